This design comes from an exercise in tuning for small area and a short achievable clock period on the open sky130 flow, not from production work. At most, simulation tests tie the RTL to the original design; equivalence was not proved. Order is by start time. A run may have started before the one above it ended, and the first run may already hold edits. Not every run is shown, and edits may drop behaviour that the tests do not exercise. No functional check of the RTL was part of runs 2 to 6, 12 and 18. No activity file was given, so power comes from the tool's default toggle rates.

===== design.v =====
`timescale 1ns/1ps
package mul_pkg;
    localparam int OP_W   = 32;
    localparam int PROD_W = 2 * OP_W;
    localparam int NUM_COLS = PROD_W - 1;
    localparam int MAX_HEIGHT = OP_W;
    localparam int NUM_STAGES = 8;
    localparam int SPLIT_STAGE = 4;
    typedef logic [OP_W-1:0] operand_t;
    typedef logic [OP_W-1:0] half_t;
    typedef logic [MAX_HEIGHT-1:0] column_t;
    typedef logic [NUM_COLS*MAX_HEIGHT-1:0] col_matrix_t;
endpackage
`timescale 1ns/1ps
import mul_pkg::*;
module partial_products (
    input  mul_pkg::operand_t    a,
    input  mul_pkg::operand_t    b,
    output mul_pkg::col_matrix_t cols
);
    for (genvar w = 0; w < NUM_COLS; w++)
    begin : g_col
        localparam int LOW    = (w < OP_W) ? 0 : w - OP_W + 1;
        localparam int HEIGHT = (w < OP_W) ? w + 1 : PROD_W - 1 - w;
        mul_pkg::column_t col;
        always_comb
        begin
            col = '0;
            for (int k = 0; k < HEIGHT; k++)
            begin
                col[k] = a[w - LOW - k] & b[LOW + k];
            end
        end
        assign cols[w*MAX_HEIGHT +: MAX_HEIGHT] = col;
    end
endmodule
`timescale 1ns/1ps
import mul_pkg::*;
module dadda_stage #(
    parameter int STEP = NUM_STAGES - 1
) (
    input  mul_pkg::col_matrix_t cols_in,
    output mul_pkg::col_matrix_t cols_out
);
    function automatic logic [31:0] plan_word(input int idx);
        case (idx)
            0: plan_word = 32'h01000000;
            1: plan_word = 32'h02000000;
            2: plan_word = 32'h03000000;
            3: plan_word = 32'h04000000;
            4: plan_word = 32'h05000000;
            5: plan_word = 32'h06000000;
            6: plan_word = 32'h07000000;
            7: plan_word = 32'h08000000;
            8: plan_word = 32'h09000000;
            9: plan_word = 32'h0a000000;
            10: plan_word = 32'h0b000000;
            11: plan_word = 32'h0c000000;
            12: plan_word = 32'h0d000000;
            13: plan_word = 32'h0e000000;
            14: plan_word = 32'h0f000000;
            15: plan_word = 32'h10000000;
            16: plan_word = 32'h11000000;
            17: plan_word = 32'h12000000;
            18: plan_word = 32'h13000000;
            19: plan_word = 32'h14000000;
            20: plan_word = 32'h15000000;
            21: plan_word = 32'h16000000;
            22: plan_word = 32'h17000000;
            23: plan_word = 32'h18000000;
            24: plan_word = 32'h19000000;
            25: plan_word = 32'h1a000000;
            26: plan_word = 32'h1b000000;
            27: plan_word = 32'h1c000000;
            28: plan_word = 32'h1d000001;
            29: plan_word = 32'h1e010101;
            30: plan_word = 32'h1f020201;
            31: plan_word = 32'h20030301;
            32: plan_word = 32'h1f040301;
            33: plan_word = 32'h1e040300;
            34: plan_word = 32'h1d030200;
            35: plan_word = 32'h1c020100;
            36: plan_word = 32'h1b010000;
            37: plan_word = 32'h1a000000;
            38: plan_word = 32'h19000000;
            39: plan_word = 32'h18000000;
            40: plan_word = 32'h17000000;
            41: plan_word = 32'h16000000;
            42: plan_word = 32'h15000000;
            43: plan_word = 32'h14000000;
            44: plan_word = 32'h13000000;
            45: plan_word = 32'h12000000;
            46: plan_word = 32'h11000000;
            47: plan_word = 32'h10000000;
            48: plan_word = 32'h0f000000;
            49: plan_word = 32'h0e000000;
            50: plan_word = 32'h0d000000;
            51: plan_word = 32'h0c000000;
            52: plan_word = 32'h0b000000;
            53: plan_word = 32'h0a000000;
            54: plan_word = 32'h09000000;
            55: plan_word = 32'h08000000;
            56: plan_word = 32'h07000000;
            57: plan_word = 32'h06000000;
            58: plan_word = 32'h05000000;
            59: plan_word = 32'h04000000;
            60: plan_word = 32'h03000000;
            61: plan_word = 32'h02000000;
            62: plan_word = 32'h01000000;
            64: plan_word = 32'h01000000;
            65: plan_word = 32'h02000000;
            66: plan_word = 32'h03000000;
            67: plan_word = 32'h04000000;
            68: plan_word = 32'h05000000;
            69: plan_word = 32'h06000000;
            70: plan_word = 32'h07000000;
            71: plan_word = 32'h08000000;
            72: plan_word = 32'h09000000;
            73: plan_word = 32'h0a000000;
            74: plan_word = 32'h0b000000;
            75: plan_word = 32'h0c000000;
            76: plan_word = 32'h0d000000;
            77: plan_word = 32'h0e000000;
            78: plan_word = 32'h0f000000;
            79: plan_word = 32'h10000000;
            80: plan_word = 32'h11000000;
            81: plan_word = 32'h12000000;
            82: plan_word = 32'h13000000;
            83: plan_word = 32'h14000001;
            84: plan_word = 32'h15010101;
            85: plan_word = 32'h16020201;
            86: plan_word = 32'h17030301;
            87: plan_word = 32'h18040401;
            88: plan_word = 32'h19050501;
            89: plan_word = 32'h1a060601;
            90: plan_word = 32'h1b070701;
            91: plan_word = 32'h1c080801;
            92: plan_word = 32'h1c090900;
            93: plan_word = 32'h1c090900;
            94: plan_word = 32'h1c090900;
            95: plan_word = 32'h1c090900;
            96: plan_word = 32'h1c090900;
            97: plan_word = 32'h1c090900;
            98: plan_word = 32'h1c090900;
            99: plan_word = 32'h1c090900;
            100: plan_word = 32'h1c090900;
            101: plan_word = 32'h1a090800;
            102: plan_word = 32'h19080700;
            103: plan_word = 32'h18070600;
            104: plan_word = 32'h17060500;
            105: plan_word = 32'h16050400;
            106: plan_word = 32'h15040300;
            107: plan_word = 32'h14030200;
            108: plan_word = 32'h13020100;
            109: plan_word = 32'h12010000;
            110: plan_word = 32'h11000000;
            111: plan_word = 32'h10000000;
            112: plan_word = 32'h0f000000;
            113: plan_word = 32'h0e000000;
            114: plan_word = 32'h0d000000;
            115: plan_word = 32'h0c000000;
            116: plan_word = 32'h0b000000;
            117: plan_word = 32'h0a000000;
            118: plan_word = 32'h09000000;
            119: plan_word = 32'h08000000;
            120: plan_word = 32'h07000000;
            121: plan_word = 32'h06000000;
            122: plan_word = 32'h05000000;
            123: plan_word = 32'h04000000;
            124: plan_word = 32'h03000000;
            125: plan_word = 32'h02000000;
            126: plan_word = 32'h01000000;
            128: plan_word = 32'h01000000;
            129: plan_word = 32'h02000000;
            130: plan_word = 32'h03000000;
            131: plan_word = 32'h04000000;
            132: plan_word = 32'h05000000;
            133: plan_word = 32'h06000000;
            134: plan_word = 32'h07000000;
            135: plan_word = 32'h08000000;
            136: plan_word = 32'h09000000;
            137: plan_word = 32'h0a000000;
            138: plan_word = 32'h0b000000;
            139: plan_word = 32'h0c000000;
            140: plan_word = 32'h0d000000;
            141: plan_word = 32'h0e000001;
            142: plan_word = 32'h0f010101;
            143: plan_word = 32'h10020201;
            144: plan_word = 32'h11030301;
            145: plan_word = 32'h12040401;
            146: plan_word = 32'h13050501;
            147: plan_word = 32'h13060600;
            148: plan_word = 32'h13060600;
            149: plan_word = 32'h13060600;
            150: plan_word = 32'h13060600;
            151: plan_word = 32'h13060600;
            152: plan_word = 32'h13060600;
            153: plan_word = 32'h13060600;
            154: plan_word = 32'h13060600;
            155: plan_word = 32'h13060600;
            156: plan_word = 32'h13060600;
            157: plan_word = 32'h13060600;
            158: plan_word = 32'h13060600;
            159: plan_word = 32'h13060600;
            160: plan_word = 32'h13060600;
            161: plan_word = 32'h13060600;
            162: plan_word = 32'h13060600;
            163: plan_word = 32'h13060600;
            164: plan_word = 32'h13060600;
            165: plan_word = 32'h13060600;
            166: plan_word = 32'h13060600;
            167: plan_word = 32'h13060600;
            168: plan_word = 32'h13060600;
            169: plan_word = 32'h13060600;
            170: plan_word = 32'h13060600;
            171: plan_word = 32'h13060600;
            172: plan_word = 32'h13060600;
            173: plan_word = 32'h13060600;
            174: plan_word = 32'h11060500;
            175: plan_word = 32'h10050400;
            176: plan_word = 32'h0f040300;
            177: plan_word = 32'h0e030200;
            178: plan_word = 32'h0d020100;
            179: plan_word = 32'h0c010000;
            180: plan_word = 32'h0b000000;
            181: plan_word = 32'h0a000000;
            182: plan_word = 32'h09000000;
            183: plan_word = 32'h08000000;
            184: plan_word = 32'h07000000;
            185: plan_word = 32'h06000000;
            186: plan_word = 32'h05000000;
            187: plan_word = 32'h04000000;
            188: plan_word = 32'h03000000;
            189: plan_word = 32'h02000000;
            190: plan_word = 32'h01000000;
            192: plan_word = 32'h01000000;
            193: plan_word = 32'h02000000;
            194: plan_word = 32'h03000000;
            195: plan_word = 32'h04000000;
            196: plan_word = 32'h05000000;
            197: plan_word = 32'h06000000;
            198: plan_word = 32'h07000000;
            199: plan_word = 32'h08000000;
            200: plan_word = 32'h09000000;
            201: plan_word = 32'h0a000001;
            202: plan_word = 32'h0b010101;
            203: plan_word = 32'h0c020201;
            204: plan_word = 32'h0d030301;
            205: plan_word = 32'h0d040400;
            206: plan_word = 32'h0d040400;
            207: plan_word = 32'h0d040400;
            208: plan_word = 32'h0d040400;
            209: plan_word = 32'h0d040400;
            210: plan_word = 32'h0d040400;
            211: plan_word = 32'h0d040400;
            212: plan_word = 32'h0d040400;
            213: plan_word = 32'h0d040400;
            214: plan_word = 32'h0d040400;
            215: plan_word = 32'h0d040400;
            216: plan_word = 32'h0d040400;
            217: plan_word = 32'h0d040400;
            218: plan_word = 32'h0d040400;
            219: plan_word = 32'h0d040400;
            220: plan_word = 32'h0d040400;
            221: plan_word = 32'h0d040400;
            222: plan_word = 32'h0d040400;
            223: plan_word = 32'h0d040400;
            224: plan_word = 32'h0d040400;
            225: plan_word = 32'h0d040400;
            226: plan_word = 32'h0d040400;
            227: plan_word = 32'h0d040400;
            228: plan_word = 32'h0d040400;
            229: plan_word = 32'h0d040400;
            230: plan_word = 32'h0d040400;
            231: plan_word = 32'h0d040400;
            232: plan_word = 32'h0d040400;
            233: plan_word = 32'h0d040400;
            234: plan_word = 32'h0d040400;
            235: plan_word = 32'h0d040400;
            236: plan_word = 32'h0d040400;
            237: plan_word = 32'h0d040400;
            238: plan_word = 32'h0d040400;
            239: plan_word = 32'h0d040400;
            240: plan_word = 32'h0d040400;
            241: plan_word = 32'h0d040400;
            242: plan_word = 32'h0d040400;
            243: plan_word = 32'h0d040400;
            244: plan_word = 32'h0b040300;
            245: plan_word = 32'h0a030200;
            246: plan_word = 32'h09020100;
            247: plan_word = 32'h08010000;
            248: plan_word = 32'h07000000;
            249: plan_word = 32'h06000000;
            250: plan_word = 32'h05000000;
            251: plan_word = 32'h04000000;
            252: plan_word = 32'h03000000;
            253: plan_word = 32'h02000000;
            254: plan_word = 32'h01000000;
            256: plan_word = 32'h01000000;
            257: plan_word = 32'h02000000;
            258: plan_word = 32'h03000000;
            259: plan_word = 32'h04000000;
            260: plan_word = 32'h05000000;
            261: plan_word = 32'h06000000;
            262: plan_word = 32'h07000001;
            263: plan_word = 32'h08010101;
            264: plan_word = 32'h09020201;
            265: plan_word = 32'h09030300;
            266: plan_word = 32'h09030300;
            267: plan_word = 32'h09030300;
            268: plan_word = 32'h09030300;
            269: plan_word = 32'h09030300;
            270: plan_word = 32'h09030300;
            271: plan_word = 32'h09030300;
            272: plan_word = 32'h09030300;
            273: plan_word = 32'h09030300;
            274: plan_word = 32'h09030300;
            275: plan_word = 32'h09030300;
            276: plan_word = 32'h09030300;
            277: plan_word = 32'h09030300;
            278: plan_word = 32'h09030300;
            279: plan_word = 32'h09030300;
            280: plan_word = 32'h09030300;
            281: plan_word = 32'h09030300;
            282: plan_word = 32'h09030300;
            283: plan_word = 32'h09030300;
            284: plan_word = 32'h09030300;
            285: plan_word = 32'h09030300;
            286: plan_word = 32'h09030300;
            287: plan_word = 32'h09030300;
            288: plan_word = 32'h09030300;
            289: plan_word = 32'h09030300;
            290: plan_word = 32'h09030300;
            291: plan_word = 32'h09030300;
            292: plan_word = 32'h09030300;
            293: plan_word = 32'h09030300;
            294: plan_word = 32'h09030300;
            295: plan_word = 32'h09030300;
            296: plan_word = 32'h09030300;
            297: plan_word = 32'h09030300;
            298: plan_word = 32'h09030300;
            299: plan_word = 32'h09030300;
            300: plan_word = 32'h09030300;
            301: plan_word = 32'h09030300;
            302: plan_word = 32'h09030300;
            303: plan_word = 32'h09030300;
            304: plan_word = 32'h09030300;
            305: plan_word = 32'h09030300;
            306: plan_word = 32'h09030300;
            307: plan_word = 32'h09030300;
            308: plan_word = 32'h09030300;
            309: plan_word = 32'h09030300;
            310: plan_word = 32'h09030300;
            311: plan_word = 32'h09030300;
            312: plan_word = 32'h07030200;
            313: plan_word = 32'h06020100;
            314: plan_word = 32'h05010000;
            315: plan_word = 32'h04000000;
            316: plan_word = 32'h03000000;
            317: plan_word = 32'h02000000;
            318: plan_word = 32'h01000000;
            320: plan_word = 32'h01000000;
            321: plan_word = 32'h02000000;
            322: plan_word = 32'h03000000;
            323: plan_word = 32'h04000000;
            324: plan_word = 32'h05000001;
            325: plan_word = 32'h06010101;
            326: plan_word = 32'h06020200;
            327: plan_word = 32'h06020200;
            328: plan_word = 32'h06020200;
            329: plan_word = 32'h06020200;
            330: plan_word = 32'h06020200;
            331: plan_word = 32'h06020200;
            332: plan_word = 32'h06020200;
            333: plan_word = 32'h06020200;
            334: plan_word = 32'h06020200;
            335: plan_word = 32'h06020200;
            336: plan_word = 32'h06020200;
            337: plan_word = 32'h06020200;
            338: plan_word = 32'h06020200;
            339: plan_word = 32'h06020200;
            340: plan_word = 32'h06020200;
            341: plan_word = 32'h06020200;
            342: plan_word = 32'h06020200;
            343: plan_word = 32'h06020200;
            344: plan_word = 32'h06020200;
            345: plan_word = 32'h06020200;
            346: plan_word = 32'h06020200;
            347: plan_word = 32'h06020200;
            348: plan_word = 32'h06020200;
            349: plan_word = 32'h06020200;
            350: plan_word = 32'h06020200;
            351: plan_word = 32'h06020200;
            352: plan_word = 32'h06020200;
            353: plan_word = 32'h06020200;
            354: plan_word = 32'h06020200;
            355: plan_word = 32'h06020200;
            356: plan_word = 32'h06020200;
            357: plan_word = 32'h06020200;
            358: plan_word = 32'h06020200;
            359: plan_word = 32'h06020200;
            360: plan_word = 32'h06020200;
            361: plan_word = 32'h06020200;
            362: plan_word = 32'h06020200;
            363: plan_word = 32'h06020200;
            364: plan_word = 32'h06020200;
            365: plan_word = 32'h06020200;
            366: plan_word = 32'h06020200;
            367: plan_word = 32'h06020200;
            368: plan_word = 32'h06020200;
            369: plan_word = 32'h06020200;
            370: plan_word = 32'h06020200;
            371: plan_word = 32'h06020200;
            372: plan_word = 32'h06020200;
            373: plan_word = 32'h06020200;
            374: plan_word = 32'h06020200;
            375: plan_word = 32'h06020200;
            376: plan_word = 32'h06020200;
            377: plan_word = 32'h06020200;
            378: plan_word = 32'h06020200;
            379: plan_word = 32'h04020100;
            380: plan_word = 32'h03010000;
            381: plan_word = 32'h02000000;
            382: plan_word = 32'h01000000;
            384: plan_word = 32'h01000000;
            385: plan_word = 32'h02000000;
            386: plan_word = 32'h03000000;
            387: plan_word = 32'h04000001;
            388: plan_word = 32'h04010100;
            389: plan_word = 32'h04010100;
            390: plan_word = 32'h04010100;
            391: plan_word = 32'h04010100;
            392: plan_word = 32'h04010100;
            393: plan_word = 32'h04010100;
            394: plan_word = 32'h04010100;
            395: plan_word = 32'h04010100;
            396: plan_word = 32'h04010100;
            397: plan_word = 32'h04010100;
            398: plan_word = 32'h04010100;
            399: plan_word = 32'h04010100;
            400: plan_word = 32'h04010100;
            401: plan_word = 32'h04010100;
            402: plan_word = 32'h04010100;
            403: plan_word = 32'h04010100;
            404: plan_word = 32'h04010100;
            405: plan_word = 32'h04010100;
            406: plan_word = 32'h04010100;
            407: plan_word = 32'h04010100;
            408: plan_word = 32'h04010100;
            409: plan_word = 32'h04010100;
            410: plan_word = 32'h04010100;
            411: plan_word = 32'h04010100;
            412: plan_word = 32'h04010100;
            413: plan_word = 32'h04010100;
            414: plan_word = 32'h04010100;
            415: plan_word = 32'h04010100;
            416: plan_word = 32'h04010100;
            417: plan_word = 32'h04010100;
            418: plan_word = 32'h04010100;
            419: plan_word = 32'h04010100;
            420: plan_word = 32'h04010100;
            421: plan_word = 32'h04010100;
            422: plan_word = 32'h04010100;
            423: plan_word = 32'h04010100;
            424: plan_word = 32'h04010100;
            425: plan_word = 32'h04010100;
            426: plan_word = 32'h04010100;
            427: plan_word = 32'h04010100;
            428: plan_word = 32'h04010100;
            429: plan_word = 32'h04010100;
            430: plan_word = 32'h04010100;
            431: plan_word = 32'h04010100;
            432: plan_word = 32'h04010100;
            433: plan_word = 32'h04010100;
            434: plan_word = 32'h04010100;
            435: plan_word = 32'h04010100;
            436: plan_word = 32'h04010100;
            437: plan_word = 32'h04010100;
            438: plan_word = 32'h04010100;
            439: plan_word = 32'h04010100;
            440: plan_word = 32'h04010100;
            441: plan_word = 32'h04010100;
            442: plan_word = 32'h04010100;
            443: plan_word = 32'h04010100;
            444: plan_word = 32'h04010100;
            445: plan_word = 32'h02010000;
            446: plan_word = 32'h01000000;
            448: plan_word = 32'h01000000;
            449: plan_word = 32'h02000000;
            450: plan_word = 32'h03000001;
            451: plan_word = 32'h03010100;
            452: plan_word = 32'h03010100;
            453: plan_word = 32'h03010100;
            454: plan_word = 32'h03010100;
            455: plan_word = 32'h03010100;
            456: plan_word = 32'h03010100;
            457: plan_word = 32'h03010100;
            458: plan_word = 32'h03010100;
            459: plan_word = 32'h03010100;
            460: plan_word = 32'h03010100;
            461: plan_word = 32'h03010100;
            462: plan_word = 32'h03010100;
            463: plan_word = 32'h03010100;
            464: plan_word = 32'h03010100;
            465: plan_word = 32'h03010100;
            466: plan_word = 32'h03010100;
            467: plan_word = 32'h03010100;
            468: plan_word = 32'h03010100;
            469: plan_word = 32'h03010100;
            470: plan_word = 32'h03010100;
            471: plan_word = 32'h03010100;
            472: plan_word = 32'h03010100;
            473: plan_word = 32'h03010100;
            474: plan_word = 32'h03010100;
            475: plan_word = 32'h03010100;
            476: plan_word = 32'h03010100;
            477: plan_word = 32'h03010100;
            478: plan_word = 32'h03010100;
            479: plan_word = 32'h03010100;
            480: plan_word = 32'h03010100;
            481: plan_word = 32'h03010100;
            482: plan_word = 32'h03010100;
            483: plan_word = 32'h03010100;
            484: plan_word = 32'h03010100;
            485: plan_word = 32'h03010100;
            486: plan_word = 32'h03010100;
            487: plan_word = 32'h03010100;
            488: plan_word = 32'h03010100;
            489: plan_word = 32'h03010100;
            490: plan_word = 32'h03010100;
            491: plan_word = 32'h03010100;
            492: plan_word = 32'h03010100;
            493: plan_word = 32'h03010100;
            494: plan_word = 32'h03010100;
            495: plan_word = 32'h03010100;
            496: plan_word = 32'h03010100;
            497: plan_word = 32'h03010100;
            498: plan_word = 32'h03010100;
            499: plan_word = 32'h03010100;
            500: plan_word = 32'h03010100;
            501: plan_word = 32'h03010100;
            502: plan_word = 32'h03010100;
            503: plan_word = 32'h03010100;
            504: plan_word = 32'h03010100;
            505: plan_word = 32'h03010100;
            506: plan_word = 32'h03010100;
            507: plan_word = 32'h03010100;
            508: plan_word = 32'h03010100;
            509: plan_word = 32'h03010100;
            510: plan_word = 32'h01010000;
            default: plan_word = 32'h0;
        endcase
    endfunction
    for (genvar w = 0; w < NUM_COLS; w++)
    begin : g_col
        localparam logic [31:0] PLAN = plan_word(64 * STEP + w);
        localparam int P_HEIGHT = int'(PLAN[31:24]);
        localparam int P_CIN    = int'(PLAN[23:16]);
        localparam int P_NFA    = int'(PLAN[15:8]);
        localparam int P_NHA    = int'(PLAN[7:0]);
        localparam int NCARRY = P_NFA + P_NHA;
        localparam int USED   = 3 * P_NFA + 2 * P_NHA;
        localparam int KEEP   = P_HEIGHT - USED;
        localparam int HA_POS = 3 * P_NFA;
        mul_pkg::column_t below;
        mul_pkg::column_t carry;
        mul_pkg::column_t result;
        if (w == 0)
        begin : g_first
            assign below = '0;
        end
        else
        begin : g_chain
            assign below = g_col[w-1].carry;
        end
        always_comb
        begin
            logic x;
            logic y;
            logic z;
            x = 1'b0;
            y = 1'b0;
            z = 1'b0;
            carry  = '0;
            result = '0;
            for (int k = 0; k < P_CIN; k++)
            begin
                result[k] = below[k];
            end
            for (int i = 0; i < P_NFA; i++)
            begin
                x = cols_in[w*MAX_HEIGHT + 3*i];
                y = cols_in[w*MAX_HEIGHT + 3*i + 1];
                z = cols_in[w*MAX_HEIGHT + 3*i + 2];
                result[P_CIN + i] = x ^ y ^ z;
                carry[i] = (x & y) | (z & (x ^ y));
            end
            if (P_NHA > 0)
            begin
                x = cols_in[w*MAX_HEIGHT + HA_POS];
                y = cols_in[w*MAX_HEIGHT + HA_POS + 1];
                result[P_CIN + P_NFA] = x ^ y;
                carry[P_NFA] = x & y;
            end
            for (int k = 0; k < KEEP; k++)
            begin
                result[P_CIN + NCARRY + k] = cols_in[w*MAX_HEIGHT + USED + k];
            end
        end
        assign cols_out[w*MAX_HEIGHT +: MAX_HEIGHT] = result;
    end
endmodule
`timescale 1ns/1ps
import mul_pkg::*;
module dadda_tree #(
    parameter int FIRST = 0,
    parameter int LAST  = mul_pkg::NUM_STAGES - 1
) (
    input  logic                 clk,
    input  logic                 rst,
    input  logic                 valid_in,
    input  mul_pkg::col_matrix_t cols_in,
    output logic                 valid_out,
    output mul_pkg::col_matrix_t cols_out
);
    mul_pkg::col_matrix_t last_out;
    for (genvar s = FIRST; s <= LAST; s++)
    begin : g_step
        mul_pkg::col_matrix_t stage_in;
        mul_pkg::col_matrix_t stage_out;
        if (s == FIRST)
        begin : g_head
            assign stage_in = cols_in;
        end
        else
        begin : g_link
            assign stage_in = g_step[s-1].stage_out;
        end
        dadda_stage #(
            .STEP(s)
        ) reduce (
            .cols_in(stage_in),
            .cols_out(stage_out)
        );
        if (s == LAST)
        begin : g_tail
            assign last_out = stage_out;
        end
    end
    always_ff @(posedge clk)
    begin
        cols_out <= last_out;
    end
    always_ff @(posedge clk)
    begin
        if (rst)
        begin
            valid_out <= 1'b0;
        end
        else
        begin
            valid_out <= valid_in;
        end
    end
endmodule
`timescale 1ns/1ps
import mul_pkg::*;
module final_adder (
    input  logic                 clk,
    input  logic                 rst,
    input  logic                 valid_in,
    input  mul_pkg::col_matrix_t cols_in,
    output logic                 out_valid,
    output mul_pkg::half_t       hi,
    output mul_pkg::half_t       lo
);
    mul_pkg::half_t row0_lo;
    mul_pkg::half_t row1_lo;
    mul_pkg::half_t row0_hi;
    mul_pkg::half_t row1_hi;
    mul_pkg::half_t lo_sum;
    mul_pkg::half_t hi_sum;
    logic  lo_carry;
    always_comb
    begin
        row0_hi = '0;
        row1_hi = '0;
        for (int w = 0; w < OP_W; w++)
        begin
            row0_lo[w] = cols_in[w*MAX_HEIGHT];
            row1_lo[w] = cols_in[w*MAX_HEIGHT + 1];
        end
        for (int w = OP_W; w < NUM_COLS; w++)
        begin
            row0_hi[w - OP_W] = cols_in[w*MAX_HEIGHT];
            row1_hi[w - OP_W] = cols_in[w*MAX_HEIGHT + 1];
        end
    end
    assign {lo_carry, lo_sum} = {1'b0, row0_lo} + {1'b0, row1_lo};
    assign hi_sum = row0_hi + row1_hi + {{(OP_W-1){1'b0}}, lo_carry};
    always_ff @(posedge clk)
    begin
        hi <= hi_sum;
        lo <= lo_sum;
    end
    always_ff @(posedge clk)
    begin
        if (rst)
        begin
            out_valid <= 1'b0;
        end
        else
        begin
            out_valid <= valid_in;
        end
    end
endmodule
`timescale 1ns/1ps
import mul_pkg::*;
module mul32 (
    input  logic              clk,
    input  logic              rst,
    input  logic              in_valid,
    input  mul_pkg::operand_t a,
    input  mul_pkg::operand_t b,
    output logic              out_valid,
    output mul_pkg::half_t    hi,
    output mul_pkg::half_t    lo
);
    mul_pkg::col_matrix_t pp_cols;
    mul_pkg::col_matrix_t upper_cols;
    mul_pkg::col_matrix_t lower_cols;
    logic        upper_valid;
    logic        lower_valid;
    partial_products pp_gen (
        .a(a),
        .b(b),
        .cols(pp_cols)
    );
    dadda_tree #(
        .FIRST(0),
        .LAST(SPLIT_STAGE)
    ) upper_tree (
        .clk(clk),
        .rst(rst),
        .valid_in(in_valid),
        .cols_in(pp_cols),
        .valid_out(upper_valid),
        .cols_out(upper_cols)
    );
    dadda_tree #(
        .FIRST(SPLIT_STAGE + 1),
        .LAST(NUM_STAGES - 1)
    ) lower_tree (
        .clk(clk),
        .rst(rst),
        .valid_in(upper_valid),
        .cols_in(upper_cols),
        .valid_out(lower_valid),
        .cols_out(lower_cols)
    );
    final_adder final_add (
        .clk(clk),
        .rst(rst),
        .valid_in(lower_valid),
        .cols_in(lower_cols),
        .out_valid(out_valid),
        .hi(hi),
        .lo(lo)
    );
endmodule

===== run.sh =====
#!/bin/bash
# synth_recipe.tcl (not shown) runs the flow's synth.tcl, then flattens the netlist and writes it again
# the make line also repeats each setting of config.mk as NAME=value (left out here)
make -C /OpenROAD-flow-scripts/flow DESIGN_CONFIG=/design/flow/config.mk WORK_HOME=/design/flow/orfs CLKGATE_MAP_FILE= SYNTH_SCRIPT=/design/flow/synth_recipe.tcl finish

===== config.mk =====
export PLATFORM = sky130hd
export DESIGN_NAME = mul32
export DESIGN_NICKNAME = mul32
export VERILOG_FILES = /design/flow/design.v
export SDC_FILE = /design/flow/constraint.sdc
export NUM_CORES = 4
export LEC_CHECK = 0
export CAP_MARGIN = 20
export CORE_MARGIN = 2
export CORE_UTILIZATION = 45
export PLACE_DENSITY = 0.6
export SLEW_MARGIN = 20

===== constraint.sdc =====
create_clock -name core_clock -period 5.0 [get_ports {clk}]
set_input_delay 1.0000 -clock core_clock [delete_from_list [all_inputs] [get_ports {clk}]]
set_output_delay 1.0000 -clock core_clock [all_outputs]
set_load 0.01 [all_outputs]

==> reports/qor.yml, run 1 <==
grt_start_max_net_pins: 33
yosys.cell_types.count: 45
start_util_pct: 45.3
hp-class: "reg -> reg"
io_pins: 132
design_area_mm2: 0.0478
critPathMaxStageDelay_ns: 0.48
grt_pass1_vias: 29800
numCtsBuffers: 60
tightest_slew_ns: 0.731
end_kind: "flop"
final_cell_mix: "fa_1 (901), and2_1 (880), inv_1 (825), dfxtp_1 (541), nand2_1 (185)"
grt_pass1_wl_um: 183000
max_freq_ghz: 0.210
power_leakage_uw: 0.0228
via_per_inst: 5.00
place_congestion: 0.870
seq_area_frac_synth_pct: 25.7
grt_overflow: 0
h-tree-depth: 2
cap_violations: 0
floorplan.rows: 112
die_h_um: 310
power_density_mw_per_mm2: 536
rsz0062_at_grt: "false"
ir_worst_vdd_uv: 385
clk_pin_slew_ns: 0.06
critPathKind: "reg -> reg"
ant_nets: 0
synth-edff-count: 0
drc: 0
cts_tree: "done"
syn-num-nets: 4997
setup_viol: 0
netlist_area_mm2: 0.0421
arrival_ns: 5.29
totalWireLength_um: 118000
syn_area_per_cell_um2: 10.7
slew_viol_final: 0
crit_buf_inv: 1
hold_viol_final: 0
first_pass_iters: 7
critPathSlowestCell: "a311o_2"
fin_skew_ns: 0.0354
syn2layout_area_growth_pct: 13.5
slew_headroom_pct: 51.1
drive_gt1_share_pct: 5.91
critPathRequiredTime_ns: 5.53
crit_path_max_fanout: 4
cts_root_buffer: "clkbuf_16"
synthCells: 3936
dieWidth_um: 310
ctsLongestPathBuffers: 3
io_buffers: 131
drt-wirelength-per-cell_um: 22.1
synth_ff_type: "dfxtp_1"
cp_top_family: "compound AO/OA/AOI/OAI gates"
post_dp_cell_area_mm2: 0.0456
period_share_pct: 95.3
antenna_found_initial: 6
die_area_mm2: 0.0961
pre_cts_ws_ns: -0.118
yosysWarningCount: 12
layout.nets: 5113
worstSkewPairLatency_ns: 0.64
min_period_ns: 4.77
p_total_uw: 25700
mostFrequentLayoutCell: "fa_1"
cts_sinks: 541
layout.cells.non_filler: 5349
async_flop_share_pct: 0
vias: 26800
outcome: "no timing/DRC/antenna violations"
critPathLaunchType: "flop"
core_area_mm2: 0.0930
place_inst: 5244
hpwlAfterDp_um: 82900
ys_ff_latch: 541
setup_ws_ns: 0.235
crit_chain: "ha_1 -> and2_1 -> a221o_1 -> a211oi_2 -> o21bai_1 -> a21oi_2 -> o221ai_2 -> a221oi_2 -> buf_4 -> fa_2 -> nor2b_1 -> o21ai_2 -> a2111o_1 -> nand4_1 -> a41o_1 -> a311o_2 -> a311oi_4 -> nor3_1 -> a211o_1"
postCtsSetupBuffers: 0
grt_usage_pct: 25.9
drt_iter0_drc: 1904
## what timing repair did
action / in CTS / in global routing
pin swaps: 2 / 6
hold buffers: 0 / 0
gates resized for setup: 2 / 12
endpoints found under the setup margin: 5 / 11
## kinds of logic (layout without fill, tap and decap cells)
| family | after synthesis | after routing | synth area share [%] |
|---|---|---|---|
| XOR/XNOR | 53 | 53 | 1.10 |
| AO/OA/AOI/OAI | 170 | 170 | 2.67 |
| flip-flops | 541 | 541 | 25.7 |
| AND/OR/NAND/NOR | 1149 | 1149 | 15.8 |
| other | 0 | 1 | 0 |
| buffers and inverters | 1028 | 1186 | 9.16 |
| adder cells (fa/ha/maj) | 994 | 994 | 45.6 |
| multiplexers | 1 | 1 | 0.0238 |
## per-layer routing
metal  global-route usage (%)  vias up  part of all wire, %
met5                        0        -                0.011
met4                     7.36        2                  2.9
met3                     4.37      207                  7.8
met2                     41.4     1052                   46
met1                     36.4    14000                   43
li1                         -    11500                    -
## final timing paths
kind                                                        start                                end  slack [ns]  cells after the start
worst min-delay path            upper_tree.cols_out[1984]$_DFF_P_  lower_tree.cols_out[1985]$_DFF_P_        0.33                      0
worst max-delay path             lower_tree.cols_out[352]$_DFF_P_           final_add.hi[31]$_DFF_P_        0.23                     19
worst max register to register   lower_tree.cols_out[352]$_DFF_P_           final_add.hi[31]$_DFF_P_        0.23                     19
worst min register to register  upper_tree.cols_out[1984]$_DFF_P_  lower_tree.cols_out[1985]$_DFF_P_        0.33                      0
## metrics by stage
step / hold slack [ns] / util (%) / setup TNS (ns)
5_1_grt: 0.331 / 51.4 / 0
6_report: 0.325 / 51.4 / 0
2_1_floorplan: 0.310 / - / 0
3_5_place_dp: 0.313 / 49.1 / -0.143
3_3_place_gp: 0.312 / 49.1 / 0
4_1_cts: 0.327 / 51.4 / 0
## area by class of cell
cell class | count | area, µm²
Clock buffer | 74 | 1690
Inverter | 825 | 3100
Multi-Input combinational cell | 2367 | 27500
Clock inverter | 30 | 445
Tap cell | 1254 | 1570
Fill cell | 8440 | 45200
Antenna cell | 1 | 2.50
Timing Repair Buffer | 257 | 2700
Sequential cell | 541 | 10800
## power by group
| part | switching [µW] | total [µW] | internal [µW] |
|---|---|---|---|
| clock network | 1870 | 4770 | 2900 |
| registers | 713 | 6960 | 6250 |
| logic | 7830 | 13900 | 6090 |
| total | 10400 | 25700 | 15200 |
## worst reg2reg max path, delay by kind of cell, from the launching register on
kind                     cells  cell delay, ns
adder cells (fa/ha/maj)      2            0.58
AO/OA/AOI/OAI               12            3.03
flip-flops                   1            0.30
buffers and inverters        1            0.19
AND/OR/NAND/NOR              4            0.56
## Yosys cell counts (6+ instances only)
cell      number  area (µm²)
nand4_1        9        56.3
xnor2_1       32         280
xor2_1        21         184
nand2_1      185         694
nor2b_1       12        75.1
and3_1         9        56.3
fa_1         902       18100
nor2_1        29         109
clkbuf_1     203         762
a21oi_1       53         265
ha_1          92        1150
o31ai_1        6        45.0
a31oi_1        8        50.1
o21ai_0       25         125
nand2b_1       6        37.5
inv_1        825        3100
nand3_1       11        55.1
a21o_1        33         248
and2_1       880        5510
dfxtp_1      541       10800
## flip-flops by register name, indices dropped and copies added, names as in the netlist
| register | count |
|---|---|
| upper_tree.valid_out | 1 |
| final_add.hi | 32 |
| final_add.lo | 32 |
| lower_tree.valid_out | 1 |
| upper_tree.cols_out | 349 |
| lower_tree.cols_out | 125 |
| final_add.out_valid | 1 |
## Run 2: large edit since run 1, in outline
design.v: 771 -> 5742 lines; modules unchanged: 0
  mul32: edited, 52 -> 5741 lines, shown in part
  removed: partial_products, dadda_stage, dadda_tree, final_adder
  code outside the modules changed too, not shown
==> module mul32, changes in run 2, first 72 of 5791 lines <==
@@ -1,52 +1,5741 @@
 module mul32 (
-    input  logic              clk,
-    input  logic              rst,
-    input  logic              in_valid,
-    input  mul_pkg::operand_t a,
-    input  mul_pkg::operand_t b,
-    output logic              out_valid,
-    output mul_pkg::half_t    hi,
-    output mul_pkg::half_t    lo
+    input  logic        clk,
+    input  logic        rst,
+    input  logic        in_valid,
+    input  logic [31:0] a,
+    input  logic [31:0] b,
+    output logic        out_valid,
+    output logic [31:0] hi,
+    output logic [31:0] lo
 );
-    mul_pkg::col_matrix_t pp_cols;
-    mul_pkg::col_matrix_t upper_cols;
-    mul_pkg::col_matrix_t lower_cols;
-    logic        upper_valid;
-    logic        lower_valid;
-    partial_products pp_gen (
-        .a(a),
-        .b(b),
-        .cols(pp_cols)
-    );
-    dadda_tree #(
-        .FIRST(0),
-        .LAST(SPLIT_STAGE)
-    ) upper_tree (
-        .clk(clk),
-        .rst(rst),
-        .valid_in(in_valid),
-        .cols_in(pp_cols),
-        .valid_out(upper_valid),
-        .cols_out(upper_cols)
-    );
-    dadda_tree #(
-        .FIRST(SPLIT_STAGE + 1),
-        .LAST(NUM_STAGES - 1)
-    ) lower_tree (
-        .clk(clk),
-        .rst(rst),
-        .valid_in(upper_valid),
-        .cols_in(upper_cols),
-        .valid_out(lower_valid),
-        .cols_out(lower_cols)
-    );
-    final_adder final_add (
-        .clk(clk),
-        .rst(rst),
-        .valid_in(lower_valid),
-        .cols_in(lower_cols),
-        .out_valid(out_valid),
-        .hi(hi),
-        .lo(lo)
-    );
+    logic bo0;
+    logic bt0;
+    logic bn0;
+    logic bo1;
+    logic bt1;
+    logic bn1;
+    logic bo2;
+    logic bt2;
+    logic bn2;
+    logic bo3;
+    logic bt3;
+    logic bn3;
==> run 2 against run 1 <==
  * Register-to-register slack better by 1.3 ns
  * Setup slack better by 1.3 ns
  * Critical path type unchanged
  * Synthesized area is 11% lower
  * First-iteration DRC count is 38% higher
  * Combinational power is 26% higher
  * Critical endpoint is now r2_s29_220$_DFF_P_
  * Synthesized cell count is 7.6% lower
==> reports/qor.yml, run 2 <==
grt.busiest_layer: "met2"
ys_ff_latch: 586  # +8.3%
met1_usage_pct: 35.8  # -0.52 points
syn-num-nets: 4296  # -14%
io_buffers: 131  # unchanged
grt_pass1_vias: 26100  # -12%
h-tree-depth: 3  # +1
synth_xor_area_share_pct: 13.6  # +12 points
final_cell_mix: "inv_1 (572), dfxtp_1 (558), xnor2_1 (527), fa_1 (468), a22oi_1 (467)"
syn2layout_area_growth_pct: 11.2
largest_register: "vld"
ctsLongestPathBuffers: 3  # unchanged
worstSkewPairLatency_ns: 0.63  # about the same
hold_viol_final: 0  # unchanged
setup_viol: 0  # unchanged
crit_chain: "nand2_1 -> o21ai_4 -> buf_4 -> a22oi_1 -> xnor2_1 -> fa_1 -> inv_1 -> fa_1"
power_density_mw_per_mm2: 746  # +39%
totalWireLength_um: 107000  # -9.6%
synthCells: 3637  # -7.6%
grt_start_max_net_pins: 45  # +36%
grt_use_met3_pct: 5.57  # +1.2 points
cap_violations: 0  # unchanged
crit_path_max_fanout: 22  # +18
grtUsageMet2_pct: 37.5  # -4.0 points
start_util_pct: 45.3  # about the same
layout.cells.non_filler: 4687  # -12%
place_congestion: 0.851  # -2.2%
antenna_found_initial: 6  # unchanged
hp-class: "reg -> reg"
die_h_um: 293  # -5.3%
arrival_ns: 3.91  # -1.38 ns
regArea_mm2: 0.0118  # +8.6%
io_pins: 132  # unchanged
synth_area_leaders: "dfxtp_1 (31%), fa_1 (25%), xnor2_1 (12%), a22oi_1 (9.3%), inv_1 (5.7%)"
synth_common_cells: "dfxtp_1 (586), inv_1 (572), xnor2_1 (527)"
clk_pin_slew_ns: 0.06  # about the same
crit_top_cell: "fa_1"
drt-wirelength-per-cell_um: 22.8  # +3.2%
dieWidth_um: 293  # -5.3%
critPathLaunchType: "flop"
postCtsSetupBuffers: 0  # unchanged
tightest_slew_ns: 1.17  # +0.441 ns
netlist_area_mm2: 0.0377  # -11%
slew_viol_final: 0  # unchanged
fin_skew_ns: 0.0284  # -0.00705 ns
synth.area.mux_share_pct: 0.0265  # +0.0028 points
numCtsBuffers: 69  # +15%
critPathRequiredTime_ns: 5.48  # -0.05 ns
seq_area_frac_synth_pct: 31.1  # +5.4 points
power_leakage_uw: 0.0178  # -22%
rsz0062_at_grt: "false"
ir_worst_vdd_uv: 795  # +110%
min_period_ns: 3.44  # -1.33 ns
mostFrequentLayoutCell: "inv_1"
floorplan.rows: 106  # -5.4%
synth_top_area_share_pct: 31.1  # -12 points
die_area_mm2: 0.0861  # -10%
synth_comb_area_leader: "adder cells"
outcome: "no timing/DRC/antenna violations"
cts_root_buffer: "clkbuf_16"
async_flop_share_pct: 0  # unchanged
critPathMaxStageDelay_ns: 0.74  # +0.26 ns
ant_nets: 0  # unchanged
grt_usage_pct: 25.1  # -0.74 points
vias: 25400  # -4.9%
synth_most_common_cell: "dfxtp_1"
synth_ff_type: "dfxtp_1"
yosys.cell_types.count: 62  # +38%
via_per_inst: 5.43  # +8.5%
place_inst: 4562  # -13%
syn_area_per_cell_um2: 10.4  # -3.2%
cts_resized: 0  # -2
critPathKind: "reg -> reg"
slew_headroom_pct: 21.6  # -30 points
totalNegativeSetupSlack_ns: 0  # unchanged
diodes: 0  # -1
cp_top_family: "adder cells"
critPathSlowestCell: "o21ai_4"
cts_sinks: 586  # +8.3%
synth_compound_area_share_pct: 12.4  # +9.8 points
largest_register_ffs: 4  # -99%
drt_iter0_drc: 2628  # +38%
synth_simple_gate_area_share_pct: 3.73  # -12 points
cts_tree: "done"
synth-adder-area-share_pct: 29.1  # -16 points
drc: 0  # unchanged
grt_pass1_wl_um: 163000  # -11%
period_share_pct: 68.8  # -27 points
drive_gt1_share_pct: 7.73  # +1.8 points
grt_overflow: 0  # unchanged
crit_buf_inv: 2  # +1
rrSetupSlack_ns: 1.56  # +1.33 ns
yosys.area.top_type: "dfxtp_1"
multi_input_area_mm2: 0.0224  # -19%
end_kind: "flop"
max_freq_ghz: 0.291  # +39%
core_area_mm2: 0.0833  # -10%
fin_hold_ws_ns: 0.323  # -0.00215 ns
final.fill_count: 7485  # -11%
yosysWarningCount: 1  # -11
synth-edff-count: 0  # unchanged
hold_buffers: 0  # unchanged
first_pass_iters: 6  # -1
hpwlAfterDp_um: 73200  # -12%
layout.nets: 4212  # -18%
## run 2: cell count changes after synthesis, moves of 18 or more
cell and delta:
a22oi_1 +467, and2_1 -848, buf_1 +18, buf_4 +66, clkbuf_1 +57, dfxtp_1 +45, fa_1 -434, ha_1 +32
inv_1 -253, nand2_1 -71, nor2_1 +29, nor3_1 +18, xnor2_1 +495, xor2_1 +37
## run 2: per-stage QoR
step / utilization [%] / setup slack [ns] / power (µW) / cell area [µm²]
after global placement: 47.4 / 1.59 / 25900 / 39500
after floorplan: - / 1.90 / 20500 / 37700
after global routing: 50.3 / 1.45 / 34500 / 41900
after detailed placement: 47.4 / 1.62 / 26200 / 39500
after CTS: 50.3 / 1.59 / 31700 / 41900
final: 50.3 / 1.56 / 31200 / 41900
## run 2: kinds of logic after synthesis
kind of cell | Yosys count
flops | 586
compound gates | 636
mux | 1
fa+ha+maj | 597
simple gates | 297
xor+xnor | 585
buf+inv | 935
## run 2: cell type report
class | instances | share of cell area (%)
Clock buffer | 83 | 4.56
Sequential cell | 586 | 28.1
Tap cell | 1080 | 3.22
Multi-Input combinational cell | 2116 | 53.3
Timing Repair Buffer | 200 | 4.44
Inverter | 580 | 5.19
Clock inverter | 42 | 1.18
## run 2: worst register-to-register path: cells and delay by family (launching register included)
family,cells,cell delay (ns)
and+or+nand+nor,1,0.15
DFF,1,0.53
buffers and inverters,2,0.44
AOI/OAI and AO/OA,2,0.84
adders and majority gates,2,1.13
xor gates and xnor gates,1,0.21
## run 2: routing by layer
layer	wire length (µm)	part of all wire, %	vias up
met5	53	0.050	-
met4	3330	3.1	8
met3	10300	9.6	208
met2	46400	43	1271
met1	46900	44	12700
li1	-	-	11300
## run 2: final timing paths
check / depth (start not counted) / startpoint / endpoint
worst max-delay path: 8 / r1_b9$_DFF_P_ / r2_s29_220$_DFF_P_
worst min register to register: 0 / r2_hp63$_DFF_P_ / r3_hp63$_DFF_P_
worst min-delay path: 0 / r2_hp63$_DFF_P_ / r3_hp63$_DFF_P_
worst max register to register: 8 / r1_b9$_DFF_P_ / r2_s29_220$_DFF_P_
## run 2: power breakdown
group / internal (µW) / switching, µW / total (µW)
Sequential: 7310 / 1100 / 8410
Combinational: 7800 / 9720 / 17500
Clock: 3170 / 2150 / 5320
Total: 18300 / 13000 / 31200
==> run 3: changes to the inputs <==
--- a/config.mk
+++ b/config.mk
@@ -9,4 +9,5 @@
 export CORE_MARGIN = 2
 export CORE_UTILIZATION = 45
 export PLACE_DENSITY = 0.6
+export SETUP_SLACK_MARGIN = 2.0
 export SLEW_MARGIN = 20
==> run 3 against run 2 <==
  * Still clean
  * Synthesized area did not move
  * First-iteration DRC count is 11% higher
  * Wire length increased by 5.9%
  * Global-route usage grew 1.2 points
  * Register-to-register slack improved by 0.43 ns
  * Maximum frequency up 14%
  * Hold slack gained 0.0018 ns
  * Critical path type unchanged
  * Largest power group unchanged
==> reports/qor.yml, run 3 <==
p_clk_share_pct: 16.7  # -0.3 points
seq_power_share_pct: 26.8  # about the same
cts_root_buffer: "clkbuf_16"
dieWidth_um: 293  # unchanged
largest_register_ffs: 4  # unchanged
yosys.area.top_type: "dfxtp_1"
place_congestion: 0.906  # +6.5%
netlist_area_mm2: 0.0377  # unchanged
p_total_uw: 31300  # +0.21%
critPathLaunchType: "flop"
synthCells: 3637  # unchanged
cts_tree: "done"
io_buffers: 131  # unchanged
totalWireLength_um: 113000  # +5.9%
yosys.cell_types.count: 62  # unchanged
hp-class: "reg -> reg"
ir_worst_vdd_uv: 662  # -17%
clk_pin_slew_ns: 0.07  # about the same
largest_register: "vld"
grt_overflow: 0  # unchanged
synth_most_common_cell: "dfxtp_1"
synth_area_leaders: "dfxtp_1 (31%), fa_1 (25%), xnor2_1 (12%), a22oi_1 (9.3%), inv_1 (5.7%)"
min_period_ns: 3.00  # -0.435 ns
slew_headroom_pct: 20.7  # -0.92 points
synth_ff_type: "dfxtp_1"
end_kind: "flop"
power_switching_uw: 13000  # +0.13%
max_freq_ghz: 0.333  # +14%
arrival_ns: 3.49  # -0.42 ns
drt-wirelength-per-cell_um: 23.9  # +4.9%
setup_viol: 0  # unchanged
fin_skew_ns: 0.0331  # +0.00475 ns
grt_pass1_vias: 27000  # +3.4%
diodes: 0  # unchanged
hpwlAfterDp_um: 73300  # +0.11%
die_area_mm2: 0.0861  # unchanged
grt_pass1_wl_um: 171000  # +4.7%
ys_ff_latch: 586  # unchanged
start_util_pct: 45.3  # unchanged
seq_area_frac_synth_pct: 31.1  # unchanged
outcome: "no timing/DRC/antenna violations"
via_per_inst: 5.55  # +2.3%
numCtsBuffers: 67  # -2.9%
fin_hold_ws_ns: 0.325  # +0.00182 ns
core_area_mm2: 0.0833  # unchanged
io_pins: 132  # unchanged
totalNegativeSetupSlack_ns: 0  # unchanged
grt_usage_pct: 26.4  # +1.2 points
vias: 26300  # +3.3%
async_flop_share_pct: 0  # unchanged
period_share_pct: 60.1  # -8.7 points
critPathKind: "reg -> reg"
syn2layout_area_growth_pct: 13.5
layout.nets: 4263  # +1.2%
pwr-share-comb_pct: 56.5  # +0.4 points
rsz0062_at_grt: "true"
syn-num-nets: 4296  # unchanged
critPathSlowestCell: "o21ai_4"
drc: 0  # unchanged
tightest_slew_ns: 1.19  # +0.0183 ns
grt_start_max_net_pins: 60  # +33%
first_pass_iters: 6  # unchanged
yosysWarningCount: 1  # unchanged
cts_sinks: 586  # unchanged
power_leakage_uw: 0.0182  # +2.0%
p_int_uw: 18300  # +0.27%
critPathMaxStageDelay_ns: 0.70  # -0.04 ns
mostFrequentLayoutCell: "inv_1"
crit_chain: "nand2_1 -> o21ai_4 -> a22oi_1 -> xnor2_1 -> fa_1 -> inv_1 -> fa_1"
drive_gt1_share_pct: 9.44  # +1.7 points
die_h_um: 293  # unchanged
synth_top_area_share_pct: 31.1  # unchanged
ctsLongestPathBuffers: 3  # unchanged
drt_iter0_drc: 2918  # +11%
synth-edff-count: 0  # unchanged
ant_nets: 0  # unchanged
hold_viol_final: 0  # unchanged
floorplan.rows: 106  # unchanged
h-tree-depth: 3  # unchanged
power_density_mw_per_mm2: 732  # -1.9%
crit_buf_inv: 1  # -1
sw_frac_of_total_pct: 41.5  # about the same
antenna_found_initial: 6  # unchanged
critPathRequiredTime_ns: 5.49  # about the same
final_cell_mix: "inv_1 (569), dfxtp_1 (551), xnor2_1 (525), fa_1 (468), a22oi_1 (467)"
slew_viol_final: 0  # unchanged
syn_area_per_cell_um2: 10.4  # unchanged
cap_violations: 0  # unchanged
crit_path_max_fanout: 16  # -27%
crit_top_cell: "fa_1"
cp_top_family: "adder cells"
worstSkewPairLatency_ns: 0.63  # about the same
synth_common_cells: "dfxtp_1 (586), inv_1 (572), xnor2_1 (527)"
run 3: cells by family after synthesis:
family	share of synthesized area (%)
buf+inv	10.0
fa+ha+maj	29.1
compound gates	12.4
mux	0.0266
flops	31.1
xor+xnor	13.6
simple gates	3.73
run 3: power by group through the flow:
stage	clock, µW	sequential, µW	combinational, µW
after floorplan	0	8020	12500
after global placement	0	8480	17300
after detailed placement	0	8480	17600
after CTS	5330	8410	17900
after global routing	5490	8600	20500
final	5210	8400	17700
run 3: per-layer routing:
metal  vias to the layer above  wire (µm)  GRT usage (%)  part of all wire [%]
met3                       323      12300           6.11                    11
met1                     13000      46800           36.4                    41
li1                      11400          -              -                     -
met2                      1569      49500           39.9                    44
met4                         6       4730           10.9                   4.2
met5                         -         35              0                 0.031
run 3: path summary, 6_finish.rpt:
path / start / endpoint / slack (ns) / cells after the start
setup / recovery: r1_b9$_DFF_P_ / r2_c33_112$_DFF_P_ / 2.00 / 7
hold / removal: r2_sum4$_DFF_P_ / r3_sum4$_DFF_P_ / 0.33 / 0
setup reg to reg: r1_b9$_DFF_P_ / r2_c33_112$_DFF_P_ / 2.00 / 7
hold reg to reg: r2_sum4$_DFF_P_ / r3_sum4$_DFF_P_ / 0.33 / 0
run 3: final cells by class:
class                   count  area, µm²
multi-input cells        2121      22600
fillers                  7443      40500
repair buffers            248       2520
clock buffers              85       1860
well taps                1080       1350
clock inverters            33        469
flip-flops and latches    586      11800
inverters                 580       2200
run 3: stage by stage:
| stage | setup slack (ns) | instance area, µm² | std cells | util (%) |
|---|---|---|---|---|
| 5_1_grt | 1.97 | 42800 | 4733 | 51.4 |
| 3_3_place_gp | 1.62 | 39500 | 4566 | 47.4 |
| 6_report | 2.00 | 42800 | 4733 | 51.4 |
| 2_1_floorplan | 2.00 | 37700 | 3637 | - |
| 3_5_place_dp | 1.57 | 39500 | 4567 | 47.4 |
| 4_1_cts | 1.94 | 42500 | 4720 | 51.0 |
run 3: timing repair:
item                                    CTS  global route
setup buffers                            30            12
endpoints found under the setup margin  224            64
gates cloned                              5             1
resized for setup                        55            37
pin swaps                                 9            10
hold buffers                              0             0
hold endpoints to repair                  0             0
--- run 4: outline of the changes from run 3 ---
design.v: 5742 -> 5756 lines; modules unchanged: 0
  mul32: edited, 5741 -> 5755 lines, shown in part
==> module mul32, changes in run 4, first 92 of 4172 lines <==
@@ -2280,44 +2280,55 @@
     logic r1_a29;
     logic r1_a30;
     logic r1_a31;
-    logic r1_b0;
-    logic r1_b1;
-    logic r1_b2;
-    logic r1_b3;
-    logic r1_b4;
-    logic r1_b5;
-    logic r1_b6;
-    logic r1_b7;
-    logic r1_b8;
-    logic r1_b9;
-    logic r1_b10;
-    logic r1_b11;
-    logic r1_b12;
-    logic r1_b13;
-    logic r1_b14;
-    logic r1_b15;
-    logic r1_b16;
-    logic r1_b17;
-    logic r1_b18;
-    logic r1_b19;
-    logic r1_b20;
-    logic r1_b21;
-    logic r1_b22;
-    logic r1_b23;
-    logic r1_b24;
-    logic r1_b25;
-    logic r1_b26;
-    logic r1_b27;
-    logic r1_b28;
-    logic r1_b29;
-    logic r1_b30;
     logic r1_b31;
-    logic r2_c25_80;
-    logic r2_s26_83;
-    logic r2_s26_84;
-    logic r2_c26_84;
-    logic r2_s27_87;
-    logic r2_s27_88;
+    logic r1_bo0;
+    logic r1_bt0;
+    logic r1_bn0;
+    logic r1_bo1;
+    logic r1_bt1;
+    logic r1_bn1;
+    logic r1_bo2;
+    logic r1_bt2;
+    logic r1_bn2;
+    logic r1_bo3;
+    logic r1_bt3;
+    logic r1_bn3;
+    logic r1_bo4;
+    logic r1_bt4;
+    logic r1_bn4;
+    logic r1_bo5;
+    logic r1_bt5;
+    logic r1_bn5;
+    logic r1_bo6;
+    logic r1_bt6;
+    logic r1_bn6;
+    logic r1_bo7;
+    logic r1_bt7;
+    logic r1_bn7;
+    logic r1_bo8;
+    logic r1_bt8;
+    logic r1_bn8;
+    logic r1_bo9;
+    logic r1_bt9;
+    logic r1_bn9;
+    logic r1_bo10;
+    logic r1_bt10;
+    logic r1_bn10;
+    logic r1_bo11;
+    logic r1_bt11;
+    logic r1_bn11;
+    logic r1_bo12;
+    logic r1_bt12;
+    logic r1_bn12;
+    logic r1_bo13;
+    logic r1_bt13;
+    logic r1_bn13;
+    logic r1_bo14;
+    logic r1_bt14;
+    logic r1_bn14;
+    logic r1_bo15;
+    logic r1_bt15;
+    logic r1_bn15;
     logic r2_c27_88;
     logic r2_s28_91;
removed: run.sh
==> flow/run.sh (new file) <==
#!/bin/bash
# Standard ORFS layout, with one netlist pass between synthesis and floorplan:
# invopt.py removes inverters between full-adder cells (a full adder is
# self-dual, so a cell can take complemented inputs and give complemented
# outputs). nleq.py compares the two netlists on random vectors; if they differ,
# the standard netlist is used unchanged.
set -uo pipefail
R=orfs/results/sky130hd/mul32/base
bash standard.sh synth > synth.log 2>&1 || exit 1
cp $R/1_2_yosys.v $R/1_2_yosys_std.v
if python3 flow/invopt.py $R/1_2_yosys_std.v $R/1_2_yosys_opt.v > invopt.log 2>&1 &&
   python3 flow/nleq.py $R/1_2_yosys_std.v $R/1_2_yosys_opt.v > nleq.log 2>&1 &&
   grep -q "mismatches 0 " nleq.log; then
  cp $R/1_2_yosys_opt.v $R/1_2_yosys.v
  rm -f $R/1_synth.odb $R/1_synth.sdc
  bash standard.sh synth > synth2.log 2>&1 || exit 1
else
  echo "invopt not used" >> invopt.log
fi
bash standard.sh > finish.log 2>&1
==> flow/invopt.py (new file) <==
#!/usr/bin/env python3
"""Remove inverters between full-adder cells of a flat sky130 netlist.

A full adder is self-dual: FA(~a, ~b, ~c) = (~sum, ~carry). Yosys's extract_fa
leaves many inverters between adder cells; this pass picks, for each fa cell,
whether to use it as is or with all its pins complemented, so that as few
signals as possible need an inverter, then rewrites the netlist. Registers and
every other cell are left as they are.

usage: invopt.py IN.v OUT.v
"""
import re, sys, random

src = open(sys.argv[1]).read()
m = re.search(r'^\s*(module\s+(\w+)\s*\(.*?\);)', src, re.S | re.M)
top = m.group(2)

inst_re = re.compile(r'^\s*(sky130_fd_sc_hd__\w+)\s+(\S+)\s*\((.*?)\);\s*$', re.S | re.M)
pin_re = re.compile(r'\.(\w+)\(([^()]*)\)')
OUT_PINS = {'X', 'Y', 'Q', 'Q_N', 'SUM', 'COUT', 'HI', 'LO'}

insts = []  # [type, name, [(pin, net)]]
for mm in inst_re.finditer(src):
    conns = [(p, n.strip()) for p, n in pin_re.findall(mm.group(3))]
    insts.append([mm.group(1), mm.group(2), conns, mm.start(), mm.end()])

ports_out = set()
ports_in = set()
hdr_end = insts[0][3]
for d in re.finditer(r'^\s*(input|output)\s+(\[(\d+):(\d+)\]\s+)?(\w+);', src[:hdr_end], re.M):
    nm = d.group(5)
    if d.group(2):
        hi_, lo_ = int(d.group(3)), int(d.group(4))
        bits = ['%s[%d]' % (nm, i) for i in range(min(hi_, lo_), max(hi_, lo_) + 1)]
    else:
        bits = [nm]
    (ports_out if d.group(1) == 'output' else ports_in).update(bits)

driver = {}
loads = {}
for k, (t, n, conns, _, _) in enumerate(insts):
    for p, net in conns:
        if p in OUT_PINS:
            driver[net] = (k, p)
        else:
            loads.setdefault(net, []).append((k, p))

def is_inv(k):
    t = insts[k][0]
    return re.match(r'sky130_fd_sc_hd__(clk)?inv_\d+$', t) is not None

def is_fa(k):
    return re.match(r'sky130_fd_sc_hd__fa_\d+$', insts[k][0]) is not None

# inverters we may remove: output not a port
removable = set()
for k in range(len(insts)):
    if is_inv(k):
        y = dict(insts[k][2])['Y']
        if y not in ports_out:
            removable.add(k)

def root(net):
    """(signal net, polarity) after looking through removable inverters"""
    pol = 0
    seen = 0
    while net in driver and driver[net][0] in removable and seen < 10:
        k = driver[net][0]
        net = dict(insts[k][2])['A']
        pol ^= 1
        seen += 1
    return net, pol

def is_x(k):
    return re.match(r'sky130_fd_sc_hd__x(n)?or2_1$', insts[k][0]) is not None

fas = [k for k in range(len(insts)) if is_fa(k) or is_x(k)]
fa_idx = {k: i for i, k in enumerate(fas)}
flip = [0] * len(fas)

# every real (non removable inverter) load pin: (signal, polarity, load inst)
sig_loads = {}
for net, ls in loads.items():
    s, p = root(net)
    for (k, pin) in ls:
        if k in removable:
            continue
        sig_loads.setdefault(s, []).append((k, pin, p))
for pn in ports_out:
    if pn in driver and driver[pn][0] in removable:
        pass  # cannot happen: such inverters are not removable
    # a port is a fixed load of its own net
for pn in ports_out:
    s, p = root(pn)
    if s != pn:
        sig_loads.setdefault(s, []).append((-1, pn, p))

def drv_flip(s):
    if s in driver:
        k = driver[s][0]
        if k in fa_idx:
            return flip[fa_idx[k]]
    return 0

def load_flip(k):
    if k >= 0 and k in fa_idx and is_fa(k):
        return flip[fa_idx[k]]
    return 0

def sig_cost(s):
    df = drv_flip(s)
    for (k, pin, p) in sig_loads.get(s, ()):
        if p ^ load_flip(k) != df:
            return 1
    return 0

fa_sigs = []
for k in fas:
    c = dict(insts[k][2])
    ss = set()
    if is_fa(k):
        for pin in ('A', 'B', 'CIN'):
            ss.add(root(c[pin])[0])
        for pin in ('SUM', 'COUT'):
            ss.add(c[pin])
    else:
        ss.add(c['Y'] if 'Y' in c else c['X'])
    fa_sigs.append(list(ss))

all_sigs = set(sig_loads)
cost0 = sum(sig_cost(s) for s in all_sigs)
import math
rng = random.Random(1)
n = len(fas)
cur = cost0
best = cur
best_flip = list(flip)
steps = 400000
for st in range(steps):
    temp = 2.0 * (1 - st / steps) + 0.01
    i = rng.randrange(n)
    ss = fa_sigs[i]
    before = sum(sig_cost(s) for s in ss)
    flip[i] ^= 1
    after = sum(sig_cost(s) for s in ss)
    d = after - before
    if d <= 0 or rng.random() < math.exp(-d / temp):
        cur += d
        if cur < best:
            best = cur
            best_flip = list(flip)
    else:
        flip[i] ^= 1
flip[:] = best_flip
cost1 = sum(sig_cost(s) for s in all_sigs)

# ---------------------------------------------------------------- rewrite
new_conns = {}   # inst index -> list of (pin, net)
inv_of = {}      # signal -> net carrying its complement
new_insts = []
new_wires = []
kept_inv = set()
cnt = [0]

def complement(s):
    if s in inv_of:
        return inv_of[s]
    # reuse an existing removable inverter whose input is s
    for (k, pin) in loads.get(s, ()):
        if k in removable and k not in kept_inv:
            kept_inv.add(k)
            inv_of[s] = dict(insts[k][2])['Y']
            return inv_of[s]
    cnt[0] += 1
    y = '_invopt_%d_' % cnt[0]
    new_wires.append(y)
    new_insts.append('  sky130_fd_sc_hd__inv_1 _invopt_i%d_ (\n    .A(%s),\n    .Y(%s)\n  );\n' % (cnt[0], s + ' ' if s.startswith('\\') else s, y))
    inv_of[s] = y
    return y

for k, (t, n, conns, _, _) in enumerate(insts):
    if k in removable:
        continue
    out = []
    for pin, net in conns:
        if pin in OUT_PINS:
            out.append((pin, net))
            continue
        s, p = root(net)
        need = p ^ load_flip(k)
        have = drv_flip(s)
        out.append((pin, s if need == have else complement(s)))
    new_conns[k] = out
# ports driven through removed inverters cannot occur (those inverters are kept)

# kept inverters: rewire their input to the signal itself
for k in kept_inv:
    c = dict(insts[k][2])
    s = None
    for ss, y in inv_of.items():
        if y == c['Y']:
            s = ss
    new_conns[k] = [('A', s), ('Y', c['Y'])]

# check: complement nets must carry ~signal in the new netlist, so the signal's
# driver must be unflipped relative to... a signal's net carries v ^ drv_flip; its
# inverter carries ~(v ^ drv_flip): loads asking for the other polarity get it.

res = []
pos = 0
for k, (t, n, conns, st, en) in enumerate(insts):
    res.append(src[pos:st])
    pos = en
    if k in removable and k not in kept_inv:
        continue
    if k in fa_idx and is_x(k) and flip[fa_idx[k]]:
        if 'xnor2' in t:
            t = t.replace('xnor2', 'xor2')
            new_conns[k] = [('X' if p == 'Y' else p, q) for p, q in new_conns[k]]
        else:
            t = t.replace('xor2', 'xnor2')
            new_conns[k] = [('Y' if p == 'X' else p, q) for p, q in new_conns[k]]
    body = ',\n'.join('    .%s(%s)' % (p, q + ' ' if q.startswith('\\') else q) for p, q in new_conns[k])
    res.append('\n  %s %s (\n%s\n  );' % (t, n, body))
tail = src[pos:]
res.append(tail.replace('endmodule', ''.join(new_insts) + 'endmodule', 1))
out = ''.join(res)
# declare new wires after the module header declarations
decl = ''.join('  wire %s;\n' % w for w in new_wires)
i = out.index(';', out.index('module ' + top)) + 1
out = out[:i] + '\n' + decl + out[i:]
open(sys.argv[2], 'w').write(out)
ninv0 = sum(1 for k in range(len(insts)) if is_inv(k))
print('invopt: %d fa cells, %d inverters before; signals needing an inverter %d -> %d; %d inverters now' % (
    len(fas), ninv0, cost0, cost1, ninv0 - len(removable) + len(kept_inv) + cnt[0]))
==> flow/nleq.py (new file) <==
#!/usr/bin/env python3
"""random-vector equivalence of two flat sky130 netlists (flops cut: Q free, D compared)"""
import re, sys, random
LIB='/OpenROAD-flow-scripts/flow/platforms/sky130hd/lib/sky130_fd_sc_hd__tt_025C_1v80.lib'
lib=open(LIB).read()
funcs={}
for m in re.finditer(r'\n    cell \("(sky130_fd_sc_hd__\w+)"\)',lib):
    name=m.group(1); st=m.end(); en=lib.find('\n    cell (',st)
    body=lib[st:en]
    fs={}
    for pm in re.finditer(r'pin \("(\w+)"\) \{(.*?)\n        \}',body,re.S):
        fm=re.search(r'function : "(.*?)"',pm.group(2))
        if fm: fs[pm.group(1)]=fm.group(1)
    funcs[name]=fs
def topy(f):
    f=f.replace('!','~').replace('*','&').replace('+','|')
    f=re.sub(r'\)\s+\(',')&(',f)
    f=re.sub(r'(\w)\s+(\w)',r'\1&\2',f); f=re.sub(r'(\w)\s+(\w)',r'\1&\2',f)
    f=re.sub(r'(\w)\s+\(',r'\1&(',f); f=re.sub(r'\)\s+(\w)',r')&\1',f)
    return f
inst_re=re.compile(r'^\s*(sky130_fd_sc_hd__\w+)\s+(\S+)\s*\((.*?)\);',re.S|re.M)
pin_re=re.compile(r'\.(\w+)\(([^()]*)\)')
def load(fn):
    t=open(fn).read(); cells=[]
    for m in inst_re.finditer(t):
        cells.append((m.group(1),m.group(2),{p:n.strip() for p,n in pin_re.findall(m.group(3))}))
    return cells
NV=256
M=(1<<NV)-1
def run(cells,seed):
    rng=random.Random(seed)
    val={}
    def g(n):
        if n not in val:
            if n=="1'h0" or n=="1'b0": val[n]=0
            elif n=="1'h1" or n=="1'b1": val[n]=M
            else: val[n]=rng.getrandbits(NV)  # primary input or flop Q
        return val[n]
    # flop outputs / inputs are random keyed by net name, deterministic via sorted order
    drv={}
    for c in cells:
        f=funcs[c[0]]
        for p in f:
            if p in c[2]: drv[c[2][p]]=c
    # seed free nets deterministically by name
    free=set()
    for c in cells:
        if 'dfxtp' in c[0] or 'conb' in c[0]: 
            for p in ('Q',): 
                if p in c[2]: free.add(c[2][p])
        for p,n in c[2].items():
            if n not in drv: free.add(n)
    for n in sorted(free):
        val[n]=random.Random(hash((n,seed))&0xffffffff).getrandbits(NV) if not n.startswith("1'") else (0 if n.endswith('0') else M)
    for c in cells:
        if 'conb' in c[0]:
            val[c[2].get('HI','_')]=M; val[c[2].get('LO','_')]=0
    sys.setrecursionlimit(100000)
    def ev(n):
        if n in val: return val[n]
        c=drv[n]
        f=funcs[c[0]]
        for p,fn in f.items():
            if c[2].get(p)==n:
                env={pp:ev(nn) for pp,nn in c[2].items() if pp not in f}
                r=eval(topy(fn),{},env)&M
                val[n]=r; return r
    outs={}
    for c in cells:
        if 'dfxtp' in c[0]: outs['D:'+c[1]]=ev(c[2]['D'])
    return outs,ev,val
a=load(sys.argv[1]); b=load(sys.argv[2])
oa,eva,va=run(a,1); ob,evb,vb=run(b,1)
# outputs: ports
import itertools
ports=[n for n in va if n.startswith('hi[') or n.startswith('lo[')]
bad=[k for k in oa if oa[k]!=ob.get(k)]
for pn in set(re.findall(r'\b(hi\[\d+\]|lo\[\d+\]|out_valid)',open(sys.argv[1]).read())):
    try:
        if eva(pn)!=evb(pn): bad.append(pn)
    except Exception as e: pass
print('compared',len(oa),'flop inputs; mismatches',len(bad),bad[:10])
==> standard.sh (new file) <==
#!/bin/bash
# synth_recipe.tcl (not shown) runs the flow's synth.tcl, then flattens the netlist and writes it again
# the make line also repeats each setting of config.mk as NAME=value (left out here)
make -C /OpenROAD-flow-scripts/flow DESIGN_CONFIG=/design/flow/config.mk WORK_HOME=/design/flow/orfs CLKGATE_MAP_FILE= SYNTH_SCRIPT=/design/flow/synth_recipe.tcl "${@:-finish}"
==> run 4 against run 3 <==
  * Largest cell class unchanged
  * Non-clock buffer count shrank 35
  * Sequential cell count grew 5
  * Combinational power is essentially flat
  * Still clean
  * Die area shrank 3.0%
==> reports/qor.yml, run 4 <==
grt_start_max_net_pins: 35  # -42%
grt_pass1_wl_um: 170000  # -0.22%
mostFrequentLayoutCell: "dfxtp_1"
drt-wirelength-per-cell_um: 26.3  # +9.7%
numCtsBuffers: 66  # -1.5%
die_h_um: 289  # -1.5%
diodes: 0  # unchanged
yosysWarningCount: 1  # unchanged
fin_skew_ns: 0.0292  # -0.00392 ns
core_area_mm2: 0.0805  # -3.3%
crit_chain: "buf_4 -> a22oi_1 -> xor2_1 -> fa_1 -> fa_1 -> fa_1"
crit_start: "r1_a11$_DFF_P_"
critPathRequiredTime_ns: 5.48  # about the same
grt_overflow: 0  # unchanged
slew_viol_final: 0  # unchanged
critPathLaunchType: "flop"
totalWireLength_um: 112000  # -0.91%
ant_nets: 0  # unchanged
syn-num-nets: 3882  # -9.6%
crit_top_cell: "fa_1"
crit_buf_inv: 1  # unchanged
hold_viol_final: 0  # unchanged
netlist_area_mm2: 0.0366  # -3.0%
cp_top_family: "adder cells"
ctsLongestPathBuffers: 3  # unchanged
setup_viol: 0  # unchanged
hold_buffers: 0  # unchanged
drt_iter0_drc: 2930  # +0.41%
power_leakage_uw: 0.0160  # -12%
syn2layout_area_growth_pct: 11.9
io_buffers: 131  # unchanged
syn_area_per_cell_um2: 11.3  # +8.7%
critPathSlowestCell: "dfxtp_4"
wl_met3_um: 11900  # -2.7%
cts_sinks: 591  # +0.85%
wl_met1_um: 46600  # -0.27%
final_cell_mix: "dfxtp_1 (531), a22oi_1 (496), xnor2_1 (449), fa_1 (447), xor2_1 (168)"
p_total_uw: 32100  # +2.5%
h-tree-depth: 3  # unchanged
design_area_mm2: 0.0409  # -4.4%
layout.cells.non_filler: 4275  # -9.7%
wl_met2_um: 49100  # -0.89%
largest_register: "vld"
vias: 25500  # -2.9%
end_kind: "flop"
min-delay-start: "r3_sum10$_DFF_P_"
post_dp_cell_area_mm2: 0.0382  # -3.5%
outcome: "no timing/DRC/antenna violations"
die_area_mm2: 0.0836  # -3.0%
place_congestion: 0.892  # -1.6%
cap_violations: 0  # unchanged
critPathMaxStageDelay_ns: 0.67  # -0.03 ns
min_period_ns: 2.97  # -0.0301 ns
slew_headroom_pct: 30.1  # +9.4 points
clk_pin_slew_ns: 0.06  # about the same
r2r-start: "r1_a11$_DFF_P_"
top_layer_used: "met5"
io_pins: 132  # unchanged
drive_gt1_share_pct: 9.18  # -0.27 points
hpwlAfterDp_um: 72500  # -1.0%
floorplan.rows: 104  # -1.9%
hp-class: "reg -> reg"
layout.nets: 3801  # -11%
antenna_found_initial: 1  # -5
start_util_pct: 45.4  # +0.13 points
dieWidth_um: 289  # -1.5%
critPathKind: "reg -> reg"
cts_tree: "done"
grt_usage_pct: 27.1  # +0.78 points
cts_root_buffer: "clkbuf_16"
first_pass_iters: 8  # +2
power_density_mw_per_mm2: 784  # +7.2%
max_freq_ghz: 0.336  # +1.0%
rsz0062_at_grt: "false"
worstSkewPairLatency_ns: 0.62  # about the same
period_share_pct: 59.5  # -0.60 points
arrival_ns: 3.46  # -0.03 ns
via_per_inst: 5.97  # +7.5%
largest_register_ffs: 4  # unchanged
tightest_slew_ns: 1.05  # -0.142 ns
place_inst: 4139  # -9.4%
grt_pass1_vias: 27400  # +1.7%
crit_path_max_fanout: 24  # +8
ir_worst_vdd_uv: 681  # +2.9%
synthCells: 3244  # -11%
drc: 0  # unchanged
totalNegativeSetupSlack_ns: 0  # unchanged
[run 4: final cells by class]
| type | instances | area (µm²) |
|---|---|---|
| clock buffer | 94 | 2040 |
| clock inverter | 26 | 394 |
| fill | 6956 | 39600 |
| inverter | 101 | 400 |
| multi-input combinational | 2190 | 22800 |
| sequential | 591 | 12000 |
| tap | 1060 | 1330 |
| timing repair buffer | 213 | 1980 |
[run 4: timing repair]
action | CTS | global route
setup endpoints to repair | 140 | 55
pin swaps | 5 | 15
setup buffers | 4 | 12
gates resized for setup | 52 | 20
[run 4: stage by stage]
stage                     hold slack [ns]  util [%]  worst slack (ns)
after floorplan                     0.310         -              2.07
after global placement              0.313      47.3              1.39
after detailed placement            0.314      47.4              1.40
after CTS                           0.329      50.6              2.00
after global routing                0.334      50.8              2.00
final                               0.324      50.8              2.03
[run 4: layer usage]
layer	vias to the layer above	global-route usage [%]
met5	-	0
met4	2	11.0
met3	320	6.83
met2	1573	41.4
met1	12900	37.0
li1	10700	-
[run 4: worst paths after layout]
path                              to  slack [ns]  depth (start not counted)
hold reg to reg     r4_sum10$_DFF_P_        0.32                          0
setup / recovery  r2_s34_236$_DFF_P_        2.03                          6
hold / removal      r4_sum10$_DFF_P_        0.32                          0
setup reg to reg  r2_s34_236$_DFF_P_        2.03                          6
[run 4: worst reg2reg max path, cell delays in order (launching register included)]
cell,delay [ns]
dfxtp_4,0.67
buf_4,0.33
a22oi_1,0.13
xor2_1,0.21
fa_1,0.48
fa_1,0.54
fa_1,0.49
[run 4: where the power goes]
part | switching, µW | internal [µW] | leakage, µW
Sequential | 1590 | 7370 | 0.00499
Clock | 2030 | 3320 | 0.00119
Combinational | 9330 | 8450 | 0.00979
Total | 13000 | 19100 | 0.0160
## Run 5: large edit since run 4, in outline
design.v: 5756 -> 5588 lines; modules unchanged: 0
  mul32: edited, 5755 -> 5587 lines, shown in part
==> module mul32 as of run 5, first 104 of 5587 lines <==
module mul32 (
    input  logic        clk,
    input  logic        rst,
    input  logic        in_valid,
    input  logic [31:0] a,
    input  logic [31:0] b,
    output logic        out_valid,
    output logic [31:0] hi,
    output logic [31:0] lo
);
    logic bo0;
    logic bt0;
    logic bn0;
    logic bo1;
    logic bt1;
    logic bn1;
    logic bo2;
    logic bt2;
    logic bn2;
    logic bo3;
    logic bt3;
    logic bn3;
    logic bo4;
    logic bt4;
    logic bn4;
    logic bo5;
    logic bt5;
    logic bn5;
    logic bo6;
    logic bt6;
    logic bn6;
    logic bo7;
    logic bt7;
    logic bn7;
    logic bo8;
    logic bt8;
    logic bn8;
    logic bo9;
    logic bt9;
    logic bn9;
    logic bo10;
    logic bt10;
    logic bn10;
    logic bo11;
    logic bt11;
    logic bn11;
    logic bo12;
    logic bt12;
    logic bn12;
    logic bo13;
    logic bt13;
    logic bn13;
    logic bo14;
    logic bt14;
    logic bn14;
    logic bo15;
    logic bt15;
    logic bn15;
    logic pp0_0;
    logic pp0_1;
    logic pp0_2;
    logic pp0_3;
    logic pp0_4;
    logic pp0_5;
    logic pp0_6;
    logic pp0_7;
    logic pp0_8;
    logic pp0_9;
    logic pp0_10;
    logic pp0_11;
    logic pp0_12;
    logic pp0_13;
    logic pp0_14;
    logic pp0_15;
    logic pp0_16;
    logic pp0_17;
    logic pp0_18;
    logic pp0_19;
    logic pp0_20;
    logic pp0_21;
    logic pp0_22;
    logic pp0_23;
    logic pp0_24;
    logic pp0_25;
    logic pp0_26;
    logic pp0_27;
    logic pp0_28;
    logic pp0_29;
    logic pp0_30;
    logic pp0_31;
    logic pp0_32;
    logic ns0;
    logic pp1_0;
    logic pp1_1;
    logic pp1_2;
    logic pp1_3;
    logic pp1_4;
    logic pp1_5;
    logic pp1_6;
    logic pp1_7;
    logic pp1_8;
    logic pp1_9;
    logic pp1_10;
    logic pp1_11;
--- a/config.mk
+++ b/config.mk
@@ -8,6 +8,7 @@
 export CAP_MARGIN = 20
 export CORE_MARGIN = 2
 export CORE_UTILIZATION = 45
+export CTS_BUF_LIST = sky130_fd_sc_hd__clkbuf_4 sky130_fd_sc_hd__clkbuf_8
 export PLACE_DENSITY = 0.6
-export SETUP_SLACK_MARGIN = 2.0
+export SETUP_SLACK_MARGIN = 2.2
 export SLEW_MARGIN = 20
==> run 5 against run 4 <==
  * Still clean on timing, DRC and antenna
  * Synthesized cell count is 7.2% lower
  * Total power is 4.4% lower
  * Critical endpoint is now r2_s30_223$_DFF_P_
  * Critical path depth is 2 lower
==> reports/qor.yml, run 5 <==
outcome: "no timing/DRC/antenna violations"
crit_top_cell: "fa_1"
cp_top_family: "adder cells"
ctsLongestPathBuffers: 3  # unchanged
hpwlAfterDp_um: 69100  # -4.7%
p_int_uw: 18300  # -4.6%
rrSetupSlack_ns: 2.16  # +0.13 ns
fin_hold_ws_ns: 0.326  # +0.00244 ns
grt_start_max_net_pins: 34  # -2.9%
crit_chain: "a22oi_1 -> xor2_1 -> fa_1 -> fa_1"
grt_use_met3_pct: 7.42  # +0.58 points
largest_register: "vld"
cts_sinks: 606  # +2.5%
hold_buffers: 0  # unchanged
ir_worst_vdd_uv: 481  # -29%
syn_area_per_cell_um2: 11.8  # +5.1%
crit_path_max_fanout: 32  # +33%
sw_frac_of_total_pct: 40.5  # +0.099 points
tightest_slew_ns: 1.16  # +0.110 ns
crit_buf_inv: 0  # -1
min-delay-start: "r2_hp0$_DFF_P_"
grtUsageMet2_pct: 43.1  # +1.7 points
min_period_ns: 2.84  # -0.133 ns
numCtsBuffers: 102  # +55%
die_h_um: 285  # -1.3%
drc: 0  # unchanged
fin_skew_ns: 0.0404  # +0.0112 ns
pre_cts_ws_ns: 1.81  # +0.408 ns
critPathMaxStageDelay_ns: 1.10  # +0.43 ns
grt_pass1_wl_um: 169000  # -0.90%
drt-wirelength-per-cell_um: 27.4  # +4.3%
cts_root_buffer: "clkbuf_8"
io_pins: 132  # unchanged
die_area_mm2: 0.0815  # -2.5%
mostFrequentLayoutCell: "dfxtp_1"
cap_violations: 0  # unchanged
core_area_mm2: 0.0787  # -2.2%
drive_gt1_share_pct: 12.1  # +2.9 points
grt_overflow: 0  # unchanged
r2r-start: "r1_bt7$_DFF_P_"
clk_pin_slew_ns: 0.07  # about the same
hold_end: "r3_hp0$_DFF_P_"
power_density_mw_per_mm2: 772  # -1.6%
multi_input_area_mm2: 0.0217  # -4.5%
syn2layout_area_growth_pct: 11.5
place_congestion: 0.859  # -3.6%
synthCells: 3009  # -7.2%
power_leakage_uw: 0.0155  # -2.9%
antenna_found_initial: 3  # +2
ant_nets: 0  # unchanged
grt_usage_pct: 27.6  # +0.45 points
setup_viol: 0  # unchanged
largest_register_ffs: 4  # unchanged
io_buffers: 131  # unchanged
slew_headroom_pct: 22.8  # -7.2 points
h-tree-depth: 3  # unchanged
floorplan.rows: 103  # -0.96%
grt_pass1_vias: 26700  # -2.6%
pwr-share-comb_pct: 53.8  # -1.6 points
hold-path-cell-count: 0  # unchanged
start_util_pct: 45.3  # -0.14 points
grt.busiest_layer: "met2"
yosysWarningCount: 1  # unchanged
rsz0062_at_grt: "true"
layout.nets: 3637  # -4.3%
via_per_inst: 5.91  # -0.88%
met1_usage_pct: 36.3  # -0.66 points
netlist_area_mm2: 0.0356  # -2.5%
drt_iter0_drc: 2442  # -17%
final_cell_mix: "dfxtp_1 (540), a22oi_1 (496), fa_1 (481), xnor2_1 (433), ha_1 (132)"
worstSkewPairLatency_ns: 0.76  # +0.14 ns
slew_viol_final: 0  # unchanged
power_switching_uw: 12400  # -4.2%
cts_tree: "done"
hp-class: "reg -> reg"
dieWidth_um: 285  # -1.3%
vias: 24100  # -5.4%
max_freq_ghz: 0.352  # +4.7%
seq_power_share_pct: 29.6  # +1.7 points
end_kind: "flop"
rr_worst_depth: 4  # -2
final.fill_count: 6802  # -2.2%
utilization_pct: 50.5  # -0.34 points
first_pass_iters: 8  # unchanged
period_share_pct: 56.8  # -2.7 points
critPathKind: "reg -> reg"
arrival_ns: 3.45  # about the same
totalWireLength_um: 112000  # -0.48%
critPathSlowestCell: "dfxtp_2"
hold_viol_final: 0  # unchanged
totalNegativeSetupSlack_ns: 0  # unchanged
setup_ws_ns: 2.16  # +0.133 ns
critPathLaunchType: "flop"
regArea_mm2: 0.0122  # +1.9%
critPathRequiredTime_ns: 5.61  # +0.13 ns
p_clk_share_pct: 16.5  # -0.2 points
syn-num-nets: 3699  # -4.7%
rr_endpoint: "r2_s30_223$_DFF_P_"
## run 5: cell count changes in the layout (fill, tap and decap cells not counted), moves of 19 or more
cell	delta
a21oi_1	-19
buf_4	-32
clkbuf_16	-73
clkbuf_4	+22
clkbuf_8	+117
dfxtp_2	+38
dfxtp_4	-32
fa_1	+34
maj3_1	-27
nor2_1	-28
nor3_1	-19
xor2_1	-37
## run 5: area by class of cell
| type | instances | area share, % |
|---|---|---|
| Antenna cell | 1 | 0.00630 |
| Clock buffer | 152 | 4.92 |
| Clock inverter | 35 | 1.02 |
| Inverter | 89 | 0.875 |
| Multi-Input combinational cell | 1967 | 54.7 |
| Sequential cell | 606 | 30.8 |
| Tap cell | 1050 | 3.31 |
| Timing Repair Buffer | 181 | 4.35 |
## run 5: worst register-to-register path: stages, from the launching register on
cell,delay [ns]
dfxtp_2,1.10
a22oi_1,0.22
xor2_1,0.22
fa_1,0.70
fa_1,0.46
## run 5: what timing repair did
item | CTS | global route
gates resized for setup | 23 | 44
pin swaps | 4 | 12
setup buffers | 8 | 3
setup endpoints to repair | 94 | 62
## run 5: worst max path at each step
stage                             from                 end  slack [ns]  cells after the start
detailed placement  r3_pg_s1_3$_DFF_P_    r4_sum45$_DFF_P_        1.81                      9
CTS                 r3_pg_s1_3$_DFF_P_    r4_sum43$_DFF_P_        2.15                      9
finish                  r1_bt7$_DFF_P_  r2_s30_223$_DFF_P_        2.16                      4
floorplan               r1_bn7$_DFF_P_  r2_s22_201$_DFF_P_        2.40                      6
global route        r3_pg_s1_3$_DFF_P_    r4_sum61$_DFF_P_        2.08                     12
global placement    r3_pp_s1_7$_DFF_P_    r4_sum45$_DFF_P_        1.86                      9
## run 5: per-stage QoR
step	total power, µW	instances	cell area [µm²]
2_1_floorplan	19300	3009	35600
3_3_place_gp	25100	3882	37100
3_5_place_dp	25400	3882	37100
4_1_cts	30900	4077	39600
5_1_grt	33400	4081	39700
6_report	30700	4081	39700
## run 5: power groups by stage
stage | logic (µW) | registers, µW | clock network [µW]
floorplan | 10900 | 8320 | 0
global placement | 16000 | 9110 | 0
detailed placement | 16300 | 9140 | 0
CTS | 16700 | 9070 | 5150
global route | 18800 | 9280 | 5350
finish | 16500 | 9090 | 5060
## run 5: layer usage
metal / vias up / share of wire (%)
met4: 0 / 4.3
li1: 9858 / -
met5: - / 0
met3: 369 / 11
met1: 12300 / 39
met2: 1626 / 45
==> run 6: changes to the inputs <==
==> design.v: back to that of run 4 <==
--- a/config.mk
+++ b/config.mk
@@ -8,7 +8,6 @@
 export CAP_MARGIN = 20
 export CORE_MARGIN = 2
 export CORE_UTILIZATION = 45
-export CTS_BUF_LIST = sky130_fd_sc_hd__clkbuf_4 sky130_fd_sc_hd__clkbuf_8
 export PLACE_DENSITY = 0.6
-export SETUP_SLACK_MARGIN = 2.2
+export SETUP_SLACK_MARGIN = 2.4
 export SLEW_MARGIN = 20
==> run 6 against run 5 <==
  * Still clean
  * Synthesized cell count up 7.8%
  * Clock power hardly changed
  * Via count rose by 16%
  * Clock skew shrank 0.0034 ns
  * Register-to-register slack got worse by 0.02 ns
  * Count of clock-buffer cells in the layout shrank 64
  * Sequential power shrank 4.4%
  * Sequential share of layout area is 4.3 points lower
  * Total power grew 11%
  * Largest power group unchanged
==> reports/qor.yml, run 6 <==
floorplan.rows: 104  # +0.97%
grt_start_max_net_pins: 35  # +2.9%
min-delay-start: "r2_hp63$_DFF_P_"
period_share_pct: 57.2  # +0.39 points
critPathMaxStageDelay_ns: 0.56  # -0.54 ns
slew_headroom_pct: 23.4  # +0.55 points
drt-wirelength-per-cell_um: 29.8  # +8.8%
critPathRequiredTime_ns: 5.51  # -0.10 ns
layout.nets: 4069  # +12%
sw_frac_of_total_pct: 40.6  # +0.14 points
netlist_area_mm2: 0.0366  # +2.6%
p_int_uw: 20300  # +11%
cts_root_buffer: "clkbuf_16"
vias: 28100  # +16%
largest_register_ffs: 4  # unchanged
drc: 0  # unchanged
drive_gt1_share_pct: 20.4  # +8.3 points
hold_buffers: 0  # unchanged
critPathKind: "reg -> reg"
place_congestion: 0.872  # +1.5%
crit_chain: "fa_1 -> fa_1 -> ha_4 -> a21o_1 -> a21o_1 -> a21o_1 -> a21o_1 -> a21o_1 -> a31o_2"
die_h_um: 289  # +1.3%
p_total_uw: 34100  # +11%
totalWireLength_um: 135000  # +21%
power_leakage_uw: 0.0180  # +16%
synthCells: 3244  # +7.8%
max_freq_ghz: 0.350  # -0.69%
ir_worst_vdd_uv: 522  # +8.7%
p_clk_share_pct: 14.9  # -1.6 points
start_util_pct: 45.4  # +0.14 points
mostFrequentLayoutCell: "dfxtp_1"
grt_usage_pct: 31.0  # +3.4 points
grt_overflow: 0  # unchanged
min_period_ns: 2.86  # +0.0197 ns
crit_start: "r2_s17_318$_DFF_P_"
crit_path_max_fanout: 3  # -91%
worstSkewPairLatency_ns: 0.64  # -0.12 ns
power_switching_uw: 13800  # +12%
setup_viol: 0  # unchanged
tightest_slew_ns: 1.14  # -0.0203 ns
cts_tree: "done"
utilization_pct: 56.6  # +6.2 points
antenna_found_initial: 6  # +3
grt_pass1_vias: 28800  # +7.7%
syn-num-nets: 3882  # +4.9%
critPathLaunchType: "flop"
power_density_mw_per_mm2: 748  # -3.1%
largest_register: "vld"
h-tree-depth: 3  # unchanged
syn2layout_area_growth_pct: 24.7
core_area_mm2: 0.0805  # +2.3%
io_pins: 132  # unchanged
seq_power_share_pct: 25.5  # -4.1 points
ctsLongestPathBuffers: 3  # unchanged
first_pass_iters: 7  # -1
slew_viol_final: 0  # unchanged
crit_top_cell: "a21o_1"
hp-class: "reg -> reg"
critPathSlowestCell: "fa_1"
yosysWarningCount: 1  # unchanged
end_kind: "flop"
drt_iter0_drc: 4154  # +70%
cts_sinks: 591  # -2.5%
numCtsBuffers: 68  # -33%
via_per_inst: 6.18  # +4.5%
outcome: "no timing/DRC/antenna violations"
design_area_mm2: 0.0456  # +15%
rsz0062_at_grt: "true"
hold_viol_final: 0  # unchanged
pre_cts_ws_ns: 1.32  # -0.493 ns
hpwlAfterDp_um: 71500  # +3.5%
ant_nets: 0  # unchanged
fin_skew_ns: 0.0370  # -0.00340 ns
io_buffers: 131  # unchanged
die_area_mm2: 0.0836  # +2.6%
setup_ws_ns: 2.14  # -0.0197 ns
final.fill_count: 6387  # -6.1%
post_dp_cell_area_mm2: 0.0382  # +2.9%
pwr-share-comb_pct: 59.6  # +5.8 points
clk_pin_slew_ns: 0.06  # about the same
arrival_ns: 3.37  # -0.08 ns
grt_pass1_wl_um: 189000  # +12%
dieWidth_um: 289  # +1.3%
syn_area_per_cell_um2: 11.3  # -4.8%
cap_violations: 0  # unchanged
totalNegativeSetupSlack_ns: 0  # unchanged
r2r-start: "r2_s17_318$_DFF_P_"
final_cell_mix: "dfxtp_1 (515), a22oi_1 (443), xnor2_1 (440), fa_1 (407), buf_4 (183)"
-- run 6: power groups by stage --
stage	Sequential [µW]	Clock (µW)	Combinational (µW)
floorplan	8270	0	12400
global placement	8960	0	17000
detailed placement	9020	0	17200
CTS	8770	5130	19100
global route	8880	5330	22700
finish	8690	5080	20300
-- run 6: path summary, 6_finish.rpt --
check | depth (start not counted) | end | slack [ns]
setup / recovery | 9 | r3_pg_2_23$_DFF_P_ | 2.14
hold / removal | 0 | r3_hp63$_DFF_P_ | 0.32
setup reg to reg | 9 | r3_pg_2_23$_DFF_P_ | 2.14
hold reg to reg | 0 | r3_hp63$_DFF_P_ | 0.32
-- run 6: metrics by stage --
step	hold WS, ns	std cells
6_report	0.322	4544
5_1_grt	0.328	4541
4_1_cts	0.314	4397
3_5_place_dp	0.314	4135
3_3_place_gp	0.315	4135
2_1_floorplan	0.310	3244
-- run 6: routing by layer --
layer | GRT usage, % | up-vias | wire length [µm]
met4 | 16.6 | 4 | 8770
met2 | 44.4 | 2321 | 55800
met5 | 0 | - | 34
li1 | - | 11300 | -
met3 | 11.2 | 628 | 20300
met1 | 40.7 | 13800 | 50400
-- run 6: layout make-up --
class	instances	area, µm²	share of cell area [%]
tap	1060	1330	2.91
clock inverter	32	373	0.818
timing repair buffer	478	5970	13.1
multi-input combinational	2191	23500	51.6
antenna	3	7.51	0.0165
sequential	591	12100	26.5
inverter	101	455	0.999
clock buffer	88	1860	4.08
-- run 6: timing repair --
item | in CTS | in global routing
endpoints found under the hold margin | 0 | 0
setup buffers | 138 | 136
gates resized for setup | 170 | 168
pin swaps | 22 | 88
gates cloned | 4 | 8
endpoints found under the setup margin | 312 | 111
-- run 6: worst max-delay path, delay by kind of cell, from the launching register on --
family                     cells  cell delay [ns]
AOI/OAI and AO/OA              6             1.13
adders and majority gates      3             1.28
DFF                            1             0.32
==> run 7: too many edits to list; what changed since run 6 <==
design.v: 5756 -> 5876 lines; modules unchanged: 0
  mul32: edited, 5755 -> 5875 lines, shown in part
==> module mul32, changes in run 7, first 103 of 4841 lines <==
@@ -56,6 +56,86 @@
     logic bo15;
     logic bt15;
     logic bn15;
+    logic bon0;
+    logic btn0;
+    logic bnn0;
+    logic bon1;
+    logic btn1;
+    logic bnn1;
+    logic bon2;
+    logic btn2;
+    logic bnn2;
+    logic bon3;
+    logic btn3;
+    logic bnn3;
+    logic bon4;
+    logic btn4;
+    logic bnn4;
+    logic bon5;
+    logic btn5;
+    logic bnn5;
+    logic bon6;
+    logic btn6;
+    logic bnn6;
+    logic bon7;
+    logic btn7;
+    logic bnn7;
+    logic bon8;
+    logic btn8;
+    logic bnn8;
+    logic bon9;
+    logic btn9;
+    logic bnn9;
+    logic bon10;
+    logic btn10;
+    logic bnn10;
+    logic bon11;
+    logic btn11;
+    logic bnn11;
+    logic bon12;
+    logic btn12;
+    logic bnn12;
+    logic bon13;
+    logic btn13;
+    logic bnn13;
+    logic bon14;
+    logic btn14;
+    logic bnn14;
+    logic bon15;
+    logic btn15;
+    logic bnn15;
+    logic an0;
+    logic an1;
+    logic an2;
+    logic an3;
+    logic an4;
+    logic an5;
+    logic an6;
+    logic an7;
+    logic an8;
+    logic an9;
+    logic an10;
+    logic an11;
+    logic an12;
+    logic an13;
+    logic an14;
+    logic an15;
+    logic an16;
+    logic an17;
+    logic an18;
+    logic an19;
+    logic an20;
+    logic an21;
+    logic an22;
+    logic an23;
+    logic an24;
+    logic an25;
+    logic an26;
+    logic an27;
+    logic an28;
+    logic an29;
+    logic an30;
+    logic an31;
     logic pp0_0;
     logic pp0_1;
     logic pp0_2;
@@ -1801,390 +1881,292 @@
     logic hg62;
     logic hp63;
     logic hg63;
-    logic pg_0_1;
-    logic pp_0_1;
-    logic pg_0_3;
-    logic pp_0_3;
-    logic pg_0_5;
-    logic pp_0_5;
-    logic pg_0_7;
-    logic pp_0_7;
-    logic pg_0_9;
-    logic pp_0_9;
-    logic pg_0_11;
-    logic pp_0_11;
==> run 7 against run 6 <==
  * Total power decreased by 9.7%
  * Synthesized cell count decreased by 1.6%
  * Utilization decreased by 5.4 points
  * Die area increased by 1.1%
  * Global-route usage decreased by 5.3 points
  * Maximum frequency increased by 7.6%
  * Sequential share of layout area increased by 5.8 points
  * Setup slack improved by 0.20 ns
  * Sequential cell count increased by 80
  * Sequential power increased by 8.9%
  * Clock power increased by 13%
  * Combinational power decreased by 23%
  * Largest cell class unchanged
==> reports/qor.yml, run 7 <==
outcome: "no timing/DRC/antenna violations"
floorplan.rows: 105  # +0.96%
largest_register_ffs: 4  # unchanged
setup_viol: 0  # unchanged
grt_usage_pct: 25.6  # -5.3 points
cp_top_family: "adder cells"
hp-class: "reg -> reg"
io_pins: 132  # unchanged
grt_pass1_vias: 25100  # -13%
hold_viol_final: 0  # unchanged
die_h_um: 291  # +0.57%
worstSkewPairLatency_ns: 0.64  # about the same
rr_worst_depth: 4  # -5
mostFrequentLayoutCell: "dfxtp_1"
ir_worst_vdd_uv: 379  # -27%
totalNegativeSetupSlack_ns: 0  # unchanged
fin_skew_ns: 0.0286  # -0.00844 ns
final_cell_mix: "dfxtp_1 (615), fa_1 (474), xnor2_1 (470), o22ai_1 (376), inv_1 (176)"
hold_end: "r4_sum4$_DFF_P_"
place_congestion: 0.942  # +8.0%
slew_viol_final: 0  # unchanged
clk_pin_slew_ns: 0.06  # about the same
max_freq_ghz: 0.376  # +7.6%
die_area_mm2: 0.0845  # +1.1%
largest_register: "vld"
tightest_slew_ns: 0.943  # -0.194 ns
r2r-start: "r1_an16$_DFF_P_"
drc: 0  # unchanged
cts_root_buffer: "clkbuf_16"
syn-num-nets: 3877  # -0.13%
drt-wirelength-per-cell_um: 25.4  # -15%
crit_top_cell: "fa_1"
cap_violations: 0  # unchanged
yosysWarningCount: 1  # unchanged
grt_pass1_wl_um: 163000  # -14%
power_density_mw_per_mm2: 737  # -1.5%
antenna_found_initial: 5  # -1
critPathKind: "reg -> reg"
drive_gt1_share_pct: 10.5  # -9.9 points
synthCells: 3191  # -1.6%
place_inst: 4074  # -1.5%
ant_nets: 0  # unchanged
layout.nets: 3813  # -6.3%
final.fill_count: 7121  # +11%
crit_buf_inv: 0  # unchanged
numCtsBuffers: 75  # +10%
ctsLongestPathBuffers: 3  # unchanged
grt_start_max_net_pins: 33  # -5.7%
crit_chain: "o22ai_1 -> xnor2_1 -> fa_1 -> fa_1"
start_util_pct: 45.3  # -0.13 points
vias: 24000  # -15%
min_period_ns: 2.66  # -0.203 ns
slew_headroom_pct: 37.0  # +14 points
critPathMaxStageDelay_ns: 0.82  # +0.26 ns
rrSetupSlack_ns: 2.34  # +0.20 ns
dieWidth_um: 291  # +0.57%
rr_endpoint: "r2_s32_229$_DFF_P_"
min-delay-start: "r3_sum4$_DFF_P_"
critPathSlowestCell: "dfxtp_1"
core_area_mm2: 0.0817  # +1.5%
crit_path_max_fanout: 16  # +13
syn_area_per_cell_um2: 11.6  # +2.8%
critPathLaunchType: "flop"
layout.cells.non_filler: 4257  # -6.3%
hold-path-cell-count: 0  # unchanged
drt_iter0_drc: 2275  # -45%
first_pass_iters: 5  # -2
cts_sinks: 671  # +14%
via_per_inst: 5.63  # -8.9%
h-tree-depth: 3  # unchanged
netlist_area_mm2: 0.0370  # +1.2%
cts_tree: "done"
end_kind: "flop"
hold_buffers: 0  # unchanged
syn2layout_area_growth_pct: 13.1
critPathRequiredTime_ns: 5.51  # about the same
power_leakage_uw: 0.0163  # -9.4%
hpwlAfterDp_um: 80000  # +12%
rsz0062_at_grt: "true"
arrival_ns: 3.17  # -0.20 ns
totalWireLength_um: 108000  # -20%
io_buffers: 131  # unchanged
period_share_pct: 53.1  # -4.1 points
grt_overflow: 0  # unchanged
## run 7: cell type report
cell class / instances / area (µm²) / area share, %
Inverter: 202 / 831 / 1.99
Multi-Input combinational cell: 1976 / 21500 / 51.4
Timing Repair Buffer: 201 / 2040 / 4.88
Antenna cell: 2 / 5.00 / 0.0120
Clock buffer: 88 / 2000 / 4.77
Clock inverter: 47 / 602 / 1.44
Tap cell: 1070 / 1340 / 3.20
Sequential cell: 671 / 13500 / 32.3
## run 7: worst max path at each step
stage                        from            endpoint  slack, ns  depth (start not counted)
2_1_floorplan     r1_bn12$_DFF_P_  r2_s59_520$_DFF_P_       2.45                          6
3_3_place_gp   r3_c26_487$_DFF_P_    r4_sum51$_DFF_P_       1.89                         10
3_5_place_dp   r3_c26_487$_DFF_P_    r4_sum51$_DFF_P_       1.78                         10
4_1_cts        r3_s27_488$_DFF_P_    r4_sum61$_DFF_P_       2.37                         12
5_1_grt        r3_s40_501$_DFF_P_    r4_sum61$_DFF_P_       2.28                         11
6_report          r1_an16$_DFF_P_  r2_s32_229$_DFF_P_       2.34                          4
## run 7: timing repair
item | CTS | global route
gates resized for setup | 57 | 67
pin swaps | 21 | 26
endpoints found under the setup margin | 103 | 62
setup buffers | 17 | 29
cloned | 0 | 0
## run 7: power by group
| group | switching (µW) | internal [µW] | leakage (µW) |
|---|---|---|---|
| sequential | 1450 | 8010 | 0.00565 |
| clock | 2380 | 3380 | 0.00125 |
| combinational | 8030 | 7560 | 0.00939 |
| total | 11900 | 19000 | 0.0163 |
## run 7: per-stage QoR
| stage | utilization (%) | hold slack [ns] | area, µm² | total power (µW) | setup WS [ns] |
|---|---|---|---|---|---|
| floorplan | - | 0.310 | 37000 | 19600 | 2.45 |
| global placement | 46.9 | 0.312 | 38300 | 24600 | 1.89 |
| detailed placement | 46.9 | 0.312 | 38300 | 24900 | 1.78 |
| CTS | 50.5 | 0.327 | 41300 | 31100 | 2.37 |
| global route | 51.2 | 0.325 | 41800 | 33800 | 2.28 |
| finish | 51.2 | 0.323 | 41800 | 30800 | 2.34 |
## run 7: routing by layer
layer,vias up,share of wire [%],GRT usage (%)
li1,10300,-,-
met1,12200,43,35.3
met2,1196,46,40.4
met3,229,8.1,4.68
met4,8,3.7,9.49
met5,-,0.045,0
==> run 8: changes to the inputs <==
--- a/flow/run.sh
+++ b/flow/run.sh
@@ -17,4 +17,7 @@
 else
   echo "invopt not used" >> invopt.log
 fi
+# port buffers: a plain buf_2 on every input and output port instead of the
+# delay buffer buffer_ports picks by default
+export BUFFER_PORTS_ARGS="-buffer_cell sky130_fd_sc_hd__buf_2"
 bash standard.sh > finish.log 2>&1
--- a/config.mk
+++ b/config.mk
@@ -9,5 +9,5 @@
 export CORE_MARGIN = 2
 export CORE_UTILIZATION = 45
 export PLACE_DENSITY = 0.6
-export SETUP_SLACK_MARGIN = 2.4
+export SETUP_SLACK_MARGIN = 2.25
 export SLEW_MARGIN = 20
==> run 8 against run 7 <==
  * Still clean
  * Wire length barely moved
  * Synthesized cell count unchanged
  * Die area stayed put
  * Setup slack worse by 0.11 ns
  * Via count shrank 0.56%
  * Critical path depth is 1 higher
  * Critical path type unchanged
  * Largest cell class unchanged
  * Highest routed layer unchanged
==> reports/qor.yml, run 8 <==
h-tree-depth: 3  # unchanged
rsz0062_at_grt: "true"
grt_pass1_wl_um: 162000  # -0.30%
start_util_pct: 45.3  # unchanged
multi_input_area_mm2: 0.0214  # -0.60%
mostFrequentLayoutCell: "dfxtp_1"
outcome: "no timing/DRC/antenna violations"
yosysWarningCount: 1  # unchanged
critPathKind: "reg -> reg"
p_total_uw: 30200  # -2.1%
floorplan.rows: 105  # unchanged
totalNegativeSetupSlack_ns: 0  # unchanged
cts_sinks: 671  # unchanged
setup_viol: 0  # unchanged
netlist_area_mm2: 0.0370  # unchanged
grt_start_max_net_pins: 33  # unchanged
ant_nets: 0  # unchanged
post_dp_cell_area_mm2: 0.0376  # -1.8%
hold_viol_final: 0  # unchanged
io_pins: 132  # unchanged
die_h_um: 291  # unchanged
min_period_ns: 2.77  # +0.110 ns
drt-wirelength-per-cell_um: 25.6  # +0.86%
largest_register_ffs: 4  # unchanged
syn_area_per_cell_um2: 11.6  # unchanged
largest_register: "vld"
final.fill_count: 7261  # +2.0%
die_area_mm2: 0.0845  # unchanged
fin_skew_ns: 0.0370  # +0.00848 ns
syn-num-nets: 3877  # unchanged
hp-class: "reg -> reg"
critPathRequiredTime_ns: 5.51  # about the same
drc: 0  # unchanged
place_congestion: 0.925  # -1.9%
final_cell_mix: "dfxtp_1 (652), fa_1 (477), xnor2_1 (470), o22ai_1 (376), inv_1 (188)"
tightest_slew_ns: 1.15  # +0.204 ns
slew_headroom_pct: 23.4  # -14 points
via_per_inst: 5.65  # +0.36%
critPathLaunchType: "flop"
totalWireLength_um: 108000  # about the same
arrival_ns: 3.27  # +0.10 ns
first_pass_iters: 6  # +1
clk_pin_slew_ns: 0.06  # about the same
regArea_mm2: 0.0135  # -0.36%
grt_usage_pct: 25.6  # -0.026 points
antenna_found_initial: 7  # +2
cap_violations: 0  # unchanged
vias: 23800  # -0.56%
cts_tree: "done"
drive_gt1_share_pct: 11.3  # +0.76 points
power_leakage_uw: 0.0161  # -0.99%
power_density_mw_per_mm2: 744  # +1.0%
drt_iter0_drc: 2545  # +12%
numCtsBuffers: 73  # -2.7%
slew_viol_final: 0  # unchanged
syn2layout_area_growth_pct: 9.54
ctsLongestPathBuffers: 3  # unchanged
hpwlAfterDp_um: 79900  # -0.10%
crit_path_max_fanout: 17  # +1
period_share_pct: 55.3  # +2.2 points
io_buffers: 131  # unchanged
grt_overflow: 0  # unchanged
core_area_mm2: 0.0817  # unchanged
ir_worst_vdd_uv: 356  # -6.0%
end_kind: "flop"
cts_root_buffer: "clkbuf_16"
design_area_mm2: 0.0405  # -3.1%
max_freq_ghz: 0.361  # -4.0%
layout.nets: 3774  # -1.0%
dieWidth_um: 291  # unchanged
grt_pass1_vias: 25400  # +1.0%
synthCells: 3191  # unchanged
worstSkewPairLatency_ns: 0.64  # about the same
## run 8: metal layers
layer  vias to the layer above  global-route usage, %  share of wire, %  routed length [µm]
li1                      10300                      -                 -                   -
met1                     12100                   35.1                42               45700
met2                      1249                   40.2                45               48700
met3                       261                   5.22               8.7                9390
met4                        12                   9.47               3.7                4000
met5                         -                      0             0.071                  77
## run 8: power by group
group          internal (µW)  switching, µW
sequential              8000           1450
clock                   3450           2320
combinational           7070           7860
total                  18500          11600
## run 8: worst max-delay path: stages, from the launching register on
cell     delay (ns)
dfxtp_1        0.98
o22ai_1        0.23
xnor2_1        0.19
ha_1           0.34
fa_1           0.52
maj3_1         0.37
## run 8: worst paths after layout
| path | start | end | slack, ns | depth (start not counted) |
|---|---|---|---|---|
| max | r1_btn2$_DFF_P_ | r2_c26_213$_DFF_P_ | 2.23 | 5 |
| min | r2_hp63$_DFF_P_ | r3_hp63$_DFF_P_ | 0.33 | 0 |
| max reg2reg | r1_btn2$_DFF_P_ | r2_c26_213$_DFF_P_ | 2.23 | 5 |
| min reg2reg | r2_hp63$_DFF_P_ | r3_hp63$_DFF_P_ | 0.33 | 0 |
## run 8: layout make-up
type                       instances  area share (%)
antenna                            1         0.00618
clock buffer                      95            5.06
clock inverter                    39            1.31
inverter                         202            1.94
multi-input combinational       1976            52.8
sequential                       671            33.2
tap                             1070            3.30
timing repair buffer             164            2.39
## run 8: stage by stage
stage / setup slack, ns / std cells / util [%] / hold WS, ns
floorplan: 2.45 / 3191 / - / 0.310
global placement: 1.89 / 4071 / 46.0 / 0.311
detailed placement: 1.82 / 4071 / 46.0 / 0.312
CTS: 2.25 / 4209 / 49.4 / 0.326
global route: 2.17 / 4218 / 49.6 / 0.329
finish: 2.23 / 4218 / 49.6 / 0.325
## run 8: repair_timing
| item | 4_1_cts | 5_1_grt |
|---|---|---|
| pin swaps | 6 | 12 |
| hold buffers | 0 | 0 |
| resized for setup | 20 | 26 |
| setup buffers | 4 | 8 |
| setup endpoints to repair | 57 | 24 |
| hold endpoints to repair | 0 | 0 |
==> run 9: changes to the inputs <==
--- a/config.mk
+++ b/config.mk
@@ -8,6 +8,8 @@
 export CAP_MARGIN = 20
 export CORE_MARGIN = 2
 export CORE_UTILIZATION = 45
+export CTS_CLUSTER_DIAMETER = 100
+export CTS_CLUSTER_SIZE = 20
 export PLACE_DENSITY = 0.6
 export SETUP_SLACK_MARGIN = 2.25
 export SLEW_MARGIN = 20
==> run 9 against run 8 <==
  * Global-route usage down 0.31 points
  * Die area unchanged
  * Cell count decreased by 1.8%
  * Hold slack gained 0.0017 ns
  * Critical path depth is the same
  * Clock skew grew 0.00098 ns
  * Cell area is 3.3% lower
  * Critical path type unchanged
  * Highest routed layer unchanged
==> reports/qor.yml, run 9 <==
grt_start_max_net_pins: 33  # unchanged
sw_frac_of_total_pct: 40.0  # +1.5 points
totalWireLength_um: 107000  # -0.80%
power_leakage_uw: 0.0155  # -4.0%
critPathRequiredTime_ns: 5.49  # -0.02 ns
cts_sinks: 671  # unchanged
drt-wirelength-per-cell_um: 25.8  # +1.1%
syn_area_per_cell_um2: 11.6  # unchanged
worstSkewPairLatency_ns: 0.61  # -0.03 ns
vias: 23600  # -0.96%
critPathKind: "reg -> reg"
first_pass_iters: 5  # -1
yosysWarningCount: 1  # unchanged
outcome: "no timing/DRC/antenna violations"
final_cell_mix: "dfxtp_1 (651), fa_1 (477), xnor2_1 (470), o22ai_1 (376), inv_1 (188)"
syn2layout_area_growth_pct: 5.96
drc: 0  # unchanged
post_dp_cell_area_mm2: 0.0376  # unchanged
dieWidth_um: 291  # unchanged
synthCells: 3191  # unchanged
largest_register: "vld"
seq_power_share_pct: 33.8  # +2.5 points
regArea_mm2: 0.0135  # about the same
totalNegativeSetupSlack_ns: 0  # unchanged
end_kind: "flop"
cts_root_buffer: "clkbuf_16"
hold_buffers: 0  # unchanged
grt_usage_pct: 25.3  # -0.31 points
slew_headroom_pct: 24.3  # +0.88 points
cts_tree: "done"
syn-num-nets: 3877  # unchanged
antenna_found_initial: 6  # -1
tightest_slew_ns: 1.13  # -0.0132 ns
max_freq_ghz: 0.365  # +0.91%
grt_pass1_vias: 25100  # -1.2%
start_util_pct: 45.3  # unchanged
place_congestion: 0.925  # unchanged
design_area_mm2: 0.0392  # -3.3%
arrival_ns: 3.23  # -0.04 ns
mostFrequentLayoutCell: "dfxtp_1"
p_clk_share_pct: 12.6  # -6.5 points
io_pins: 132  # unchanged
floorplan.rows: 105  # unchanged
clk_pin_slew_ns: 0.09  # +0.03 ns
power_switching_uw: 11200  # -4.0%
hold_viol_final: 0  # unchanged
largest_register_ffs: 4  # unchanged
final.fill_count: 7404  # +2.0%
layout.nets: 3746  # -0.74%
slew_viol_final: 0  # unchanged
drive_gt1_share_pct: 9.38  # -1.9 points
period_share_pct: 54.8  # -0.50 points
setup_viol: 0  # unchanged
pwr-share-comb_pct: 53.6  # +4.1 points
die_area_mm2: 0.0845  # unchanged
h-tree-depth: 2  # -1
fin_skew_ns: 0.0380  # +0.000983 ns
power_density_mw_per_mm2: 711  # -4.4%
rsz0062_at_grt: "true"
min_period_ns: 2.74  # -0.0248 ns
grt_overflow: 0  # unchanged
ir_worst_vdd_uv: 397  # +11%
fin_hold_ws_ns: 0.327  # +0.00174 ns
via_per_inst: 5.70  # +0.90%
io_buffers: 131  # unchanged
hpwlAfterDp_um: 79900  # unchanged
drt_iter0_drc: 2463  # -3.2%
die_h_um: 291  # unchanged
core_area_mm2: 0.0817  # unchanged
hp-class: "reg -> reg"
grt_pass1_wl_um: 161000  # -0.86%
multi_input_area_mm2: 0.0214  # about the same
ctsLongestPathBuffers: 3  # unchanged
cap_violations: 0  # unchanged
netlist_area_mm2: 0.0370  # unchanged
critPathLaunchType: "flop"
ant_nets: 0  # unchanged
p_int_uw: 16700  # -9.8%
numCtsBuffers: 42  # -42%
crit_path_max_fanout: 16  # -1
==> run 9: layout make-up <==
class	instances	area share, %
repair buffers	167	2.60
multi-input cells	1976	54.5
clock inverters	8	0.281
flip-flops and latches	671	34.3
inverters	202	2.01
well taps	1070	3.42
clock buffers	45	2.82
diodes	1	0.00638
==> run 9: final timing paths <==
kind,start,end,slack (ns),cells past startpoint
max,r1_a29$_DFF_P_,r2_s34_116$_DFF_P_,2.26,5
max reg2reg,r1_a29$_DFF_P_,r2_s34_116$_DFF_P_,2.26,5
min,r3_sum11$_DFF_P_,r4_sum11$_DFF_P_,0.33,0
min reg2reg,r3_sum11$_DFF_P_,r4_sum11$_DFF_P_,0.33,0
==> run 9: through the flow <==
step                total power, µW  setup slack [ns]  cells  utilization [%]
floorplan                     19600              2.45   3191                -
global placement              24200              1.89   4071             46.0
CTS                           28400              2.25   4128             47.7
global route                  30800              2.15   4140             48.0
detailed placement            24600              1.82   4071             46.0
finish                        27900              2.26   4140             48.0
==> run 9: critical path, stage by stage, from the launching register on <==
cell and delay, ns:
dfxtp_1 0.33, inv_1 0.64, o22ai_1 0.25, xnor2_1 0.21, fa_1 0.52, fa_1 0.67
==> run 9: routing by layer <==
| layer | part of all wire, % | routed length [µm] | GRT usage, % |
|---|---|---|---|
| met5 | 0.064 | 69 | 0 |
| met4 | 3.8 | 4020 | 8.54 |
| met3 | 8.8 | 9370 | 5.32 |
| met2 | 45 | 48400 | 39.9 |
| met1 | 42 | 45100 | 34.7 |
==> run 9: timing repair <==
action	CTS	global route
cloned	0	0
pin swaps	4	12
setup buffers	4	11
setup endpoints to repair	54	25
gates resized for setup	21	25
==> run 9: power groups by stage <==
stage	sequential, µW	combinational, µW	clock (µW)
3_3_place_gp	9480	14800	0
6_report	9430	14900	3520
4_1_cts	9440	15300	3630
2_1_floorplan	8860	10700	0
5_1_grt	9660	17300	3810
3_5_place_dp	9540	15100	0
==> run 10: changes to the inputs <==
--- a/config.mk
+++ b/config.mk
@@ -11,5 +11,5 @@
 export CTS_CLUSTER_DIAMETER = 100
 export CTS_CLUSTER_SIZE = 20
 export PLACE_DENSITY = 0.6
-export SETUP_SLACK_MARGIN = 2.25
-export SLEW_MARGIN = 20
+export SETUP_SLACK_MARGIN = 2.3
+export SLEW_MARGIN = 60
==> run 10 against run 9 <==
  * Still clean
  * Die area is the same
  * Hold slack lost 0.0051 ns
  * Sequential power barely moved
  * Register-to-register slack better by 0.08 ns
  * Critical path type unchanged
==> reports/qor.yml, run 10 <==
min_period_ns: 2.66  # -0.0810 ns
period_share_pct: 53.2  # -1.6 points
sw_frac_of_total_pct: 39.9  # -0.11 points
layout.nets: 3739  # -0.19%
synthCells: 3191  # unchanged
rrSetupSlack_ns: 2.34  # +0.08 ns
netlist_area_mm2: 0.0370  # unchanged
final.fill_count: 7406  # +0.027%
dieWidth_um: 291  # unchanged
grt_usage_pct: 25.2  # -0.079 points
tightest_slew_ns: 0.621  # -0.514 ns
fin_hold_ws_ns: 0.322  # -0.00506 ns
cts_sinks: 671  # unchanged
die_area_mm2: 0.0845  # unchanged
cts_root_buffer: "clkbuf_16"
utilization_pct: 48.0  # about the same
setup_viol: 0  # unchanged
worstSkewPairLatency_ns: 0.62  # about the same
arrival_ns: 3.13  # -0.10 ns
rr_endpoint: "r2_s43_264$_DFF_P_"
h-tree-depth: 2  # unchanged
io_pins: 132  # unchanged
floorplan.rows: 105  # unchanged
hold-path-cell-count: 0  # unchanged
power_leakage_uw: 0.0154  # -0.34%
totalWireLength_um: 107000  # -0.40%
hpwlAfterDp_um: 79800  # -0.15%
cap_violations: 0  # unchanged
crit_path_max_fanout: 10  # -6
pwr-share-comb_pct: 53.6  # about the same
first_pass_iters: 6  # +1
power_switching_uw: 11100  # -0.17%
seq_power_share_pct: 33.8  # about the same
grt_pass1_vias: 25000  # -0.35%
fin_skew_ns: 0.0362  # -0.00183 ns
hold_buffers: 0  # unchanged
largest_register_ffs: 4  # unchanged
cts_tree: "done"
slew_viol_final: 0  # unchanged
drt-wirelength-per-cell_um: 25.8  # -0.28%
io_buffers: 131  # unchanged
r2r-start: "r1_a31$_DFF_P_"
p_clk_share_pct: 12.6  # about the same
place_congestion: 0.925  # unchanged
hold_viol_final: 0  # unchanged
crit_chain: "inv_1 -> o22ai_1 -> xnor2_1 -> fa_1 -> fa_1"
largest_register: "vld"
crit_top_cell: "fa_1"
post_dp_cell_area_mm2: 0.0378  # +0.41%
critPathSlowestCell: "dfxtp_1"
ctsLongestPathBuffers: 3  # unchanged
ir_worst_vdd_uv: 386  # -3.0%
critPathRequiredTime_ns: 5.47  # -0.02 ns
grt_pass1_wl_um: 161000  # -0.13%
start_util_pct: 45.3  # unchanged
hp-class: "reg -> reg"
antenna_found_initial: 9  # +3
numCtsBuffers: 41  # -2.4%
min-delay-start: "r3_sum11$_DFF_P_"
grt_start_max_net_pins: 33  # unchanged
vias: 23400  # -0.64%
place_inst: 4072  # +0.025%
slew_headroom_pct: 58.6  # +34 points
drt_iter0_drc: 2248  # -8.7%
ant_nets: 0  # unchanged
grt_overflow: 0  # unchanged
power_density_mw_per_mm2: 712  # about the same
via_per_inst: 5.67  # -0.52%
critPathMaxStageDelay_ns: 0.67  # about the same
syn_area_per_cell_um2: 11.6  # unchanged
critPathKind: "reg -> reg"
final_cell_mix: "dfxtp_1 (560), fa_1 (476), xnor2_1 (470), o22ai_1 (376), inv_1 (163)"
cp_top_family: "adder cells"
outcome: "no timing/DRC/antenna violations"
rr_worst_depth: 5  # unchanged
design_area_mm2: 0.0392  # about the same
critPathLaunchType: "flop"
drive_gt1_share_pct: 13.2  # +3.8 points
rsz0062_at_grt: "true"
hold_end: "r4_sum11$_DFF_P_"
mostFrequentLayoutCell: "dfxtp_1"
core_area_mm2: 0.0817  # unchanged
yosysWarningCount: 1  # unchanged
crit_buf_inv: 1  # unchanged
end_kind: "flop"
layout.cells.non_filler: 4135  # -0.12%
totalNegativeSetupSlack_ns: 0  # unchanged
syn2layout_area_growth_pct: 5.98  # about the same
die_h_um: 291  # unchanged
max_freq_ghz: 0.376  # +3.0%
drc: 0  # unchanged
clk_pin_slew_ns: 0.10  # about the same
syn-num-nets: 3877  # unchanged
p_int_uw: 16800  # +0.30%
==> run 10: what timing repair did <==
item / in CTS / in global routing
setup buffers: 6 / 2
gates resized for setup: 21 / 9
endpoints found under the setup margin: 27 / 18
pin swaps: 14 / 5
gates cloned: 0 / 0
==> run 10: metrics by stage <==
step / power (µW) / setup WS, ns
floorplan: 19600 / 2.45
detailed placement: 24600 / 1.89
CTS: 28400 / 2.30
global placement: 24200 / 1.89
global route: 30800 / 2.26
finish: 27900 / 2.34
==> run 10: worst max-delay path by stage <==
| stage | start | to | slack, ns | depth (start not counted) |
|---|---|---|---|---|
| final | r1_a31$_DFF_P_ | r2_s43_264$_DFF_P_ | 2.34 | 5 |
| after global routing | r3_s42_503$_DFF_P_ | r4_sum59$_DFF_P_ | 2.26 | 11 |
| after CTS | r3_s27_488$_DFF_P_ | r4_sum43$_DFF_P_ | 2.30 | 10 |
| after detailed placement | r3_c26_487$_DFF_P_ | r4_sum43$_DFF_P_ | 1.89 | 10 |
| after global placement | r3_c26_487$_DFF_P_ | r4_sum51$_DFF_P_ | 1.89 | 10 |
| after floorplan | r1_bn12$_DFF_P_ | r2_s59_520$_DFF_P_ | 2.45 | 6 |
==> run 10: layout make-up <==
cell class / count / area [µm²] / share of cell area (%)
antenna: 1 / 2.50 / 0.00638
clock inverter: 8 / 118 / 0.300
timing repair buffer: 161 / 906 / 2.31
inverter: 202 / 764 / 1.95
sequential: 671 / 13600 / 34.7
multi-input combinational: 1976 / 21400 / 54.6
clock buffer: 46 / 1090 / 2.77
tap: 1070 / 1340 / 3.42
==> run 10: worst register-to-register path: stages, from the launching register on <==
cell and delay (ns):
dfxtp_1 0.67, inv_1 0.36, o22ai_1 0.27, xnor2_1 0.25, fa_1 0.49, fa_1 0.47
==> run 10: power by group through the flow <==
| stage | sequential, µW | clock [µW] | combinational [µW] |
|---|---|---|---|
| floorplan | 8860 | 0 | 10700 |
| global placement | 9480 | 0 | 14800 |
| detailed placement | 9550 | 0 | 15100 |
| CTS | 9450 | 3600 | 15400 |
| global route | 9670 | 3790 | 17300 |
| finish | 9440 | 3510 | 15000 |
==> run 10: layer usage <==
metal	track usage (%)	part of all wire, %	vias up
met2	39.5	45	1166
met3	5.10	8.3	260
met4	9.44	4.2	10
li1	-	-	10100
met1	34.6	42	11900
met5	0	0.065	-
==> run 11: changes to the inputs <==
==> config.mk (replaced) <==
export PLATFORM = sky130hd
export DESIGN_NAME = mul32
export DESIGN_NICKNAME = mul32
export VERILOG_FILES = /design/flow/design.v
export SDC_FILE = /design/flow/constraint.sdc
export NUM_CORES = 4
export LEC_CHECK = 0
export ABC_CLOCK_PERIOD_IN_PS = 2000
export CAP_MARGIN = 20
export CORE_MARGIN = 2
export CORE_UTILIZATION = 45
export PLACE_DENSITY = 0.6
export SETUP_SLACK_MARGIN = 2.25
export SLEW_MARGIN = 20
==> run 11 against run 10 <==
  * Critical path depth unchanged
  * Cell area grew 3.4%
  * Combinational power hardly changed
  * Register-to-register slack lost 0.11 ns
  * Total power grew 8.0%
  * Largest cell class unchanged
  * Highest routed layer unchanged
  * Critical endpoint is now r2_c26_213$_DFF_P_
==> reports/qor.yml, run 11 <==
outcome: "no timing/DRC/antenna violations"
post_dp_cell_area_mm2: 0.0376  # -0.41%
h-tree-depth: 3  # +1
hpwlAfterDp_um: 79900  # +0.15%
final_cell_mix: "dfxtp_1 (652), fa_1 (477), xnor2_1 (470), o22ai_1 (376), inv_1 (188)"
slew_headroom_pct: 23.4  # -35 points
io_buffers: 131  # unchanged
dieWidth_um: 291  # unchanged
critPathRequiredTime_ns: 5.51  # +0.04 ns
ir_worst_vdd_uv: 356  # -7.5%
critPathMaxStageDelay_ns: 0.98  # +0.31 ns
grt_pass1_vias: 25400  # +1.5%
first_pass_iters: 6  # unchanged
design_area_mm2: 0.0405  # +3.4%
mostFrequentLayoutCell: "dfxtp_1"
numCtsBuffers: 73  # +78%
tightest_slew_ns: 1.15  # +0.527 ns
sw_frac_of_total_pct: 38.6  # -1.4 points
grt_start_max_net_pins: 33  # unchanged
power_switching_uw: 11600  # +4.4%
grt_overflow: 0  # unchanged
layout.nets: 3774  # +0.94%
place_congestion: 0.925  # unchanged
crit_path_max_fanout: 17  # +7
largest_register: "vld"
antenna_found_initial: 7  # -2
io_pins: 132  # unchanged
p_int_uw: 18500  # +10%
core_area_mm2: 0.0817  # unchanged
totalWireLength_um: 108000  # +1.2%
drive_gt1_share_pct: 11.3  # -1.8 points
cts_tree: "done"
totalNegativeSetupSlack_ns: 0  # unchanged
syn_area_per_cell_um2: 11.6  # unchanged
rsz0062_at_grt: "true"
hold_buffers: 0  # unchanged
largest_register_ffs: 4  # unchanged
die_area_mm2: 0.0845  # unchanged
cts_sinks: 671  # unchanged
critPathKind: "reg -> reg"
die_h_um: 291  # unchanged
grt_usage_pct: 25.6  # +0.38 points
worstSkewPairLatency_ns: 0.64  # +0.02 ns
layout.cells.non_filler: 4218  # +2.0%
critPathLaunchType: "flop"
synthCells: 3191  # unchanged
slew_viol_final: 0  # unchanged
grt_pass1_wl_um: 162000  # +1.0%
clk_pin_slew_ns: 0.06  # -0.04 ns
crit_chain: "o22ai_1 -> xnor2_1 -> ha_1 -> fa_1 -> maj3_1"
vias: 23800  # +1.6%
place_inst: 4071  # -0.025%
via_per_inst: 5.65  # -0.38%
final.fill_count: 7261  # -2.0%
period_share_pct: 55.3  # +2.1 points
fin_skew_ns: 0.0370  # +0.000849 ns
arrival_ns: 3.27  # +0.14 ns
drc: 0  # unchanged
seq_power_share_pct: 31.3  # -2.5 points
critPathSlowestCell: "dfxtp_1"
pwr-share-comb_pct: 49.5  # -4.1 points
hold_viol_final: 0  # unchanged
floorplan.rows: 105  # unchanged
cts_root_buffer: "clkbuf_16"
p_clk_share_pct: 19.1  # +6.5 points
syn-num-nets: 3877  # unchanged
min_period_ns: 2.77  # +0.106 ns
power_leakage_uw: 0.0161  # +4.5%
setup_viol: 0  # unchanged
drt-wirelength-per-cell_um: 25.6  # -0.78%
hp-class: "reg -> reg"
yosysWarningCount: 1  # unchanged
max_freq_ghz: 0.361  # -3.8%
cap_violations: 0  # unchanged
ctsLongestPathBuffers: 3  # unchanged
start_util_pct: 45.3  # unchanged
end_kind: "flop"
power_density_mw_per_mm2: 744  # +4.5%
drt_iter0_drc: 2545  # +13%
syn2layout_area_growth_pct: 9.54
ant_nets: 0  # unchanged
netlist_area_mm2: 0.0370  # unchanged
## run 11: critical path, delay by kind of cell, from the launching register on
kind | cells | cell delay [ns]
DFF | 1 | 0.98
xor gates and xnor gates | 1 | 0.19
AOI/OAI and AO/OA | 1 | 0.23
adders and majority gates | 3 | 1.23
## run 11: final timing paths
check                                      from  slack [ns]  cells past startpoint                  to
worst max-delay path            r1_btn2$_DFF_P_        2.23                      5  r2_c26_213$_DFF_P_
worst min-delay path            r2_hp63$_DFF_P_        0.33                      0     r3_hp63$_DFF_P_
worst max register to register  r1_btn2$_DFF_P_        2.23                      5  r2_c26_213$_DFF_P_
worst min register to register  r2_hp63$_DFF_P_        0.33                      0     r3_hp63$_DFF_P_
## run 11: area by class of cell
type	instances	area, µm²	area share, %
Antenna cell	1	2.50	0.00618
Clock buffer	95	2050	5.06
Clock inverter	39	532	1.31
Inverter	202	787	1.94
Multi-Input combinational cell	1976	21400	52.8
Sequential cell	671	13500	33.2
Tap cell	1070	1340	3.30
Timing Repair Buffer	164	970	2.39
## run 11: per-stage QoR
step | setup WS (ns) | hold slack [ns] | util, % | power [µW]
2_1_floorplan | 2.45 | 0.310 | - | 19600
3_3_place_gp | 1.89 | 0.311 | 46.0 | 24200
3_5_place_dp | 1.82 | 0.312 | 46.0 | 24600
4_1_cts | 2.25 | 0.326 | 49.4 | 30700
5_1_grt | 2.17 | 0.329 | 49.6 | 33100
6_report | 2.23 | 0.325 | 49.6 | 30200
## run 11: metal layers
layer | routed length, µm | track usage [%] | up-vias
met4 | 4000 | 9.47 | 12
li1 | - | - | 10300
met3 | 9390 | 5.22 | 261
met5 | 77 | 0 | -
met1 | 45700 | 35.1 | 12100
met2 | 48700 | 40.2 | 1249
## run 11: what timing repair did
item	in CTS	in global routing
setup endpoints to repair	57	24
gates resized for setup	20	26
setup buffers	4	8
pin swaps	6	12
## run 11: power groups by stage
| stage | registers [µW] | clock network, µW | logic, µW |
|---|---|---|---|
| global placement | 9480 | 0 | 14800 |
| finish | 9450 | 5770 | 14900 |
| CTS | 9450 | 5890 | 15300 |
| global route | 9660 | 6110 | 17300 |
| floorplan | 8860 | 0 | 10700 |
| detailed placement | 9540 | 0 | 15100 |
==> run 12: changes to the inputs <==
==> design.v: back to that of run 5 <==
--- a/config.mk
+++ b/config.mk
@@ -5,10 +5,11 @@
 export SDC_FILE = /design/flow/constraint.sdc
 export NUM_CORES = 4
 export LEC_CHECK = 0
-export ABC_CLOCK_PERIOD_IN_PS = 2000
 export CAP_MARGIN = 20
 export CORE_MARGIN = 2
 export CORE_UTILIZATION = 45
+export CTS_CLUSTER_DIAMETER = 100
+export CTS_CLUSTER_SIZE = 20
 export PLACE_DENSITY = 0.6
 export SETUP_SLACK_MARGIN = 2.25
-export SLEW_MARGIN = 20
+export SLEW_MARGIN = 60
==> run 12 against run 11 <==
  * First-iteration DRC count grew 6.4%
  * Largest cell class unchanged
  * Sequential cell count shrank 65
  * Non-clock buffer count grew 38
  * Combinational power grew 12%
==> reports/qor.yml, run 12 <==
ctsLongestPathBuffers: 3  # unchanged
cts_tree: "done"
arrival_ns: 3.26  # about the same
crit_start: "r3_pg_s1_3$_DFF_P_"
fin_skew_ns: 0.0384  # +0.00141 ns
power_leakage_uw: 0.0152  # -6.0%
ant_nets: 0  # unchanged
slew_viol_final: 0  # unchanged
hold_viol_final: 0  # unchanged
dieWidth_um: 285  # -1.8%
io_buffers: 131  # unchanged
mostFrequentLayoutCell: "dfxtp_1"
ir_worst_vdd_uv: 507  # +42%
syn_area_per_cell_um2: 11.8  # +2.2%
grt_pass1_wl_um: 166000  # +2.5%
wl_met3_um: 11400  # +22%
r2r-start: "r3_pg_s1_3$_DFF_P_"
power_density_mw_per_mm2: 751  # +0.96%
max_freq_ghz: 0.360  # -0.51%
drive_gt1_share_pct: 13.3  # +2.0 points
end_kind: "flop"
drc: 0  # unchanged
clk_pin_slew_ns: 0.08  # +0.02 ns
outcome: "no timing/DRC/antenna violations"
via_per_inst: 5.98  # +5.8%
slew_headroom_pct: 55.9  # +32 points
tightest_slew_ns: 0.662  # -0.486 ns
cap_violations: 0  # unchanged
syn-num-nets: 3699  # -4.6%
core_area_mm2: 0.0787  # -3.6%
period_share_pct: 55.6  # +0.29 points
floorplan.rows: 103  # -1.9%
grt_usage_pct: 27.2  # +1.6 points
yosysWarningCount: 1  # unchanged
wl_met1_um: 43700  # -4.4%
numCtsBuffers: 39  # -47%
antenna_found_initial: 4  # -3
hp-class: "reg -> reg"
die_area_mm2: 0.0815  # -3.6%
netlist_area_mm2: 0.0356  # -3.7%
io_pins: 132  # unchanged
first_pass_iters: 6  # unchanged
critPathKind: "reg -> reg"
diodes: 0  # -1
min-delay-start: "r3_sum1$_DFF_P_"
largest_register: "vld"
rsz0062_at_grt: "true"
wl_met2_um: 50500  # +3.7%
start_util_pct: 45.3  # about the same
drt_iter0_drc: 2707  # +6.4%
grt_overflow: 0  # unchanged
vias: 23800  # -0.10%
grt_start_max_net_pins: 35  # +6.1%
layout.nets: 3595  # -4.7%
synthCells: 3009  # -5.7%
syn2layout_area_growth_pct: 8.67
cts_root_buffer: "clkbuf_16"
totalNegativeSetupSlack_ns: 0  # unchanged
min_period_ns: 2.78  # +0.0143 ns
cts_sinks: 606  # -9.7%
drt-wirelength-per-cell_um: 27.9  # +9.0%
crit_path_max_fanout: 5  # -12
worstSkewPairLatency_ns: 0.62  # -0.02 ns
critPathLaunchType: "flop"
place_congestion: 0.856  # -7.4%
h-tree-depth: 2  # -1
die_h_um: 285  # -1.8%
hold_buffers: 0  # unchanged
totalWireLength_um: 111000  # +2.9%
top_layer_used: "met5"
p_total_uw: 29100  # -3.5%
grt_pass1_vias: 26100  # +2.9%
largest_register_ffs: 4  # unchanged
final_cell_mix: "dfxtp_1 (537), a22oi_1 (496), fa_1 (480), xnor2_1 (433)"
hpwlAfterDp_um: 71000  # -11%
setup_viol: 0  # unchanged
critPathRequiredTime_ns: 5.48  # -0.03 ns
[run 12: what timing repair did]
action,in CTS,in global routing
pin swaps,32,25
gates resized for setup,39,15
setup buffers,11,2
endpoints found under the setup margin,30,44
[run 12: layer usage]
metal,track usage (%),vias up
li1,-,9728
met1,35.7,12200
met2,43.0,1549
met3,6.62,353
met4,12.0,6
met5,0,-
[run 12: final cells by class]
class                      instances  area [µm²]
tap                             1050        1310
clock buffer                      59        1070
multi-input combinational       1967       21800
sequential                       606       12400
timing repair buffer             202        1640
clock inverter                    10         153
fill                            6905       40000
inverter                          89         345
[run 12: power by group]
part | switching (µW) | internal (µW) | leakage (µW)
logic | 8830 | 7820 | 0.00944
registers | 1550 | 7440 | 0.00513
clock network | 1820 | 1630 | 0.000591
total | 12200 | 16900 | 0.0152
[run 12: per-stage QoR]
step                hold WS [ns]  instance area (µm²)  instances  util (%)  worst slack, ns
global route               0.345                38700       3983      49.2             2.11
floorplan                  0.310                35600       3009         -             2.40
detailed placement         0.315                36900       3890      46.9             1.80
finish                     0.332                38700       3983      49.2             2.22
global placement           0.314                36400       3877      46.2             1.86
CTS                        0.337                38400       3970      48.7             2.16
[run 12: worst max-delay path: stages, from the launching register on]
cell	delay [ns]
dfxtp_2	0.33
a21o_1	0.18
a221o_1	0.42
o31ai_4	0.29
inv_2	0.08
a211o_4	0.41
a21oi_4	0.17
buf_12	0.14
o221ai_2	0.11
fa_2	0.36
xnor2_1	0.13
[run 12: final timing paths]
| check | endpoint | slack, ns | cells after the start |
|---|---|---|---|
| hold / removal | r4_sum1$_DFF_P_ | 0.33 | 0 |
| hold reg to reg | r4_sum1$_DFF_P_ | 0.33 | 0 |
| setup reg to reg | r4_sum45$_DFF_P_ | 2.22 | 10 |
| setup / recovery | r4_sum45$_DFF_P_ | 2.22 | 10 |
==> run 13: changes to the inputs <==
==> design.v: back to that of run 7 <==
--- a/config.mk
+++ b/config.mk
@@ -7,9 +7,9 @@
 export LEC_CHECK = 0
 export CAP_MARGIN = 20
 export CORE_MARGIN = 2
-export CORE_UTILIZATION = 45
+export CORE_UTILIZATION = 60
 export CTS_CLUSTER_DIAMETER = 100
 export CTS_CLUSTER_SIZE = 20
-export PLACE_DENSITY = 0.6
-export SETUP_SLACK_MARGIN = 2.25
+export PLACE_DENSITY = 0.72
+export SETUP_SLACK_MARGIN = 2.3
 export SLEW_MARGIN = 60
==> run 13 against run 12 <==
  * Global-route usage grew 5.3 points
  * Still clean on timing, DRC and antenna
  * Die area fell by 22%
  * Cell count shrank 3.4%
  * Critical endpoint is now r4_sum61$_DFF_P_
==> reports/qor.yml, run 13 <==
grt_overflow: 0  # unchanged
rsz0062_at_grt: "true"
hold-path-cell-count: 0  # unchanged
drt-wirelength-per-cell_um: 26.5  # -4.9%
dieWidth_um: 252  # -12%
grt_pass1_vias: 25200  # -3.6%
die_area_mm2: 0.0637  # -22%
io_pins: 132  # unchanged
synthCells: 3191  # +6.0%
slew_viol_final: 0  # unchanged
mostFrequentLayoutCell: "dfxtp_1"
floorplan.rows: 91  # -12%
tightest_slew_ns: 0.598  # -0.0642 ns
cap_violations: 0  # unchanged
crit_buf_inv: 3  # +1
final.fill_count: 4749  # -31%
drt_iter0_drc: 2973  # +9.8%
outcome: "no timing/DRC/antenna violations"
drc: 0  # unchanged
syn-num-nets: 3877  # +4.8%
via_per_inst: 6.23  # +4.2%
crit_path_max_fanout: 4  # -1
hpwlAfterDp_um: 75400  # +6.2%
clk_pin_slew_ns: 0.08  # about the same
critPathMaxStageDelay_ns: 0.34  # -0.08 ns
syn2layout_area_growth_pct: 4.99
grt_pass1_wl_um: 155000  # -7.1%
yosysWarningCount: 1  # unchanged
cts_root_buffer: "clkbuf_16"
ir_worst_vdd_uv: 505  # -0.36%
worstSkewPairLatency_ns: 0.62  # about the same
critPathKind: "reg -> reg"
rrSetupSlack_ns: 2.28  # +0.06 ns
first_pass_iters: 7  # +1
hold_viol_final: 0  # unchanged
regArea_mm2: 0.0136  # +10%
die_h_um: 252  # -12%
r2r-start: "r3_c26_487$_DFF_P_"
rr_worst_depth: 12  # +2
min_period_ns: 2.72  # -0.0613 ns
place_congestion: 0.958  # +12%
power_density_mw_per_mm2: 721  # -4.1%
setup_viol: 0  # unchanged
critPathSlowestCell: "dfxtp_2"
largest_register: "vld"
max_freq_ghz: 0.368  # +2.3%
power_leakage_uw: 0.0154  # +1.5%
cts_sinks: 671  # +11%
io_buffers: 131  # unchanged
arrival_ns: 3.25  # about the same
critPathRequiredTime_ns: 5.53  # +0.05 ns
min-delay-start: "r3_sum6$_DFF_P_"
largest_register_ffs: 4  # unchanged
crit_top_cell: "buf_12"
ant_nets: 0  # unchanged
syn_area_per_cell_um2: 11.6  # -2.1%
h-tree-depth: 2  # unchanged
final_cell_mix: "dfxtp_1 (553), fa_1 (476), xnor2_1 (469), o22ai_1 (376), inv_1 (161)"
period_share_pct: 54.4  # -1.2 points
start_util_pct: 60.3  # +15 points
crit_chain: "ha_4 -> buf_12 -> a221oi_4 -> o211ai_1 -> buf_4 -> o2111ai_4 -> buf_12 -> a41oi_4 -> a21o_1 -> ha_2 -> nor2_4 -> xnor2_2"
drive_gt1_share_pct: 13.2  # -0.043 points
grt_start_max_net_pins: 22  # -37%
antenna_found_initial: 10  # +6
slew_headroom_pct: 59.9  # +4.0 points
totalWireLength_um: 102000  # -8.1%
layout.cells.non_filler: 3849  # -3.4%
cp_top_family: "compound AO/OA/AOI/OAI gates"
place_inst: 3785  # -2.7%
numCtsBuffers: 40  # +2.6%
core_area_mm2: 0.0614  # -22%
hold_buffers: 0  # unchanged
layout.nets: 3733  # +3.8%
rr_endpoint: "r4_sum61$_DFF_P_"
hp-class: "reg -> reg"
vias: 24000  # +0.72%
multi_input_area_mm2: 0.0215  # -1.7%
fin_skew_ns: 0.0457  # +0.00722 ns
p_total_uw: 28000  # -3.8%
hold_end: "r4_sum6$_DFF_P_"
totalNegativeSetupSlack_ns: 0  # unchanged
cts_tree: "done"
grt_usage_pct: 32.6  # +5.3 points
critPathLaunchType: "flop"
end_kind: "flop"
ctsLongestPathBuffers: 3  # unchanged
netlist_area_mm2: 0.0370  # +3.8%
run 13: stage by stage:
step           setup slack [ns]  util (%)  instance area [µm²]  hold WS, ns
4_1_cts                    2.30      63.0                38700        0.325
5_1_grt                    2.20      63.3                38800        0.327
3_5_place_dp               1.88      60.9                37400        0.313
3_3_place_gp               1.95      60.6                37200        0.311
6_report                   2.28      63.3                38800        0.329
2_1_floorplan              2.45         -                37000        0.310
run 13: layer usage:
layer | vias up | track usage, % | routed length [µm]
met5 | - | 0 | 88
met4 | 16 | 11.5 | 4170
met2 | 1460 | 49.9 | 45300
li1 | 10100 | - | -
met3 | 299 | 6.11 | 9940
met1 | 12100 | 46.6 | 42500
run 13: layout make-up:
cell class                 instances  area share, %
antenna                            3         0.0193
clock inverter                     4          0.126
multi-input combinational       1976           55.3
clock buffer                      47           2.81
timing repair buffer             156           2.24
inverter                         202           1.98
tap                              790           2.55
sequential                       671           35.0
run 13: report_power, final:
part           switching (µW)  total [µW]  internal, µW
sequential               1460        9460          8000
combinational            7940       15200          7240
clock                    1800        3360          1560
run 13: worst max-delay path by stage:
stage	to	cells after the start	start	slack [ns]
after floorplan	r2_s59_520$_DFF_P_	6	r1_bn12$_DFF_P_	2.45
after global placement	r4_sum51$_DFF_P_	10	r3_c26_487$_DFF_P_	1.95
after detailed placement	r4_sum43$_DFF_P_	10	r3_c26_487$_DFF_P_	1.88
after CTS	r4_sum59$_DFF_P_	12	r3_s27_488$_DFF_P_	2.30
after global routing	r4_sum61$_DFF_P_	12	r3_c26_487$_DFF_P_	2.20
final	r4_sum61$_DFF_P_	12	r3_c26_487$_DFF_P_	2.28
run 13: repair_timing:
item | 4_1_cts | 5_1_grt
resized for setup | 19 | 21
pin swaps | 14 | 20
endpoints found under the setup margin | 27 | 17
setup buffers | 5 | 5
==> run 14: changes to the inputs <==
--- a/config.mk
+++ b/config.mk
@@ -7,9 +7,9 @@
 export LEC_CHECK = 0
 export CAP_MARGIN = 20
 export CORE_MARGIN = 2
-export CORE_UTILIZATION = 60
+export CORE_UTILIZATION = 45
 export CTS_CLUSTER_DIAMETER = 100
 export CTS_CLUSTER_SIZE = 20
-export PLACE_DENSITY = 0.72
-export SETUP_SLACK_MARGIN = 2.3
+export PLACE_DENSITY = 0.6
+export SETUP_SLACK_MARGIN = 2.4
 export SLEW_MARGIN = 60
==> run 14 against run 13 <==
  * Clock skew down 0.013 ns
  * Synthesized area unchanged
  * Cell count rose by 7.7%
  * Clock power grew 4%
  * Count of clock-buffer cells in the layout down 1
  * First-iteration DRC count fell by 17%
  * Sequential power about the same
  * Critical endpoint unchanged
==> reports/qor.yml, run 14 <==
drt-wirelength-per-cell_um: 25.8  # -2.6%
h-tree-depth: 2  # unchanged
fin_skew_ns: 0.0330  # -0.0127 ns
drive_gt1_share_pct: 14.5  # +1.3 points
hold_buffers: 0  # unchanged
first_pass_iters: 6  # -1
critPathRequiredTime_ns: 5.49  # -0.04 ns
mostFrequentLayoutCell: "dfxtp_1"
hold_end: "r4_sum11$_DFF_P_"
grt_pass1_vias: 25000  # -0.54%
grt_usage_pct: 25.2  # -7.4 points
period_share_pct: 52.5  # -1.9 points
final.fill_count: 7381  # +55%
io_pins: 132  # unchanged
layout.cells.non_filler: 4146  # +7.7%
ctsLongestPathBuffers: 3  # unchanged
via_per_inst: 5.69  # -8.7%
hold_viol_final: 0  # unchanged
crit_path_max_fanout: 4  # unchanged
syn2layout_area_growth_pct: 6.81
max_freq_ghz: 0.381  # +3.7%
core_area_mm2: 0.0817  # +33%
cts_sinks: 671  # unchanged
layout.nets: 3750  # +0.46%
io_buffers: 131  # unchanged
syn_area_per_cell_um2: 11.6  # unchanged
slew_headroom_pct: 59.2  # -0.68 points
end_kind: "flop"
cts_tree: "done"
place_congestion: 0.925  # -3.4%
rr_endpoint: "r4_sum61$_DFF_P_"
numCtsBuffers: 41  # +2.5%
hpwlAfterDp_um: 79800  # +5.9%
die_area_mm2: 0.0845  # +33%
drc: 0  # unchanged
rrSetupSlack_ns: 2.38  # +0.10 ns
min-delay-start: "r3_sum11$_DFF_P_"
start_util_pct: 45.3  # -15 points
critPathKind: "reg -> reg"
rr_worst_depth: 11  # -1
power_density_mw_per_mm2: 716  # -0.69%
power_leakage_uw: 0.0155  # +0.80%
totalWireLength_um: 107000  # +4.9%
cap_violations: 0  # unchanged
largest_register: "vld"
setup_viol: 0  # unchanged
netlist_area_mm2: 0.0370  # unchanged
cts_root_buffer: "clkbuf_16"
floorplan.rows: 105  # +15%
fin_hold_ws_ns: 0.322  # -0.00693 ns
dieWidth_um: 291  # +15%
arrival_ns: 3.11  # -0.14 ns
hp-class: "reg -> reg"
ir_worst_vdd_uv: 390  # -23%
drt_iter0_drc: 2473  # -17%
totalNegativeSetupSlack_ns: 0  # unchanged
tightest_slew_ns: 0.611  # +0.0132 ns
clk_pin_slew_ns: 0.08  # about the same
largest_register_ffs: 4  # unchanged
slew_viol_final: 0  # unchanged
yosysWarningCount: 1  # unchanged
outcome: "no timing/DRC/antenna violations"
place_inst: 4072  # +7.6%
ant_nets: 0  # unchanged
die_h_um: 291  # +15%
vias: 23600  # -1.6%
grt_pass1_wl_um: 161000  # +4.2%
rsz0062_at_grt: "true"
antenna_found_initial: 9  # -1
critPathLaunchType: "flop"
r2r-start: "r3_c41_502$_DFF_P_"
synthCells: 3191  # unchanged
final_cell_mix: "dfxtp_1 (553), fa_1 (472), xnor2_1 (469), o22ai_1 (376), inv_1 (163)"
grt_overflow: 0  # unchanged
worstSkewPairLatency_ns: 0.61  # about the same
syn-num-nets: 3877  # unchanged
grt_start_max_net_pins: 33  # +50%
min_period_ns: 2.62  # -0.0970 ns
hold-path-cell-count: 0  # unchanged
-- run 14: cell types whose count changed in the layout (fill, tap and decap cells not counted), sizes merged --
cell      before  now
buf          156  172
bufinv         0    2
clkbuf        47   46
clkinv         6    3
clkinvlp       3    4
diode          3    1
inv          197  201
-- run 14: per-layer routing --
| metal | part of all wire, % | up-vias | global-route usage (%) |
|---|---|---|---|
| li1 | - | 10200 | - |
| met5 | 0.055 | - | 0 |
| met4 | 4.0 | 10 | 9.28 |
| met3 | 8.7 | 237 | 5.06 |
| met2 | 45 | 1211 | 39.6 |
| met1 | 42 | 12000 | 34.6 |
-- run 14: worst max path at each step --
stage	startpoint	end	slack (ns)	depth (start not counted)
after detailed placement	r3_c26_487$_DFF_P_	r4_sum43$_DFF_P_	1.89	10
after global placement	r3_c26_487$_DFF_P_	r4_sum51$_DFF_P_	1.89	10
after floorplan	r1_bn12$_DFF_P_	r2_s59_520$_DFF_P_	2.45	6
after CTS	r3_s27_488$_DFF_P_	r4_sum59$_DFF_P_	2.31	13
final	r3_c41_502$_DFF_P_	r4_sum61$_DFF_P_	2.38	11
after global routing	r3_c41_502$_DFF_P_	r4_sum61$_DFF_P_	2.29	11
-- run 14: cell type report --
class	instances	area (µm²)	area share (%)
antenna	1	2.50	0.00633
clock buffer	46	1090	2.75
clock inverter	8	118	0.298
inverter	202	777	1.97
multi-input combinational	1976	21600	54.6
sequential	671	13600	34.4
tap	1070	1340	3.39
timing repair buffer	172	1020	2.57
-- run 14: per-stage QoR --
stage / power (µW) / area, µm² / utilization [%] / setup slack, ns
after global placement: 24200 / 37600 / 46.0 / 1.89
after floorplan: 19600 / 37000 / - / 2.45
after global routing: 31200 / 39500 / 48.3 / 2.29
after CTS: 28500 / 39200 / 48.0 / 2.31
final: 28300 / 39500 / 48.3 / 2.38
after detailed placement: 24600 / 37800 / 46.2 / 1.89
-- run 14: power breakdown --
group          total (µW)  internal, µW  switching, µW
logic               15300          7320           7990
clock network        3500          1670           1830
registers            9460          8000           1460
-- run 14: critical path, stage by stage, from the launching register on --
cell,delay (ns)
dfxtp_2,0.33
ha_1,0.28
nand4_1,0.13
or3b_4,0.45
or2_4,0.25
a41o_4,0.26
a41oi_4,0.20
buf_12,0.14
a21o_1,0.11
ha_2,0.19
nor2_4,0.04
xnor2_2,0.12
-- run 14: timing repair --
action,4_1_cts,5_1_grt
setup buffers,9,10
gates resized for setup,37,38
setup endpoints to repair,34,46
pin swaps,27,29
==> run 15: changes to the inputs <==
--- a/config.mk
+++ b/config.mk
@@ -9,7 +9,7 @@
 export CORE_MARGIN = 2
 export CORE_UTILIZATION = 45
 export CTS_CLUSTER_DIAMETER = 100
-export CTS_CLUSTER_SIZE = 20
+export CTS_CLUSTER_SIZE = 26
 export PLACE_DENSITY = 0.6
 export SETUP_SLACK_MARGIN = 2.4
 export SLEW_MARGIN = 60
==> run 15 against run 14 <==
  * Wire length down 0.12%
  * Largest cell class unchanged
  * Synthesized area unchanged
  * Maximum frequency down 1.1%
==> reports/qor.yml, run 15 <==
ctsLongestPathBuffers: 3  # unchanged
io_buffers: 131  # unchanged
yosysWarningCount: 1  # unchanged
cts_root_buffer: "clkbuf_16"
start_util_pct: 45.3  # unchanged
critPathKind: "reg -> reg"
p_int_uw: 16700  # -1.8%
hp-class: "reg -> reg"
slew_viol_final: 0  # unchanged
worstSkewPairLatency_ns: 0.60  # about the same
netlist_area_mm2: 0.0370  # unchanged
via_per_inst: 5.71  # +0.34%
place_congestion: 0.925  # unchanged
cts_sinks: 671  # unchanged
tightest_slew_ns: 0.612  # +0.00103 ns
layout.nets: 3736  # -0.37%
regArea_mm2: 0.0136  # about the same
final.fill_count: 7417  # +0.49%
grt_start_max_net_pins: 33  # unchanged
die_area_mm2: 0.0845  # unchanged
fin_skew_ns: 0.0308  # -0.00220 ns
clk_pin_slew_ns: 0.10  # +0.02 ns
drive_gt1_share_pct: 13.9  # -0.56 points
ir_worst_vdd_uv: 377  # -3.4%
totalWireLength_um: 107000  # -0.12%
final_cell_mix: "dfxtp_1 (558), xnor2_1 (470), fa_1 (470), o22ai_1 (376), inv_1 (162)"
rsz0062_at_grt: "true"
setup_viol: 0  # unchanged
first_pass_iters: 6  # unchanged
power_switching_uw: 11300  # +0.30%
io_pins: 132  # unchanged
grt_pass1_vias: 25000  # -0.11%
cts_tree: "done"
syn2layout_area_growth_pct: 6.24
hpwlAfterDp_um: 79800  # unchanged
vias: 23600  # +0.047%
drt-wirelength-per-cell_um: 25.8  # +0.17%
h-tree-depth: 2  # unchanged
hold_viol_final: 0  # unchanged
pwr-share-comb_pct: 54.4  # +0.2 points
power_density_mw_per_mm2: 713  # -0.44%
dieWidth_um: 291  # unchanged
cap_violations: 0  # unchanged
grt_pass1_wl_um: 161000  # -0.12%
drc: 0  # unchanged
hold_buffers: 0  # unchanged
min_period_ns: 2.65  # +0.0303 ns
arrival_ns: 3.18  # +0.07 ns
antenna_found_initial: 8  # -1
largest_register_ffs: 4  # unchanged
ant_nets: 0  # unchanged
utilization_pct: 48.1  # -0.25 points
period_share_pct: 53.1  # +0.61 points
grt_overflow: 0  # unchanged
power_leakage_uw: 0.0154  # -0.77%
largest_register: "vld"
slew_headroom_pct: 59.1  # -0.083 points
mostFrequentLayoutCell: "dfxtp_1"
core_area_mm2: 0.0817  # unchanged
syn-num-nets: 3877  # unchanged
totalNegativeSetupSlack_ns: 0  # unchanged
multi_input_area_mm2: 0.0215  # about the same
critPathLaunchType: "flop"
seq_power_share_pct: 33.8  # +0.3 points
floorplan.rows: 105  # unchanged
crit_path_max_fanout: 4  # unchanged
synthCells: 3191  # unchanged
critPathRequiredTime_ns: 5.53  # +0.04 ns
end_kind: "flop"
outcome: "no timing/DRC/antenna violations"
p_clk_share_pct: 11.8  # -0.6 points
drt_iter0_drc: 2449  # -0.97%
numCtsBuffers: 35  # -15%
syn_area_per_cell_um2: 11.6  # unchanged
grt_usage_pct: 25.2  # about the same
die_h_um: 291  # unchanged
sw_frac_of_total_pct: 40.4  # +0.51 points
max_freq_ghz: 0.377  # -1.1%
==> run 15: cell types whose count changed in the layout (fill, tap and decap cells not counted), moves of 3 or more <==
cell / before / now
clkinv_8: 0 / 3
clkbuf_16: 43 / 36
dfxtp_2: 109 / 105
dfxtp_1: 553 / 558
buf_4: 36 / 30
==> run 15: timing repair <==
item	in CTS	in global routing
endpoints found under the setup margin	32	40
endpoints found under the hold margin	0	0
setup buffers	9	2
pin swaps	32	23
gates resized for setup	45	24
==> run 15: worst max-delay path: stages (launching register included) <==
cell	delay [ns]
dfxtp_2	0.35
ha_4	0.25
and2_4	0.14
a221oi_2	0.25
o211ai_1	0.18
buf_4	0.21
o2111ai_4	0.20
buf_12	0.16
a41oi_4	0.10
buf_12	0.17
a21o_1	0.19
ha_4	0.16
nor2_2	0.09
xnor2_1	0.12
==> run 15: power groups by stage <==
stage | Clock, µW | Sequential, µW | Combinational [µW]
2_1_floorplan | 0 | 8860 | 10700
3_3_place_gp | 0 | 9480 | 14800
3_5_place_dp | 0 | 9550 | 15100
4_1_cts | 3400 | 9450 | 15500
5_1_grt | 3590 | 9680 | 17600
6_report | 3310 | 9460 | 15200
==> run 15: layout make-up <==
class	instances	area share (%)
clock buffer	40	2.33
antenna	1	0.00637
inverter	202	1.98
sequential	671	34.6
clock inverter	10	0.484
tap	1070	3.41
timing repair buffer	164	2.37
multi-input combinational	1976	54.8
==> run 15: path summary, 6_finish.rpt <==
kind | start | end | slack (ns) | depth (start not counted)
max | r3_s27_488$_DFF_P_ | r4_sum63$_DFF_P_ | 2.35 | 13
min | r2_sum2$_DFF_P_ | r3_sum2$_DFF_P_ | 0.33 | 0
max reg2reg | r3_s27_488$_DFF_P_ | r4_sum63$_DFF_P_ | 2.35 | 13
min reg2reg | r2_sum2$_DFF_P_ | r3_sum2$_DFF_P_ | 0.33 | 0
==> run 15: stage by stage <==
step           worst slack [ns]  power [µW]  cells  area (µm²)  hold slack (ns)
2_1_floorplan              2.45       19600   3191       37000            0.310
3_3_place_gp               1.89       24200   4071       37600            0.311
3_5_place_dp               1.89       24600   4072       37800            0.312
4_1_cts                    2.29       28400   4131       39100            0.335
5_1_grt                    2.26       30900   4134       39300            0.340
6_report                   2.35       28000   4134       39300            0.334
==> run 15: routing by layer <==
metal | global-route usage (%) | share of wire (%) | wire, µm | up-vias
met4 | 9.12 | 4.0 | 4320 | 12
met1 | 34.4 | 42 | 45000 | 12100
met5 | 0 | 0.077 | 82 | -
li1 | - | - | - | 10100
met3 | 5.17 | 8.3 | 8870 | 245
met2 | 39.8 | 45 | 48600 | 1165
==> run 16: changes to the inputs <==
--- a/config.mk
+++ b/config.mk
@@ -9,7 +9,7 @@
 export CORE_MARGIN = 2
 export CORE_UTILIZATION = 45
 export CTS_CLUSTER_DIAMETER = 100
-export CTS_CLUSTER_SIZE = 26
+export CTS_CLUSTER_SIZE = 20
 export PLACE_DENSITY = 0.6
-export SETUP_SLACK_MARGIN = 2.4
+export SETUP_SLACK_MARGIN = 2.5
 export SLEW_MARGIN = 60
==> run 16 against run 15 <==
  * Still clean
  * Wire length up 0.89%
  * Cell area increased by 1.0%
  * Cell count up 0.39%
  * Via count hardly changed
  * Non-clock buffer count up 14
  * First-iteration DRC count up 7.9%
  * Maximum frequency is essentially flat
  * Die area unchanged
  * Hold slack got worse by 0.0067 ns
  * Critical path type unchanged
  * Largest power group unchanged
  * Highest routed layer unchanged
==> reports/qor.yml, run 16 <==
grt_use_met3_pct: 4.67  # -0.50 points
hpwlAfterDp_um: 79800  # about the same
syn_area_per_cell_um2: 11.6  # unchanged
drc: 0  # unchanged
final_cell_mix: "dfxtp_1 (544), xnor2_1 (470), fa_1 (461), o22ai_1 (376), inv_1 (158)"
core_area_mm2: 0.0817  # unchanged
grt_start_max_net_pins: 22  # -33%
clk_pin_slew_ns: 0.08  # -0.02 ns
ir_worst_vdd_uv: 501  # +33%
critPathMaxStageDelay_ns: 0.34  # about the same
fin_skew_ns: 0.0419  # +0.0111 ns
outcome: "no timing/DRC/antenna violations"
first_pass_iters: 6  # unchanged
vias: 23600  # +0.093%
max_freq_ghz: 0.377  # about the same
power_density_mw_per_mm2: 727  # +2.0%
end_kind: "flop"
netlist_area_mm2: 0.0370  # unchanged
crit_top_cell: "a21o_1"
hp-class: "reg -> reg"
die_h_um: 291  # unchanged
r2r-start: "r3_s27_488$_DFF_P_"
rsz0062_at_grt: "true"
setup_viol: 0  # unchanged
sw_frac_of_total_pct: 40.0  # -0.38 points
post_dp_cell_area_mm2: 0.0378  # about the same
cts_root_buffer: "clkbuf_16"
utilization_pct: 48.6  # +0.49 points
io_pins: 132  # unchanged
slew_headroom_pct: 62.2  # +3.0 points
cts_tree: "done"
hold-path-cell-count: 0  # unchanged
syn2layout_area_growth_pct: 7.33
grtUsageMet2_pct: 40.4  # +0.62 points
critPathSlowestCell: "fa_2"
rr_worst_depth: 10  # -3
grt_pass1_vias: 25300  # +1.1%
layout.nets: 3756  # +0.54%
mostFrequentLayoutCell: "dfxtp_1"
ctsLongestPathBuffers: 3  # unchanged
drt-wirelength-per-cell_um: 26.0  # +0.50%
synthCells: 3191  # unchanged
syn-num-nets: 3877  # unchanged
numCtsBuffers: 40  # +14%
period_share_pct: 53.1  # about the same
crit_chain: "ha_4 -> and2_4 -> a221oi_2 -> o211ai_1 -> buf_4 -> or2_4 -> a21o_1 -> a21o_1 -> fa_2 -> xor2_1"
yosysWarningCount: 1  # unchanged
seq_power_share_pct: 32.8  # -1.0 points
drive_gt1_share_pct: 15.9  # +2.0 points
slew_viol_final: 0  # unchanged
grt_usage_pct: 25.6  # +0.34 points
grt_overflow: 0  # unchanged
hold_end: "r3_hp63$_DFF_P_"
largest_register: "vld"
power_leakage_uw: 0.0155  # +0.68%
p_clk_share_pct: 11.7  # about the same
antenna_found_initial: 6  # -2
grt.busiest_layer: "met2"
drt_iter0_drc: 2643  # +7.9%
critPathKind: "reg -> reg"
grt_pass1_wl_um: 162000  # +0.84%
crit_path_max_fanout: 5  # +1
cts_sinks: 671  # unchanged
cap_violations: 0  # unchanged
min_period_ns: 2.65  # +0.000420 ns
rrSetupSlack_ns: 2.35  # about the same
floorplan.rows: 105  # unchanged
rr_endpoint: "r4_sum35$_DFF_P_"
dieWidth_um: 291  # unchanged
power_switching_uw: 11600  # +2.1%
io_buffers: 131  # unchanged
pwr-share-comb_pct: 55.5  # +1.1 points
min-delay-start: "r2_hp63$_DFF_P_"
via_per_inst: 5.69  # -0.29%
arrival_ns: 3.13  # -0.05 ns
critPathRequiredTime_ns: 5.47  # -0.06 ns
ant_nets: 0  # unchanged
critPathLaunchType: "flop"
die_area_mm2: 0.0845  # unchanged
h-tree-depth: 2  # unchanged
totalWireLength_um: 108000  # +0.89%
start_util_pct: 45.3  # unchanged
place_congestion: 0.909  # -1.7%
design_area_mm2: 0.0397  # +1.0%
totalNegativeSetupSlack_ns: 0  # unchanged
tightest_slew_ns: 0.567  # -0.0447 ns
worstSkewPairLatency_ns: 0.61  # about the same
p_int_uw: 17300  # +3.7%
met1_usage_pct: 35.5  # +1.0 points
largest_register_ffs: 4  # unchanged
hold_viol_final: 0  # unchanged
## run 16: area by class of cell
| type | instances | area [µm²] |
|---|---|---|
| Fill cell | 7294 | 42000 |
| Clock buffer | 47 | 1090 |
| Inverter | 202 | 782 |
| Timing Repair inverter | 1 | 5.00 |
| Timing Repair Buffer | 178 | 1070 |
| Sequential cell | 671 | 13600 |
| Multi-Input combinational cell | 1976 | 21700 |
| Tap cell | 1070 | 1340 |
| Clock inverter | 4 | 53.8 |
| Antenna cell | 1 | 2.50 |
## run 16: stage by stage
step	cells	hold WS [ns]	power (µW)	setup slack (ns)
after global routing	4150	0.337	31900	2.25
after global placement	4072	0.311	24300	1.89
after CTS	4142	0.331	28800	2.29
final	4150	0.327	28900	2.35
after detailed placement	4073	0.312	24800	1.87
after floorplan	3191	0.310	19600	2.50
## run 16: power by group through the flow
| stage | Combinational (µW) | Sequential, µW | Clock [µW] |
|---|---|---|---|
| after floorplan | 10700 | 8860 | 0 |
| after global placement | 14900 | 9440 | 0 |
| after detailed placement | 15300 | 9510 | 0 |
| after CTS | 15800 | 9430 | 3490 |
| after global routing | 18500 | 9690 | 3660 |
| final | 16000 | 9460 | 3390 |
## run 16: worst max-delay path by stage
stage | endpoint | from | slack [ns] | cells past startpoint
floorplan | r2_s21_326$_DFF_P_ | r1_bn6$_DFF_P_ | 2.50 | 6
global placement | r4_sum43$_DFF_P_ | r3_c26_487$_DFF_P_ | 1.89 | 9
detailed placement | r4_sum43$_DFF_P_ | r3_c26_487$_DFF_P_ | 1.87 | 10
CTS | r4_sum61$_DFF_P_ | r3_s27_488$_DFF_P_ | 2.29 | 13
global route | r4_sum61$_DFF_P_ | r3_s27_488$_DFF_P_ | 2.25 | 13
finish | r4_sum35$_DFF_P_ | r3_s27_488$_DFF_P_ | 2.35 | 10
## run 16: what timing repair did
| action | CTS | global route |
|---|---|---|
| pin swaps | 38 | 44 |
| hold buffers | 0 | 0 |
| setup buffers | 18 | 6 |
| gates resized for setup | 59 | 67 |
| setup endpoints to repair | 66 | 67 |
| gates cloned | 0 | 1 |
## run 16: metal layers
layer	share of wire, %	vias up
li1	-	10200
met1	43	12000
met2	46	1189
met3	8.3	213
met4	3.4	8
met5	0.050	-
## run 16: critical path, delay by kind of cell, from the launching register on
family / cells / cell delay, ns
fa+ha+maj: 2 / 0.58
buf+inv: 1 / 0.21
flops: 1 / 0.33
xor+xnor: 1 / 0.15
compound gates: 4 / 0.81
simple gates: 2 / 0.45
==> run 17: changes to the inputs <==
--- a/design.v
+++ b/design.v
@@ -1882,292 +1882,390 @@
     logic hg62;
     logic hp63;
     logic hg63;
-    logic pg_q_0;
-    logic pp_q_0;
-    logic pg_q_1;
-    logic pp_q_1;
-    logic pg_q_2;
-    logic pp_q_2;
-    logic pg_q_3;
-    logic pp_q_3;
-    logic pg_q_4;
-    logic pp_q_4;
-    logic pg_q_5;
-    logic pp_q_5;
-    logic pg_q_6;
-    logic pp_q_6;
-    logic pg_q_7;
-    logic pp_q_7;
-    logic pg_q_8;
-    logic pp_q_8;
-    logic pg_q_9;
-    logic pp_q_9;
-    logic pg_q_10;
-    logic pp_q_10;
-    logic pg_q_11;
-    logic pp_q_11;
-    logic pg_q_12;
-    logic pp_q_12;
-    logic pg_q_13;
-    logic pp_q_13;
-    logic pg_q_14;
-    logic pp_q_14;
-    logic pg_q_15;
-    logic pp_q_15;
-    logic pg_q_16;
-    logic pp_q_16;
-    logic pg_q_17;
-    logic pp_q_17;
-    logic pg_q_18;
-    logic pp_q_18;
-    logic pg_q_19;
-    logic pp_q_19;
-    logic pg_q_20;
-    logic pp_q_20;
-    logic pg_q_21;
-    logic pp_q_21;
-    logic pg_q_22;
-    logic pp_q_22;
-    logic pg_q_23;
-    logic pp_q_23;
-    logic pg_q_24;
-    logic pp_q_24;
-    logic pg_q_25;
-    logic pp_q_25;
-    logic pg_q_26;
-    logic pp_q_26;
-    logic pg_q_27;
-    logic pp_q_27;
-    logic pg_q_28;
-    logic pp_q_28;
-    logic pg_q_29;
-    logic pp_q_29;
-    logic pg_q_30;
-    logic pp_q_30;
-    logic pg_q_31;
-    logic pp_q_31;
-    logic pg_s0_1;
-    logic pp_s0_1;
-    logic pg_s0_3;
-    logic pp_s0_3;
-    logic pg_s0_5;
-    logic pp_s0_5;
-    logic pg_s0_7;
-    logic pp_s0_7;
-    logic pg_s0_9;
-    logic pp_s0_9;
-    logic pg_s0_11;
-    logic pp_s0_11;
-    logic pg_s0_13;
-    logic pp_s0_13;
-    logic pg_s0_15;
-    logic pp_s0_15;
-    logic pg_s0_17;
-    logic pp_s0_17;
-    logic pg_s0_19;
-    logic pp_s0_19;
-    logic pg_s0_21;
-    logic pp_s0_21;
-    logic pg_s0_23;
-    logic pp_s0_23;
-    logic pg_s0_25;
-    logic pp_s0_25;
-    logic pg_s0_27;
-    logic pp_s0_27;
-    logic pg_s0_29;
-    logic pp_s0_29;
-    logic pg_s0_31;
-    logic pp_s0_31;
-    logic pg_s1_2;
-    logic pp_s1_2;
-    logic pg_s1_3;
-    logic pp_s1_3;
-    logic pg_s1_6;
-    logic pp_s1_6;
-    logic pg_s1_7;
-    logic pp_s1_7;
-    logic pg_s1_10;
-    logic pp_s1_10;
-    logic pg_s1_11;
-    logic pp_s1_11;
-    logic pg_s1_14;
-    logic pp_s1_14;
-    logic pg_s1_15;
-    logic pp_s1_15;
-    logic pg_s1_18;
-    logic pp_s1_18;
-    logic pg_s1_19;
-    logic pp_s1_19;
-    logic pg_s1_22;
-    logic pp_s1_22;
-    logic pg_s1_23;
-    logic pp_s1_23;
-    logic pg_s1_26;
-    logic pp_s1_26;
-    logic pg_s1_27;
-    logic pp_s1_27;
-    logic pg_s1_30;
-    logic pp_s1_30;
-    logic pg_s1_31;
-    logic pp_s1_31;
-    logic pg_s2_4;
-    logic pp_s2_4;
-    logic pg_s2_5;
-    logic pp_s2_5;
-    logic pg_s2_6;
-    logic pp_s2_6;
-    logic pg_s2_7;
-    logic pp_s2_7;
-    logic pg_s2_12;
-    logic pp_s2_12;
-    logic pg_s2_13;
-    logic pp_s2_13;
-    logic pg_s2_14;
-    logic pp_s2_14;
-    logic pg_s2_15;
-    logic pp_s2_15;
-    logic pg_s2_20;
-    logic pp_s2_20;
-    logic pg_s2_21;
-    logic pp_s2_21;
-    logic pg_s2_22;
-    logic pp_s2_22;
-    logic pg_s2_23;
-    logic pp_s2_23;
-    logic pg_s2_28;
-    logic pp_s2_28;
-    logic pg_s2_29;
-    logic pp_s2_29;
-    logic pg_s2_30;
-    logic pp_s2_30;
-    logic pg_s2_31;
-    logic pp_s2_31;
-    logic pg_s3_8;
-    logic pp_s3_8;
-    logic pg_s3_9;
-    logic pp_s3_9;
-    logic pg_s3_10;
-    logic pp_s3_10;
-    logic pg_s3_11;
-    logic pp_s3_11;
-    logic pg_s3_12;
-    logic pp_s3_12;
-    logic pg_s3_13;
-    logic pp_s3_13;
-    logic pg_s3_14;
-    logic pp_s3_14;
-    logic pg_s3_15;
-    logic pp_s3_15;
-    logic pg_s3_24;
-    logic pp_s3_24;
-    logic pg_s3_25;
-    logic pp_s3_25;
-    logic pg_s3_26;
-    logic pp_s3_26;
-    logic pg_s3_27;
-    logic pp_s3_27;
-    logic pg_s3_28;
-    logic pp_s3_28;
-    logic pg_s3_29;
-    logic pp_s3_29;
-    logic pg_s3_30;
-    logic pp_s3_30;
-    logic pg_s3_31;
-    logic pp_s3_31;
-    logic pg_s4_16;
-    logic pp_s4_16;
-    logic pg_s4_17;
-    logic pp_s4_17;
-    logic pg_s4_18;
-    logic pp_s4_18;
-    logic pg_s4_19;
-    logic pp_s4_19;
-    logic pg_s4_20;
-    logic pp_s4_20;
-    logic pg_s4_21;
-    logic pp_s4_21;
-    logic pg_s4_22;
-    logic pp_s4_22;
-    logic pg_s4_23;
-    logic pp_s4_23;
-    logic pg_s4_24;
-    logic pp_s4_24;
-    logic pg_s4_25;
-    logic pp_s4_25;
-    logic pg_s4_26;
-    logic pp_s4_26;
-    logic pg_s4_27;
-    logic pp_s4_27;
-    logic pg_s4_28;
-    logic pp_s4_28;
-    logic pg_s4_29;
-    logic pp_s4_29;
-    logic pg_s4_30;
-    logic pp_s4_30;
-    logic pg_s4_31;
-    logic pp_s4_31;
-    logic pg_e_1;
-    logic pp_e_1;
-    logic pg_e_2;
-    logic pp_e_2;
-    logic pg_e_3;
-    logic pp_e_3;
-    logic pg_e_4;
-    logic pp_e_4;
-    logic pg_e_5;
-    logic pp_e_5;
-    logic pg_e_6;
-    logic pp_e_6;
-    logic pg_e_7;
-    logic pp_e_7;
-    logic pg_e_8;
-    logic pp_e_8;
-    logic pg_e_9;
-    logic pp_e_9;
-    logic pg_e_10;
-    logic pp_e_10;
-    logic pg_e_11;
-    logic pp_e_11;
-    logic pg_e_12;
-    logic pp_e_12;
-    logic pg_e_13;
-    logic pp_e_13;
-    logic pg_e_14;
-    logic pp_e_14;
-    logic pg_e_15;
-    logic pp_e_15;
-    logic pg_e_16;
-    logic pp_e_16;
-    logic pg_e_17;
-    logic pp_e_17;
-    logic pg_e_18;
-    logic pp_e_18;
-    logic pg_e_19;
-    logic pp_e_19;
-    logic pg_e_20;
-    logic pp_e_20;
-    logic pg_e_21;
-    logic pp_e_21;
-    logic pg_e_22;
-    logic pp_e_22;
-    logic pg_e_23;
-    logic pp_e_23;
-    logic pg_e_24;
-    logic pp_e_24;
-    logic pg_e_25;
-    logic pp_e_25;
-    logic pg_e_26;
-    logic pp_e_26;
-    logic pg_e_27;
-    logic pp_e_27;
-    logic pg_e_28;
-    logic pp_e_28;
-    logic pg_e_29;
-    logic pp_e_29;
-    logic pg_e_30;
-    logic pp_e_30;
-    logic pg_e_31;
-    logic pp_e_31;
+    logic pg_0_1;
+    logic pp_0_1;
+    logic pg_0_3;
+    logic pp_0_3;
+    logic pg_0_5;
+    logic pp_0_5;
+    logic pg_0_7;
+    logic pp_0_7;
+    logic pg_0_9;
+    logic pp_0_9;
+    logic pg_0_11;
+    logic pp_0_11;
+    logic pg_0_13;
+    logic pp_0_13;
+    logic pg_0_15;
+    logic pp_0_15;
+    logic pg_0_17;
+    logic pp_0_17;
+    logic pg_0_19;
+    logic pp_0_19;
+    logic pg_0_21;
+    logic pp_0_21;
+    logic pg_0_23;
+    logic pp_0_23;
+    logic pg_0_25;
+    logic pp_0_25;
+    logic pg_0_27;
+    logic pp_0_27;
+    logic pg_0_29;
+    logic pp_0_29;
+    logic pg_0_31;
+    logic pp_0_31;
+    logic pg_0_33;
+    logic pp_0_33;
+    logic pg_0_35;
+    logic pp_0_35;
+    logic pg_0_37;
+    logic pp_0_37;
+    logic pg_0_39;
+    logic pp_0_39;
+    logic pg_0_41;
+    logic pp_0_41;
+    logic pg_0_43;
+    logic pp_0_43;
+    logic pg_0_45;
+    logic pp_0_45;
+    logic pg_0_47;
+    logic pp_0_47;
+    logic pg_0_49;
+    logic pp_0_49;
+    logic pg_0_51;
+    logic pp_0_51;
+    logic pg_0_53;
+    logic pp_0_53;
+    logic pg_0_55;
+    logic pp_0_55;
+    logic pg_0_57;
+    logic pp_0_57;
+    logic pg_0_59;
+    logic pp_0_59;
+    logic pg_0_61;
+    logic pp_0_61;
+    logic pg_0_63;
+    logic pp_0_63;
+    logic pg_1_2;
+    logic pp_1_2;
+    logic pg_1_3;
+    logic pp_1_3;
+    logic pg_1_6;
+    logic pp_1_6;
+    logic pg_1_7;
+    logic pp_1_7;
+    logic pg_1_10;
+    logic pp_1_10;
+    logic pg_1_11;
+    logic pp_1_11;
+    logic pg_1_14;
+    logic pp_1_14;
+    logic pg_1_15;
+    logic pp_1_15;
+    logic pg_1_18;
+    logic pp_1_18;
+    logic pg_1_19;
+    logic pp_1_19;
+    logic pg_1_22;
+    logic pp_1_22;
+    logic pg_1_23;
+    logic pp_1_23;
+    logic pg_1_26;
+    logic pp_1_26;
+    logic pg_1_27;
+    logic pp_1_27;
+    logic pg_1_30;
+    logic pp_1_30;
+    logic pg_1_31;
+    logic pp_1_31;
+    logic pg_1_34;
+    logic pp_1_34;
+    logic pg_1_35;
+    logic pp_1_35;
+    logic pg_1_38;
+    logic pp_1_38;
+    logic pg_1_39;
+    logic pp_1_39;
+    logic pg_1_42;
+    logic pp_1_42;
+    logic pg_1_43;
+    logic pp_1_43;
+    logic pg_1_46;
+    logic pp_1_46;
+    logic pg_1_47;
+    logic pp_1_47;
+    logic pg_1_50;
+    logic pp_1_50;
+    logic pg_1_51;
+    logic pp_1_51;
+    logic pg_1_54;
+    logic pp_1_54;
+    logic pg_1_55;
+    logic pp_1_55;
+    logic pg_1_58;
+    logic pp_1_58;
+    logic pg_1_59;
+    logic pp_1_59;
+    logic pg_1_62;
+    logic pp_1_62;
+    logic pg_1_63;
+    logic pp_1_63;
+    logic pg_2_4;
+    logic pp_2_4;
+    logic pg_2_5;
+    logic pp_2_5;
+    logic pg_2_6;
+    logic pp_2_6;
+    logic pg_2_7;
+    logic pp_2_7;
+    logic pg_2_12;
+    logic pp_2_12;
+    logic pg_2_13;
+    logic pp_2_13;
+    logic pg_2_14;
+    logic pp_2_14;
+    logic pg_2_15;
+    logic pp_2_15;
+    logic pg_2_20;
+    logic pp_2_20;
+    logic pg_2_21;
+    logic pp_2_21;
+    logic pg_2_22;
+    logic pp_2_22;
+    logic pg_2_23;
+    logic pp_2_23;
+    logic pg_2_28;
+    logic pp_2_28;
+    logic pg_2_29;
+    logic pp_2_29;
+    logic pg_2_30;
+    logic pp_2_30;
+    logic pg_2_31;
+    logic pp_2_31;
+    logic pg_2_36;
+    logic pp_2_36;
+    logic pg_2_37;
+    logic pp_2_37;
+    logic pg_2_38;
+    logic pp_2_38;
+    logic pg_2_39;
+    logic pp_2_39;
+    logic pg_2_44;
+    logic pp_2_44;
+    logic pg_2_45;
+    logic pp_2_45;
+    logic pg_2_46;
+    logic pp_2_46;
+    logic pg_2_47;
+    logic pp_2_47;
+    logic pg_2_52;
+    logic pp_2_52;
+    logic pg_2_53;
+    logic pp_2_53;
+    logic pg_2_54;
+    logic pp_2_54;
+    logic pg_2_55;
+    logic pp_2_55;
+    logic pg_2_60;
+    logic pp_2_60;
+    logic pg_2_61;
+    logic pp_2_61;
+    logic pg_2_62;
+    logic pp_2_62;
+    logic pg_2_63;
+    logic pp_2_63;
+    logic pg_3_8;
+    logic pp_3_8;
+    logic pg_3_9;
+    logic pp_3_9;
+    logic pg_3_10;
+    logic pp_3_10;
+    logic pg_3_11;
+    logic pp_3_11;
+    logic pg_3_12;
+    logic pp_3_12;
+    logic pg_3_13;
+    logic pp_3_13;
+    logic pg_3_14;
+    logic pp_3_14;
+    logic pg_3_15;
+    logic pp_3_15;
+    logic pg_3_24;
+    logic pp_3_24;
+    logic pg_3_25;
+    logic pp_3_25;
+    logic pg_3_26;
+    logic pp_3_26;
+    logic pg_3_27;
+    logic pp_3_27;
+    logic pg_3_28;
+    logic pp_3_28;
+    logic pg_3_29;
+    logic pp_3_29;
+    logic pg_3_30;
+    logic pp_3_30;
+    logic pg_3_31;
+    logic pp_3_31;
+    logic pg_3_40;
+    logic pp_3_40;
+    logic pg_3_41;
+    logic pp_3_41;
+    logic pg_3_42;
+    logic pp_3_42;
+    logic pg_3_43;
+    logic pp_3_43;
+    logic pg_3_44;
+    logic pp_3_44;
+    logic pg_3_45;
+    logic pp_3_45;
+    logic pg_3_46;
+    logic pp_3_46;
+    logic pg_3_47;
+    logic pp_3_47;
+    logic pg_3_56;
+    logic pp_3_56;
+    logic pg_3_57;
+    logic pp_3_57;
+    logic pg_3_58;
+    logic pp_3_58;
+    logic pg_3_59;
+    logic pp_3_59;
+    logic pg_3_60;
+    logic pp_3_60;
+    logic pg_3_61;
+    logic pp_3_61;
+    logic pg_3_62;
+    logic pp_3_62;
+    logic pg_3_63;
+    logic pp_3_63;
+    logic pg_4_16;
+    logic pp_4_16;
+    logic pg_4_17;
+    logic pp_4_17;
+    logic pg_4_18;
+    logic pp_4_18;
+    logic pg_4_19;
+    logic pp_4_19;
+    logic pg_4_20;
+    logic pp_4_20;
+    logic pg_4_21;
+    logic pp_4_21;
+    logic pg_4_22;
+    logic pp_4_22;
+    logic pg_4_23;
+    logic pp_4_23;
+    logic pg_4_24;
+    logic pp_4_24;
+    logic pg_4_25;
+    logic pp_4_25;
+    logic pg_4_26;
+    logic pp_4_26;
+    logic pg_4_27;
+    logic pp_4_27;
+    logic pg_4_28;
+    logic pp_4_28;
+    logic pg_4_29;
+    logic pp_4_29;
+    logic pg_4_30;
+    logic pp_4_30;
+    logic pg_4_31;
+    logic pp_4_31;
+    logic pg_4_48;
+    logic pp_4_48;
+    logic pg_4_49;
+    logic pp_4_49;
+    logic pg_4_50;
+    logic pp_4_50;
+    logic pg_4_51;
+    logic pp_4_51;
+    logic pg_4_52;
+    logic pp_4_52;
+    logic pg_4_53;
+    logic pp_4_53;
+    logic pg_4_54;
+    logic pp_4_54;
+    logic pg_4_55;
+    logic pp_4_55;
+    logic pg_4_56;
+    logic pp_4_56;
+    logic pg_4_57;
+    logic pp_4_57;
+    logic pg_4_58;
+    logic pp_4_58;
+    logic pg_4_59;
+    logic pp_4_59;
+    logic pg_4_60;
+    logic pp_4_60;
+    logic pg_4_61;
+    logic pp_4_61;
+    logic pg_4_62;
+    logic pp_4_62;
+    logic pg_4_63;
+    logic pp_4_63;
+    logic pg_5_32;
+    logic pp_5_32;
+    logic pg_5_33;
+    logic pp_5_33;
+    logic pg_5_34;
+    logic pp_5_34;
+    logic pg_5_35;
+    logic pp_5_35;
+    logic pg_5_36;
+    logic pp_5_36;
+    logic pg_5_37;
+    logic pp_5_37;
+    logic pg_5_38;
+    logic pp_5_38;
+    logic pg_5_39;
+    logic pp_5_39;
+    logic pg_5_40;
+    logic pp_5_40;
+    logic pg_5_41;
+    logic pp_5_41;
+    logic pg_5_42;
+    logic pp_5_42;
+    logic pg_5_43;
+    logic pp_5_43;
+    logic pg_5_44;
+    logic pp_5_44;
+    logic pg_5_45;
+    logic pp_5_45;
+    logic pg_5_46;
+    logic pp_5_46;
+    logic pg_5_47;
+    logic pp_5_47;
+    logic pg_5_48;
+    logic pp_5_48;
+    logic pg_5_49;
+    logic pp_5_49;
+    logic pg_5_50;
+    logic pp_5_50;
+    logic pg_5_51;
+    logic pp_5_51;
+    logic pg_5_52;
+    logic pp_5_52;
+    logic pg_5_53;
+    logic pp_5_53;
+    logic pg_5_54;
+    logic pp_5_54;
+    logic pg_5_55;
+    logic pp_5_55;
+    logic pg_5_56;
+    logic pp_5_56;
+    logic pg_5_57;
+    logic pp_5_57;
+    logic pg_5_58;
+    logic pp_5_58;
+    logic pg_5_59;
+    logic pp_5_59;
+    logic pg_5_60;
+    logic pp_5_60;
+    logic pg_5_61;
+    logic pp_5_61;
+    logic pg_5_62;
+    logic pp_5_62;
+    logic pg_5_63;
+    logic pp_5_63;
     logic sum1;
     logic sum2;
     logic sum3;
@@ -2734,13 +2832,11 @@
     logic r2_hg5;
     logic r2_hg6;
     logic r3_hp14;
-    logic r3_hg14;
     logic r3_hp15;
     logic r3_hp16;
     logic r3_hg16;
     logic r3_hp17;
     logic r3_hp18;
-    logic r3_hg18;
     logic r3_hp19;
     logic r3_hp20;
     logic r3_hg20;
@@ -2769,61 +2865,71 @@
     logic r3_hg52;
     logic r3_hp53;
     logic r3_hp54;
-    logic r3_hg54;
     logic r3_hp55;
     logic r3_hp56;
     logic r3_hg56;
     logic r3_hp57;
     logic r3_hp58;
-    logic r3_hg58;
     logic r3_hp59;
     logic r3_hp60;
-    logic r3_hg60;
     logic r3_hp61;
     logic r2_hp62;
     logic r3_hp62;
     logic r2_hg62;
-    logic r3_hg62;
     logic r2_hp63;
     logic r3_hp63;
     logic r2_hg63;
-    logic r3_pg_q_8;
-    logic r3_pp_q_8;
-    logic r3_pg_q_9;
-    logic r3_pp_q_9;
-    logic r3_pg_q_10;
-    logic r3_pp_q_10;
-    logic r3_pg_q_11;
-    logic r3_pp_q_11;
-    logic r3_pg_q_12;
-    logic r3_pp_q_12;
-    logic r3_pg_q_23;
-    logic r3_pp_q_23;
-    logic r3_pg_q_24;
-    logic r3_pp_q_24;
-    logic r3_pg_q_25;
-    logic r3_pp_q_25;
-    logic r3_pg_q_26;
-    logic r3_pp_q_26;
-    logic r3_pg_q_28;
-    logic r3_pp_q_28;
-    logic r2_pg_s0_1;
-    logic r2_pp_s0_1;
-    logic r3_pp_s0_9;
-    logic r3_pp_s0_25;
-    logic r3_pg_s0_27;
-    logic r3_pp_s0_27;
-    logic r3_pg_s0_29;
-    logic r3_pp_s0_29;
-    logic r3_pg_s1_3;
-    logic r3_pg_s1_7;
-    logic r3_pp_s1_7;
-    logic r3_pg_s1_30;
-    logic r3_pp_s1_30;
-    logic r3_pg_s1_31;
-    logic r3_pp_s1_31;
-    logic r3_pg_s2_6;
-    logic r3_pp_s2_7;
+    logic r3_pg_0_17;
+    logic r3_pp_0_17;
+    logic r3_pg_0_19;
+    logic r3_pp_0_19;
+    logic r3_pg_0_21;
+    logic r3_pp_0_21;
+    logic r3_pg_0_23;
+    logic r3_pp_0_23;
+    logic r3_pg_0_25;
+    logic r3_pp_0_25;
+    logic r3_pg_0_47;
+    logic r3_pp_0_47;
+    logic r3_pg_0_49;
+    logic r3_pp_0_49;
+    logic r3_pg_0_51;
+    logic r3_pp_0_51;
+    logic r3_pg_0_53;
+    logic r3_pp_0_53;
+    logic r3_pg_0_57;
+    logic r3_pp_0_57;
+    logic r2_pg_1_3;
+    logic r2_pp_1_3;
+    logic r3_pg_1_18;
+    logic r3_pp_1_18;
+    logic r3_pp_1_19;
+    logic r3_pp_1_22;
+    logic r3_pp_1_50;
+    logic r3_pp_1_51;
+    logic r3_pg_1_54;
+    logic r3_pp_1_54;
+    logic r3_pg_1_55;
+    logic r3_pp_1_55;
+    logic r3_pg_1_58;
+    logic r3_pp_1_58;
+    logic r3_pg_1_59;
+    logic r3_pp_1_59;
+    logic r3_pg_2_7;
+    logic r3_pg_2_14;
+    logic r3_pp_2_14;
+    logic r3_pg_2_15;
+    logic r3_pp_2_15;
+    logic r3_pg_2_60;
+    logic r3_pp_2_60;
+    logic r3_pg_2_61;
+    logic r3_pp_2_61;
+    logic r3_pg_2_62;
+    logic r3_pp_2_62;
+    logic r3_pg_2_63;
+    logic r3_pp_2_63;
+    logic r3_pg_3_13;
+    logic r3_pp_3_15;
     logic r2_sum1;
     logic r3_sum1;
     logic r4_sum1;
@@ -4777,355 +4883,453 @@
     assign hg62 = c61_522 & s62_523;
     assign hp63 = c62_523 ^ s63_524;
     assign hg63 = c62_523 & s63_524;
-    assign pg_q_0 = pp0_1 & hg0;
-    assign pp_q_0 = pp0_1 & hp0;
-    assign pg_q_1 = hg3 | (hp3 & hg2);
-    assign pp_q_1 = hp3 & hp2;
-    assign pg_q_2 = r2_hg5 | (r2_hp5 & r2_hg4);
-    assign pp_q_2 = r2_hp5 & r2_hp4;
-    assign pg_q_3 = hg7 | (hp7 & r2_hg6);
-    assign pp_q_3 = hp7 & hp6;
-    assign pg_q_4 = hg9 | (hp9 & hg8);
-    assign pp_q_4 = hp9 & hp8;
-    assign pg_q_5 = hg11 | (hp11 & hg10);
-    assign pp_q_5 = hp11 & hp10;
-    assign pg_q_6 = hg13 | (hp13 & hg12);
-    assign pp_q_6 = hp13 & hp12;
-    assign pg_q_7 = hg15 | (hp15 & hg14);
-    assign pp_q_7 = hp15 & hp14;
-    assign pg_q_8 = hg17 | (hp17 & hg16);
-    assign pp_q_8 = hp17 & hp16;
-    assign pg_q_9 = hg19 | (hp19 & hg18);
-    assign pp_q_9 = hp19 & hp18;
-    assign pg_q_10 = hg21 | (hp21 & hg20);
-    assign pp_q_10 = hp21 & hp20;
-    assign pg_q_11 = hg23 | (hp23 & hg22);
-    assign pp_q_11 = hp23 & hp22;
-    assign pg_q_12 = hg25 | (hp25 & hg24);
-    assign pp_q_12 = hp25 & hp24;
-    assign pg_q_13 = hg27 | (hp27 & r3_hg26);
-    assign pp_q_13 = hp27 & r3_hp26;
-    assign pg_q_14 = hg29 | (hp29 & hg28);
-    assign pp_q_14 = hp29 & hp28;
-    assign pg_q_15 = hg31 | (hp31 & hg30);
-    assign pp_q_15 = hp31 & hp30;
-    assign pg_q_16 = hg33 | (hp33 & hg32);
-    assign pp_q_16 = hp33 & hp32;
-    assign pg_q_17 = hg35 | (hp35 & hg34);
-    assign pp_q_17 = hp35 & hp34;
-    assign pg_q_18 = hg37 | (hp37 & hg36);
-    assign pp_q_18 = hp37 & hp36;
-    assign pg_q_19 = hg39 | (hp39 & hg38);
-    assign pp_q_19 = hp39 & hp38;
-    assign pg_q_20 = hg41 | (hp41 & hg40);
-    assign pp_q_20 = hp41 & hp40;
-    assign pg_q_21 = hg43 | (hp43 & hg42);
-    assign pp_q_21 = hp43 & hp42;
-    assign pg_q_22 = r3_hg45 | (r3_hp45 & r3_hg44);
-    assign pp_q_22 = r3_hp45 & hp44;
-    assign pg_q_23 = hg47 | (hp47 & hg46);
-    assign pp_q_23 = hp47 & hp46;
-    assign pg_q_24 = hg49 | (hp49 & hg48);
-    assign pp_q_24 = hp49 & hp48;
-    assign pg_q_25 = hg51 | (hp51 & hg50);
-    assign pp_q_25 = hp51 & hp50;
-    assign pg_q_26 = hg53 | (hp53 & hg52);
-    assign pp_q_26 = hp53 & hp52;
-    assign pg_q_27 = hg55 | (hp55 & hg54);
-    assign pp_q_27 = hp55 & hp54;
-    assign pg_q_28 = hg57 | (hp57 & hg56);
-    assign pp_q_28 = hp57 & hp56;
-    assign pg_q_29 = hg59 | (hp59 & hg58);
-    assign pp_q_29 = hp59 & hp58;
-    assign pg_q_30 = hg61 | (hp61 & hg60);
-    assign pp_q_30 = hp61 & hp60;
-    assign pg_q_31 = r2_hg63 | (r2_hp63 & r2_hg62);
-    assign pp_q_31 = r2_hp63 & r2_hp62;
-    assign pg_s0_1 = pg_q_1 | (pp_q_1 & pg_q_0);
-    assign pp_s0_1 = pp_q_1 & pp_q_0;
-    assign pg_s0_3 = pg_q_3 | (pp_q_3 & pg_q_2);
-    assign pp_s0_3 = pp_q_3 & pp_q_2;
-    assign pg_s0_5 = pg_q_5 | (pp_q_5 & pg_q_4);
-    assign pp_s0_5 = pp_q_5 & pp_q_4;
-    assign pg_s0_7 = pg_q_7 | (pp_q_7 & pg_q_6);
-    assign pp_s0_7 = pp_q_7 & pp_q_6;
-    assign pg_s0_9 = r3_pg_q_9 | (r3_pp_q_9 & r3_pg_q_8);
-    assign pp_s0_9 = pp_q_9 & pp_q_8;
-    assign pg_s0_11 = r3_pg_q_11 | (r3_pp_q_11 & r3_pg_q_10);
-    assign pp_s0_11 = r3_pp_q_11 & r3_pp_q_10;
-    assign pg_s0_13 = pg_q_13 | (pp_q_13 & r3_pg_q_12);
-    assign pp_s0_13 = pp_q_13 & r3_pp_q_12;
-    assign pg_s0_15 = pg_q_15 | (pp_q_15 & pg_q_14);
-    assign pp_s0_15 = pp_q_15 & pp_q_14;
-    assign pg_s0_17 = pg_q_17 | (pp_q_17 & pg_q_16);
-    assign pp_s0_17 = pp_q_17 & pp_q_16;
-    assign pg_s0_19 = pg_q_19 | (pp_q_19 & pg_q_18);
-    assign pp_s0_19 = pp_q_19 & pp_q_18;
-    assign pg_s0_21 = pg_q_21 | (pp_q_21 & pg_q_20);
-    assign pp_s0_21 = pp_q_21 & pp_q_20;
-    assign pg_s0_23 = r3_pg_q_23 | (r3_pp_q_23 & pg_q_22);
-    assign pp_s0_23 = r3_pp_q_23 & pp_q_22;
-    assign pg_s0_25 = r3_pg_q_25 | (r3_pp_q_25 & r3_pg_q_24);
-    assign pp_s0_25 = pp_q_25 & pp_q_24;
-    assign pg_s0_27 = pg_q_27 | (pp_q_27 & pg_q_26);
-    assign pp_s0_27 = pp_q_27 & pp_q_26;
-    assign pg_s0_29 = pg_q_29 | (pp_q_29 & pg_q_28);
-    assign pp_s0_29 = pp_q_29 & pp_q_28;
-    assign pg_s0_31 = pg_q_31 | (pp_q_31 & pg_q_30);
-    assign pp_s0_31 = pp_q_31 & pp_q_30;
-    assign pg_s1_2 = pg_q_2 | (pp_q_2 & r2_pg_s0_1);
-    assign pp_s1_2 = pp_q_2 & r2_pp_s0_1;
-    assign pg_s1_3 = pg_s0_3 | (pp_s0_3 & r2_pg_s0_1);
-    assign pp_s1_3 = pp_s0_3 & r2_pp_s0_1;
-    assign pg_s1_6 = pg_q_6 | (pp_q_6 & pg_s0_5);
-    assign pp_s1_6 = pp_q_6 & pp_s0_5;
-    assign pg_s1_7 = pg_s0_7 | (pp_s0_7 & pg_s0_5);
-    assign pp_s1_7 = pp_s0_7 & pp_s0_5;
-    assign pg_s1_10 = r3_pg_q_10 | (r3_pp_q_10 & pg_s0_9);
-    assign pp_s1_10 = r3_pp_q_10 & r3_pp_s0_9;
-    assign pg_s1_11 = pg_s0_11 | (pp_s0_11 & pg_s0_9);
-    assign pp_s1_11 = pp_s0_11 & r3_pp_s0_9;
-    assign pg_s1_14 = pg_q_14 | (pp_q_14 & pg_s0_13);
-    assign pp_s1_14 = pp_q_14 & pp_s0_13;
-    assign pg_s1_15 = pg_s0_15 | (pp_s0_15 & pg_s0_13);
-    assign pp_s1_15 = pp_s0_15 & pp_s0_13;
-    assign pg_s1_18 = pg_q_18 | (pp_q_18 & pg_s0_17);
-    assign pp_s1_18 = pp_q_18 & pp_s0_17;
-    assign pg_s1_19 = pg_s0_19 | (pp_s0_19 & pg_s0_17);
-    assign pp_s1_19 = pp_s0_19 & pp_s0_17;
-    assign pg_s1_22 = pg_q_22 | (pp_q_22 & pg_s0_21);
-    assign pp_s1_22 = pp_q_22 & pp_s0_21;
-    assign pg_s1_23 = pg_s0_23 | (pp_s0_23 & pg_s0_21);
-    assign pp_s1_23 = pp_s0_23 & pp_s0_21;
-    assign pg_s1_26 = r3_pg_q_26 | (r3_pp_q_26 & pg_s0_25);
-    assign pp_s1_26 = r3_pp_q_26 & r3_pp_s0_25;
-    assign pg_s1_27 = r3_pg_s0_27 | (r3_pp_s0_27 & pg_s0_25);
-    assign pp_s1_27 = r3_pp_s0_27 & r3_pp_s0_25;
-    assign pg_s1_30 = pg_q_30 | (pp_q_30 & pg_s0_29);
-    assign pp_s1_30 = pp_q_30 & pp_s0_29;
-    assign pg_s1_31 = pg_s0_31 | (pp_s0_31 & pg_s0_29);
-    assign pp_s1_31 = pp_s0_31 & pp_s0_29;
-    assign pg_s2_4 = pg_q_4 | (pp_q_4 & pg_s1_3);
-    assign pp_s2_4 = pp_q_4 & pp_s1_3;
-    assign pg_s2_5 = pg_s0_5 | (pp_s0_5 & pg_s1_3);
-    assign pp_s2_5 = pp_s0_5 & pp_s1_3;
-    assign pg_s2_6 = pg_s1_6 | (pp_s1_6 & pg_s1_3);
-    assign pp_s2_6 = pp_s1_6 & pp_s1_3;
-    assign pg_s2_7 = r3_pg_s1_7 | (r3_pp_s1_7 & r3_pg_s1_3);
-    assign pp_s2_7 = pp_s1_7 & pp_s1_3;
-    assign pg_s2_12 = r3_pg_q_12 | (r3_pp_q_12 & pg_s1_11);
-    assign pp_s2_12 = r3_pp_q_12 & pp_s1_11;
-    assign pg_s2_13 = pg_s0_13 | (pp_s0_13 & pg_s1_11);
-    assign pp_s2_13 = pp_s0_13 & pp_s1_11;
-    assign pg_s2_14 = pg_s1_14 | (pp_s1_14 & pg_s1_11);
-    assign pp_s2_14 = pp_s1_14 & pp_s1_11;
-    assign pg_s2_15 = pg_s1_15 | (pp_s1_15 & pg_s1_11);
-    assign pp_s2_15 = pp_s1_15 & pp_s1_11;
-    assign pg_s2_20 = pg_q_20 | (pp_q_20 & pg_s1_19);
-    assign pp_s2_20 = pp_q_20 & pp_s1_19;
-    assign pg_s2_21 = pg_s0_21 | (pp_s0_21 & pg_s1_19);
-    assign pp_s2_21 = pp_s0_21 & pp_s1_19;
-    assign pg_s2_22 = pg_s1_22 | (pp_s1_22 & pg_s1_19);
-    assign pp_s2_22 = pp_s1_22 & pp_s1_19;
-    assign pg_s2_23 = pg_s1_23 | (pp_s1_23 & pg_s1_19);
-    assign pp_s2_23 = pp_s1_23 & pp_s1_19;
-    assign pg_s2_28 = r3_pg_q_28 | (r3_pp_q_28 & pg_s1_27);
-    assign pp_s2_28 = r3_pp_q_28 & pp_s1_27;
-    assign pg_s2_29 = r3_pg_s0_29 | (r3_pp_s0_29 & pg_s1_27);
-    assign pp_s2_29 = r3_pp_s0_29 & pp_s1_27;
-    assign pg_s2_30 = r3_pg_s1_30 | (r3_pp_s1_30 & pg_s1_27);
-    assign pp_s2_30 = r3_pp_s1_30 & pp_s1_27;
-    assign pg_s2_31 = r3_pg_s1_31 | (r3_pp_s1_31 & pg_s1_27);
-    assign pp_s2_31 = r3_pp_s1_31 & pp_s1_27;
-    assign pg_s3_8 = r3_pg_q_8 | (r3_pp_q_8 & pg_s2_7);
-    assign pp_s3_8 = r3_pp_q_8 & r3_pp_s2_7;
-    assign pg_s3_9 = pg_s0_9 | (r3_pp_s0_9 & pg_s2_7);
-    assign pp_s3_9 = r3_pp_s0_9 & r3_pp_s2_7;
-    assign pg_s3_10 = pg_s1_10 | (pp_s1_10 & pg_s2_7);
-    assign pp_s3_10 = pp_s1_10 & r3_pp_s2_7;
-    assign pg_s3_11 = pg_s1_11 | (pp_s1_11 & pg_s2_7);
-    assign pp_s3_11 = pp_s1_11 & r3_pp_s2_7;
-    assign pg_s3_12 = pg_s2_12 | (pp_s2_12 & pg_s2_7);
-    assign pp_s3_12 = pp_s2_12 & r3_pp_s2_7;
-    assign pg_s3_13 = pg_s2_13 | (pp_s2_13 & pg_s2_7);
-    assign pp_s3_13 = pp_s2_13 & r3_pp_s2_7;
-    assign pg_s3_14 = pg_s2_14 | (pp_s2_14 & pg_s2_7);
-    assign pp_s3_14 = pp_s2_14 & r3_pp_s2_7;
-    assign pg_s3_15 = pg_s2_15 | (pp_s2_15 & pg_s2_7);
-    assign pp_s3_15 = pp_s2_15 & r3_pp_s2_7;
-    assign pg_s3_24 = r3_pg_q_24 | (r3_pp_q_24 & pg_s2_23);
-    assign pp_s3_24 = r3_pp_q_24 & pp_s2_23;
-    assign pg_s3_25 = pg_s0_25 | (r3_pp_s0_25 & pg_s2_23);
-    assign pp_s3_25 = r3_pp_s0_25 & pp_s2_23;
-    assign pg_s3_26 = pg_s1_26 | (pp_s1_26 & pg_s2_23);
-    assign pp_s3_26 = pp_s1_26 & pp_s2_23;
-    assign pg_s3_27 = pg_s1_27 | (pp_s1_27 & pg_s2_23);
-    assign pp_s3_27 = pp_s1_27 & pp_s2_23;
-    assign pg_s3_28 = pg_s2_28 | (pp_s2_28 & pg_s2_23);
-    assign pp_s3_28 = pp_s2_28 & pp_s2_23;
-    assign pg_s3_29 = pg_s2_29 | (pp_s2_29 & pg_s2_23);
-    assign pp_s3_29 = pp_s2_29 & pp_s2_23;
-    assign pg_s3_30 = pg_s2_30 | (pp_s2_30 & pg_s2_23);
-    assign pp_s3_30 = pp_s2_30 & pp_s2_23;
-    assign pg_s3_31 = pg_s2_31 | (pp_s2_31 & pg_s2_23);
-    assign pp_s3_31 = pp_s2_31 & pp_s2_23;
-    assign pg_s4_16 = pg_q_16 | (pp_q_16 & pg_s3_15);
-    assign pp_s4_16 = pp_q_16 & pp_s3_15;
-    assign pg_s4_17 = pg_s0_17 | (pp_s0_17 & pg_s3_15);
-    assign pp_s4_17 = pp_s0_17 & pp_s3_15;
-    assign pg_s4_18 = pg_s1_18 | (pp_s1_18 & pg_s3_15);
-    assign pp_s4_18 = pp_s1_18 & pp_s3_15;
-    assign pg_s4_19 = pg_s1_19 | (pp_s1_19 & pg_s3_15);
-    assign pp_s4_19 = pp_s1_19 & pp_s3_15;
-    assign pg_s4_20 = pg_s2_20 | (pp_s2_20 & pg_s3_15);
-    assign pp_s4_20 = pp_s2_20 & pp_s3_15;
-    assign pg_s4_21 = pg_s2_21 | (pp_s2_21 & pg_s3_15);
-    assign pp_s4_21 = pp_s2_21 & pp_s3_15;
-    assign pg_s4_22 = pg_s2_22 | (pp_s2_22 & pg_s3_15);
-    assign pp_s4_22 = pp_s2_22 & pp_s3_15;
-    assign pg_s4_23 = pg_s2_23 | (pp_s2_23 & pg_s3_15);
-    assign pp_s4_23 = pp_s2_23 & pp_s3_15;
-    assign pg_s4_24 = pg_s3_24 | (pp_s3_24 & pg_s3_15);
-    assign pp_s4_24 = pp_s3_24 & pp_s3_15;
-    assign pg_s4_25 = pg_s3_25 | (pp_s3_25 & pg_s3_15);
-    assign pp_s4_25 = pp_s3_25 & pp_s3_15;
-    assign pg_s4_26 = pg_s3_26 | (pp_s3_26 & pg_s3_15);
-    assign pp_s4_26 = pp_s3_26 & pp_s3_15;
-    assign pg_s4_27 = pg_s3_27 | (pp_s3_27 & pg_s3_15);
-    assign pp_s4_27 = pp_s3_27 & pp_s3_15;
-    assign pg_s4_28 = pg_s3_28 | (pp_s3_28 & pg_s3_15);
-    assign pp_s4_28 = pp_s3_28 & pp_s3_15;
-    assign pg_s4_29 = pg_s3_29 | (pp_s3_29 & pg_s3_15);
-    assign pp_s4_29 = pp_s3_29 & pp_s3_15;
-    assign pg_s4_30 = pg_s3_30 | (pp_s3_30 & pg_s3_15);
-    assign pp_s4_30 = pp_s3_30 & pp_s3_15;
-    assign pg_s4_31 = pg_s3_31 | (pp_s3_31 & pg_s3_15);
-    assign pp_s4_31 = pp_s3_31 & pp_s3_15;
-    assign pg_e_1 = hg2 | (hp2 & pg_q_0);
-    assign pp_e_1 = hp2 & pp_q_0;
-    assign pg_e_2 = r2_hg4 | (r2_hp4 & r2_pg_s0_1);
-    assign pp_e_2 = r2_hp4 & r2_pp_s0_1;
-    assign pg_e_3 = r2_hg6 | (hp6 & pg_s1_2);
-    assign pp_e_3 = hp6 & pp_s1_2;
-    assign pg_e_4 = hg8 | (hp8 & pg_s1_3);
-    assign pp_e_4 = hp8 & pp_s1_3;
-    assign pg_e_5 = hg10 | (hp10 & pg_s2_4);
-    assign pp_e_5 = hp10 & pp_s2_4;
-    assign pg_e_6 = hg12 | (hp12 & pg_s2_5);
-    assign pp_e_6 = hp12 & pp_s2_5;
-    assign pg_e_7 = r3_hg14 | (r3_hp14 & r3_pg_s2_6);
-    assign pp_e_7 = hp14 & pp_s2_6;
-    assign pg_e_8 = r3_hg16 | (r3_hp16 & pg_s2_7);
-    assign pp_e_8 = r3_hp16 & r3_pp_s2_7;
-    assign pg_e_9 = r3_hg18 | (r3_hp18 & pg_s3_8);
-    assign pp_e_9 = r3_hp18 & pp_s3_8;
-    assign pg_e_10 = r3_hg20 | (r3_hp20 & pg_s3_9);
-    assign pp_e_10 = r3_hp20 & pp_s3_9;
-    assign pg_e_11 = r3_hg22 | (r3_hp22 & pg_s3_10);
-    assign pp_e_11 = r3_hp22 & pp_s3_10;
-    assign pg_e_12 = r3_hg24 | (r3_hp24 & pg_s3_11);
-    assign pp_e_12 = r3_hp24 & pp_s3_11;
-    assign pg_e_13 = r3_hg26 | (r3_hp26 & pg_s3_12);
-    assign pp_e_13 = r3_hp26 & pp_s3_12;
-    assign pg_e_14 = hg28 | (hp28 & pg_s3_13);
-    assign pp_e_14 = hp28 & pp_s3_13;
-    assign pg_e_15 = hg30 | (hp30 & pg_s3_14);
-    assign pp_e_15 = hp30 & pp_s3_14;
-    assign pg_e_16 = hg32 | (hp32 & pg_s3_15);
-    assign pp_e_16 = hp32 & pp_s3_15;
-    assign pg_e_17 = hg34 | (hp34 & pg_s4_16);
-    assign pp_e_17 = hp34 & pp_s4_16;
-    assign pg_e_18 = hg36 | (hp36 & pg_s4_17);
-    assign pp_e_18 = hp36 & pp_s4_17;
-    assign pg_e_19 = hg38 | (hp38 & pg_s4_18);
-    assign pp_e_19 = hp38 & pp_s4_18;
-    assign pg_e_20 = hg40 | (hp40 & pg_s4_19);
-    assign pp_e_20 = hp40 & pp_s4_19;
-    assign pg_e_21 = hg42 | (hp42 & pg_s4_20);
-    assign pp_e_21 = hp42 & pp_s4_20;
-    assign pg_e_22 = r3_hg44 | (hp44 & pg_s4_21);
-    assign pp_e_22 = hp44 & pp_s4_21;
-    assign pg_e_23 = r3_hg46 | (r3_hp46 & pg_s4_22);
-    assign pp_e_23 = r3_hp46 & pp_s4_22;
-    assign pg_e_24 = r3_hg48 | (r3_hp48 & pg_s4_23);
-    assign pp_e_24 = r3_hp48 & pp_s4_23;
-    assign pg_e_25 = r3_hg50 | (r3_hp50 & pg_s4_24);
-    assign pp_e_25 = r3_hp50 & pp_s4_24;
-    assign pg_e_26 = r3_hg52 | (r3_hp52 & pg_s4_25);
-    assign pp_e_26 = r3_hp52 & pp_s4_25;
-    assign pg_e_27 = r3_hg54 | (r3_hp54 & pg_s4_26);
-    assign pp_e_27 = r3_hp54 & pp_s4_26;
-    assign pg_e_28 = r3_hg56 | (r3_hp56 & pg_s4_27);
-    assign pp_e_28 = r3_hp56 & pp_s4_27;
-    assign pg_e_29 = r3_hg58 | (r3_hp58 & pg_s4_28);
-    assign pp_e_29 = r3_hp58 & pp_s4_28;
-    assign pg_e_30 = r3_hg60 | (r3_hp60 & pg_s4_29);
-    assign pp_e_30 = r3_hp60 & pp_s4_29;
-    assign pg_e_31 = r3_hg62 | (r3_hp62 & pg_s4_30);
-    assign pp_e_31 = r3_hp62 & pp_s4_30;
+    assign pg_0_1 = pp0_1 & hg0;
+    assign pp_0_1 = pp0_1 & hp0;
+    assign pg_0_3 = hg3 | (hp3 & hg2);
+    assign pp_0_3 = hp3 & hp2;
+    assign pg_0_5 = r2_hg5 | (r2_hp5 & r2_hg4);
+    assign pp_0_5 = r2_hp5 & r2_hp4;
+    assign pg_0_7 = hg7 | (hp7 & r2_hg6);
+    assign pp_0_7 = hp7 & hp6;
+    assign pg_0_9 = hg9 | (hp9 & hg8);
+    assign pp_0_9 = hp9 & hp8;
+    assign pg_0_11 = hg11 | (hp11 & hg10);
+    assign pp_0_11 = hp11 & hp10;
+    assign pg_0_13 = hg13 | (hp13 & hg12);
+    assign pp_0_13 = hp13 & hp12;
+    assign pg_0_15 = hg15 | (hp15 & hg14);
+    assign pp_0_15 = hp15 & hp14;
+    assign pg_0_17 = hg17 | (hp17 & hg16);
+    assign pp_0_17 = hp17 & hp16;
+    assign pg_0_19 = hg19 | (hp19 & hg18);
+    assign pp_0_19 = hp19 & hp18;
+    assign pg_0_21 = hg21 | (hp21 & hg20);
+    assign pp_0_21 = hp21 & hp20;
+    assign pg_0_23 = hg23 | (hp23 & hg22);
+    assign pp_0_23 = hp23 & hp22;
+    assign pg_0_25 = hg25 | (hp25 & hg24);
+    assign pp_0_25 = hp25 & hp24;
+    assign pg_0_27 = hg27 | (hp27 & r3_hg26);
+    assign pp_0_27 = hp27 & r3_hp26;
+    assign pg_0_29 = hg29 | (hp29 & hg28);
+    assign pp_0_29 = hp29 & hp28;
+    assign pg_0_31 = hg31 | (hp31 & hg30);
+    assign pp_0_31 = hp31 & hp30;
+    assign pg_0_33 = hg33 | (hp33 & hg32);
+    assign pp_0_33 = hp33 & hp32;
+    assign pg_0_35 = hg35 | (hp35 & hg34);
+    assign pp_0_35 = hp35 & hp34;
+    assign pg_0_37 = hg37 | (hp37 & hg36);
+    assign pp_0_37 = hp37 & hp36;
+    assign pg_0_39 = hg39 | (hp39 & hg38);
+    assign pp_0_39 = hp39 & hp38;
+    assign pg_0_41 = hg41 | (hp41 & hg40);
+    assign pp_0_41 = hp41 & hp40;
+    assign pg_0_43 = hg43 | (hp43 & hg42);
+    assign pp_0_43 = hp43 & hp42;
+    assign pg_0_45 = r3_hg45 | (r3_hp45 & r3_hg44);
+    assign pp_0_45 = r3_hp45 & hp44;
+    assign pg_0_47 = hg47 | (hp47 & hg46);
+    assign pp_0_47 = hp47 & hp46;
+    assign pg_0_49 = hg49 | (hp49 & hg48);
+    assign pp_0_49 = hp49 & hp48;
+    assign pg_0_51 = hg51 | (hp51 & hg50);
+    assign pp_0_51 = hp51 & hp50;
+    assign pg_0_53 = hg53 | (hp53 & hg52);
+    assign pp_0_53 = hp53 & hp52;
+    assign pg_0_55 = hg55 | (hp55 & hg54);
+    assign pp_0_55 = hp55 & hp54;
+    assign pg_0_57 = hg57 | (hp57 & hg56);
+    assign pp_0_57 = hp57 & hp56;
+    assign pg_0_59 = hg59 | (hp59 & hg58);
+    assign pp_0_59 = hp59 & hp58;
+    assign pg_0_61 = hg61 | (hp61 & hg60);
+    assign pp_0_61 = hp61 & hp60;
+    assign pg_0_63 = r2_hg63 | (r2_hp63 & r2_hg62);
+    assign pp_0_63 = r2_hp63 & r2_hp62;
+    assign pg_1_2 = hg2 | (hp2 & pg_0_1);
+    assign pp_1_2 = hp2 & pp_0_1;
+    assign pg_1_3 = pg_0_3 | (pp_0_3 & pg_0_1);
+    assign pp_1_3 = pp_0_3 & pp_0_1;
+    assign pg_1_6 = r2_hg6 | (hp6 & pg_0_5);
+    assign pp_1_6 = hp6 & pp_0_5;
+    assign pg_1_7 = pg_0_7 | (pp_0_7 & pg_0_5);
+    assign pp_1_7 = pp_0_7 & pp_0_5;
+    assign pg_1_10 = hg10 | (hp10 & pg_0_9);
+    assign pp_1_10 = hp10 & pp_0_9;
+    assign pg_1_11 = pg_0_11 | (pp_0_11 & pg_0_9);
+    assign pp_1_11 = pp_0_11 & pp_0_9;
+    assign pg_1_14 = hg14 | (hp14 & pg_0_13);
+    assign pp_1_14 = hp14 & pp_0_13;
+    assign pg_1_15 = pg_0_15 | (pp_0_15 & pg_0_13);
+    assign pp_1_15 = pp_0_15 & pp_0_13;
+    assign pg_1_18 = hg18 | (hp18 & pg_0_17);
+    assign pp_1_18 = hp18 & pp_0_17;
+    assign pg_1_19 = r3_pg_0_19 | (r3_pp_0_19 & r3_pg_0_17);
+    assign pp_1_19 = pp_0_19 & pp_0_17;
+    assign pg_1_22 = r3_hg22 | (r3_hp22 & r3_pg_0_21);
+    assign pp_1_22 = hp22 & pp_0_21;
+    assign pg_1_23 = r3_pg_0_23 | (r3_pp_0_23 & r3_pg_0_21);
+    assign pp_1_23 = r3_pp_0_23 & r3_pp_0_21;
+    assign pg_1_26 = r3_hg26 | (r3_hp26 & r3_pg_0_25);
+    assign pp_1_26 = r3_hp26 & r3_pp_0_25;
+    assign pg_1_27 = pg_0_27 | (pp_0_27 & r3_pg_0_25);
+    assign pp_1_27 = pp_0_27 & r3_pp_0_25;
+    assign pg_1_30 = hg30 | (hp30 & pg_0_29);
+    assign pp_1_30 = hp30 & pp_0_29;
+    assign pg_1_31 = pg_0_31 | (pp_0_31 & pg_0_29);
+    assign pp_1_31 = pp_0_31 & pp_0_29;
+    assign pg_1_34 = hg34 | (hp34 & pg_0_33);
+    assign pp_1_34 = hp34 & pp_0_33;
+    assign pg_1_35 = pg_0_35 | (pp_0_35 & pg_0_33);
+    assign pp_1_35 = pp_0_35 & pp_0_33;
+    assign pg_1_38 = hg38 | (hp38 & pg_0_37);
+    assign pp_1_38 = hp38 & pp_0_37;
+    assign pg_1_39 = pg_0_39 | (pp_0_39 & pg_0_37);
+    assign pp_1_39 = pp_0_39 & pp_0_37;
+    assign pg_1_42 = hg42 | (hp42 & pg_0_41);
+    assign pp_1_42 = hp42 & pp_0_41;
+    assign pg_1_43 = pg_0_43 | (pp_0_43 & pg_0_41);
+    assign pp_1_43 = pp_0_43 & pp_0_41;
+    assign pg_1_46 = r3_hg46 | (r3_hp46 & pg_0_45);
+    assign pp_1_46 = r3_hp46 & pp_0_45;
+    assign pg_1_47 = r3_pg_0_47 | (r3_pp_0_47 & pg_0_45);
+    assign pp_1_47 = r3_pp_0_47 & pp_0_45;
+    assign pg_1_50 = r3_hg50 | (r3_hp50 & r3_pg_0_49);
+    assign pp_1_50 = hp50 & pp_0_49;
+    assign pg_1_51 = r3_pg_0_51 | (r3_pp_0_51 & r3_pg_0_49);
+    assign pp_1_51 = pp_0_51 & pp_0_49;
+    assign pg_1_54 = hg54 | (hp54 & pg_0_53);
+    assign pp_1_54 = hp54 & pp_0_53;
+    assign pg_1_55 = pg_0_55 | (pp_0_55 & pg_0_53);
+    assign pp_1_55 = pp_0_55 & pp_0_53;
+    assign pg_1_58 = hg58 | (hp58 & pg_0_57);
+    assign pp_1_58 = hp58 & pp_0_57;
+    assign pg_1_59 = pg_0_59 | (pp_0_59 & pg_0_57);
+    assign pp_1_59 = pp_0_59 & pp_0_57;
+    assign pg_1_62 = r2_hg62 | (r2_hp62 & pg_0_61);
+    assign pp_1_62 = r2_hp62 & pp_0_61;
+    assign pg_1_63 = pg_0_63 | (pp_0_63 & pg_0_61);
+    assign pp_1_63 = pp_0_63 & pp_0_61;
+    assign pg_2_4 = r2_hg4 | (r2_hp4 & r2_pg_1_3);
+    assign pp_2_4 = r2_hp4 & r2_pp_1_3;
+    assign pg_2_5 = pg_0_5 | (pp_0_5 & r2_pg_1_3);
+    assign pp_2_5 = pp_0_5 & r2_pp_1_3;
+    assign pg_2_6 = pg_1_6 | (pp_1_6 & r2_pg_1_3);
+    assign pp_2_6 = pp_1_6 & r2_pp_1_3;
+    assign pg_2_7 = pg_1_7 | (pp_1_7 & r2_pg_1_3);
+    assign pp_2_7 = pp_1_7 & r2_pp_1_3;
+    assign pg_2_12 = hg12 | (hp12 & pg_1_11);
+    assign pp_2_12 = hp12 & pp_1_11;
+    assign pg_2_13 = pg_0_13 | (pp_0_13 & pg_1_11);
+    assign pp_2_13 = pp_0_13 & pp_1_11;
+    assign pg_2_14 = pg_1_14 | (pp_1_14 & pg_1_11);
+    assign pp_2_14 = pp_1_14 & pp_1_11;
+    assign pg_2_15 = pg_1_15 | (pp_1_15 & pg_1_11);
+    assign pp_2_15 = pp_1_15 & pp_1_11;
+    assign pg_2_20 = r3_hg20 | (r3_hp20 & pg_1_19);
+    assign pp_2_20 = r3_hp20 & r3_pp_1_19;
+    assign pg_2_21 = r3_pg_0_21 | (r3_pp_0_21 & pg_1_19);
+    assign pp_2_21 = r3_pp_0_21 & r3_pp_1_19;
+    assign pg_2_22 = pg_1_22 | (r3_pp_1_22 & pg_1_19);
+    assign pp_2_22 = r3_pp_1_22 & r3_pp_1_19;
+    assign pg_2_23 = pg_1_23 | (pp_1_23 & pg_1_19);
+    assign pp_2_23 = pp_1_23 & r3_pp_1_19;
+    assign pg_2_28 = hg28 | (hp28 & pg_1_27);
+    assign pp_2_28 = hp28 & pp_1_27;
+    assign pg_2_29 = pg_0_29 | (pp_0_29 & pg_1_27);
+    assign pp_2_29 = pp_0_29 & pp_1_27;
+    assign pg_2_30 = pg_1_30 | (pp_1_30 & pg_1_27);
+    assign pp_2_30 = pp_1_30 & pp_1_27;
+    assign pg_2_31 = pg_1_31 | (pp_1_31 & pg_1_27);
+    assign pp_2_31 = pp_1_31 & pp_1_27;
+    assign pg_2_36 = hg36 | (hp36 & pg_1_35);
+    assign pp_2_36 = hp36 & pp_1_35;
+    assign pg_2_37 = pg_0_37 | (pp_0_37 & pg_1_35);
+    assign pp_2_37 = pp_0_37 & pp_1_35;
+    assign pg_2_38 = pg_1_38 | (pp_1_38 & pg_1_35);
+    assign pp_2_38 = pp_1_38 & pp_1_35;
+    assign pg_2_39 = pg_1_39 | (pp_1_39 & pg_1_35);
+    assign pp_2_39 = pp_1_39 & pp_1_35;
+    assign pg_2_44 = r3_hg44 | (hp44 & pg_1_43);
+    assign pp_2_44 = hp44 & pp_1_43;
+    assign pg_2_45 = pg_0_45 | (pp_0_45 & pg_1_43);
+    assign pp_2_45 = pp_0_45 & pp_1_43;
+    assign pg_2_46 = pg_1_46 | (pp_1_46 & pg_1_43);
+    assign pp_2_46 = pp_1_46 & pp_1_43;
+    assign pg_2_47 = pg_1_47 | (pp_1_47 & pg_1_43);
+    assign pp_2_47 = pp_1_47 & pp_1_43;
+    assign pg_2_52 = r3_hg52 | (r3_hp52 & pg_1_51);
+    assign pp_2_52 = r3_hp52 & r3_pp_1_51;
+    assign pg_2_53 = r3_pg_0_53 | (r3_pp_0_53 & pg_1_51);
+    assign pp_2_53 = r3_pp_0_53 & r3_pp_1_51;
+    assign pg_2_54 = r3_pg_1_54 | (r3_pp_1_54 & pg_1_51);
+    assign pp_2_54 = r3_pp_1_54 & r3_pp_1_51;
+    assign pg_2_55 = r3_pg_1_55 | (r3_pp_1_55 & pg_1_51);
+    assign pp_2_55 = r3_pp_1_55 & r3_pp_1_51;
+    assign pg_2_60 = hg60 | (hp60 & pg_1_59);
+    assign pp_2_60 = hp60 & pp_1_59;
+    assign pg_2_61 = pg_0_61 | (pp_0_61 & pg_1_59);
+    assign pp_2_61 = pp_0_61 & pp_1_59;
+    assign pg_2_62 = pg_1_62 | (pp_1_62 & pg_1_59);
+    assign pp_2_62 = pp_1_62 & pp_1_59;
+    assign pg_2_63 = pg_1_63 | (pp_1_63 & pg_1_59);
+    assign pp_2_63 = pp_1_63 & pp_1_59;
+    assign pg_3_8 = hg8 | (hp8 & pg_2_7);
+    assign pp_3_8 = hp8 & pp_2_7;
+    assign pg_3_9 = pg_0_9 | (pp_0_9 & pg_2_7);
+    assign pp_3_9 = pp_0_9 & pp_2_7;
+    assign pg_3_10 = pg_1_10 | (pp_1_10 & pg_2_7);
+    assign pp_3_10 = pp_1_10 & pp_2_7;
+    assign pg_3_11 = pg_1_11 | (pp_1_11 & pg_2_7);
+    assign pp_3_11 = pp_1_11 & pp_2_7;
+    assign pg_3_12 = pg_2_12 | (pp_2_12 & pg_2_7);
+    assign pp_3_12 = pp_2_12 & pp_2_7;
+    assign pg_3_13 = pg_2_13 | (pp_2_13 & pg_2_7);
+    assign pp_3_13 = pp_2_13 & pp_2_7;
+    assign pg_3_14 = r3_pg_2_14 | (r3_pp_2_14 & r3_pg_2_7);
+    assign pp_3_14 = pp_2_14 & pp_2_7;
+    assign pg_3_15 = r3_pg_2_15 | (r3_pp_2_15 & r3_pg_2_7);
+    assign pp_3_15 = pp_2_15 & pp_2_7;
+    assign pg_3_24 = r3_hg24 | (r3_hp24 & pg_2_23);
+    assign pp_3_24 = r3_hp24 & pp_2_23;
+    assign pg_3_25 = r3_pg_0_25 | (r3_pp_0_25 & pg_2_23);
+    assign pp_3_25 = r3_pp_0_25 & pp_2_23;
+    assign pg_3_26 = pg_1_26 | (pp_1_26 & pg_2_23);
+    assign pp_3_26 = pp_1_26 & pp_2_23;
+    assign pg_3_27 = pg_1_27 | (pp_1_27 & pg_2_23);
+    assign pp_3_27 = pp_1_27 & pp_2_23;
+    assign pg_3_28 = pg_2_28 | (pp_2_28 & pg_2_23);
+    assign pp_3_28 = pp_2_28 & pp_2_23;
+    assign pg_3_29 = pg_2_29 | (pp_2_29 & pg_2_23);
+    assign pp_3_29 = pp_2_29 & pp_2_23;
+    assign pg_3_30 = pg_2_30 | (pp_2_30 & pg_2_23);
+    assign pp_3_30 = pp_2_30 & pp_2_23;
+    assign pg_3_31 = pg_2_31 | (pp_2_31 & pg_2_23);
+    assign pp_3_31 = pp_2_31 & pp_2_23;
+    assign pg_3_40 = hg40 | (hp40 & pg_2_39);
+    assign pp_3_40 = hp40 & pp_2_39;
+    assign pg_3_41 = pg_0_41 | (pp_0_41 & pg_2_39);
+    assign pp_3_41 = pp_0_41 & pp_2_39;
+    assign pg_3_42 = pg_1_42 | (pp_1_42 & pg_2_39);
+    assign pp_3_42 = pp_1_42 & pp_2_39;
+    assign pg_3_43 = pg_1_43 | (pp_1_43 & pg_2_39);
+    assign pp_3_43 = pp_1_43 & pp_2_39;
+    assign pg_3_44 = pg_2_44 | (pp_2_44 & pg_2_39);
+    assign pp_3_44 = pp_2_44 & pp_2_39;
+    assign pg_3_45 = pg_2_45 | (pp_2_45 & pg_2_39);
+    assign pp_3_45 = pp_2_45 & pp_2_39;
+    assign pg_3_46 = pg_2_46 | (pp_2_46 & pg_2_39);
+    assign pp_3_46 = pp_2_46 & pp_2_39;
+    assign pg_3_47 = pg_2_47 | (pp_2_47 & pg_2_39);
+    assign pp_3_47 = pp_2_47 & pp_2_39;
+    assign pg_3_56 = r3_hg56 | (r3_hp56 & pg_2_55);
+    assign pp_3_56 = r3_hp56 & pp_2_55;
+    assign pg_3_57 = r3_pg_0_57 | (r3_pp_0_57 & pg_2_55);
+    assign pp_3_57 = r3_pp_0_57 & pp_2_55;
+    assign pg_3_58 = r3_pg_1_58 | (r3_pp_1_58 & pg_2_55);
+    assign pp_3_58 = r3_pp_1_58 & pp_2_55;
+    assign pg_3_59 = r3_pg_1_59 | (r3_pp_1_59 & pg_2_55);
+    assign pp_3_59 = r3_pp_1_59 & pp_2_55;
+    assign pg_3_60 = r3_pg_2_60 | (r3_pp_2_60 & pg_2_55);
+    assign pp_3_60 = r3_pp_2_60 & pp_2_55;
+    assign pg_3_61 = r3_pg_2_61 | (r3_pp_2_61 & pg_2_55);
+    assign pp_3_61 = r3_pp_2_61 & pp_2_55;
+    assign pg_3_62 = r3_pg_2_62 | (r3_pp_2_62 & pg_2_55);
+    assign pp_3_62 = r3_pp_2_62 & pp_2_55;
+    assign pg_3_63 = r3_pg_2_63 | (r3_pp_2_63 & pg_2_55);
+    assign pp_3_63 = r3_pp_2_63 & pp_2_55;
+    assign pg_4_16 = r3_hg16 | (r3_hp16 & pg_3_15);
+    assign pp_4_16 = r3_hp16 & r3_pp_3_15;
+    assign pg_4_17 = r3_pg_0_17 | (r3_pp_0_17 & pg_3_15);
+    assign pp_4_17 = r3_pp_0_17 & r3_pp_3_15;
+    assign pg_4_18 = r3_pg_1_18 | (r3_pp_1_18 & pg_3_15);
+    assign pp_4_18 = r3_pp_1_18 & r3_pp_3_15;
+    assign pg_4_19 = pg_1_19 | (r3_pp_1_19 & pg_3_15);
+    assign pp_4_19 = r3_pp_1_19 & r3_pp_3_15;
+    assign pg_4_20 = pg_2_20 | (pp_2_20 & pg_3_15);
+    assign pp_4_20 = pp_2_20 & r3_pp_3_15;
+    assign pg_4_21 = pg_2_21 | (pp_2_21 & pg_3_15);
+    assign pp_4_21 = pp_2_21 & r3_pp_3_15;
+    assign pg_4_22 = pg_2_22 | (pp_2_22 & pg_3_15);
+    assign pp_4_22 = pp_2_22 & r3_pp_3_15;
+    assign pg_4_23 = pg_2_23 | (pp_2_23 & pg_3_15);
+    assign pp_4_23 = pp_2_23 & r3_pp_3_15;
+    assign pg_4_24 = pg_3_24 | (pp_3_24 & pg_3_15);
+    assign pp_4_24 = pp_3_24 & r3_pp_3_15;
+    assign pg_4_25 = pg_3_25 | (pp_3_25 & pg_3_15);
+    assign pp_4_25 = pp_3_25 & r3_pp_3_15;
+    assign pg_4_26 = pg_3_26 | (pp_3_26 & pg_3_15);
+    assign pp_4_26 = pp_3_26 & r3_pp_3_15;
+    assign pg_4_27 = pg_3_27 | (pp_3_27 & pg_3_15);
+    assign pp_4_27 = pp_3_27 & r3_pp_3_15;
+    assign pg_4_28 = pg_3_28 | (pp_3_28 & pg_3_15);
+    assign pp_4_28 = pp_3_28 & r3_pp_3_15;
+    assign pg_4_29 = pg_3_29 | (pp_3_29 & pg_3_15);
+    assign pp_4_29 = pp_3_29 & r3_pp_3_15;
+    assign pg_4_30 = pg_3_30 | (pp_3_30 & pg_3_15);
+    assign pp_4_30 = pp_3_30 & r3_pp_3_15;
+    assign pg_4_31 = pg_3_31 | (pp_3_31 & pg_3_15);
+    assign pp_4_31 = pp_3_31 & r3_pp_3_15;
+    assign pg_4_48 = r3_hg48 | (r3_hp48 & pg_3_47);
+    assign pp_4_48 = r3_hp48 & pp_3_47;
+    assign pg_4_49 = r3_pg_0_49 | (r3_pp_0_49 & pg_3_47);
+    assign pp_4_49 = r3_pp_0_49 & pp_3_47;
+    assign pg_4_50 = pg_1_50 | (r3_pp_1_50 & pg_3_47);
+    assign pp_4_50 = r3_pp_1_50 & pp_3_47;
+    assign pg_4_51 = pg_1_51 | (r3_pp_1_51 & pg_3_47);
+    assign pp_4_51 = r3_pp_1_51 & pp_3_47;
+    assign pg_4_52 = pg_2_52 | (pp_2_52 & pg_3_47);
+    assign pp_4_52 = pp_2_52 & pp_3_47;
+    assign pg_4_53 = pg_2_53 | (pp_2_53 & pg_3_47);
+    assign pp_4_53 = pp_2_53 & pp_3_47;
+    assign pg_4_54 = pg_2_54 | (pp_2_54 & pg_3_47);
+    assign pp_4_54 = pp_2_54 & pp_3_47;
+    assign pg_4_55 = pg_2_55 | (pp_2_55 & pg_3_47);
+    assign pp_4_55 = pp_2_55 & pp_3_47;
+    assign pg_4_56 = pg_3_56 | (pp_3_56 & pg_3_47);
+    assign pp_4_56 = pp_3_56 & pp_3_47;
+    assign pg_4_57 = pg_3_57 | (pp_3_57 & pg_3_47);
+    assign pp_4_57 = pp_3_57 & pp_3_47;
+    assign pg_4_58 = pg_3_58 | (pp_3_58 & pg_3_47);
+    assign pp_4_58 = pp_3_58 & pp_3_47;
+    assign pg_4_59 = pg_3_59 | (pp_3_59 & pg_3_47);
+    assign pp_4_59 = pp_3_59 & pp_3_47;
+    assign pg_4_60 = pg_3_60 | (pp_3_60 & pg_3_47);
+    assign pp_4_60 = pp_3_60 & pp_3_47;
+    assign pg_4_61 = pg_3_61 | (pp_3_61 & pg_3_47);
+    assign pp_4_61 = pp_3_61 & pp_3_47;
+    assign pg_4_62 = pg_3_62 | (pp_3_62 & pg_3_47);
+    assign pp_4_62 = pp_3_62 & pp_3_47;
+    assign pg_4_63 = pg_3_63 | (pp_3_63 & pg_3_47);
+    assign pp_4_63 = pp_3_63 & pp_3_47;
+    assign pg_5_32 = hg32 | (hp32 & pg_4_31);
+    assign pp_5_32 = hp32 & pp_4_31;
+    assign pg_5_33 = pg_0_33 | (pp_0_33 & pg_4_31);
+    assign pp_5_33 = pp_0_33 & pp_4_31;
+    assign pg_5_34 = pg_1_34 | (pp_1_34 & pg_4_31);
+    assign pp_5_34 = pp_1_34 & pp_4_31;
+    assign pg_5_35 = pg_1_35 | (pp_1_35 & pg_4_31);
+    assign pp_5_35 = pp_1_35 & pp_4_31;
+    assign pg_5_36 = pg_2_36 | (pp_2_36 & pg_4_31);
+    assign pp_5_36 = pp_2_36 & pp_4_31;
+    assign pg_5_37 = pg_2_37 | (pp_2_37 & pg_4_31);
+    assign pp_5_37 = pp_2_37 & pp_4_31;
+    assign pg_5_38 = pg_2_38 | (pp_2_38 & pg_4_31);
+    assign pp_5_38 = pp_2_38 & pp_4_31;
+    assign pg_5_39 = pg_2_39 | (pp_2_39 & pg_4_31);
+    assign pp_5_39 = pp_2_39 & pp_4_31;
+    assign pg_5_40 = pg_3_40 | (pp_3_40 & pg_4_31);
+    assign pp_5_40 = pp_3_40 & pp_4_31;
+    assign pg_5_41 = pg_3_41 | (pp_3_41 & pg_4_31);
+    assign pp_5_41 = pp_3_41 & pp_4_31;
+    assign pg_5_42 = pg_3_42 | (pp_3_42 & pg_4_31);
+    assign pp_5_42 = pp_3_42 & pp_4_31;
+    assign pg_5_43 = pg_3_43 | (pp_3_43 & pg_4_31);
+    assign pp_5_43 = pp_3_43 & pp_4_31;
+    assign pg_5_44 = pg_3_44 | (pp_3_44 & pg_4_31);
+    assign pp_5_44 = pp_3_44 & pp_4_31;
+    assign pg_5_45 = pg_3_45 | (pp_3_45 & pg_4_31);
+    assign pp_5_45 = pp_3_45 & pp_4_31;
+    assign pg_5_46 = pg_3_46 | (pp_3_46 & pg_4_31);
+    assign pp_5_46 = pp_3_46 & pp_4_31;
+    assign pg_5_47 = pg_3_47 | (pp_3_47 & pg_4_31);
+    assign pp_5_47 = pp_3_47 & pp_4_31;
+    assign pg_5_48 = pg_4_48 | (pp_4_48 & pg_4_31);
+    assign pp_5_48 = pp_4_48 & pp_4_31;
+    assign pg_5_49 = pg_4_49 | (pp_4_49 & pg_4_31);
+    assign pp_5_49 = pp_4_49 & pp_4_31;
+    assign pg_5_50 = pg_4_50 | (pp_4_50 & pg_4_31);
+    assign pp_5_50 = pp_4_50 & pp_4_31;
+    assign pg_5_51 = pg_4_51 | (pp_4_51 & pg_4_31);
+    assign pp_5_51 = pp_4_51 & pp_4_31;
+    assign pg_5_52 = pg_4_52 | (pp_4_52 & pg_4_31);
+    assign pp_5_52 = pp_4_52 & pp_4_31;
+    assign pg_5_53 = pg_4_53 | (pp_4_53 & pg_4_31);
+    assign pp_5_53 = pp_4_53 & pp_4_31;
+    assign pg_5_54 = pg_4_54 | (pp_4_54 & pg_4_31);
+    assign pp_5_54 = pp_4_54 & pp_4_31;
+    assign pg_5_55 = pg_4_55 | (pp_4_55 & pg_4_31);
+    assign pp_5_55 = pp_4_55 & pp_4_31;
+    assign pg_5_56 = pg_4_56 | (pp_4_56 & pg_4_31);
+    assign pp_5_56 = pp_4_56 & pp_4_31;
+    assign pg_5_57 = pg_4_57 | (pp_4_57 & pg_4_31);
+    assign pp_5_57 = pp_4_57 & pp_4_31;
+    assign pg_5_58 = pg_4_58 | (pp_4_58 & pg_4_31);
+    assign pp_5_58 = pp_4_58 & pp_4_31;
+    assign pg_5_59 = pg_4_59 | (pp_4_59 & pg_4_31);
+    assign pp_5_59 = pp_4_59 & pp_4_31;
+    assign pg_5_60 = pg_4_60 | (pp_4_60 & pg_4_31);
+    assign pp_5_60 = pp_4_60 & pp_4_31;
+    assign pg_5_61 = pg_4_61 | (pp_4_61 & pg_4_31);
+    assign pp_5_61 = pp_4_61 & pp_4_31;
+    assign pg_5_62 = pg_4_62 | (pp_4_62 & pg_4_31);
+    assign pp_5_62 = pp_4_62 & pp_4_31;
+    assign pg_5_63 = pg_4_63 | (pp_4_63 & pg_4_31);
+    assign pp_5_63 = pp_4_63 & pp_4_31;
     assign sum1 = pp0_1 ^ hg0;
-    assign sum2 = hp2 ^ pg_q_0;
-    assign sum3 = hp3 ^ pg_e_1;
-    assign sum4 = r2_hp4 ^ r2_pg_s0_1;
-    assign sum5 = r2_hp5 ^ pg_e_2;
-    assign sum6 = hp6 ^ pg_s1_2;
-    assign sum7 = hp7 ^ pg_e_3;
-    assign sum8 = hp8 ^ pg_s1_3;
-    assign sum9 = hp9 ^ pg_e_4;
-    assign sum10 = hp10 ^ pg_s2_4;
-    assign sum11 = hp11 ^ pg_e_5;
-    assign sum12 = hp12 ^ pg_s2_5;
-    assign sum13 = hp13 ^ pg_e_6;
-    assign sum14 = r3_hp14 ^ r3_pg_s2_6;
-    assign sum15 = r3_hp15 ^ pg_e_7;
-    assign sum16 = r3_hp16 ^ pg_s2_7;
-    assign sum17 = r3_hp17 ^ pg_e_8;
-    assign sum18 = r3_hp18 ^ pg_s3_8;
-    assign sum19 = r3_hp19 ^ pg_e_9;
-    assign sum20 = r3_hp20 ^ pg_s3_9;
-    assign sum21 = r3_hp21 ^ pg_e_10;
-    assign sum22 = r3_hp22 ^ pg_s3_10;
-    assign sum23 = r3_hp23 ^ pg_e_11;
-    assign sum24 = r3_hp24 ^ pg_s3_11;
-    assign sum25 = r3_hp25 ^ pg_e_12;
-    assign sum26 = r3_hp26 ^ pg_s3_12;
-    assign sum27 = hp27 ^ pg_e_13;
-    assign sum28 = hp28 ^ pg_s3_13;
-    assign sum29 = hp29 ^ pg_e_14;
-    assign sum30 = hp30 ^ pg_s3_14;
-    assign sum31 = hp31 ^ pg_e_15;
-    assign sum32 = hp32 ^ pg_s3_15;
-    assign sum33 = hp33 ^ pg_e_16;
-    assign sum34 = hp34 ^ pg_s4_16;
-    assign sum35 = hp35 ^ pg_e_17;
-    assign sum36 = hp36 ^ pg_s4_17;
-    assign sum37 = hp37 ^ pg_e_18;
-    assign sum38 = hp38 ^ pg_s4_18;
-    assign sum39 = hp39 ^ pg_e_19;
-    assign sum40 = hp40 ^ pg_s4_19;
-    assign sum41 = hp41 ^ pg_e_20;
-    assign sum42 = hp42 ^ pg_s4_20;
-    assign sum43 = hp43 ^ pg_e_21;
-    assign sum44 = hp44 ^ pg_s4_21;
-    assign sum45 = r3_hp45 ^ pg_e_22;
-    assign sum46 = r3_hp46 ^ pg_s4_22;
-    assign sum47 = r3_hp47 ^ pg_e_23;
-    assign sum48 = r3_hp48 ^ pg_s4_23;
-    assign sum49 = r3_hp49 ^ pg_e_24;
-    assign sum50 = r3_hp50 ^ pg_s4_24;
-    assign sum51 = r3_hp51 ^ pg_e_25;
-    assign sum52 = r3_hp52 ^ pg_s4_25;
-    assign sum53 = r3_hp53 ^ pg_e_26;
-    assign sum54 = r3_hp54 ^ pg_s4_26;
-    assign sum55 = r3_hp55 ^ pg_e_27;
-    assign sum56 = r3_hp56 ^ pg_s4_27;
-    assign sum57 = r3_hp57 ^ pg_e_28;
-    assign sum58 = r3_hp58 ^ pg_s4_28;
-    assign sum59 = r3_hp59 ^ pg_e_29;
-    assign sum60 = r3_hp60 ^ pg_s4_29;
-    assign sum61 = r3_hp61 ^ pg_e_30;
-    assign sum62 = r3_hp62 ^ pg_s4_30;
-    assign sum63 = r3_hp63 ^ pg_e_31;
+    assign sum2 = hp2 ^ pg_0_1;
+    assign sum3 = hp3 ^ pg_1_2;
+    assign sum4 = r2_hp4 ^ r2_pg_1_3;
+    assign sum5 = r2_hp5 ^ pg_2_4;
+    assign sum6 = hp6 ^ pg_2_5;
+    assign sum7 = hp7 ^ pg_2_6;
+    assign sum8 = hp8 ^ pg_2_7;
+    assign sum9 = hp9 ^ pg_3_8;
+    assign sum10 = hp10 ^ pg_3_9;
+    assign sum11 = hp11 ^ pg_3_10;
+    assign sum12 = hp12 ^ pg_3_11;
+    assign sum13 = hp13 ^ pg_3_12;
+    assign sum14 = r3_hp14 ^ r3_pg_3_13;
+    assign sum15 = r3_hp15 ^ pg_3_14;
+    assign sum16 = r3_hp16 ^ pg_3_15;
+    assign sum17 = r3_hp17 ^ pg_4_16;
+    assign sum18 = r3_hp18 ^ pg_4_17;
+    assign sum19 = r3_hp19 ^ pg_4_18;
+    assign sum20 = r3_hp20 ^ pg_4_19;
+    assign sum21 = r3_hp21 ^ pg_4_20;
+    assign sum22 = r3_hp22 ^ pg_4_21;
+    assign sum23 = r3_hp23 ^ pg_4_22;
+    assign sum24 = r3_hp24 ^ pg_4_23;
+    assign sum25 = r3_hp25 ^ pg_4_24;
+    assign sum26 = r3_hp26 ^ pg_4_25;
+    assign sum27 = hp27 ^ pg_4_26;
+    assign sum28 = hp28 ^ pg_4_27;
+    assign sum29 = hp29 ^ pg_4_28;
+    assign sum30 = hp30 ^ pg_4_29;
+    assign sum31 = hp31 ^ pg_4_30;
+    assign sum32 = hp32 ^ pg_4_31;
+    assign sum33 = hp33 ^ pg_5_32;
+    assign sum34 = hp34 ^ pg_5_33;
+    assign sum35 = hp35 ^ pg_5_34;
+    assign sum36 = hp36 ^ pg_5_35;
+    assign sum37 = hp37 ^ pg_5_36;
+    assign sum38 = hp38 ^ pg_5_37;
+    assign sum39 = hp39 ^ pg_5_38;
+    assign sum40 = hp40 ^ pg_5_39;
+    assign sum41 = hp41 ^ pg_5_40;
+    assign sum42 = hp42 ^ pg_5_41;
+    assign sum43 = hp43 ^ pg_5_42;
+    assign sum44 = hp44 ^ pg_5_43;
+    assign sum45 = r3_hp45 ^ pg_5_44;
+    assign sum46 = r3_hp46 ^ pg_5_45;
+    assign sum47 = r3_hp47 ^ pg_5_46;
+    assign sum48 = r3_hp48 ^ pg_5_47;
+    assign sum49 = r3_hp49 ^ pg_5_48;
+    assign sum50 = r3_hp50 ^ pg_5_49;
+    assign sum51 = r3_hp51 ^ pg_5_50;
+    assign sum52 = r3_hp52 ^ pg_5_51;
+    assign sum53 = r3_hp53 ^ pg_5_52;
+    assign sum54 = r3_hp54 ^ pg_5_53;
+    assign sum55 = r3_hp55 ^ pg_5_54;
+    assign sum56 = r3_hp56 ^ pg_5_55;
+    assign sum57 = r3_hp57 ^ pg_5_56;
+    assign sum58 = r3_hp58 ^ pg_5_57;
+    assign sum59 = r3_hp59 ^ pg_5_58;
+    assign sum60 = r3_hp60 ^ pg_5_59;
+    assign sum61 = r3_hp61 ^ pg_5_60;
+    assign sum62 = r3_hp62 ^ pg_5_61;
+    assign sum63 = r3_hp63 ^ pg_5_62;
     always_ff @(posedge clk)
     begin
         r1_a0 <= a[0];
@@ -5631,13 +5835,11 @@
         r2_hg5 <= hg5;
         r2_hg6 <= hg6;
         r3_hp14 <= hp14;
-        r3_hg14 <= hg14;
         r3_hp15 <= hp15;
         r3_hp16 <= hp16;
         r3_hg16 <= hg16;
         r3_hp17 <= hp17;
         r3_hp18 <= hp18;
-        r3_hg18 <= hg18;
         r3_hp19 <= hp19;
         r3_hp20 <= hp20;
         r3_hg20 <= hg20;
@@ -5666,61 +5868,71 @@
         r3_hg52 <= hg52;
         r3_hp53 <= hp53;
         r3_hp54 <= hp54;
-        r3_hg54 <= hg54;
         r3_hp55 <= hp55;
         r3_hp56 <= hp56;
         r3_hg56 <= hg56;
         r3_hp57 <= hp57;
         r3_hp58 <= hp58;
-        r3_hg58 <= hg58;
         r3_hp59 <= hp59;
         r3_hp60 <= hp60;
-        r3_hg60 <= hg60;
         r3_hp61 <= hp61;
         r2_hp62 <= hp62;
         r3_hp62 <= r2_hp62;
         r2_hg62 <= hg62;
-        r3_hg62 <= r2_hg62;
         r2_hp63 <= hp63;
         r3_hp63 <= r2_hp63;
         r2_hg63 <= hg63;
-        r3_pg_q_8 <= pg_q_8;
-        r3_pp_q_8 <= pp_q_8;
-        r3_pg_q_9 <= pg_q_9;
-        r3_pp_q_9 <= pp_q_9;
-        r3_pg_q_10 <= pg_q_10;
-        r3_pp_q_10 <= pp_q_10;
-        r3_pg_q_11 <= pg_q_11;
-        r3_pp_q_11 <= pp_q_11;
-        r3_pg_q_12 <= pg_q_12;
-        r3_pp_q_12 <= pp_q_12;
-        r3_pg_q_23 <= pg_q_23;
-        r3_pp_q_23 <= pp_q_23;
-        r3_pg_q_24 <= pg_q_24;
-        r3_pp_q_24 <= pp_q_24;
-        r3_pg_q_25 <= pg_q_25;
-        r3_pp_q_25 <= pp_q_25;
-        r3_pg_q_26 <= pg_q_26;
-        r3_pp_q_26 <= pp_q_26;
-        r3_pg_q_28 <= pg_q_28;
-        r3_pp_q_28 <= pp_q_28;
-        r2_pg_s0_1 <= pg_s0_1;
-        r2_pp_s0_1 <= pp_s0_1;
-        r3_pp_s0_9 <= pp_s0_9;
-        r3_pp_s0_25 <= pp_s0_25;
-        r3_pg_s0_27 <= pg_s0_27;
-        r3_pp_s0_27 <= pp_s0_27;
-        r3_pg_s0_29 <= pg_s0_29;
-        r3_pp_s0_29 <= pp_s0_29;
-        r3_pg_s1_3 <= pg_s1_3;
-        r3_pg_s1_7 <= pg_s1_7;
-        r3_pp_s1_7 <= pp_s1_7;
-        r3_pg_s1_30 <= pg_s1_30;
-        r3_pp_s1_30 <= pp_s1_30;
-        r3_pg_s1_31 <= pg_s1_31;
-        r3_pp_s1_31 <= pp_s1_31;
-        r3_pg_s2_6 <= pg_s2_6;
-        r3_pp_s2_7 <= pp_s2_7;
+        r3_pg_0_17 <= pg_0_17;
+        r3_pp_0_17 <= pp_0_17;
+        r3_pg_0_19 <= pg_0_19;
+        r3_pp_0_19 <= pp_0_19;
+        r3_pg_0_21 <= pg_0_21;
+        r3_pp_0_21 <= pp_0_21;
+        r3_pg_0_23 <= pg_0_23;
+        r3_pp_0_23 <= pp_0_23;
+        r3_pg_0_25 <= pg_0_25;
+        r3_pp_0_25 <= pp_0_25;
+        r3_pg_0_47 <= pg_0_47;
+        r3_pp_0_47 <= pp_0_47;
+        r3_pg_0_49 <= pg_0_49;
+        r3_pp_0_49 <= pp_0_49;
+        r3_pg_0_51 <= pg_0_51;
+        r3_pp_0_51 <= pp_0_51;
+        r3_pg_0_53 <= pg_0_53;
+        r3_pp_0_53 <= pp_0_53;
+        r3_pg_0_57 <= pg_0_57;
+        r3_pp_0_57 <= pp_0_57;
+        r2_pg_1_3 <= pg_1_3;
+        r2_pp_1_3 <= pp_1_3;
+        r3_pg_1_18 <= pg_1_18;
+        r3_pp_1_18 <= pp_1_18;
+        r3_pp_1_19 <= pp_1_19;
+        r3_pp_1_22 <= pp_1_22;
+        r3_pp_1_50 <= pp_1_50;
+        r3_pp_1_51 <= pp_1_51;
+        r3_pg_1_54 <= pg_1_54;
+        r3_pp_1_54 <= pp_1_54;
+        r3_pg_1_55 <= pg_1_55;
+        r3_pp_1_55 <= pp_1_55;
+        r3_pg_1_58 <= pg_1_58;
+        r3_pp_1_58 <= pp_1_58;
+        r3_pg_1_59 <= pg_1_59;
+        r3_pp_1_59 <= pp_1_59;
+        r3_pg_2_7 <= pg_2_7;
+        r3_pg_2_14 <= pg_2_14;
+        r3_pp_2_14 <= pp_2_14;
+        r3_pg_2_15 <= pg_2_15;
+        r3_pp_2_15 <= pp_2_15;
+        r3_pg_2_60 <= pg_2_60;
+        r3_pp_2_60 <= pp_2_60;
+        r3_pg_2_61 <= pg_2_61;
+        r3_pp_2_61 <= pp_2_61;
+        r3_pg_2_62 <= pg_2_62;
+        r3_pp_2_62 <= pp_2_62;
+        r3_pg_2_63 <= pg_2_63;
+        r3_pp_2_63 <= pp_2_63;
+        r3_pg_3_13 <= pg_3_13;
+        r3_pp_3_15 <= pp_3_15;
         r2_sum1 <= sum1;
         r3_sum1 <= r2_sum1;
         r4_sum1 <= r3_sum1;
--- a/config.mk
+++ b/config.mk
@@ -11,5 +11,5 @@
 export CTS_CLUSTER_DIAMETER = 100
 export CTS_CLUSTER_SIZE = 20
 export PLACE_DENSITY = 0.6
-export SETUP_SLACK_MARGIN = 2.5
+export SETUP_SLACK_MARGIN = 2.45
 export SLEW_MARGIN = 60
==> run 17 against run 16 <==
  * Total power increased by 1.6%
  * Hold slack better by 0.0032 ns
  * Utilization shrank 0.20 points
  * Sequential power increased by 2.4%
  * Non-clock buffer count decreased by 17
  * Maximum frequency increased by 0.97%
  * Sequential share of layout area is 0.28 points higher
  * Via count grew 3.2%
  * Critical path type unchanged
  * Largest cell class unchanged
==> reports/qor.yml, run 17 <==
yosysWarningCount: 1  # unchanged
totalNegativeSetupSlack_ns: 0  # unchanged
critPathSlowestCell: "fa_2"
grt_pass1_wl_um: 164000  # +1.3%
grt_pass1_vias: 25300  # +0.071%
multi_input_area_mm2: 0.0218  # +0.48%
dieWidth_um: 292  # +0.61%
setup_ws_ns: 2.37  # +0.0254 ns
slew_viol_final: 0  # unchanged
layout.nets: 3791  # +0.93%
tightest_slew_ns: 0.603  # +0.0356 ns
grt_usage_pct: 25.6  # +0.054 points
largest_register_ffs: 4  # unchanged
floorplan.rows: 105  # unchanged
arrival_ns: 3.13  # about the same
crit_chain: "fa_2 -> fa_1 -> ha_2 -> a21o_1 -> a21o_1 -> a21o_1 -> a21o_1 -> a21o_1 -> a21o_1"
via_per_inst: 5.78  # +1.6%
wl_met1_um: 46200  # +0.51%
power_leakage_uw: 0.0154  # -0.40%
hpwlAfterDp_um: 81400  # +2.0%
start_util_pct: 45.5  # +0.27 points
regArea_mm2: 0.0138  # +1.1%
crit_top_cell: "a21o_1"
syn-num-nets: 3933  # +1.4%
mostFrequentLayoutCell: "dfxtp_1"
ir_worst_vdd_uv: 444  # -11%
drt-wirelength-per-cell_um: 25.9  # -0.41%
cap_violations: 0  # unchanged
critPathLaunchType: "flop"
fin_hold_ws_ns: 0.330  # +0.00316 ns
numCtsBuffers: 41  # +2.5%
wl_met2_um: 49000  # -0.47%
cts_root_buffer: "clkbuf_16"
crit_path_max_fanout: 2  # -3
critPathKind: "reg -> reg"
outcome: "no timing/DRC/antenna violations"
utilization_pct: 48.4  # -0.20 points
end_kind: "flop"
die_area_mm2: 0.0855  # +1.2%
period_share_pct: 52.6  # -0.51 points
fin_skew_ns: 0.0354  # -0.00651 ns
power_density_mw_per_mm2: 737  # +1.4%
hold_buffers: 0  # unchanged
top_layer_used: "met5"
cp_top_family: "adder cells"
syn2layout_area_growth_pct: 6.26
crit_buf_inv: 0  # -1
grt_start_max_net_pins: 22  # unchanged
rsz0062_at_grt: "true"
cts_tree: "done"
clk_pin_slew_ns: 0.09  # about the same
wl_met3_um: 9970  # +12%
final.fill_count: 7381  # +1.2%
h-tree-depth: 2  # unchanged
cts_sinks: 679  # +1.2%
hp-class: "reg -> reg"
first_pass_iters: 6  # unchanged
die_h_um: 292  # +0.61%
place_congestion: 0.960  # +5.6%
grt_overflow: 0  # unchanged
ctsLongestPathBuffers: 3  # unchanged
critPathMaxStageDelay_ns: 0.57  # +0.23 ns
drive_gt1_share_pct: 13.8  # -2.1 points
pre_cts_ws_ns: 2.13  # +0.253 ns
syn_area_per_cell_um2: 11.4  # -1.3%
hold_viol_final: 0  # unchanged
antenna_found_initial: 7  # +1
final_cell_mix: "dfxtp_1 (560), xnor2_1 (479), fa_1 (464), o22ai_1 (376), inv_1 (160)"
worstSkewPairLatency_ns: 0.61  # about the same
io_buffers: 131  # unchanged
critPathRequiredTime_ns: 5.50  # +0.03 ns
setup_viol: 0  # unchanged
drc: 0  # unchanged
largest_register: "vld"
core_area_mm2: 0.0822  # +0.64%
io_pins: 132  # unchanged
totalWireLength_um: 109000  # +1.1%
slew_headroom_pct: 59.7  # -2.4 points
netlist_area_mm2: 0.0374  # +1.2%
max_freq_ghz: 0.381  # +0.97%
drt_iter0_drc: 2653  # +0.38%
min_period_ns: 2.63  # -0.0254 ns
synthCells: 3273  # +2.6%
ant_nets: 0  # unchanged
vias: 24400  # +3.2%
==> run 17: cell count changes in the layout (fill, tap and decap cells not counted), moves of 8 or more <==
cell,before,now
a21oi_1,8,22
buf_4,41,26
dfxtp_1,544,560
fa_2,16,4
ha_1,118,110
nand2_1,51,65
nor2_1,37,48
o21bai_1,1,13
xnor2_1,470,479
xor2_1,102,113
==> run 17: cell type report <==
class | instances | area share, %
Antenna cell | 2 | 0.0126
Tap cell | 1070 | 3.36
Sequential cell | 679 | 34.6
Timing Repair Buffer | 161 | 2.30
Multi-Input combinational cell | 2047 | 54.9
Inverter | 201 | 1.94
Clock buffer | 48 | 2.67
Clock inverter | 7 | 0.223
==> run 17: stage by stage <==
stage	cell area (µm²)	total power (µW)	std cells
global route	39800	32300	4214
CTS	39600	29400	4210
global placement	38000	25100	4146
detailed placement	38200	25500	4148
finish	39800	29300	4215
floorplan	37500	20400	3273
==> run 17: where the power goes <==
| group | internal (µW) | switching, µW | leakage, µW |
|---|---|---|---|
| combinational | 7770 | 8440 | 0.00915 |
| clock | 1580 | 1870 | 0.000565 |
| sequential | 8110 | 1580 | 0.00572 |
==> run 17: final timing paths <==
kind | cells past startpoint | to | start | slack (ns)
max | 9 | r3_pg_2_62$_DFF_P_ | r2_s56_396$_DFF_P_ | 2.37
min | 0 | r4_sum3$_DFF_P_ | r3_sum3$_DFF_P_ | 0.33
max reg2reg | 9 | r3_pg_2_62$_DFF_P_ | r2_s56_396$_DFF_P_ | 2.37
min reg2reg | 0 | r4_sum3$_DFF_P_ | r3_sum3$_DFF_P_ | 0.33
==> run 17: layer usage <==
metal	track usage, %	up-vias
met5	0	-
met4	8.47	4
met1	36.4	12400
met2	39.8	1319
met3	4.33	225
li1	-	10400
==> run 17: timing repair <==
item / 4_1_cts / 5_1_grt
pin swaps: 10 / 7
hold endpoints to repair: 0 / 0
endpoints found under the setup margin: 23 / 48
gates resized for setup: 32 / 29
setup buffers: 7 / 3
==> run 18: too many edits to list; what changed since run 17 <==
design.v: 6088 -> 6044 lines; modules unchanged: 0
  mul32: edited, 6087 -> 6043 lines, shown in part
==> module mul32, changes in run 18, first 79 of 2744 lines <==
@@ -2489,12 +2489,6 @@
     logic r1_an29;
     logic r1_an30;
     logic r1_an31;
-    logic r2_c25_80;
-    logic r2_s26_83;
-    logic r2_s26_84;
-    logic r2_c26_84;
-    logic r2_s27_87;
-    logic r2_s27_88;
     logic r2_c27_88;
     logic r2_s28_91;
     logic r2_s28_92;
@@ -2503,70 +2497,31 @@
     logic r2_s29_96;
     logic r2_c29_96;
     logic r2_s30_99;
-    logic r2_c30_99;
     logic r2_s30_100;
     logic r2_c30_100;
-    logic r2_s31_101;
-    logic r2_s31_102;
-    logic r2_c31_102;
     logic r2_s31_103;
-    logic r2_c31_103;
     logic r2_s31_104;
     logic r2_c31_104;
-    logic r2_s32_106;
-    logic r2_c32_106;
     logic r2_s32_107;
-    logic r2_c32_107;
     logic r2_s32_108;
-    logic r2_c32_108;
     logic r2_s33_110;
-    logic r2_c33_110;
     logic r2_s33_111;
-    logic r2_c33_111;
     logic r2_s33_112;
-    logic r2_c33_112;
     logic r2_s34_114;
-    logic r2_c34_114;
     logic r2_s34_115;
-    logic r2_c34_115;
     logic r2_s34_116;
     logic r2_c34_116;
-    logic r2_s35_118;
-    logic r2_c35_118;
     logic r2_s35_119;
-    logic r2_c35_119;
     logic r2_s35_120;
     logic r2_c35_120;
-    logic r2_s36_122;
-    logic r2_c36_122;
     logic r2_s36_123;
-    logic r2_c36_123;
     logic r2_s36_124;
     logic r2_c36_124;
-    logic r2_s37_126;
     logic r2_s37_127;
-    logic r2_c37_127;
     logic r2_s37_128;
-    logic r2_c37_128;
-    logic r2_s38_129;
-    logic r2_s38_130;
-    logic r2_s38_131;
     logic r2_c38_131;
-    logic r2_s38_132;
     logic r2_c38_132;
-    logic r2_c39_135;
     logic r2_s39_136;
-    logic r2_c39_136;
-    logic r2_s40_140;
-    logic r2_c40_140;
-    logic r2_s41_143;
-    logic r2_s41_144;
-    logic r2_s16_181;
-    logic r2_s16_182;
-    logic r2_s16_183;
-    logic r2_c16_183;
--- a/config.mk
+++ b/config.mk
@@ -11,5 +11,5 @@
 export CTS_CLUSTER_DIAMETER = 100
 export CTS_CLUSTER_SIZE = 20
 export PLACE_DENSITY = 0.6
-export SETUP_SLACK_MARGIN = 2.45
+export SETUP_SLACK_MARGIN = 2.4
 export SLEW_MARGIN = 60
==> run 18 against run 17 <==
  * Sequential share of layout area shrank 0.98 points
  * Highest routed layer unchanged
  * Maximum frequency is 10% lower
  * Register-to-register slack worse by 0.29 ns
  * Critical path type unchanged
  * Total power is 11% higher
  * Count of clock-buffer cells in the layout rose by 2
  * Via count down 0.77%
  * Synthesized cell count decreased by 0.12%
==> reports/qor.yml, run 18 <==
start_util_pct: 45.3  # -0.22 points
grt_overflow: 0  # unchanged
mostFrequentLayoutCell: "dfxtp_1"
io_buffers: 131  # unchanged
clk_pin_slew_ns: 0.08  # about the same
cts_root_buffer: "clkbuf_16"
period_share_pct: 58.4  # +5.9 points
fin_hold_ws_ns: 0.315  # -0.0147 ns
end_kind: "flop"
place_congestion: 0.921  # -4.1%
cp_top_family: "adder cells"
final_cell_mix: "dfxtp_1 (522), xnor2_1 (464), fa_1 (432), o22ai_1 (369), xor2_1 (167)"
fin_skew_ns: 0.0382  # +0.00276 ns
largest_register: "vld"
die_area_mm2: 0.0846  # -1.1%
hpwlAfterDp_um: 79700  # -2.1%
setup_viol: 0  # unchanged
grt_start_max_net_pins: 33  # +50%
critPathLaunchType: "flop"
ctsLongestPathBuffers: 3  # unchanged
die_h_um: 291  # -0.56%
hold_buffers: 0  # unchanged
syn-num-nets: 3908  # -0.64%
ir_worst_vdd_uv: 605  # +36%
floorplan.rows: 105  # unchanged
via_per_inst: 5.70  # -1.4%
largest_register_ffs: 4  # unchanged
hold_viol_final: 0  # unchanged
cap_violations: 0  # unchanged
min_period_ns: 2.92  # +0.294 ns
outcome: "no timing/DRC/antenna violations"
design_area_mm2: 0.0401  # +0.86%
h-tree-depth: 2  # unchanged
syn_area_per_cell_um2: 11.3  # -1.0%
first_pass_iters: 7  # +1
post_dp_cell_area_mm2: 0.0378  # -0.94%
slew_viol_final: 0  # unchanged
io_pins: 132  # unchanged
rsz0062_at_grt: "true"
drt_iter0_drc: 2254  # -15%
power_leakage_uw: 0.0156  # +0.89%
drc: 0  # unchanged
grt_usage_pct: 25.5  # -0.071 points
cts_tree: "done"
critPathKind: "reg -> reg"
core_area_mm2: 0.0817  # -0.64%
arrival_ns: 3.48  # +0.35 ns
slew_headroom_pct: 61.0  # +1.2 points
power_density_mw_per_mm2: 811  # +10%
critPathSlowestCell: "fa_1"
totalNegativeSetupSlack_ns: 0  # unchanged
utilization_pct: 49.1  # +0.73 points
grt_pass1_wl_um: 164000  # -0.16%
syn2layout_area_growth_pct: 8.40
dieWidth_um: 291  # -0.56%
ant_nets: 0  # unchanged
numCtsBuffers: 42  # +2.4%
grt_pass1_vias: 25700  # +1.6%
drive_gt1_share_pct: 16.5  # +2.7 points
antenna_found_initial: 4  # -3
crit_path_max_fanout: 3  # +1
worstSkewPairLatency_ns: 0.62  # about the same
hp-class: "reg -> reg"
synthCells: 3269  # -0.12%
tightest_slew_ns: 0.586  # -0.0175 ns
yosysWarningCount: 1  # unchanged
vias: 24200  # -0.77%
totalWireLength_um: 108000  # -1.3%
crit_chain: "fa_1 -> fa_1 -> ha_4 -> a21o_1 -> a21oi_4 -> o211ai_1 -> buf_4 -> nand3_4 -> a41oi_2 -> a21o_1"
layout.nets: 3795  # +0.11%
cts_sinks: 656  # -3.4%
crit_buf_inv: 1  # +1
max_freq_ghz: 0.342  # -10%
critPathMaxStageDelay_ns: 0.55  # -0.02 ns
diodes: 0  # -2
netlist_area_mm2: 0.0370  # -1.1%
drt-wirelength-per-cell_um: 25.4  # -1.8%
critPathRequiredTime_ns: 5.56  # +0.06 ns
## run 18: routing by layer
metal  share of wire, %  wire, µm  track usage [%]
met5              0.058        62                0
met4                4.0      4330             9.14
met3                8.1      8700             4.71
met2                 46     49400             40.5
met1                 42     45200             35.0
## run 18: cell type report
| type | count | area, µm² |
|---|---|---|
| fill | 7307 | 41600 |
| multi-input combinational | 2068 | 22100 |
| sequential | 656 | 13500 |
| tap | 1070 | 1340 |
| clock buffer | 50 | 1160 |
| timing repair buffer | 183 | 1100 |
| inverter | 205 | 863 |
| clock inverter | 8 | 101 |
## run 18: what timing repair did
action / in CTS / in global routing
endpoints found under the hold margin: 0 / 0
setup buffers: 13 / 12
pin swaps: 15 / 21
endpoints found under the setup margin: 122 / 99
gates resized for setup: 105 / 148
## run 18: report_power, final
group,internal [µW],switching (µW)
sequential,7920,1440
combinational,9500,10100
clock,1680,1890
## run 18: worst reg2reg max path, stage by stage (launching register included)
cell	delay [ns]
dfxtp_2	0.33
fa_1	0.55
fa_1	0.45
ha_4	0.30
a21o_1	0.16
a21oi_4	0.08
o211ai_1	0.40
buf_4	0.21
nand3_4	0.07
a41oi_2	0.20
a21o_1	0.14
## run 18: per-stage QoR
step / instances / setup WS [ns] / total power (µW)
floorplan: 3269 / 2.34 / 21700
global placement: 4155 / 1.82 / 26400
detailed placement: 4157 / 1.95 / 26800
CTS: 4228 / 2.06 / 31700
global route: 4240 / 1.98 / 35900
finish: 4240 / 2.08 / 32600
## run 18: path summary, 6_finish.rpt
| check | from | end | slack, ns | cells past startpoint |
|---|---|---|---|---|
| setup / recovery | r2_c48_380$_DFF_P_ | r3_pg_3_62$_DFF_P_ | 2.08 | 10 |
| hold / removal | r3_sum11$_DFF_P_ | r4_sum11$_DFF_P_ | 0.32 | 0 |
| setup reg to reg | r2_c48_380$_DFF_P_ | r3_pg_3_62$_DFF_P_ | 2.08 | 10 |
| hold reg to reg | r3_sum11$_DFF_P_ | r4_sum11$_DFF_P_ | 0.32 | 0 |
==> run 19: changes to the inputs <==
==> design.v: back to that of run 17 <==
==> run 19 against run 18 <==
  * Cell area down 1.1%
  * Count of clock-buffer cells in the layout down 2
  * Clock power down 2%
  * Via count up 1.3%
  * Cell count down 0.66%
  * Wire length up 2.8%
  * Synthesized area up 1.1%
  * Combinational power down 18%
  * Critical path type unchanged
  * Critical endpoint is now r2_s29_221$_DFF_P_
  * Largest cell class unchanged
  * Largest power group unchanged
==> reports/qor.yml, run 19 <==
die_area_mm2: 0.0855  # +1.1%
grt_pass1_vias: 26100  # +1.4%
final_cell_mix: "dfxtp_1 (559), xnor2_1 (479), fa_1 (465), o22ai_1 (376), inv_1 (157)"
syn2layout_area_growth_pct: 6.01
critPathKind: "reg -> reg"
seq_power_share_pct: 33.1  # +4.3 points
grt_overflow: 0  # unchanged
end_kind: "flop"
drive_gt1_share_pct: 13.7  # -2.8 points
worstSkewPairLatency_ns: 0.61  # about the same
slew_headroom_pct: 59.7  # -1.3 points
drt_iter0_drc: 2543  # +13%
floorplan.rows: 105  # unchanged
die_h_um: 292  # +0.56%
grt_pass1_wl_um: 166000  # +1.4%
critPathMaxStageDelay_ns: 0.71  # +0.16 ns
syn-num-nets: 3933  # +0.64%
dieWidth_um: 292  # +0.56%
max_freq_ghz: 0.386  # +13%
hold_buffers: 0  # unchanged
start_util_pct: 45.5  # +0.22 points
io_pins: 132  # unchanged
ir_worst_vdd_uv: 385  # -36%
pwr-share-comb_pct: 54.9  # -5.4 points
largest_register: "vld"
clk_pin_slew_ns: 0.09  # about the same
vias: 24500  # +1.3%
ant_nets: 0  # unchanged
hpwlAfterDp_um: 81400  # +2.2%
antenna_found_initial: 7  # +3
p_int_uw: 17300  # -9.4%
power_leakage_uw: 0.0154  # -0.93%
outcome: "no timing/DRC/antenna violations"
cts_sinks: 679  # +3.5%
design_area_mm2: 0.0397  # -1.1%
first_pass_iters: 7  # unchanged
place_congestion: 0.944  # +2.4%
slew_viol_final: 0  # unchanged
power_switching_uw: 11900  # -11%
tightest_slew_ns: 0.605  # +0.0194 ns
post_dp_cell_area_mm2: 0.0382  # +0.93%
arrival_ns: 3.07  # -0.41 ns
critPathRequiredTime_ns: 5.48  # -0.08 ns
layout.nets: 3788  # -0.18%
grt_usage_pct: 25.9  # +0.37 points
fin_skew_ns: 0.0332  # -0.00500 ns
totalWireLength_um: 111000  # +2.8%
netlist_area_mm2: 0.0374  # +1.1%
power_density_mw_per_mm2: 737  # -9.2%
synthCells: 3273  # +0.12%
sw_frac_of_total_pct: 40.8  # -0.52 points
largest_register_ffs: 4  # unchanged
cts_tree: "done"
numCtsBuffers: 42  # unchanged
grt_start_max_net_pins: 22  # -33%
critPathLaunchType: "flop"
setup_viol: 0  # unchanged
drc: 0  # unchanged
crit_path_max_fanout: 10  # +7
syn_area_per_cell_um2: 11.4  # +1.0%
via_per_inst: 5.81  # +1.9%
h-tree-depth: 2  # unchanged
core_area_mm2: 0.0822  # +0.64%
hp-class: "reg -> reg"
io_buffers: 131  # unchanged
crit_chain: "inv_2 -> xnor2_1 -> fa_1 -> fa_1"
yosysWarningCount: 1  # unchanged
drt-wirelength-per-cell_um: 26.3  # +3.4%
p_clk_share_pct: 12.0  # +1.0 points
totalNegativeSetupSlack_ns: 0  # unchanged
ctsLongestPathBuffers: 3  # unchanged
mostFrequentLayoutCell: "dfxtp_1"
crit_top_cell: "fa_1"
hold_viol_final: 0  # unchanged
min_period_ns: 2.59  # -0.335 ns
cts_root_buffer: "clkbuf_16"
cap_violations: 0  # unchanged
rsz0062_at_grt: "true"
critPathSlowestCell: "dfxtp_1"
period_share_pct: 51.7  # -6.7 points
## run 19: repair_timing
item / 4_1_cts / 5_1_grt
gates resized for setup: 28 / 24
setup buffers: 4 / 2
pin swaps: 16 / 9
endpoints found under the setup margin: 16 / 16
## run 19: area by class of cell
| class | instances | area [µm²] |
|---|---|---|
| Sequential cell | 679 | 13800 |
| Tap cell | 1070 | 1340 |
| Timing Repair Buffer | 157 | 858 |
| Clock buffer | 48 | 1090 |
| Fill cell | 7384 | 42500 |
| Clock inverter | 8 | 83.8 |
| Inverter | 201 | 769 |
| Multi-Input combinational cell | 2047 | 21800 |
| Antenna cell | 2 | 5.00 |
## run 19: power by group through the flow
stage / Combinational (µW) / Sequential (µW) / Clock, µW
after floorplan: 11400 / 9000 / 0
final: 16100 / 9690 / 3500
after detailed placement: 15800 / 9780 / 0
after CTS: 16100 / 9680 / 3590
after global placement: 15400 / 9700 / 0
after global routing: 18400 / 9920 / 3790
## run 19: final timing paths
| check | start | endpoint | slack, ns | cells past startpoint |
|---|---|---|---|---|
| worst max-delay path | r1_bn8$_DFF_P_ | r2_s29_221$_DFF_P_ | 2.41 | 4 |
| worst min-delay path | r2_sum3$_DFF_P_ | r3_sum3$_DFF_P_ | 0.33 | 0 |
| worst max register to register | r1_bn8$_DFF_P_ | r2_s29_221$_DFF_P_ | 2.41 | 4 |
| worst min register to register | r2_sum3$_DFF_P_ | r3_sum3$_DFF_P_ | 0.33 | 0 |
## run 19: routing by layer
metal / GRT usage (%) / vias up / routed length [µm]
met2: 40.3 / 1292 / 49500
met1: 35.1 / 12500 / 45700
met4: 9.33 / 8 / 3990
met5: 0 / - / 45
met3: 6.52 / 237 / 11400
li1: - / 10400 / -
## run 19: stage by stage
step / hold slack [ns] / total power (µW) / instances / setup WS [ns] / util (%)
after floorplan: 0.310 / 20400 / 3273 / 2.40 / -
after global routing: 0.336 / 32100 / 4211 / 2.33 / 48.3
after global placement: 0.310 / 25100 / 4146 / 2.07 / 46.3
final: 0.326 / 29200 / 4212 / 2.41 / 48.3
after CTS: 0.328 / 29400 / 4207 / 2.39 / 48.1
after detailed placement: 0.312 / 25600 / 4147 / 2.12 / 46.4
## run 19: critical path, delay by kind of cell (launching register included)
| family | cells | cell delay [ns] |
|---|---|---|
| flops | 1 | 0.71 |
| xor+xnor | 1 | 0.26 |
| fa+ha+maj | 2 | 1.06 |
| buf+inv | 1 | 0.42 |
==> run 20: changes to the inputs <==
--- a/config.mk
+++ b/config.mk
@@ -9,7 +9,7 @@
 export CORE_MARGIN = 2
 export CORE_UTILIZATION = 45
 export CTS_CLUSTER_DIAMETER = 100
-export CTS_CLUSTER_SIZE = 20
+export CTS_CLUSTER_SIZE = 26
 export PLACE_DENSITY = 0.6
 export SETUP_SLACK_MARGIN = 2.4
 export SLEW_MARGIN = 60
==> run 20 against run 19 <==
  * Global-route usage decreased by 0.098 points
  * Maximum frequency decreased by 0.40%
  * Synthesized area is the same
  * Count of clock-buffer cells in the layout decreased by 4
  * Critical endpoint is now r3_pg_2_62$_DFF_P_
  * Largest power group unchanged
==> reports/qor.yml, run 20 <==
critPathKind: "reg -> reg"
dieWidth_um: 292  # unchanged
worstSkewPairLatency_ns: 0.60  # about the same
antenna_found_initial: 6  # -1
ctsLongestPathBuffers: 3  # unchanged
rrSetupSlack_ns: 2.40  # about the same
end_kind: "flop"
seq_power_share_pct: 33.4  # +0.3 points
ir_worst_vdd_uv: 423  # +9.9%
cts_tree: "done"
io_pins: 132  # unchanged
place_congestion: 0.944  # unchanged
min_period_ns: 2.60  # +0.0104 ns
crit_cells: 9  # +5
totalNegativeSetupSlack_ns: 0  # unchanged
p_total_uw: 29000  # -0.72%
hpwlAfterDp_um: 81400  # unchanged
largest_register_ffs: 4  # unchanged
numCtsBuffers: 34  # -19%
r2r-start: "r2_c55_394$_DFF_P_"
slew_headroom_pct: 60.1  # +0.48 points
hold_buffers: 0  # unchanged
cts_root_buffer: "clkbuf_16"
totalWireLength_um: 110000  # -0.41%
final_cell_mix: "dfxtp_1 (556), xnor2_1 (479), fa_1 (465), o22ai_1 (376), inv_1 (158)"
cts_sinks: 679  # unchanged
yosysWarningCount: 1  # unchanged
syn-num-nets: 3933  # unchanged
utilization_pct: 48.1  # -0.13 points
start_util_pct: 45.5  # unchanged
largest_register: "vld"
final.fill_count: 7400  # +0.22%
crit_start: "r2_c55_394$_DFF_P_"
power_switching_uw: 11800  # -0.69%
vias: 24400  # -0.45%
ant_nets: 0  # unchanged
setup_viol: 0  # unchanged
grt_usage_pct: 25.8  # -0.098 points
syn2layout_area_growth_pct: 5.71
period_share_pct: 52.0  # +0.21 points
hp-class: "reg -> reg"
max_freq_ghz: 0.385  # -0.40%
clk_pin_slew_ns: 0.10  # about the same
critPathCapture: "r3_pg_2_62$_DFF_P_"
rr_worst_depth: 9  # +5
syn_area_per_cell_um2: 11.4  # unchanged
crit_buf_inv: 0  # -1
via_per_inst: 5.80  # -0.29%
critPathLaunchType: "flop"
hold_viol_final: 0  # unchanged
outcome: "no timing/DRC/antenna violations"
tightest_slew_ns: 0.598  # -0.00716 ns
critPathMaxStageDelay_ns: 0.57  # -0.14 ns
grt_overflow: 0  # unchanged
crit_chain: "fa_2 -> fa_2 -> ha_4 -> a21o_1 -> a21o_1 -> a21o_1 -> a21o_1 -> a21o_1 -> a21o_1"
cp_top_family: "adder cells"
mostFrequentLayoutCell: "dfxtp_1"
p_clk_share_pct: 11.4  # -0.6 points
p_int_uw: 17200  # -0.75%
crit_top_cell: "a21o_1"
fin_skew_ns: 0.0408  # +0.00765 ns
power_density_mw_per_mm2: 733  # -0.45%
grt_pass1_vias: 25900  # -0.56%
die_area_mm2: 0.0855  # unchanged
drt-wirelength-per-cell_um: 26.2  # -0.24%
core_area_mm2: 0.0822  # unchanged
rsz0062_at_grt: "true"
critPathSlowestCell: "fa_2"
netlist_area_mm2: 0.0374  # unchanged
grt_pass1_wl_um: 166000  # -0.31%
arrival_ns: 3.11  # +0.04 ns
io_buffers: 131  # unchanged
pwr-share-comb_pct: 55.3  # +0.4 points
drive_gt1_share_pct: 13.5  # -0.17 points
first_pass_iters: 5  # -2
crit_path_max_fanout: 2  # -8
layout.nets: 3780  # -0.21%
synthCells: 3273  # unchanged
drc: 0  # unchanged
floorplan.rows: 105  # unchanged
critPathRequiredTime_ns: 5.51  # +0.03 ns
grt_start_max_net_pins: 28  # +27%
drt_iter0_drc: 2453  # -3.5%
slew_viol_final: 0  # unchanged
h-tree-depth: 2  # unchanged
rr_endpoint: "r3_pg_2_62$_DFF_P_"
power_leakage_uw: 0.0154  # -0.34%
die_h_um: 292  # unchanged
sw_frac_of_total_pct: 40.8  # about the same
cap_violations: 0  # unchanged
==> run 20: how the worst min path moves through the flow <==
stage | depth (start not counted) | startpoint | to | slack [ns]
after global routing | 0 | r2_sum3$_DFF_P_ | r3_sum3$_DFF_P_ | 0.34
after CTS | 0 | r2_hp0$_DFF_P_ | r3_hp0$_DFF_P_ | 0.34
after global placement | 0 | r3_hp0$_DFF_P_ | r4_hp0$_DFF_P_ | 0.31
after floorplan | 0 | r2_hp0$_DFF_P_ | r3_hp0$_DFF_P_ | 0.31
after detailed placement | 0 | r2_hp0$_DFF_P_ | r3_hp0$_DFF_P_ | 0.31
final | 0 | r2_sum2$_DFF_P_ | r3_sum2$_DFF_P_ | 0.33
==> run 20: layout make-up <==
class	instances	area, µm²	area share (%)
repair buffers	157	858	2.17
clock buffers	44	972	2.46
well taps	1070	1340	3.38
multi-input cells	2047	21800	55.0
flip-flops and latches	679	13800	34.8
diodes	1	2.50	0.00632
inverters	201	769	1.94
clock inverters	6	105	0.265
==> run 20: through the flow <==
| step | hold slack, ns | instances | instance area, µm² | setup slack (ns) |
|---|---|---|---|---|
| global placement | 0.310 | 4146 | 38000 | 2.07 |
| global route | 0.339 | 4205 | 39600 | 2.32 |
| floorplan | 0.310 | 3273 | 37400 | 2.40 |
| detailed placement | 0.312 | 4147 | 38200 | 2.12 |
| CTS | 0.336 | 4203 | 39500 | 2.39 |
| finish | 0.335 | 4205 | 39600 | 2.40 |
==> run 20: repair_timing <==
item / 4_1_cts / 5_1_grt
resized for setup: 31 / 24
setup buffers: 6 / 1
pin swaps: 18 / 13
endpoints found under the setup margin: 17 / 16
==> run 20: routing by layer <==
layer  routed length (µm)  global-route usage (%)  up-vias
met1                46000                    35.2    12500
met3                10800                    6.41      233
li1                     -                       -    10400
met4                 4140                    9.11        6
met2                49300                    40.0     1267
met5                   53                       0        -
==> run 20: power groups by stage <==
stage | Sequential, µW | Combinational (µW) | Clock, µW
floorplan | 9000 | 11400 | 0
global placement | 9700 | 15400 | 0
detailed placement | 9780 | 15800 | 0
CTS | 9690 | 16100 | 3390
global route | 9920 | 18400 | 3590
finish | 9690 | 16000 | 3300

==> afterwards: timing with drivers on the ports <==
The flow's constraints put no driver on any port. The routed layouts listed below were extracted and timed again, unchanged, in two steps.
Step 1 sets driving cells, clkbuf_16 on the clock port and buf_2 on the other inputs (assumed; they add their load-dependent delay and slew).
Step 2, shift: input delay + t, output delay - t, t = (earliest + latest rising clock arrival at the registers) / 2. This alone moves slack from input paths to output paths.
a / b / c = ideal ports / drivers / drivers and shift; a / b = the first two.
run | t, ns | slack for setup (ns) | worst slew at a driven data input, ns
run 1 | 0.692 | 0.235 / 0.235 / 0.085 | 0.10
run 2 | 0.683 | 1.562 / 1.562 / 1.562 | 0.07
run 3 | 0.685 | 1.997 / 1.997 / 1.997 | 0.08
run 4 | 0.676 | 2.027 / 2.027 / 2.027 | 0.05
run 5 | 0.803 | 2.160 / 2.160 / 2.160 | 0.06
run 6 | 0.690 | 2.141 / 2.141 / 2.141 | 0.05
run 7 | 0.692 | 2.343 / 2.343 / 2.343 | 0.08
run 8 | 0.680 | 2.233 / 2.233 / 2.233 | 0.08
run 9 | 0.656 | 2.258 / 2.258 / 2.258 | 0.08
run 10 | 0.669 | 2.339 / 2.339 / 2.339 | 0.09
run 11 | 0.680 | 2.233 / 2.233 / 2.233 | 0.08
run 12 | 0.668 | 2.219 / 2.219 / 2.219 | 0.06
run 13 | 0.658 | 2.280 / 2.280 / 2.280 | 0.08
run 14 | 0.666 | 2.377 / 2.377 / 2.377 | 0.09
run 15 | 0.652 | 2.347 / 2.347 / 2.347 | 0.09
run 16 | 0.660 | 2.346 / 2.346 / 2.346 | 0.09
run 17 | 0.659 | 2.372 / 2.372 / 2.372 | 0.07
run 18 | 0.659 | 2.078 / 2.078 / 2.078 | 0.07
run 19 | 0.661 | 2.413 / 2.413 / 2.413 | 0.08
run 20 | 0.644 | 2.402 / 2.402 / 2.402 | 0.08
After both steps setup and hold are still met in every run listed. For run 1, which loses most, drivers alone change the setup slack by 0.000 ns; drivers and shift together by -0.150 ns.
